From an optimization exercise on the open Yosys and OpenROAD flow, aimed at small area, a short achievable clock period and few clock cycles; shortcuts taken in it are not production practice.
Where RTL was checked, it was by simulation tests only, not by an equivalence proof against the original.
Order is by start time. A run may have started before the one above it ended, and the first run may already hold edits.
The series may have gaps, and a smaller design here may also do less where the tests do not look.
For runs 2 to 6, 9, 10 and 16 to 18, only the layout was checked, not whether the RTL still works.

$ cat flow/design.v
package tlg_pkg;
	localparam int MAX_WIDTH  = 32;
	localparam int MAX_HEIGHT = 32;
	localparam int COL_W      = $clog2(MAX_WIDTH);
	localparam int ROW_W      = $clog2(MAX_HEIGHT);
	localparam int SIZE_W     = 7;
	localparam int CELL_W     = 2;
	localparam int COL_BITS   = MAX_HEIGHT * CELL_W;
	localparam logic [CELL_W-1:0] CELL_DEAD  = 2'd0;
	localparam logic [CELL_W-1:0] CELL_BORN  = 2'd1;
	localparam logic [CELL_W-1:0] CELL_ALIVE = 2'd2;
	localparam logic [CELL_W-1:0] CELL_DYING = 2'd3;
	localparam logic [1:0] KIND_WRITE = 2'd0;
	localparam logic [1:0] KIND_READ  = 2'd1;
	localparam logic [1:0] KIND_STEP  = 2'd2;
	localparam logic [1:0] KIND_NONE  = 2'd3;
	function automatic logic [4:0] clamp_m1(input logic [SIZE_W-1:0] v);
		logic [4:0] r;
		if (v < SIZE_W'(3)) begin
			r = 5'd2;
		end else if (v > SIZE_W'(32)) begin
			r = 5'd31;
		end else begin
			r = 5'(v - SIZE_W'(1));
		end
		clamp_m1 = r;
	endfunction
endpackage
module tlg_ram (
	input  logic                          clk,
	input  logic [tlg_pkg::COL_BITS-1:0]  d1,
	input  logic [tlg_pkg::COL_BITS-1:0]  d2,
	output logic [tlg_pkg::COL_BITS-1:0]  slot0,
	output logic [tlg_pkg::COL_BITS-1:0]  slot1
);
	localparam int S = tlg_pkg::MAX_WIDTH;
	logic [S-1:0][tlg_pkg::COL_BITS-1:0] ring_q;
	always_ff @(posedge clk) begin
		ring_q[0] <= ring_q[S-1];
		ring_q[1] <= d1;
		ring_q[2] <= d2;
		for (int k = 3; k < S; k++) begin
			ring_q[k] <= ring_q[k-1];
		end
	end
	assign slot0 = ring_q[0];
	assign slot1 = ring_q[1];
endmodule
module tlg_rule (
	input  logic [tlg_pkg::CELL_W-1:0] centre,
	input  logic [3:0]                 t,
	output logic [tlg_pkg::CELL_W-1:0] next_cell
);
	logic live, t3, t4;
	assign live = centre[0] ^ centre[1];
	assign t3   = t == 4'd3;
	assign t4   = t == 4'd4;
	assign next_cell[1] = live;
	assign next_cell[0] = live ? !(t3 || t4) : t3;
endmodule
module tlg_cell (
	input  logic [tlg_pkg::MAX_HEIGHT-1:0]  left,
	input  logic [tlg_pkg::COL_BITS-1:0]    centre,
	input  logic [tlg_pkg::MAX_HEIGHT-1:0]  right,
	input  logic [tlg_pkg::ROW_W-1:0]       hm1,
	output logic [tlg_pkg::COL_BITS-1:0]    next_col
);
	localparam int H = tlg_pkg::MAX_HEIGHT;
	logic [H-1:0]      live_c;
	logic [H-1:0][1:0] hs;
	logic [H-1:0][1:0] hu, hd;
	logic [1:0]        h_last;
	for (genvar r = 0; r < H; r++) begin : g_h
		assign live_c[r] = centre[2*r] ^ centre[2*r+1];
		assign hs[r]     = 2'(left[r]) + 2'(live_c[r]) + 2'(right[r]);
	end
	assign h_last = hs[hm1];
	for (genvar r = 0; r < H; r++) begin : g_row
		logic [3:0] t;
		logic [1:0] nx;
		if (r == 0) begin : g_first
			assign hu[r] = h_last;
		end else begin : g_mid
			assign hu[r] = hs[r-1];
		end
		assign hd[r] = (hm1 == 5'(r)) ? hs[0] : hs[(r + 1) % H];
		assign t = 4'(hu[r]) + 4'(hs[r]) + 4'(hd[r]);
		tlg_rule u_rule (
			.centre    (centre[2*r +: 2]),
			.t         (t),
			.next_cell (nx)
		);
		assign next_col[2*r +: 2] = (5'(r) <= hm1) ? nx : centre[2*r +: 2];
	end
endmodule
module toroidal_life_generation_step (
	input  logic        clk,
	input  logic        arst_n,
	input  logic        cfg_we,
	input  logic        cfg_index,
	input  logic [6:0]  cfg_data,
	input  logic        s_tvalid,
	output logic        s_tready,
	input  logic [15:0] s_tdata,    
	input  logic [1:0]  s_tuser,    
	output logic        m_tvalid,
	input  logic        m_tready,
	output logic [7:0]  m_tdata     
);
	localparam int H  = tlg_pkg::MAX_HEIGHT;
	localparam int CB = tlg_pkg::COL_BITS;
	localparam int CW = tlg_pkg::COL_W;
	localparam int RW = tlg_pkg::ROW_W;
	localparam int QD = 3;    
	localparam logic [1:0] G_WAIT  = 2'd0;
	localparam logic [1:0] G_ARMED = 2'd1;
	localparam logic [1:0] G_RUN   = 2'd2;
	logic [CW-1:0] wm1_q;
	logic [RW-1:0] hm1_q;
	logic          clr_q;
	logic [CW-1:0] pcol_q;
	logic          v1_q;
	logic [1:0]    kind1_q;
	logic [RW-1:0] row1_q;
	logic [CW-1:0] col1_q;
	logic [1:0]    wd1_q;
	logic [1:0]    gst_q;
	logic [1:0]    cnt_q;
	logic [QD-1:0][1:0] q_q;
	logic [H-1:0]  prev_q, sw_q, s0_q;
	logic          accept, hit, is_rd, is_wr, is_step, wr_hit, rd_hit, done1;
	logic          gen_go, gen_end, pop;
	logic [CW-1:0] k1;
	logic [CB-1:0] slot0, slot1, d1, d2, gen_col;
	logic [H-1:0]  live0, live1, left, right;
	logic [1:0]    rd_val;
	assign k1      = pcol_q - CW'(1);
	assign hit     = pcol_q == col1_q;
	assign is_rd   = kind1_q == tlg_pkg::KIND_READ;
	assign is_wr   = kind1_q == tlg_pkg::KIND_WRITE;
	assign is_step = kind1_q == tlg_pkg::KIND_STEP;
	assign wr_hit  = v1_q && is_wr && hit;
	assign rd_hit  = v1_q && is_rd && hit;
	assign gen_go  = v1_q && is_step && ((gst_q == G_ARMED && k1 == '0) || gst_q == G_RUN);
	assign gen_end = gen_go && k1 == wm1_q;
	assign done1   = wr_hit || rd_hit || gen_end || (v1_q && kind1_q == tlg_pkg::KIND_NONE);
	assign s_tready = (!v1_q || done1) && (cnt_q + 2'(v1_q && is_rd) < 2'(QD));
	assign accept   = s_tvalid && s_tready;
	assign pop      = m_tready && cnt_q != '0;
	always_ff @(posedge clk or negedge arst_n) begin
		if (!arst_n) begin
			wm1_q <= CW'(tlg_pkg::MAX_WIDTH - 1);
			hm1_q <= RW'(H - 1);
		end else if (cfg_we) begin
			if (cfg_index) begin
				hm1_q <= tlg_pkg::clamp_m1(cfg_data);
			end else begin
				wm1_q <= tlg_pkg::clamp_m1(cfg_data);
			end
		end
	end
	always_ff @(posedge clk or negedge arst_n) begin
		if (!arst_n) begin
			clr_q  <= 1'b1;
			pcol_q <= '0;
			v1_q   <= 1'b0;
			gst_q  <= G_WAIT;
			cnt_q  <= '0;
		end else begin
			pcol_q <= pcol_q + CW'(1);
			if (pcol_q == '1) begin
				clr_q <= 1'b0;
			end
			v1_q  <= accept || (v1_q && !done1);
			cnt_q <= cnt_q - 2'(pop) + 2'(rd_hit);
			if (!(v1_q && is_step) || gen_end) begin
				gst_q <= G_WAIT;
			end else if (gst_q == G_WAIT && k1 == wm1_q) begin
				gst_q <= G_ARMED;
			end else if (gen_go) begin
				gst_q <= G_RUN;
			end
		end
	end
	always_ff @(posedge clk) begin
		if (accept) begin
			kind1_q <= s_tuser;
			row1_q  <= s_tdata[10:6];
			col1_q  <= s_tdata[4:0];
			wd1_q   <= s_tdata[13:12];
		end
	end
	always_comb begin
		for (int r = 0; r < H; r++) begin
			if (wr_hit && row1_q == RW'(r)) begin
				d1[2*r +: 2] = wd1_q;
			end else if (clr_q) begin
				d1[2*r +: 2] = tlg_pkg::CELL_DEAD;
			end else begin
				d1[2*r +: 2] = slot0[2*r +: 2];
			end
		end
	end
	assign d2 = gen_go ? gen_col : slot1;
	tlg_ram u_grid (
		.clk   (clk),
		.d1    (d1),
		.d2    (d2),
		.slot0 (slot0),
		.slot1 (slot1)
	);
	always_comb begin
		for (int r = 0; r < H; r++) begin
			live0[r] = slot0[2*r] ^ slot0[2*r+1];
			live1[r] = slot1[2*r] ^ slot1[2*r+1];
		end
	end
	always_ff @(posedge clk) begin
		prev_q <= live1;
		if (k1 == wm1_q) begin
			sw_q <= live1;
		end
		if (k1 == '0) begin
			s0_q <= live1;
		end
	end
	assign left  = (k1 == '0) ? sw_q : prev_q;
	assign right = (k1 == wm1_q) ? s0_q : live0;
	tlg_cell u_gen (
		.left     (left),
		.centre   (slot1),
		.right    (right),
		.hm1      (hm1_q),
		.next_col (gen_col)
	);
	assign rd_val = clr_q ? tlg_pkg::CELL_DEAD : slot0[2*row1_q +: 2];
	always_ff @(posedge clk) begin
		for (int i = 0; i < QD; i++) begin
			if (rd_hit && 2'(i) == cnt_q - 2'(pop)) begin
				q_q[i] <= rd_val;
			end else if (pop) begin
				q_q[i] <= (i < QD - 1) ? q_q[(i + 1) % QD] : q_q[i];
			end
		end
	end
	assign m_tvalid = cnt_q != '0;
	assign m_tdata  = {6'd0, q_q[0]};
endmodule
$ cat flow/run.sh
#!/bin/bash
# synth_recipe.tcl (not shown) runs the flow's synth.tcl, then flattens the netlist and writes it again
# the make line also repeats each setting of config.mk as NAME=value (left out here)
make -C /OpenROAD-flow-scripts/flow DESIGN_CONFIG=/design/flow/config.mk WORK_HOME=/design/flow/orfs CLKGATE_MAP_FILE= SYNTH_SCRIPT=/design/flow/synth_recipe.tcl finish
$ cat flow/config.mk
export PLATFORM = sky130hd
export DESIGN_NAME = toroidal_life_generation_step
export DESIGN_NICKNAME = toroidal_life_generation_step
export VERILOG_FILES = /design/flow/design.v
export SDC_FILE = /design/flow/constraint.sdc
export NUM_CORES = 4
export LEC_CHECK = 0
export CAP_MARGIN = 20
export CORE_MARGIN = 2
export CORE_UTILIZATION = 30
export SLEW_MARGIN = 20
$ cat flow/constraint.sdc
create_clock -name core_clock -period 8.0 [get_ports {clk}]
set_input_delay 1.6000 -clock core_clock [delete_from_list [all_inputs] [get_ports {clk}]]
set_output_delay 1.6000 -clock core_clock [all_outputs]
set_load 0.01 [all_outputs]
==> flow_summary.ini, run 1 <==
[status]
status = complete, no violations

[sta]
slew_headroom = 0.211
fin_setup_tns_ps = 0
period_minus_slack_ps = 6180
skew_ps = 74.3
hold_viol = 0
finalCritPeriodShare = 0.772
setup_violations = 0
rsz0062_at_grt = no
maxSlewViolCount = 0
worst_pin_slew_ps = 1180
max_freq_mhz = 162

[clock_tree]
cts_buffers = 185
cts_resized = 0
cts_sinks = 2185
clk_path_buf_depth = 3
cts_tree = done
post_cts_buffers = 0
ctsHoldBuffers = 0
clkTransAtPathRegs_ps = 70
clk_latency_ps = 830
cts-htree-levels = 4
root_buffer = clkbuf_16

[grt]
grt_max_degree = 58
grt.total_usage = 0.0997
overflow = 0
grt_pass1_wl_um = 149000
antenna_found_initial = 6
grt_pass1_vias = 26500

[logic_synthesis]
ys.flop_type = dfxtp_1
seq_area_frac_synth = 0.779
syn-cell-area_um2 = 57400
yosysUniqueCellTypes = 65
synth_edf_count = 84
async_reset_ff_frac = 0.00961
ys_ff_latch = 2185
post_synth.cell_area_avg_um2 = 15.0
netlist_instances = 3822
yosys_warnings = 2

[cells_and_area]
final_nets = 4214
final_cells = 6648
nFillCells = 18000
fin_util = 0.352
drive_gt1_frac = 0.115
area_delta_synth_final_pct = 16.6

[placement]
io_buffers = 30
dp_cells = 6305
place.gp.congestion = 0.840
hpwl_um = 62500

[run]
cap_violations = 0

[floorplanning]
io_pins = 41
start_util = 0.302
fp.dieW_um = 441
dieArea_um2 = 195000
chipHeight_um = 441
num_rows = 160
fp.coreArea_um2 = 190000

[route]
via_per_inst = 3.97
met2_length_um = 40400
ant_nets = 0
finalWirelength_um = 96100
avgRoutedWirePerCell_um = 14.5
wl_met3_um = 5790
highest_layer = met4
dr.pass1.iters = 5
first_iter_violations = 1364
drc = 0
via_count = 26400
drt-met1-wl_um = 46700

[setup_path]
reg2reg_depth = 19
max_stage_delay_ps = 600
crit_type = flip-flop to flip-flop
r2r_setup_slack_ps = 1820
cp-start-kind = flip-flop
required_ps = 8710
cp.arrival_ps = 6890
critical_path.most_common_cell = fa_1
end_kind = flip-flop
path_delay_family = adder cells
crit_fanout = 28
worst-path-buf-inv = 2
timing.rr.start = pcol_q[0]
cp_cell_sequence = inv_1 > ha_1 > xor2_1 > xnor2_1 > and4_4 > buf_4 > nor2_1 > a21oi_1 > fa_1 > mux4_2 > mux4_2 > mux2i_1 > ha_1 > fa_1 > fa_1 > nor2_1 > a21oi_1 > o21ai_0 > o41ai_1
crit_path_top_delay_cell = fa_1
r2r-end = u_grid.ring_q[128]

[hold_path]
hold-path-cell-count = 0
min_from = u_grid.ring_q[461]
hold_end = u_grid.ring_q[525]
holdCritPathClass = flip-flop to flip-flop
synthesized netlist by cell type (6+ instances only):
cell type  count  area, um^2
dfxtp_1     2080       41600
inv_1        228         856
a21oi_1      127         636
ha_1         105        1310
nor2_1       104         390
fa_1          96        1920
xnor2_1       96         841
mux2_2        92        1040
edfxtp_1      84        2520
nor2b_1       82         513
mux2i_1       73         731
nand2_1       72         270
o21ai_0       69         345
nand3_1       58         290
nand2b_1      40         250
clkbuf_1      38         143
mux4_2        32         721
a21o_1        31         233
a31oi_1       31         194
nor3_1        24         120
and3_1        20         125
xor2_1        20         175
buf_2         17        85.1
a211oi_1      15         113
buf_4         15         113
nand3b_1      15         113
nor3b_1       15         113
a41o_1        13         130
dfstp_2       11         289
dfrtp_1       10         250
nand4_1        9        56.3
a221oi_1       8        70.1
and2_1         8        50.1
buf_1          8        30.0
o211ai_1       8        60.1
o31ai_1        6        45.0
metrics by stage:
step,area [um^2],hold slack (ps),worst slack (ps)
floorplan,57400,310,2260
global placement,60600,310,1900
detailed placement,60600,312,1840
CTS,66800,286,1790
global route,66900,292,1440
finish,66900,286,1820
area by class of cell:
cell class                      instances  area [um^2]  area share
Sequential cell                      2185        44700       0.668
Multi-Input combinational cell       1332        11400       0.171
Clock buffer                          264         5440      0.0813
Tap cell                             2511         3140      0.0470
Inverter                              228          856      0.0128
Clock inverter                         72          840      0.0126
Timing Repair Buffer                   50          467     0.00698
Antenna cell                            6         15.0    0.000225
layer usage:
metal  vias up  global-route usage
met5         -                   0
met4         0              0.0440
met3       194              0.0260
met2       593               0.147
met1     12700               0.137
li1      12800                   -
how the worst max path moves through the flow:
| stage | from | end | slack (ps) | cells past startpoint |
|---|---|---|---|---|
| 2_1_floorplan | pcol_q[0] | u_grid.ring_q[128] | 2260 | 20 |
| 3_3_place_gp | pcol_q[0] | u_grid.ring_q[128] | 1900 | 19 |
| 3_5_place_dp | pcol_q[0] | u_grid.ring_q[128] | 1840 | 19 |
| 4_1_cts | pcol_q[0] | u_grid.ring_q[128] | 1790 | 19 |
| 5_1_grt | pcol_q[0] | u_grid.ring_q[128] | 1440 | 19 |
| 6_report | pcol_q[0] | u_grid.ring_q[128] | 1820 | 19 |
state kept, by name (all words and copies together), names as in the netlist:
name and count:
hm1_q 5, gst_q 2, wd1_q 2, col1_q 5, q_q 6, kind1_q 2, prev_q 32, s0_q 32
cnt_q 2, wm1_q 5, v1_q 1, pcol_q 5, row1_q 5, u_grid.ring_q 2048, clr_q 1, sw_q 32
kinds of logic after synthesis:
family,count (synthesis),share of synthesized area
multiplexers,200,0.0440
AND/OR/NAND/NOR,465,0.0428
buffers and inverters,310,0.0222
XOR/XNOR,117,0.0181
AO/OA/AOI/OAI,343,0.0370
flip-flops,2185,0.779
other,1,0.0000654
adder cells (fa/ha/maj),201,0.0564
worst register-to-register path, cell delays in order, from the launching register on:
cell     delay [ps]
dfrtp_1         500
inv_1           100
ha_1            230
xor2_1          320
xnor2_1         170
and4_4          420
buf_4           420
nor2_1          120
a21oi_1         220
fa_1            510
mux4_2          490
mux4_2          530
mux2i_1         150
ha_1            190
fa_1            460
fa_1            600
nor2_1           70
a21oi_1         150
o21ai_0          90
o41ai_1         340
layout by cell type (no fill, tap or decap), drive strengths merged, types with 13 or more instances in the layout:
| cell | instances |
|---|---|
| nand2b | 40 |
| nor3 | 25 |
| nor3b | 15 |
| and3 | 20 |
| clkbuf | 264 |
| a211oi | 17 |
| dfxtp | 2080 |
| clkdlybuf4s50 | 30 |
| clkinv | 47 |
| inv | 245 |
| nand3 | 58 |
| a21o | 31 |
| nor2b | 82 |
| a21oi | 127 |
| nand3b | 15 |
| xor2 | 20 |
| fa | 96 |
| nor2 | 104 |
| xnor2 | 96 |
| ha | 105 |
| mux2 | 95 |
| mux2i | 73 |
| o21ai | 70 |
| nand2 | 72 |
| mux4 | 32 |
| buf | 20 |
| edfxtp | 84 |
| a31oi | 31 |
| a41o | 13 |
Testbench counts, summed over its fixed seeds: cycles 14,175.
Power of run 1 is not shown: the default activity estimate is doubtful for this run.
==> run 2: changes to the inputs <==
==> flow/design.v (replaced) <==
package tlg_pkg;
	localparam int MAX_WIDTH  = 32;
	localparam int MAX_HEIGHT = 32;
	localparam int COL_W      = $clog2(MAX_WIDTH);
	localparam int ROW_W      = $clog2(MAX_HEIGHT);
	localparam int SIZE_W     = 7;
	localparam int CELL_W     = 2;
	localparam int COL_BITS   = MAX_HEIGHT * CELL_W;
	localparam logic [CELL_W-1:0] CELL_DEAD  = 2'd0;
	localparam logic [CELL_W-1:0] CELL_BORN  = 2'd1;
	localparam logic [CELL_W-1:0] CELL_ALIVE = 2'd2;
	localparam logic [CELL_W-1:0] CELL_DYING = 2'd3;
	localparam logic [1:0] KIND_WRITE = 2'd0;
	localparam logic [1:0] KIND_READ  = 2'd1;
	localparam logic [1:0] KIND_STEP  = 2'd2;
	localparam logic [1:0] KIND_NONE  = 2'd3;
	function automatic logic [4:0] clamp_m1(input logic [SIZE_W-1:0] v);
		logic [4:0] r;
		if (v < SIZE_W'(3)) begin
			r = 5'd2;
		end else if (v > SIZE_W'(32)) begin
			r = 5'd31;
		end else begin
			r = 5'(v - SIZE_W'(1));
		end
		clamp_m1 = r;
	endfunction
endpackage
module tlg_ram (
	input  logic                          clk,
	input  logic [tlg_pkg::COL_BITS-1:0]  d1,
	input  logic [tlg_pkg::COL_BITS-1:0]  d3,
	output logic [tlg_pkg::COL_BITS-1:0]  slot0,
	output logic [tlg_pkg::COL_BITS-1:0]  slot1,
	output logic [tlg_pkg::COL_BITS-1:0]  slot2,
	output logic [tlg_pkg::COL_BITS-1:0]  slot3
);
	localparam int S = tlg_pkg::MAX_WIDTH;
	logic [S-1:0][tlg_pkg::COL_BITS-1:0] ring_q;
	always_ff @(posedge clk) begin
		ring_q[0] <= ring_q[S-1];
		ring_q[1] <= d1;
		ring_q[2] <= ring_q[1];
		ring_q[3] <= d3;
		for (int k = 4; k < S; k++) begin
			ring_q[k] <= ring_q[k-1];
		end
	end
	assign slot0 = ring_q[0];
	assign slot1 = ring_q[1];
	assign slot2 = ring_q[2];
	assign slot3 = ring_q[3];
endmodule
module tlg_rule (
	input  logic [tlg_pkg::CELL_W-1:0] centre,
	input  logic [3:0]                 t,
	output logic [tlg_pkg::CELL_W-1:0] next_cell
);
	logic live, t3, t4;
	assign live = centre[0] ^ centre[1];
	assign t3   = t == 4'd3;
	assign t4   = t == 4'd4;
	assign next_cell[1] = live;
	assign next_cell[0] = live ? !(t3 || t4) : t3;
endmodule
module tlg_cell (
	input  logic [tlg_pkg::MAX_HEIGHT-1:0][1:0] hs,
	input  logic [1:0]                          hs_last,   
	input  logic [tlg_pkg::COL_BITS-1:0]        centre,
	input  logic [tlg_pkg::ROW_W-1:0]           hm1,
	output logic [tlg_pkg::COL_BITS-1:0]        next_col
);
	localparam int H = tlg_pkg::MAX_HEIGHT;
	for (genvar r = 0; r < H; r++) begin : g_row
		logic [1:0] hu, hd, nx;
		logic [3:0] t;
		if (r == 0) begin : g_first
			assign hu = hs_last;
		end else begin : g_mid
			assign hu = hs[r-1];
		end
		assign hd = (hm1 == 5'(r)) ? hs[0] : hs[(r + 1) % H];
		assign t  = 4'(hu) + 4'(hs[r]) + 4'(hd);
		tlg_rule u_rule (
			.centre    (centre[2*r +: 2]),
			.t         (t),
			.next_cell (nx)
		);
		assign next_col[2*r +: 2] = (5'(r) <= hm1) ? nx : centre[2*r +: 2];
	end
endmodule
module toroidal_life_generation_step (
	input  logic        clk,
	input  logic        arst_n,
	input  logic        cfg_we,
	input  logic        cfg_index,
	input  logic [6:0]  cfg_data,
	input  logic        s_tvalid,
	output logic        s_tready,
	input  logic [15:0] s_tdata,    
	input  logic [1:0]  s_tuser,    
	output logic        m_tvalid,
	input  logic        m_tready,
	output logic [7:0]  m_tdata     
);
	localparam int H  = tlg_pkg::MAX_HEIGHT;
	localparam int CB = tlg_pkg::COL_BITS;
	localparam int CW = tlg_pkg::COL_W;
	localparam int RW = tlg_pkg::ROW_W;
	localparam int QD = 3;    
	localparam int IW = 14;   
	logic [CW-1:0] wm1_q;
	logic [RW-1:0] hm1_q;
	logic          clr_q;
	logic [CW-1:0] pcol_q;
	logic          ready_q;
	logic          v1_q, vb_q;
	logic [IW-1:0] it1_q, itb_q;
	logic          first_q;          
	logic          run_q, genb_q;
	logic [CW-1:0] rem_q;
	logic [RW-1:0] gh_q;
	logic          sw_ok_q;
	logic [1:0]    cnt_q;
	logic          mvalid_q;
	logic [QD-1:0][1:0] q_q;
	logic [H-1:0]      prev_q, sw_q, s0_q;
	logic [H-1:0][1:0] hs_q;
	logic [1:0]        hs_last_q;
	logic          w32, slot2_ok;
	logic [CW-1:0] k2;
	logic [H-1:0]  live_d3;
	logic          accept, adv, done1, wr_hit, rd_hit, gen_start, gen_a, last_a, slot3_ok;
	logic          is_rd1, is_wr1, is_step1, is_rdb, is_stepb, pop;
	logic [1:0]    kind1;
	logic [RW-1:0] row1;
	logic [CW-1:0] col1, k3;
	logic [1:0]    wd1;
	logic          v1_d, vb_d;
	logic [IW-1:0] item_in, it1_d, itb_d;
	logic [1:0]    cnt_d, inflight_d;
	logic [CB-1:0] slot0, slot1, slot2, slot3, d1, d3, gen_col;
	logic [H-1:0]  live0, live1, left, right;
	logic [H-1:0][1:0] hs;
	logic [1:0]    rd_val;
	assign item_in = {s_tuser, s_tdata[10:6], s_tdata[4:0], s_tdata[13:12]};
	assign {kind1, row1, col1, wd1} = it1_q;
	assign is_rd1   = kind1 == tlg_pkg::KIND_READ;
	assign is_wr1   = kind1 == tlg_pkg::KIND_WRITE;
	assign is_step1 = kind1 == tlg_pkg::KIND_STEP;
	assign is_rdb   = itb_q[IW-1:IW-2] == tlg_pkg::KIND_READ;
	assign is_stepb = itb_q[IW-1:IW-2] == tlg_pkg::KIND_STEP;
	assign k3       = pcol_q - CW'(3);
	assign k2       = pcol_q - CW'(2);
	assign slot3_ok = !(clr_q && pcol_q < CW'(3));
	assign slot2_ok = !(clr_q && pcol_q < CW'(2));
	assign wr_hit    = v1_q && is_wr1 && !run_q && !genb_q && pcol_q == col1;
	assign rd_hit    = v1_q && is_rd1 && k3 == col1;
	assign w32       = wm1_q == '1;
	assign gen_start = v1_q && is_step1 && first_q && (w32 ? !genb_q && !clr_q : sw_ok_q);
	assign done1     = wr_hit || rd_hit || gen_start || (v1_q && kind1 == tlg_pkg::KIND_NONE);
	assign s_tready = ready_q;
	assign accept   = s_tvalid && ready_q;
	assign pop      = m_tready && mvalid_q;
	assign adv = !v1_q || done1;
	always_comb begin
		v1_d  = v1_q;
		vb_d  = vb_q;
		it1_d = it1_q;
		itb_d = itb_q;
		if (adv) begin
			if (vb_q) begin
				v1_d  = 1'b1;
				it1_d = itb_q;
				vb_d  = accept;
				itb_d = item_in;
			end else begin
				v1_d  = accept;
				it1_d = item_in;
			end
		end else if (accept) begin
			vb_d  = 1'b1;
			itb_d = item_in;
		end
	end
	assign cnt_d      = cnt_q - 2'(pop) + 2'(rd_hit);
	assign inflight_d = 2'(v1_d && it1_d[IW-1:IW-2] == tlg_pkg::KIND_READ)
		+ 2'(vb_d && itb_d[IW-1:IW-2] == tlg_pkg::KIND_READ);
	always_ff @(posedge clk) begin
		it1_q <= it1_d;
		itb_q <= itb_d;
	end
	always_ff @(posedge clk or negedge arst_n) begin
		if (!arst_n) begin
			wm1_q <= CW'(tlg_pkg::MAX_WIDTH - 1);
			hm1_q <= RW'(H - 1);
		end else if (cfg_we) begin
			if (cfg_index) begin
				hm1_q <= tlg_pkg::clamp_m1(cfg_data);
			end else begin
				wm1_q <= tlg_pkg::clamp_m1(cfg_data);
			end
		end
	end
	assign gen_a  = gen_start || run_q;
	assign last_a = run_q && rem_q == '0;
	always_ff @(posedge clk or negedge arst_n) begin
		if (!arst_n) begin
			clr_q    <= 1'b1;
			pcol_q   <= '0;
			first_q  <= 1'b0;
			ready_q  <= 1'b0;
			v1_q     <= 1'b0;
			vb_q     <= 1'b0;
			run_q    <= 1'b0;
			genb_q   <= 1'b0;
			sw_ok_q  <= 1'b0;
			cnt_q    <= '0;
			mvalid_q <= 1'b0;
		end else begin
			pcol_q  <= pcol_q + CW'(1);
			first_q <= pcol_q == '0;
			if (pcol_q == '1) begin
				clr_q <= 1'b0;
			end
			v1_q     <= v1_d;
			vb_q     <= vb_d;
			cnt_q    <= cnt_d;
			mvalid_q <= cnt_d != '0;
			ready_q  <= !(v1_d && vb_d) && (cnt_d + inflight_d < 2'(QD))
				&& !(v1_d && it1_d[IW-1:IW-2] == tlg_pkg::KIND_STEP)
				&& !(vb_d && itb_d[IW-1:IW-2] == tlg_pkg::KIND_STEP);
			run_q    <= gen_a && !last_a;
			genb_q   <= gen_a;
			if ((cfg_we && !cfg_index) || gen_start || (wr_hit && col1 == wm1_q)) begin
				sw_ok_q <= 1'b0;
			end else if (k2 == wm1_q && slot2_ok) begin
				sw_ok_q <= 1'b1;
			end
		end
	end
	always_ff @(posedge clk) begin
		if (gen_start) begin
			rem_q <= wm1_q - CW'(1);
		end else begin
			rem_q <= rem_q - CW'(1);
		end
		if (!(gen_a || genb_q)) begin
			gh_q <= hm1_q;
		end
	end
	always_comb begin
		for (int r = 0; r < H; r++) begin
			if (wr_hit && row1 == RW'(r)) begin
				d1[2*r +: 2] = wd1;
			end else if (clr_q) begin
				d1[2*r +: 2] = tlg_pkg::CELL_DEAD;
			end else begin
				d1[2*r +: 2] = slot0[2*r +: 2];
			end
		end
	end
	assign d3 = genb_q ? gen_col : slot2;
	tlg_ram u_grid (
		.clk   (clk),
		.d1    (d1),
		.d3    (d3),
		.slot0 (slot0),
		.slot1 (slot1),
		.slot2 (slot2),
		.slot3 (slot3)
	);
	always_comb begin
		for (int r = 0; r < H; r++) begin
			live0[r] = slot0[2*r] ^ slot0[2*r+1];
			live1[r] = slot1[2*r] ^ slot1[2*r+1];
			live_d3[r] = d3[2*r] ^ d3[2*r+1];
		end
	end
	assign left  = (first_q && !w32) ? sw_q : prev_q;
	assign right = last_a ? s0_q : live0;
	always_comb begin
		for (int r = 0; r < H; r++) begin
			hs[r] = 2'(left[r]) + 2'(live1[r]) + 2'(right[r]);
		end
	end
	always_ff @(posedge clk) begin
		prev_q    <= live1;
		hs_q      <= hs;
		hs_last_q <= hs[gh_q];
		if (k2 == wm1_q) begin
			sw_q <= live_d3;
		end
		if (first_q) begin
			s0_q <= live1;
		end
	end
	tlg_cell u_gen (
		.hs       (hs_q),
		.hs_last  (hs_last_q),
		.centre   (slot2),
		.hm1      (gh_q),
		.next_col (gen_col)
	);
	assign rd_val = slot3_ok ? slot3[2*row1 +: 2] : tlg_pkg::CELL_DEAD;
	always_ff @(posedge clk) begin
		for (int i = 0; i < QD; i++) begin
			if (rd_hit && 2'(i) == cnt_q - 2'(pop)) begin
				q_q[i] <= rd_val;
			end else if (pop) begin
				q_q[i] <= (i < QD - 1) ? q_q[(i + 1) % QD] : q_q[i];
			end
		end
	end
	assign m_tvalid = mvalid_q;
	assign m_tdata  = {6'd0, q_q[0]};
endmodule
==> flow_summary.ini, run 2 <==
[logic_synthesis]
ys.flop_type = dfxtp_1
syn-cell-area_um2 = 60500
ys_ff_latch = 2280
synth.area.top_cells = dfxtp_1, edfxtp_1, fa_1
seq_area_frac_synth = 0.773
synth_edf_count = 99
synthTopCellsByCount = dfxtp_1, nand2_1, inv_1
netlist_instances = 4097
post_synth.cell_area_avg_um2 = 14.8
yosysTopAreaCellShare = 0.713
async_reset_ff_frac = 0.0114
yosys_warnings = 2
synth_top_area_cell = dfxtp_1
yosysMostFrequentCell = dfxtp_1
yosysUniqueCellTypes = 77

[clock_tree]
cts_resized = 0
clkTransAtPathRegs_ps = 70
clk_path_buf_depth = 3
cts_buffers = 200
cts_sinks = 2280
clk_latency_ps = 820
cts_tree = done
ctsHoldBuffers = 0
post_cts_buffers = 0
root_buffer = clkbuf_16
cts-htree-levels = 4

[sta]
slew_headroom = 0.321
skew_ps = 37.1
setup_violations = 0
worst_pin_slew_ps = 1020
period_minus_slack_ps = 4450
max_freq_mhz = 225
finalCritPeriodShare = 0.557
fin_setup_tns_ps = 0
maxSlewViolCount = 0
hold_slack_ps = 299
hold_viol = 0
rsz0062_at_grt = no

[grt]
overflow = 0
antenna_found_initial = 4
grt.total_usage = 0.0994
grt_pass1_vias = 28800
grt_pass1_wl_um = 160000
grt_max_degree = 67

[cells_and_area]
reg_top3 = u_grid.ring_q (2048), hs_q (64)
layout_common_cells = dfxtp_1, clkbuf_16, nand2_1
nFillCells = 19000
largest_register_ffs = 2048
multi_input_area_um2 = 12900
area_delta_synth_final_pct = 17.2
mostFrequentLayoutCell = dfxtp_1
drive_gt1_frac = 0.116
seq_area_um2 = 46800
regMostFlops = u_grid.ring_q
final_nets = 4508

[floorplanning]
dieArea_um2 = 205000
start_util = 0.303
chipHeight_um = 453
num_rows = 164
io_pins = 41
fp.dieW_um = 453
fp.coreArea_um2 = 200000

[setup_path]
required_ps = 8540
cp-start-kind = flip-flop
reg2reg_depth = 11
cp.arrival_ps = 4990
end_kind = flip-flop
crit_type = flip-flop to flip-flop
r2r-end = sw_q[5]
r2r_setup_slack_ps = 3550
timing.rr.start = gh_q[0]
crit_fanout = 15

[hold_path]
holdCritPathClass = flip-flop to flip-flop
hold-path-cell-count = 0
hold_end = u_grid.ring_q[363]
min_from = u_grid.ring_q[299]

[placement]
hpwl_um = 63600
place.gp.congestion = 0.843
io_buffers = 30

[route]
finalWirelength_um = 102000
drc = 0
avgRoutedWirePerCell_um = 14.3
ant_nets = 0
dr.pass1.iters = 8
first_iter_violations = 1417
via_per_inst = 3.97
via_count = 28200

[run]
cap_violations = 0

[status]
status = complete, no violations
==> run 2: how the worst max path moves through the flow <==
stage	to	startpoint	cells past startpoint	slack, ps
floorplan	sw_ok_q	pcol_q[2]	8	940
global placement	u_grid.ring_q[208]	gh_q[2]	13	3390
detailed placement	u_grid.ring_q[208]	gh_q[2]	13	3370
CTS	u_grid.ring_q[208]	gh_q[2]	13	3350
global route	sw_q[17]	gh_q[0]	12	3290
finish	sw_q[5]	gh_q[0]	11	3550
==> run 2: through the flow <==
step | utilization | setup WS (ps) | std cells | instance area (um^2)
after CTS | 0.354 | 3350 | 7094 | 70900
final | 0.354 | 3550 | 7095 | 70900
after global routing | 0.354 | 3290 | 7094 | 70900
after global placement | 0.320 | 3390 | 6727 | 64000
after floorplan | - | 944 | 4102 | 60500
after detailed placement | 0.320 | 3370 | 6727 | 64000
==> run 2: cells by family (layout without fill, tap and decap cells) <==
kind of cell             after synthesis  after routing  share of synthesized area
multiplexers                         199            199                     0.0427
AO/OA/AOI/OAI                        359            359                     0.0353
adder cells (fa/ha/maj)              204            204                     0.0542
buffers and inverters                240            576                     0.0157
AND/OR/NAND/NOR                      631            631                     0.0526
flip-flops                          2280           2280                      0.773
XOR/XNOR                             183            183                     0.0266
other                                  1              7                  0.0000620
==> run 2: per-layer routing <==
metal / GRT usage / up-vias / routed length, um
met4: 0.0467 / 0 / 3880
met5: 0 / - / 0
met2: 0.149 / 540 / 43300
li1: - / 13800 / -
met3: 0.0199 / 217 / 4420
met1: 0.137 / 13600 / 50100
==> run 2: critical path: stages, from the launching register on <==
cell and delay, ps:
edfxtp_1 920, nand2b_1 340, nor4b_1 730, mux2_2 420, ha_1 230, inv_1 70, fa_1 450, nand4_1 110
a21oi_1 60, or3_1 380, nor2_1 110, mux2_2 340
==> run 2: cell type report <==
cell class / count / share of cell area
Sequential cell: 2280 / 0.660
Tap cell: 2656 / 0.0469
Timing Repair Buffer: 53 / 0.00667
Clock inverter: 71 / 0.0129
Antenna cell: 1 / 0.0000353
Clock buffer: 296 / 0.0844
Multi-Input combinational cell: 1582 / 0.181
Inverter: 156 / 0.00826
Power of run 2 is not shown: the default activity estimate is doubtful for this run.
==> run 3: changes to the inputs <==
--- a/flow/config.mk
+++ b/flow/config.mk
@@ -5,7 +5,9 @@
 export SDC_FILE = /design/flow/constraint.sdc
 export NUM_CORES = 4
 export LEC_CHECK = 0
+export ABC_CLOCK_PERIOD_IN_PS = 3000
 export CAP_MARGIN = 20
 export CORE_MARGIN = 2
-export CORE_UTILIZATION = 30
+export CORE_UTILIZATION = 50
+export SETUP_SLACK_MARGIN = 4.6
 export SLEW_MARGIN = 20
==> flow_summary.ini, run 3 <==
[sta]
setup_violations = 0
maxSlewViolCount = 0
period_minus_slack_ps = 3470
fin_setup_tns_ps = 0
max_freq_mhz = 288
rsz0062_at_grt = yes
hold_viol = 0
skew_ps = 43.0
finalCritPeriodShare = 0.434
slew_headroom = 0.296
worst_pin_slew_ps = 1050

[grt]
antenna_found_initial = 0
grt_pass1_vias = 28600
grt_pass1_wl_um = 162000
overflow = 0
grt_max_degree = 67
grt.total_usage = 0.171

[logic_synthesis]
yosysTopAreaCellShare = 0.713
ys.flop_type = dfxtp_1
async_reset_ff_frac = 0.0114
synth.area.top_cells = dfxtp_1, edfxtp_1, fa_1
synth_edf_count = 99
seq_area_frac_synth = 0.773
yosysMostFrequentCell = dfxtp_1
yosysUniqueCellTypes = 77
yosys_warnings = 2
netlist_instances = 4097
synthTopCellsByCount = dfxtp_1, nand2_1, inv_1
ys_ff_latch = 2280
syn-cell-area_um2 = 60500
post_synth.cell_area_avg_um2 = 14.8
synth_top_area_cell = dfxtp_1

[route]
dr.pass1.iters = 6
via_count = 28800
via_per_inst = 4.67
first_iter_violations = 1583
avgRoutedWirePerCell_um = 17.1
finalWirelength_um = 105000
drc = 0
ant_nets = 0

[clock_tree]
cts_tree = done
clk_path_buf_depth = 3
root_buffer = clkbuf_16
clk_latency_ps = 830
clkTransAtPathRegs_ps = 60
cts_sinks = 2280
cts-htree-levels = 4
cts_buffers = 201

[setup_path]
crit_start = gh_q[3]
required_ps = 8540
end_kind = flip-flop
cp.arrival_ps = 4010
timing.rr.start = gh_q[3]
cp-start-kind = flip-flop
crit_type = flip-flop to flip-flop
crit_fanout = 8

[cells_and_area]
layout_common_cells = dfxtp_1, clkbuf_16, nand2_1
area_delta_synth_final_pct = 18.6
mostFrequentLayoutCell = dfxtp_1
final_nets = 4618
final_cells = 6158
largest_register_ffs = 2048
antennaDiodeCount = 0
reg_top3 = u_grid.ring_q (2048), hs_q (64)
nFillCells = 9166
drive_gt1_frac = 0.170
regMostFlops = u_grid.ring_q

[floorplanning]
chipHeight_um = 352
num_rows = 127
fp.dieW_um = 352
fp.coreArea_um2 = 120000
dieArea_um2 = 124000
start_util = 0.505
io_pins = 41

[placement]
io_buffers = 30
hpwl_um = 61100
dp_cells = 5683
place.gp.congestion = 0.803

[status]
status = complete, no violations

[run]
cap_violations = 0

[hold_path]
holdCritPathClass = flip-flop to flip-flop
min_from = u_grid.ring_q[653]
-- run 3: cell families after synthesis --
| kind of cell | after synthesis | synth area share |
|---|---|---|
| other | 1 | 0.0000620 |
| DFF | 2280 | 0.773 |
| adders and majority gates | 204 | 0.0542 |
| AOI/OAI and AO/OA | 359 | 0.0353 |
| xor gates and xnor gates | 183 | 0.0266 |
| and+or+nand+nor | 631 | 0.0526 |
| muxes | 199 | 0.0427 |
| buffers and inverters | 240 | 0.0157 |
-- run 3: final timing paths --
kind,cells past startpoint,endpoint,slack [ps]
max,13,sw_q[5],4530
min,0,u_grid.ring_q[717],300
max reg2reg,13,sw_q[5],4530
min reg2reg,0,u_grid.ring_q[717],300
max in group asynchronous,2,wm1_q[3],6520
min in group asynchronous,2,pcol_q[2],1150
-- run 3: stage by stage --
step                area (um^2)  setup slack [ps]  utilization  hold WS, ps
floorplan                 60700              4570            -          310
global placement          62700              3320        0.523          310
detailed placement        62700              3290        0.523          312
CTS                       70900              4470        0.591          300
global route              71800              4400        0.599          307
finish                    71800              4530        0.599          304
-- run 3: critical path: stages, from the launching register on --
cell	delay, ps
edfxtp_1	440
buf_12	180
buf_4	160
nor4b_4	270
buf_4	180
mux2_4	310
ha_4	170
inv_2	50
fa_1	440
nand4_1	130
a21oi_2	60
or3_4	400
nor2_4	90
mux2_4	300
-- run 3: area by class of cell --
cell class              count  area (um^2)  area share
flip-flops and latches   2280        46800       0.651
multi-input cells        1583        13900       0.194
clock buffers             291         5970      0.0832
well taps                1612         2020      0.0281
repair buffers            161         1750      0.0244
clock inverters            75          797      0.0111
inverters                 156          586     0.00815
-- run 3: layer usage --
layer  part of all wire  global-route usage  up-vias
li1                   -                   -    14000
met4              0.036              0.0720        0
met3              0.052              0.0413      230
met2               0.43               0.253      584
met1               0.49               0.241    13900
met5                  0                   0        -
-- run 3: what timing repair did --
action / 4_1_cts / 5_1_grt
setup buffers: 57 / 41
setup endpoints to repair: 78 / 64
hold buffers: 0 / 0
pin swaps: 47 / 69
resized for setup: 144 / 133
gates cloned: 10 / 1
Power of run 3 is not shown: the default activity estimate is doubtful for this run.
==> run 4: changes to the inputs <==
--- a/flow/design.v
+++ b/flow/design.v
@@ -67,7 +67,7 @@
 	input  logic [tlg_pkg::MAX_HEIGHT-1:0][1:0] hs,
 	input  logic [1:0]                          hs_last,   
 	input  logic [tlg_pkg::COL_BITS-1:0]        centre,
-	input  logic [tlg_pkg::ROW_W-1:0]           hm1,
+	input  logic [tlg_pkg::MAX_HEIGHT-1:0]      keep,      
 	output logic [tlg_pkg::COL_BITS-1:0]        next_col
 );
 	localparam int H = tlg_pkg::MAX_HEIGHT;
@@ -79,14 +79,14 @@
 		end else begin : g_mid
 			assign hu = hs[r-1];
 		end
-		assign hd = (hm1 == 5'(r)) ? hs[0] : hs[(r + 1) % H];
+		assign hd = hs[(r + 1) % H];
 		assign t  = 4'(hu) + 4'(hs[r]) + 4'(hd);
 		tlg_rule u_rule (
 			.centre    (centre[2*r +: 2]),
 			.t         (t),
 			.next_cell (nx)
 		);
-		assign next_col[2*r +: 2] = (5'(r) <= hm1) ? nx : centre[2*r +: 2];
+		assign next_col[2*r +: 2] = keep[r] ? centre[2*r +: 2] : nx;
 	end
 endmodule
 module toroidal_life_generation_step (
@@ -127,9 +127,9 @@
 	logic [H-1:0]      prev_q, sw_q, s0_q;
 	logic [H-1:0][1:0] hs_q;
 	logic [1:0]        hs_last_q;
-	logic          w32, slot2_ok;
-	logic [CW-1:0] k2;
-	logic [H-1:0]  live_d3;
+	logic          w32, w31;
+	logic [RW-1:0] gha;
+	logic [H-1:0]  live3, keep;
 	logic          accept, adv, done1, wr_hit, rd_hit, gen_start, gen_a, last_a, slot3_ok;
 	logic          is_rd1, is_wr1, is_step1, is_rdb, is_stepb, pop;
 	logic [1:0]    kind1;
@@ -141,7 +141,7 @@
 	logic [1:0]    cnt_d, inflight_d;
 	logic [CB-1:0] slot0, slot1, slot2, slot3, d1, d3, gen_col;
 	logic [H-1:0]  live0, live1, left, right;
-	logic [H-1:0][1:0] hs;
+	logic [H-1:0][1:0] hs, hsx;
 	logic [1:0]    rd_val;
 	assign item_in = {s_tuser, s_tdata[10:6], s_tdata[4:0], s_tdata[13:12]};
 	assign {kind1, row1, col1, wd1} = it1_q;
@@ -151,13 +151,13 @@
 	assign is_rdb   = itb_q[IW-1:IW-2] == tlg_pkg::KIND_READ;
 	assign is_stepb = itb_q[IW-1:IW-2] == tlg_pkg::KIND_STEP;
 	assign k3       = pcol_q - CW'(3);
-	assign k2       = pcol_q - CW'(2);
 	assign slot3_ok = !(clr_q && pcol_q < CW'(3));
-	assign slot2_ok = !(clr_q && pcol_q < CW'(2));
 	assign wr_hit    = v1_q && is_wr1 && !run_q && !genb_q && pcol_q == col1;
 	assign rd_hit    = v1_q && is_rd1 && k3 == col1;
-	assign w32       = wm1_q == '1;
-	assign gen_start = v1_q && is_step1 && first_q && (w32 ? !genb_q && !clr_q : sw_ok_q);
+	assign w32       = wm1_q == CW'(31);
+	assign w31       = wm1_q == CW'(30);
+	assign gen_start = v1_q && is_step1 && first_q && !clr_q
+		&& (w32 ? !genb_q : (w31 || sw_ok_q));
 	assign done1     = wr_hit || rd_hit || gen_start || (v1_q && kind1 == tlg_pkg::KIND_NONE);
 	assign s_tready = ready_q;
 	assign accept   = s_tvalid && ready_q;
@@ -234,7 +234,7 @@
 			genb_q   <= gen_a;
 			if ((cfg_we && !cfg_index) || gen_start || (wr_hit && col1 == wm1_q)) begin
 				sw_ok_q <= 1'b0;
-			end else if (k2 == wm1_q && slot2_ok) begin
+			end else if (k3 == wm1_q && slot3_ok && !gen_a && !genb_q) begin
 				sw_ok_q <= 1'b1;
 			end
 		end
@@ -245,7 +245,7 @@
 		end else begin
 			rem_q <= rem_q - CW'(1);
 		end
-		if (!(gen_a || genb_q)) begin
+		if (gen_start) begin
 			gh_q <= hm1_q;
 		end
 	end
@@ -274,32 +274,42 @@
 		for (int r = 0; r < H; r++) begin
 			live0[r] = slot0[2*r] ^ slot0[2*r+1];
 			live1[r] = slot1[2*r] ^ slot1[2*r+1];
-			live_d3[r] = d3[2*r] ^ d3[2*r+1];
+			live3[r] = slot3[2*r] ^ slot3[2*r+1];
 		end
 	end
-	assign left  = (first_q && !w32) ? sw_q : prev_q;
+	assign left  = (first_q && !w32) ? (w31 ? live3 : sw_q) : prev_q;
 	assign right = last_a ? s0_q : live0;
+	assign gha = run_q ? gh_q : hm1_q;
 	always_comb begin
 		for (int r = 0; r < H; r++) begin
 			hs[r] = 2'(left[r]) + 2'(live1[r]) + 2'(right[r]);
 		end
+		for (int r = 1; r < H; r++) begin
+			hsx[r] = (gha == RW'(r - 1)) ? hs[0] : hs[r];
+		end
+		hsx[0] = hs[0];
 	end
 	always_ff @(posedge clk) begin
 		prev_q    <= live1;
-		hs_q      <= hs;
-		hs_last_q <= hs[gh_q];
-		if (k2 == wm1_q) begin
-			sw_q <= live_d3;
+		hs_q      <= hsx;
+		hs_last_q <= hs[gha];
+		if (k3 == wm1_q) begin
+			sw_q <= live3;
 		end
 		if (first_q) begin
 			s0_q <= live1;
 		end
 	end
+	always_comb begin
+		for (int r = 0; r < H; r++) begin
+			keep[r] = RW'(r) > gh_q;
+		end
+	end
 	tlg_cell u_gen (
 		.hs       (hs_q),
 		.hs_last  (hs_last_q),
 		.centre   (slot2),
-		.hm1      (gh_q),
+		.keep     (keep),
 		.next_col (gen_col)
 	);
 	assign rd_val = slot3_ok ? slot3[2*row1 +: 2] : tlg_pkg::CELL_DEAD;
--- a/flow/config.mk
+++ b/flow/config.mk
@@ -9,5 +9,5 @@
 export CAP_MARGIN = 20
 export CORE_MARGIN = 2
 export CORE_UTILIZATION = 50
-export SETUP_SLACK_MARGIN = 4.6
+export SETUP_SLACK_MARGIN = 5
 export SLEW_MARGIN = 20
==> flow_summary.ini, run 4 <==
[status]
status = complete, no violations

[grt]
antenna_found_initial = 5
overflow = 0
grt_max_degree = 36
grt_pass1_wl_um = 161000
grt_pass1_vias = 27700
grt.total_usage = 0.175

[setup_path]
cp-start-kind = flip-flop
crit_path_top_delay_cell = fa_1
path_delay_family = multiplexers
crit_fanout = 6
cp_cell_sequence = and4_4 > nor2b_4 > buf_12 > buf_12 > buf_12 > mux2i_4 > o21ai_2 > fa_1 > mux4_2 > nand2b_1 > a41o_1 > o21ai_1
required_ps = 8700
cp.arrival_ps = 4020
crit_type = flip-flop to flip-flop
timing.rr.start = wm1_q[3]
r2r_setup_slack_ps = 4680
end_kind = flip-flop
critical_path.most_common_cell = buf_12
worst-path-buf-inv = 3
reg2reg_depth = 12
max_stage_delay_ps = 550
r2r-end = hs_last_q[0]

[sta]
slew_headroom = 0.202
finalCritPeriodShare = 0.415
worst_pin_slew_ps = 1200
hold_slack_ps = 303
maxSlewViolCount = 0
max_freq_mhz = 301
setup_violations = 0
fin_setup_tns_ps = 0
period_minus_slack_ps = 3320
hold_viol = 0
skew_ps = 41.3
rsz0062_at_grt = yes

[clock_tree]
cts_tree = done
clk_latency_ps = 820
cts_buffers = 202
root_buffer = clkbuf_16
clk_path_buf_depth = 3
cts_sinks = 2280
cts-htree-levels = 4
clkTransAtPathRegs_ps = 60

[logic_synthesis]
yosysTopAreaCellShare = 0.718
seq_area_frac_synth = 0.779
netlist_instances = 3948
syn-cell-area_um2 = 60100
ys.flop_type = dfxtp_1
yosysMostFrequentCell = dfxtp_1
async_reset_ff_frac = 0.0114
post_synth.cell_area_avg_um2 = 15.2
ys_ff_latch = 2280
synth.area.top_cells = dfxtp_1, edfxtp_1, fa_1
yosys_warnings = 2
synthTopCellsByCount = dfxtp_1, mux2_2, nand2_1
synth_edf_count = 99
yosysUniqueCellTypes = 74
synth_top_area_cell = dfxtp_1

[route]
ant_nets = 0
drc = 0
via_per_inst = 4.70
dr.pass1.iters = 5
first_iter_violations = 1506
finalWirelength_um = 105000
avgRoutedWirePerCell_um = 17.7
via_count = 27900

[cells_and_area]
fin_util = 0.585
layout_common_cells = dfxtp_1, clkbuf_16, mux2_2
drive_gt1_frac = 0.147
area_delta_synth_final_pct = 16.4
postLayoutCellArea_um2 = 69900
reg_top3 = u_grid.ring_q (2048), hs_q (64)
mostFrequentLayoutCell = dfxtp_1
final_nets = 4387
largest_register_ffs = 2048
regMostFlops = u_grid.ring_q

[floorplanning]
start_util = 0.503
num_rows = 127
dieArea_um2 = 123000
chipHeight_um = 351
fp.dieW_um = 351
fp.coreArea_um2 = 119000
io_pins = 41

[run]
cap_violations = 0

[hold_path]
min_from = u_grid.ring_q[1444]
holdCritPathClass = flip-flop to flip-flop
hold_end = u_grid.ring_q[1508]
hold-path-cell-count = 0

[placement]
io_buffers = 30
place.gp.congestion = 0.889
placed_area_um2 = 62300
hpwl_um = 63500
-- run 4: worst max-delay path by stage --
stage,start,end,slack (ps),cells after the start
global placement,run_q,hs_last_q[0],3310,12
finish,wm1_q[3],hs_last_q[0],4680,12
CTS,wm1_q[3],hs_last_q[0],4680,12
detailed placement,run_q,hs_last_q[0],3490,12
global route,wm1_q[4],hs_last_q[0],4610,12
floorplan,wm1_q[4],hs_last_q[0],4970,12
-- run 4: cells by family after synthesis --
logic type	count (synthesis)	share of synthesized area
buf+inv	112	0.00783
other cells	1	0.0000624
fa+ha+maj	202	0.0541
simple gates	583	0.0474
flops	2280	0.779
compound gates	336	0.0334
mux	244	0.0507
xor+xnor	190	0.0279
-- run 4: per-layer routing --
metal | part of all wire | vias up | wire (um) | track usage
met5 | 0 | - | 0 | 0
met4 | 0.037 | 0 | 3930 | 0.0811
met2 | 0.42 | 595 | 43700 | 0.252
met1 | 0.50 | 13500 | 52000 | 0.249
li1 | - | 13600 | - | -
met3 | 0.050 | 231 | 5250 | 0.0415
-- run 4: final cells by class --
cell class                      count  area (um^2)
Inverter                           35          149
Fill cell                        9364        49600
Tap cell                         1612         2020
Timing Repair Buffer               72          779
Multi-Input combinational cell   1564        13100
Clock inverter                     82         1090
Clock buffer                      290         5970
Sequential cell                  2280        46800
Antenna cell                        3         7.51
-- run 4: timing repair --
item / in CTS / in global routing
hold buffers: 0 / 0
endpoints found under the setup margin: 138 / 35
cloned: 5 / 1
gates resized for setup: 55 / 26
pin swaps: 17 / 8
setup buffers: 25 / 1
-- run 4: through the flow --
stage | std cells | setup WS (ps)
after global placement | 5531 | 3310
after global routing | 5935 | 4610
final | 5938 | 4680
after CTS | 5933 | 4680
after detailed placement | 5531 | 3490
after floorplan | 3953 | 4970
Power of run 4 is not shown: the default activity estimate is doubtful for this run.
==> run 5: changes to the inputs <==
--- a/flow/design.v
+++ b/flow/design.v
@@ -57,11 +57,11 @@
 	output logic [tlg_pkg::CELL_W-1:0] next_cell
 );
 	logic live, t3, t4;
-	assign live = centre[0] ^ centre[1];
+	assign live = centre[0];
 	assign t3   = t == 4'd3;
 	assign t4   = t == 4'd4;
 	assign next_cell[1] = live;
-	assign next_cell[0] = live ? !(t3 || t4) : t3;
+	assign next_cell[0] = live ? (t3 || t4) : t3;
 endmodule
 module tlg_cell (
 	input  logic [tlg_pkg::MAX_HEIGHT-1:0][1:0] hs,
@@ -127,7 +127,8 @@
 	logic [H-1:0]      prev_q, sw_q, s0_q;
 	logic [H-1:0][1:0] hs_q;
 	logic [1:0]        hs_last_q;
-	logic          w32, w31;
+	logic          w32, w31, lsw_q, l3_q;
+	logic [CW-1:0] wm1_d;
 	logic [RW-1:0] gha;
 	logic [H-1:0]  live3, keep;
 	logic          accept, adv, done1, wr_hit, rd_hit, gen_start, gen_a, last_a, slot3_ok;
@@ -142,8 +143,8 @@
 	logic [CB-1:0] slot0, slot1, slot2, slot3, d1, d3, gen_col;
 	logic [H-1:0]  live0, live1, left, right;
 	logic [H-1:0][1:0] hs, hsx;
-	logic [1:0]    rd_val;
-	assign item_in = {s_tuser, s_tdata[10:6], s_tdata[4:0], s_tdata[13:12]};
+	logic [1:0]    rd_val, rd_cell;
+	assign item_in = {s_tuser, s_tdata[10:6], s_tdata[4:0], s_tdata[13], s_tdata[13] ^ s_tdata[12]};
 	assign {kind1, row1, col1, wd1} = it1_q;
 	assign is_rd1   = kind1 == tlg_pkg::KIND_READ;
 	assign is_wr1   = kind1 == tlg_pkg::KIND_WRITE;
@@ -158,6 +159,7 @@
 	assign w31       = wm1_q == CW'(30);
 	assign gen_start = v1_q && is_step1 && first_q && !clr_q
 		&& (w32 ? !genb_q : (w31 || sw_ok_q));
+	assign wm1_d = (cfg_we && !cfg_index) ? tlg_pkg::clamp_m1(cfg_data) : wm1_q;
 	assign done1     = wr_hit || rd_hit || gen_start || (v1_q && kind1 == tlg_pkg::KIND_NONE);
 	assign s_tready = ready_q;
 	assign accept   = s_tvalid && ready_q;
@@ -209,6 +211,8 @@
 			clr_q    <= 1'b1;
 			pcol_q   <= '0;
 			first_q  <= 1'b0;
+			lsw_q    <= 1'b0;
+			l3_q     <= 1'b0;
 			ready_q  <= 1'b0;
 			v1_q     <= 1'b0;
 			vb_q     <= 1'b0;
@@ -220,6 +224,8 @@
 		end else begin
 			pcol_q  <= pcol_q + CW'(1);
 			first_q <= pcol_q == '0;
+			lsw_q   <= pcol_q == '0 && wm1_d < CW'(30);
+			l3_q    <= pcol_q == '0 && wm1_d == CW'(30);
 			if (pcol_q == '1) begin
 				clr_q <= 1'b0;
 			end
@@ -272,12 +278,12 @@
 	);
 	always_comb begin
 		for (int r = 0; r < H; r++) begin
-			live0[r] = slot0[2*r] ^ slot0[2*r+1];
-			live1[r] = slot1[2*r] ^ slot1[2*r+1];
-			live3[r] = slot3[2*r] ^ slot3[2*r+1];
+			live0[r] = slot0[2*r];
+			live1[r] = slot1[2*r];
+			live3[r] = slot3[2*r];
 		end
 	end
-	assign left  = (first_q && !w32) ? (w31 ? live3 : sw_q) : prev_q;
+	assign left  = lsw_q ? sw_q : (l3_q ? live3 : prev_q);
 	assign right = last_a ? s0_q : live0;
 	assign gha = run_q ? gh_q : hm1_q;
 	always_comb begin
@@ -312,7 +318,8 @@
 		.keep     (keep),
 		.next_col (gen_col)
 	);
-	assign rd_val = slot3_ok ? slot3[2*row1 +: 2] : tlg_pkg::CELL_DEAD;
+	assign rd_cell = slot3[2*row1 +: 2];
+	assign rd_val  = slot3_ok ? {rd_cell[1], rd_cell[1] ^ rd_cell[0]} : tlg_pkg::CELL_DEAD;
 	always_ff @(posedge clk) begin
 		for (int i = 0; i < QD; i++) begin
 			if (rd_hit && 2'(i) == cnt_q - 2'(pop)) begin
--- a/flow/config.mk
+++ b/flow/config.mk
@@ -9,5 +9,7 @@
 export CAP_MARGIN = 20
 export CORE_MARGIN = 2
 export CORE_UTILIZATION = 50
+export CTS_CLUSTER_DIAMETER = 80
+export CTS_CLUSTER_SIZE = 24
 export SETUP_SLACK_MARGIN = 5
 export SLEW_MARGIN = 20
==> flow_summary.ini, run 5 <==
[status]
status = complete, no violations

[setup_path]
required_ps = 8570
reg2reg_depth = 11
cp-start-kind = flip-flop
end_kind = flip-flop
crit_fanout = 16
crit_type = flip-flop to flip-flop
worstSetupPathDepth = 11
cp.arrival_ps = 3530
worst-path-buf-inv = 2
max_stage_delay_ps = 590
crit_path_top_delay_cell = fa_1
path_delay_family = simple AND/OR/NAND/NOR gates
cp_cell_sequence = nor4_2 > nand3b_1 > buf_4 > buf_16 > mux2i_1 > fa_1 > nand2_1 > a31oi_1 > o22ai_1 > nor2_2 > o21ai_0

[grt]
grt_pass1_wl_um = 143000
grt.total_usage = 0.160
grt_max_degree = 65
antenna_found_initial = 11
overflow = 0
grt_pass1_vias = 24500

[sta]
skew_ps = 41.5
fin_setup_tns_ps = 0
setup_violations = 0
max_freq_mhz = 338
finalCritPeriodShare = 0.370
period_minus_slack_ps = 2960
maxSlewViolCount = 0
rsz0062_at_grt = yes
hold_viol = 0
worst_pin_slew_ps = 1170
hold_slack_ps = 303
slew_headroom = 0.204

[floorplanning]
io_pins = 41
chipHeight_um = 343
fp.coreArea_um2 = 114000
num_rows = 124
dieArea_um2 = 118000
fp.dieW_um = 343
start_util = 0.504

[clock_tree]
ctsHoldBuffers = 0
cts_tree = done
cts_buffers = 106
clk_path_buf_depth = 3
clk_latency_ps = 740
cts_sinks = 2250
clkTransAtPathRegs_ps = 100
root_buffer = clkbuf_16
cts-htree-levels = 3

[logic_synthesis]
synthTopCellsByCount = dfxtp_1, mux2i_1, mux2_2
synthXorXnorAreaFrac = 0.00919
yosysTopAreaCellShare = 0.738
synth_comb_area_leader = multiplexers
netlist_instances = 3628
synth_compound_area_frac = 0.0238
yosys_warnings = 2
synth.area.top_cells = dfxtp_1, edfxtp_1, fa_1
async_reset_ff_frac = 0.0124
synth_top_area_cell = dfxtp_1
yosysMostFrequentCell = dfxtp_1
ys_ff_latch = 2250
synthAdderAreaFrac = 0.0563
syn-cell-area_um2 = 57600
seq_area_frac_synth = 0.802
synthMuxAreaShare = 0.0576
yosysUniqueCellTypes = 66
synth_edf_count = 99
post_synth.cell_area_avg_um2 = 15.9
synthSimpleGateAreaFrac = 0.0412
ys.flop_type = dfxtp_1

[cells_and_area]
reg_top3 = u_grid.ring_q (2048), hs_q (64)
multi_input_area_um2 = 11000
drive_gt1_frac = 0.0987
layout_common_cells = dfxtp_1, mux2i_1, mux2_2
area_delta_synth_final_pct = 9.41
final_nets = 3965
nFillCells = 9094
seq_area_um2 = 46200
postLayoutCellArea_um2 = 63000
mostFrequentLayoutCell = dfxtp_1
regMostFlops = u_grid.ring_q
largest_register_ffs = 2048

[route]
finalWirelength_um = 92700
avgRoutedWirePerCell_um = 17.5
via_per_inst = 4.71
drc = 0
dr.pass1.iters = 5
first_iter_violations = 1601
via_count = 24900
ant_nets = 0

[run]
cap_violations = 0

[placement]
place.gp.congestion = 0.861
io_buffers = 30
placed_area_um2 = 59600
hpwl_um = 58700

[hold_path]
holdCritPathClass = flip-flop to flip-flop
hold-path-cell-count = 0
[run 5: kinds of logic after synthesis]
family          Yosys count
flops                  2250
simple gates            471
compound gates          226
mux                     287
fa+ha+maj               201
xor+xnor                 58
buf+inv                 134
other cells               1
[run 5: area by class of cell]
class | count | share of cell area
well taps | 1512 | 0.0300
inverters | 57 | 0.00339
diodes | 6 | 0.000238
clock inverters | 15 | 0.00320
repair buffers | 68 | 0.0105
flip-flops and latches | 2250 | 0.733
multi-input cells | 1250 | 0.175
clock buffers | 130 | 0.0445
[run 5: through the flow]
step,instances,utilization,setup slack (ps)
5_1_grt,5282,0.551,4910
3_5_place_dp,5116,0.522,4140
2_1_floorplan,3633,-,4910
3_3_place_gp,5116,0.522,4160
4_1_cts,5277,0.550,4970
6_report,5288,0.551,5040
[run 5: path summary, 6_finish.rpt]
path	start	end	slack, ps
worst max-delay path	rem_q[1]	hs_last_q[0]	5040
worst min-delay path	u_grid.ring_q[1949]	u_grid.ring_q[2013]	300
worst max register to register	rem_q[1]	hs_last_q[0]	5040
min in group asynchronous	arst_n	run_q	1260
max in group asynchronous	arst_n	clr_q	6410
worst min register to register	u_grid.ring_q[1949]	u_grid.ring_q[2013]	300
[run 5: what timing repair did]
| action | CTS | global route |
|---|---|---|
| cloned | 2 | 0 |
| setup endpoints to repair | 92 | 10 |
| endpoints found under the hold margin | 0 | 0 |
| pin swaps | 2 | 7 |
| resized for setup | 33 | 26 |
| setup buffers | 14 | 5 |
[run 5: routing by layer]
metal / wire [um] / track usage / up-vias / share of wire
li1: - / - / 12100 / -
met1: 45700 / 0.233 / 12100 / 0.49
met2: 39700 / 0.241 / 486 / 0.43
met3: 4110 / 0.0279 / 184 / 0.044
met4: 3230 / 0.0568 / 0 / 0.035
met5: 0 / 0 / - / 0
Power of run 5 is not shown: the default activity estimate is doubtful for this run.
==> run 6: changes to the inputs <==
--- a/flow/config.mk
+++ b/flow/config.mk
@@ -9,7 +9,5 @@
 export CAP_MARGIN = 20
 export CORE_MARGIN = 2
 export CORE_UTILIZATION = 50
-export CTS_CLUSTER_DIAMETER = 80
-export CTS_CLUSTER_SIZE = 24
 export SETUP_SLACK_MARGIN = 5
 export SLEW_MARGIN = 20
==> flow_summary.ini, run 6 <==
[logic_synthesis]
async_reset_ff_frac = 0.0124
yosysTopAreaCellShare = 0.738
synth_comb_area_leader = multiplexers
netlist_instances = 3628
ys.flop_type = dfxtp_1
yosysMostFrequentCell = dfxtp_1
seq_area_frac_synth = 0.802
synth_compound_area_frac = 0.0238
syn-cell-area_um2 = 57600
synthSimpleGateAreaFrac = 0.0412
synthTopCellsByCount = dfxtp_1, mux2i_1, mux2_2
synthMuxAreaShare = 0.0576
synthXorXnorAreaFrac = 0.00919
post_synth.cell_area_avg_um2 = 15.9
synthAdderAreaFrac = 0.0563
yosysUniqueCellTypes = 66
synth_top_area_cell = dfxtp_1
ys_ff_latch = 2250
yosys_warnings = 2
synth_edf_count = 99
synth.area.top_cells = dfxtp_1, edfxtp_1, fa_1

[floorplanning]
start_util = 0.504
num_rows = 124
chipHeight_um = 343
io_pins = 41
fp.dieW_um = 343
fp.coreArea_um2 = 114000
dieArea_um2 = 118000

[sta]
period_minus_slack_ps = 3010
layout_setup_ws_ps = 4990
max_freq_mhz = 333
setup_violations = 0
skew_ps = 57.0
maxSlewViolCount = 0
hold_viol = 0
slew_headroom = 0.193
worst_pin_slew_ps = 1190
rsz0062_at_grt = yes
finalCritPeriodShare = 0.376
fin_setup_tns_ps = 0

[placement]
place.gp.congestion = 0.861
io_buffers = 30
post-place-ws_ps = 4140
hpwl_um = 58700

[cells_and_area]
final_nets = 4060
mostFrequentLayoutCell = dfxtp_1
layout_common_cells = dfxtp_1, clkbuf_16, mux2i_1
drive_gt1_frac = 0.141
nFillCells = 8797
area_delta_synth_final_pct = 15.5
regMostFlops = u_grid.ring_q
reg_top3 = u_grid.ring_q (2048), hs_q (64)
largest_register_ffs = 2048

[setup_path]
crit_fanout = 4
end_kind = flip-flop
reg2reg_depth = 10
required_ps = 8720
crit_type = primary input to flip-flop
cp-start-kind = primary input
cp.arrival_ps = 3730

[route]
via_count = 25700
ant_nets = 0
finalWirelength_um = 95200
first_iter_violations = 1451
drc = 0
avgRoutedWirePerCell_um = 17.3
dr.pass1.iters = 5
via_per_inst = 4.67

[clock_tree]
cts_tree = done
clk_path_buf_depth = 3
clkTransAtPathRegs_ps = 60
cts_buffers = 198
cts-htree-levels = 4
cts_sinks = 2250
root_buffer = clkbuf_16
clk_latency_ps = 800

[grt]
overflow = 0
grt_pass1_wl_um = 147000
grt_max_degree = 65
antenna_found_initial = 9
grt_pass1_vias = 25500
grt.total_usage = 0.165

[run]
cap_violations = 0

[status]
status = complete, no violations

[hold_path]
holdCritPathClass = flip-flop to flip-flop
hold-path-cell-count = 0
-- run 6: cell counts after synthesis --
No cell type changed its count.
-- run 6: routing by layer --
layer,wire length [um],vias to the layer above,track usage
met5,0,-,0
met4,3190,0,0.0685
met3,4540,197,0.0332
met2,40900,577,0.245
met1,46500,12500,0.237
li1,-,12400,-
-- run 6: cells by family after synthesis --
| logic type | count (synthesis) |
|---|---|
| DFF | 2250 |
| and+or+nand+nor | 471 |
| muxes | 287 |
| AOI/OAI and AO/OA | 226 |
| adders and majority gates | 201 |
| buffers and inverters | 134 |
| xor gates and xnor gates | 58 |
| other | 1 |
-- run 6: worst max-delay path, stage by stage --
cell and delay (ps):
clkdlybuf4s50_1 460, or3_4 420, a2111oi_4 390, buf_4 190
a21oi_1 80, mux2_2 320, nand4_1 120, and2_1 130
-- run 6: path summary, 6_finish.rpt --
check	start	endpoint	slack (ps)
worst max-delay path	cfg_data[3]	lsw_q	4990
worst min-delay path	u_grid.ring_q[1762]	u_grid.ring_q[1826]	310
worst max register to register	rem_q[1]	hs_last_q[0]	5030
worst min register to register	u_grid.ring_q[1762]	u_grid.ring_q[1826]	310
max in group asynchronous	arst_n	hm1_q[1]	6440
min in group asynchronous	arst_n	pcol_q[2]	1200
-- run 6: layout make-up --
| class | instances | area [um^2] | share of cell area |
|---|---|---|---|
| clock inverter | 76 | 838 | 0.0126 |
| sequential | 2250 | 46200 | 0.694 |
| tap | 1512 | 1890 | 0.0284 |
| inverter | 57 | 214 | 0.00322 |
| multi-input combinational | 1250 | 11000 | 0.166 |
| clock buffer | 278 | 5650 | 0.0849 |
| timing repair buffer | 71 | 697 | 0.0105 |
| antenna | 3 | 7.51 | 0.000113 |
-- run 6: per-stage QoR --
| stage | hold WS (ps) | util | instances | cell area (um^2) |
|---|---|---|---|---|
| floorplan | 310 | - | 3633 | 57700 |
| global route | 312 | 0.582 | 5494 | 66500 |
| global placement | 309 | 0.522 | 5116 | 59600 |
| detailed placement | 312 | 0.522 | 5116 | 59600 |
| CTS | 300 | 0.580 | 5485 | 66300 |
| finish | 306 | 0.582 | 5497 | 66500 |
-- run 6: timing repair --
action / CTS / global route
setup buffers: 13 / 9
setup endpoints to repair: 75 / 19
resized for setup: 32 / 27
pin swaps: 2 / 7
hold buffers: 0 / 0
cloned: 2 / 0
Power of run 6 is not shown: the default activity estimate is doubtful for this run.
==> run 7: changes to the inputs <==
--- a/flow/design.v
+++ b/flow/design.v
@@ -124,7 +124,7 @@
 	logic [1:0]    cnt_q;
 	logic          mvalid_q;
 	logic [QD-1:0][1:0] q_q;
-	logic [H-1:0]      prev_q, sw_q, s0_q;
+	logic [H-1:0]      sw_q;
 	logic [H-1:0][1:0] hs_q;
 	logic [1:0]        hs_last_q;
 	logic          w32, w31, lsw_q, l3_q;
@@ -141,7 +141,7 @@
 	logic [IW-1:0] item_in, it1_d, itb_d;
 	logic [1:0]    cnt_d, inflight_d;
 	logic [CB-1:0] slot0, slot1, slot2, slot3, d1, d3, gen_col;
-	logic [H-1:0]  live0, live1, left, right;
+	logic [H-1:0]  live0, live1, live2, left, right;
 	logic [H-1:0][1:0] hs, hsx;
 	logic [1:0]    rd_val, rd_cell;
 	assign item_in = {s_tuser, s_tdata[10:6], s_tdata[4:0], s_tdata[13], s_tdata[13] ^ s_tdata[12]};
@@ -280,11 +280,12 @@
 		for (int r = 0; r < H; r++) begin
 			live0[r] = slot0[2*r];
 			live1[r] = slot1[2*r];
+			live2[r] = slot2[2*r];
 			live3[r] = slot3[2*r];
 		end
 	end
-	assign left  = lsw_q ? sw_q : (l3_q ? live3 : prev_q);
-	assign right = last_a ? s0_q : live0;
+	assign left  = lsw_q ? sw_q : (l3_q ? live3 : live2);
+	assign right = last_a ? sw_q : live0;
 	assign gha = run_q ? gh_q : hm1_q;
 	always_comb begin
 		for (int r = 0; r < H; r++) begin
@@ -296,15 +297,13 @@
 		hsx[0] = hs[0];
 	end
 	always_ff @(posedge clk) begin
-		prev_q    <= live1;
 		hs_q      <= hsx;
 		hs_last_q <= hs[gha];
-		if (k3 == wm1_q) begin
+		if (gen_start) begin
+			sw_q <= live1;
+		end else if (k3 == wm1_q && !gen_a && !genb_q) begin
 			sw_q <= live3;
 		end
-		if (first_q) begin
-			s0_q <= live1;
-		end
 	end
 	always_comb begin
 		for (int r = 0; r < H; r++) begin
--- a/flow/config.mk
+++ b/flow/config.mk
@@ -9,5 +9,7 @@
 export CAP_MARGIN = 20
 export CORE_MARGIN = 2
 export CORE_UTILIZATION = 50
+export CTS_CLUSTER_DIAMETER = 80
+export CTS_CLUSTER_SIZE = 24
 export SETUP_SLACK_MARGIN = 5
 export SLEW_MARGIN = 20
==> flow_summary.ini, run 7 <==
[route]
via_count = 25100
finalWirelength_um = 93600
ant_nets = 0
dr.pass1.iters = 5
via_per_inst = 4.73
drc = 0
avgRoutedWirePerCell_um = 17.6
first_iter_violations = 1572

[floorplanning]
fp.dieW_um = 341
start_util = 0.505
io_pins = 41
num_rows = 123
fp.coreArea_um2 = 113000
dieArea_um2 = 117000
chipHeight_um = 341

[setup_path]
required_ps = 8650
cp-start-kind = flip-flop
end_kind = flip-flop
crit_fanout = 24
r2r_setup_slack_ps = 4710
cp.arrival_ps = 3940
crit_path_top_delay_cell = dfrtp_2
cp_cell_sequence = buf_6 > nor3_1 > nand4_1 > or3_1 > a41oi_1 > or2_1 > and3b_1 > fa_2 > and2_4 > nor3_4 > o21ai_1 > a21oi_1
worst-path-buf-inv = 1
path_delay_family = simple AND/OR/NAND/NOR gates
crit_type = flip-flop to flip-flop
max_stage_delay_ps = 490

[logic_synthesis]
synth_edf_count = 67
yosysTopAreaCellShare = 0.747
synthTopCellsByCount = dfxtp_1, mux2i_1, nand2_1
yosys_warnings = 2
syn-cell-area_um2 = 56900
yosysMostFrequentCell = dfxtp_1
ys.flop_type = dfxtp_1
netlist_instances = 3664
yosysUniqueCellTypes = 69
ys_ff_latch = 2218
seq_area_frac_synth = 0.795
synth_top_area_cell = dfxtp_1
post_synth.cell_area_avg_um2 = 15.5
async_reset_ff_frac = 0.0126
synth.area.top_cells = dfxtp_1, edfxtp_1, fa_1

[cells_and_area]
nFillCells = 9114
final_cells = 5313
reg_top3 = u_grid.ring_q (2048), hs_q (64), sw_q (32)
largest_register_ffs = 2048
regMostFlops = u_grid.ring_q
area_delta_synth_final_pct = 9.94
drive_gt1_frac = 0.105
mostFrequentLayoutCell = dfxtp_1
fin_util = 0.555
final_nets = 4010
layout_common_cells = dfxtp_1, mux2i_1, nand2_1

[sta]
period_minus_slack_ps = 3290
skew_ps = 34.2
hold_slack_ps = 300
worst_pin_slew_ps = 1120
rsz0062_at_grt = yes
fin_setup_tns_ps = 0
finalCritPeriodShare = 0.411
slew_headroom = 0.236
max_freq_mhz = 304
setup_violations = 0
hold_viol = 0
maxSlewViolCount = 0

[grt]
grt_util_met3 = 0.0315
busiest_layer = met2
grt_pass1_vias = 24900
grt_max_degree = 65
grt_util_met2 = 0.240
antenna_found_initial = 5
grt.total_usage = 0.163
overflow = 0
grt_pass1_wl_um = 145000
grt_util_met1 = 0.236

[run]
cap_violations = 0

[placement]
hpwl_um = 59200
dp_cells = 5139
place.gp.congestion = 0.852
io_buffers = 30

[clock_tree]
cts_sinks = 2218
cts-htree-levels = 3
clkTransAtPathRegs_ps = 110
cts_tree = done
clk_latency_ps = 720
root_buffer = clkbuf_16
ctsHoldBuffers = 0
cts_buffers = 105
clk_path_buf_depth = 3

[hold_path]
holdCritPathClass = flip-flop to flip-flop

[status]
status = complete, no violations
[run 7: cell count changes in the layout (fill, tap and decap cells not counted), moves of 6 or more]
cell | previous run | this run
o21ai_0 | 59 | 82
edfxtp_1 | 99 | 67
a21oi_1 | 79 | 94
clkbuf_16 | 202 | 107
nand3_1 | 42 | 49
nand2_1 | 102 | 123
and3_1 | 10 | 1
inv_1 | 55 | 44
buf_4 | 32 | 38
clkinv_16 | 7 | 1
bufinv_16 | 8 | 0
clkinv_2 | 42 | 4
clkbuf_1 | 45 | 17
clkbuf_8 | 31 | 0
[run 7: per-stage QoR]
| stage | area [um^2] | worst slack (ps) |
|---|---|---|
| after detailed placement | 59100 | 3420 |
| after global routing | 62500 | 4560 |
| after floorplan | 57100 | 4700 |
| final | 62500 | 4710 |
| after CTS | 62400 | 4620 |
| after global placement | 59100 | 3470 |
[run 7: metal layers]
layer	vias to the layer above	part of all wire
met2	498	0.42
met5	-	0
met1	12200	0.49
met3	173	0.054
li1	12200	-
met4	0	0.035
[run 7: repair_timing]
| action | CTS | global route |
|---|---|---|
| gates cloned | 2 | 1 |
| pin swaps | 5 | 7 |
| setup buffers | 20 | 9 |
| gates resized for setup | 57 | 21 |
| setup endpoints to repair | 185 | 101 |
[run 7: final timing paths]
check,start,endpoint,cells after the start
min,u_grid.ring_q[2037],u_grid.ring_q[53],0
max reg2reg,genb_q,ready_q,12
min reg2reg,u_grid.ring_q[2037],u_grid.ring_q[53],0
max,genb_q,ready_q,12
max in group asynchronous,arst_n,clr_q,2
min in group asynchronous,arst_n,ready_q,2
[run 7: layout make-up]
class | count | area [um^2] | area share
repair buffers | 82 | 850 | 0.0136
diodes | 4 | 10.0 | 0.000160
clock buffers | 123 | 2720 | 0.0434
inverters | 55 | 236 | 0.00378
flip-flops and latches | 2218 | 45200 | 0.723
clock inverters | 15 | 190 | 0.00304
multi-input cells | 1316 | 11400 | 0.183
well taps | 1500 | 1880 | 0.0300
[run 7: kinds of logic (layout without fill, tap and decap cells)]
logic type,Yosys count,in the layout,share of synthesized area
XOR/XNOR,59,59,0.00935
buffers and inverters,137,275,0.00979
flip-flops,2218,2218,0.795
multiplexers,283,283,0.0577
AND/OR/NAND/NOR,499,500,0.0436
adder cells (fa/ha/maj),201,201,0.0570
AO/OA/AOI/OAI,266,267,0.0276
other,1,10,0.0000659
Testbench counts for the RTL of run 7, summed over its fixed seeds: cycles 12,625.
Power of run 7 is not shown: the default activity estimate is doubtful for this run.
==> run 8: changes to the inputs <==
--- a/flow/config.mk
+++ b/flow/config.mk
@@ -8,8 +8,8 @@
 export ABC_CLOCK_PERIOD_IN_PS = 3000
 export CAP_MARGIN = 20
 export CORE_MARGIN = 2
-export CORE_UTILIZATION = 50
-export CTS_CLUSTER_DIAMETER = 80
-export CTS_CLUSTER_SIZE = 24
+export CORE_UTILIZATION = 60
+export CTS_CLUSTER_DIAMETER = 60
+export CTS_CLUSTER_SIZE = 32
 export SETUP_SLACK_MARGIN = 5
 export SLEW_MARGIN = 20
==> flow_summary.ini, run 8 <==
[hold_path]
hold-path-cell-count = 0
holdCritPathClass = flip-flop to flip-flop
min_from = u_grid.ring_q[866]
hold_end = u_grid.ring_q[930]

[logic_synthesis]
yosysTopAreaCellShare = 0.747
ys.flop_type = dfxtp_1
ys_ff_latch = 2218
syn-cell-area_um2 = 56900
synthTopCellsByCount = dfxtp_1, mux2i_1, nand2_1
yosysUniqueCellTypes = 69
synth_top_area_cell = dfxtp_1
yosysMostFrequentCell = dfxtp_1
synth.area.top_cells = dfxtp_1, edfxtp_1, fa_1
synth_edf_count = 67
yosys_warnings = 2
seq_area_frac_synth = 0.795
async_reset_ff_frac = 0.0126
netlist_instances = 3664
post_synth.cell_area_avg_um2 = 15.5

[sta]
rsz0062_at_grt = yes
finalCritPeriodShare = 0.423
max_freq_mhz = 296
period_minus_slack_ps = 3380
setup_violations = 0
hold_viol = 0
fin_setup_tns_ps = 0
skew_ps = 29.8
maxSlewViolCount = 0
worst_pin_slew_ps = 1110
slew_headroom = 0.263

[cells_and_area]
final_nets = 4022
layout_common_cells = dfxtp_1, mux2i_1, nand2_1
largest_register_ffs = 2048
reg_top3 = u_grid.ring_q (2048), hs_q (64), sw_q (32)
drive_gt1_frac = 0.121
multi_input_area_um2 = 11400
area_delta_synth_final_pct = 11.6
nFillCells = 6508
regMostFlops = u_grid.ring_q
mostFrequentLayoutCell = dfxtp_1
seq_area_um2 = 45200

[floorplanning]
dieArea_um2 = 97300
num_rows = 112
chipHeight_um = 312
fp.coreArea_um2 = 93600
fp.dieW_um = 312
start_util = 0.608
io_pins = 41

[clock_tree]
clk_latency_ps = 730
clk_path_buf_depth = 3
clkTransAtPathRegs_ps = 110
cts_sinks = 2218
cts-htree-levels = 3
cts_tree = done
ctsHoldBuffers = 0
cts_buffers = 109
root_buffer = clkbuf_16

[route]
first_iter_violations = 1587
ant_nets = 0
finalWirelength_um = 101000
via_per_inst = 4.98
drc = 0
via_count = 25500
dr.pass1.iters = 5
avgRoutedWirePerCell_um = 19.7

[setup_path]
required_ps = 8630
crit_path_top_delay_cell = or4_4
crit_start = pcol_q[0]
cp.arrival_ps = 4010
path_delay_family = simple AND/OR/NAND/NOR gates
r2r-end = ready_q
timing.rr.start = pcol_q[0]
cp-start-kind = flip-flop
critical_path.most_common_cell = xor2_1
crit_fanout = 5
r2r_setup_slack_ps = 4620
cp_cell_sequence = inv_2 > ha_4 > xor2_1 > or3_1 > or4_4 > nand3_1 > a2bb2oi_2 > and3b_2 > fa_2 > xor2_1 > and2_4 > a41oi_2 > o31ai_1 > a21oi_1
reg2reg_depth = 14
max_stage_delay_ps = 500
worst-path-buf-inv = 1
crit_type = flip-flop to flip-flop
end_kind = flip-flop

[placement]
io_buffers = 30
hpwl_um = 63500
place.gp.congestion = 0.868

[run]
cap_violations = 0

[grt]
grt_pass1_vias = 26600
grt_max_degree = 65
overflow = 0
grt_pass1_wl_um = 156000
antenna_found_initial = 3
grt.total_usage = 0.211

[status]
status = complete, no violations
run 8: cells by family (layout without fill, tap and decap cells):
logic type               count (synthesis)  after routing  share of synthesized area
AO/OA/AOI/OAI                          266            266                     0.0276
XOR/XNOR                                59             59                    0.00935
adder cells (fa/ha/maj)                201            201                     0.0570
buffers and inverters                  137            333                    0.00979
flip-flops                            2218           2218                      0.795
multiplexers                           283            283                     0.0577
other                                    1             11                  0.0000659
AND/OR/NAND/NOR                        499            500                     0.0436
run 8: metal layers:
layer,part of all wire,vias up,global-route usage
met2,0.45,526,0.335
met3,0.046,195,0.0373
met4,0.035,0,0.0775
met1,0.47,12500,0.292
met5,0,-,0
li1,-,12300,-
run 8: how the worst max path moves through the flow:
stage	slack, ps	depth (start not counted)	endpoint
final	4620	14	ready_q
after global routing	4490	14	ready_q
after CTS	4540	15	ready_q
after detailed placement	3770	8	sw_q[4]
after global placement	3840	8	sw_q[29]
after floorplan	4700	10	ready_q
run 8: stage by stage:
| stage | instances | utilization | setup slack, ps | hold WS [ps] | cell area, um^2 |
|---|---|---|---|---|---|
| final | 5125 | 0.678 | 4620 | 313 | 63500 |
| after global routing | 5120 | 0.678 | 4490 | 315 | 63500 |
| after CTS | 5112 | 0.676 | 4540 | 314 | 63300 |
| after detailed placement | 4893 | 0.628 | 3770 | 312 | 58700 |
| after global placement | 4892 | 0.627 | 3840 | 310 | 58700 |
| after floorplan | 3669 | - | 4700 | 310 | 57100 |
run 8: final cells by class:
cell class,instances,share of cell area
Multi-Input combinational cell,1315,0.180
Antenna cell,5,0.000197
Inverter,55,0.00371
Timing Repair Buffer,91,0.0156
Sequential cell,2218,0.713
Clock buffer,118,0.0445
Tap cell,1254,0.0247
Clock inverter,69,0.0186
run 8: repair_timing:
item | 4_1_cts | 5_1_grt
setup buffers | 27 | 8
setup endpoints to repair | 130 | 37
gates cloned | 5 | 0
resized for setup | 55 | 23
pin swaps | 6 | 9
Power of run 8 is not shown: the default activity estimate is doubtful for this run.
==> run 9: changes to the inputs <==
--- a/flow/design.v
+++ b/flow/design.v
@@ -28,28 +28,42 @@
 endpackage
 module tlg_ram (
 	input  logic                          clk,
+	input  logic [1:0]                    lsel,
 	input  logic [tlg_pkg::COL_BITS-1:0]  d1,
 	input  logic [tlg_pkg::COL_BITS-1:0]  d3,
+	input  logic [tlg_pkg::COL_BITS-1:0]  d31,
 	output logic [tlg_pkg::COL_BITS-1:0]  slot0,
 	output logic [tlg_pkg::COL_BITS-1:0]  slot1,
 	output logic [tlg_pkg::COL_BITS-1:0]  slot2,
-	output logic [tlg_pkg::COL_BITS-1:0]  slot3
+	output logic [tlg_pkg::COL_BITS-1:0]  slot3,
+	output logic [tlg_pkg::COL_BITS-1:0]  slot30
 );
 	localparam int S = tlg_pkg::MAX_WIDTH;
 	logic [S-1:0][tlg_pkg::COL_BITS-1:0] ring_q;
 	always_ff @(posedge clk) begin
-		ring_q[0] <= ring_q[S-1];
+		case (lsel)
+			2'd0:    ring_q[0] <= ring_q[19];
+			2'd1:    ring_q[0] <= ring_q[23];
+			2'd2:    ring_q[0] <= ring_q[27];
+			default: ring_q[0] <= ring_q[31];
+		endcase
 		ring_q[1] <= d1;
 		ring_q[2] <= ring_q[1];
 		ring_q[3] <= d3;
-		for (int k = 4; k < S; k++) begin
-			ring_q[k] <= ring_q[k-1];
+		for (int k = 4; k < S - 1; k++) begin
+			if (k == 20 || k == 24 || k == 28) begin
+				ring_q[k] <= (lsel == 2'((k - 20) / 4)) ? ring_q[S-1] : ring_q[k-1];
+			end else begin
+				ring_q[k] <= ring_q[k-1];
+			end
 		end
+		ring_q[S-1] <= d31;
 	end
-	assign slot0 = ring_q[0];
-	assign slot1 = ring_q[1];
-	assign slot2 = ring_q[2];
-	assign slot3 = ring_q[3];
+	assign slot0  = ring_q[0];
+	assign slot1  = ring_q[1];
+	assign slot2  = ring_q[2];
+	assign slot3  = ring_q[3];
+	assign slot30 = ring_q[S-2];
 endmodule
 module tlg_rule (
 	input  logic [tlg_pkg::CELL_W-1:0] centre,
@@ -127,8 +141,15 @@
 	logic [H-1:0]      sw_q;
 	logic [H-1:0][1:0] hs_q;
 	logic [1:0]        hs_last_q;
-	logic          w32, w31, lsw_q, l3_q;
+	logic          wl, wl1, lsw_q, l3_q;
 	logic [CW-1:0] wm1_d;
+	logic [1:0]    lsel_q, lsel_d, lt;
+	logic [CW-1:0] lm1, lm1_d, ltm1;
+	logic [CW-1:0] c1_q, c2_q, c3_q;   
+	logic [CW-1:0] qcol_q;             
+	logic          split_now, merge_now, gen_busy, in_p;
+	logic          wra_hit, wrp_hit, rda_hit, rdp_hit;
+	logic [CB-1:0] slot30, d31;
 	logic [RW-1:0] gha;
 	logic [H-1:0]  live3, keep;
 	logic          accept, adv, done1, wr_hit, rd_hit, gen_start, gen_a, last_a, slot3_ok;
@@ -151,14 +172,28 @@
 	assign is_step1 = kind1 == tlg_pkg::KIND_STEP;
 	assign is_rdb   = itb_q[IW-1:IW-2] == tlg_pkg::KIND_READ;
 	assign is_stepb = itb_q[IW-1:IW-2] == tlg_pkg::KIND_STEP;
-	assign k3       = pcol_q - CW'(3);
+	assign k3       = c3_q;
 	assign slot3_ok = !(clr_q && pcol_q < CW'(3));
-	assign wr_hit    = v1_q && is_wr1 && !run_q && !genb_q && pcol_q == col1;
-	assign rd_hit    = v1_q && is_rd1 && k3 == col1;
-	assign w32       = wm1_q == CW'(31);
-	assign w31       = wm1_q == CW'(30);
-	assign gen_start = v1_q && is_step1 && first_q && !clr_q
-		&& (w32 ? !genb_q : (w31 || sw_ok_q));
+	assign lm1  = CW'(19) + {lsel_q, 2'b00};
+	assign lt   = (wm1_q < CW'(20)) ? 2'd0 : (wm1_q < CW'(24)) ? 2'd1 : (wm1_q < CW'(28)) ? 2'd2 : 2'd3;
+	assign ltm1 = CW'(19) + {lt, 2'b00};
+	assign gen_busy = gen_a || genb_q;
+	assign split_now = lsel_q == 2'd3 && lt != 2'd3 && pcol_q == ltm1 && !clr_q && !gen_busy;
+	assign merge_now = lsel_q != 2'd3 && lt != lsel_q && pcol_q == lm1
+		&& qcol_q == lm1 + CW'(2) && !gen_busy;
+	assign lsel_d = split_now ? lt : (merge_now ? 2'd3 : lsel_q);
+	assign lm1_d  = CW'(19) + {lsel_d, 2'b00};
+	assign in_p    = lsel_q != 2'd3 && col1 > lm1;
+	assign wra_hit = v1_q && is_wr1 && !in_p && !run_q && !genb_q && pcol_q == col1;
+	assign wrp_hit = v1_q && is_wr1 && in_p && qcol_q == col1;
+	assign rda_hit = v1_q && is_rd1 && !in_p && k3 == col1;
+	assign rdp_hit = v1_q && is_rd1 && in_p && qcol_q == col1;
+	assign wr_hit  = wra_hit || wrp_hit;
+	assign rd_hit  = rda_hit || rdp_hit;
+	assign wl        = wm1_q == lm1;
+	assign wl1       = wm1_q == lm1 - CW'(1);
+	assign gen_start = v1_q && is_step1 && first_q && !clr_q && wm1_q <= lm1
+		&& (wl ? !genb_q : (wl1 || sw_ok_q));
 	assign wm1_d = (cfg_we && !cfg_index) ? tlg_pkg::clamp_m1(cfg_data) : wm1_q;
 	assign done1     = wr_hit || rd_hit || gen_start || (v1_q && kind1 == tlg_pkg::KIND_NONE);
 	assign s_tready = ready_q;
@@ -211,6 +246,11 @@
 			clr_q    <= 1'b1;
 			pcol_q   <= '0;
 			first_q  <= 1'b0;
+			c1_q     <= CW'(31);
+			c2_q     <= CW'(30);
+			c3_q     <= CW'(29);
+			qcol_q   <= CW'(2);
+			lsel_q   <= 2'd3;
 			lsw_q    <= 1'b0;
 			l3_q     <= 1'b0;
 			ready_q  <= 1'b0;
@@ -222,10 +262,15 @@
 			cnt_q    <= '0;
 			mvalid_q <= 1'b0;
 		end else begin
-			pcol_q  <= pcol_q + CW'(1);
+			pcol_q  <= (pcol_q == lm1_d) ? '0 : pcol_q + CW'(1);
+			c1_q    <= pcol_q;
+			c2_q    <= c1_q;
+			c3_q    <= c2_q;
+			qcol_q  <= (qcol_q == CW'(31) && lsel_d != 2'd3) ? lm1 + CW'(1) : qcol_q + CW'(1);
+			lsel_q  <= lsel_d;
 			first_q <= pcol_q == '0;
-			lsw_q   <= pcol_q == '0 && wm1_d < CW'(30);
-			l3_q    <= pcol_q == '0 && wm1_d == CW'(30);
+			lsw_q   <= pcol_q == '0 && wm1_d < lm1_d - CW'(1);
+			l3_q    <= pcol_q == '0 && wm1_d == lm1_d - CW'(1);
 			if (pcol_q == '1) begin
 				clr_q <= 1'b0;
 			end
@@ -238,7 +283,7 @@
 				&& !(vb_d && itb_d[IW-1:IW-2] == tlg_pkg::KIND_STEP);
 			run_q    <= gen_a && !last_a;
 			genb_q   <= gen_a;
-			if ((cfg_we && !cfg_index) || gen_start || (wr_hit && col1 == wm1_q)) begin
+			if ((cfg_we && !cfg_index) || gen_start || (wra_hit && col1 == wm1_q)) begin
 				sw_ok_q <= 1'b0;
 			end else if (k3 == wm1_q && slot3_ok && !gen_a && !genb_q) begin
 				sw_ok_q <= 1'b1;
@@ -257,7 +302,7 @@
 	end
 	always_comb begin
 		for (int r = 0; r < H; r++) begin
-			if (wr_hit && row1 == RW'(r)) begin
+			if (wra_hit && row1 == RW'(r)) begin
 				d1[2*r +: 2] = wd1;
 			end else if (clr_q) begin
 				d1[2*r +: 2] = tlg_pkg::CELL_DEAD;
@@ -267,14 +312,26 @@
 		end
 	end
 	assign d3 = genb_q ? gen_col : slot2;
+	always_comb begin
+		for (int r = 0; r < H; r++) begin
+			if (wrp_hit && row1 == RW'(r)) begin
+				d31[2*r +: 2] = wd1;
+			end else begin
+				d31[2*r +: 2] = slot30[2*r +: 2];
+			end
+		end
+	end
 	tlg_ram u_grid (
-		.clk   (clk),
-		.d1    (d1),
-		.d3    (d3),
-		.slot0 (slot0),
-		.slot1 (slot1),
-		.slot2 (slot2),
-		.slot3 (slot3)
+		.clk    (clk),
+		.lsel   (lsel_d),
+		.d1     (d1),
+		.d3     (d3),
+		.d31    (d31),
+		.slot0  (slot0),
+		.slot1  (slot1),
+		.slot2  (slot2),
+		.slot3  (slot3),
+		.slot30 (slot30)
 	);
 	always_comb begin
 		for (int r = 0; r < H; r++) begin
@@ -317,7 +374,7 @@
 		.keep     (keep),
 		.next_col (gen_col)
 	);
-	assign rd_cell = slot3[2*row1 +: 2];
+	assign rd_cell = in_p ? slot30[2*row1 +: 2] : slot3[2*row1 +: 2];
 	assign rd_val  = slot3_ok ? {rd_cell[1], rd_cell[1] ^ rd_cell[0]} : tlg_pkg::CELL_DEAD;
 	always_ff @(posedge clk) begin
 		for (int i = 0; i < QD; i++) begin
--- a/flow/config.mk
+++ b/flow/config.mk
@@ -8,8 +8,8 @@
 export ABC_CLOCK_PERIOD_IN_PS = 3000
 export CAP_MARGIN = 20
 export CORE_MARGIN = 2
-export CORE_UTILIZATION = 60
-export CTS_CLUSTER_DIAMETER = 60
-export CTS_CLUSTER_SIZE = 32
+export CORE_UTILIZATION = 50
+export CTS_CLUSTER_DIAMETER = 80
+export CTS_CLUSTER_SIZE = 24
 export SETUP_SLACK_MARGIN = 5
 export SLEW_MARGIN = 20
==> flow_summary.ini, run 9 <==
[logic_synthesis]
yosysTopAreaCellShare = 0.662
post_synth.cell_area_avg_um2 = 13.6
syn-cell-area_um2 = 64200
netlist_instances = 4714
synth_top_area_cell = dfxtp_1
yosys_warnings = 2
ys_ff_latch = 2240
yosysMostFrequentCell = dfxtp_1
ys.flop_type = dfxtp_1
seq_area_frac_synth = 0.713
synth_edf_count = 67
synthTopCellsByCount = dfxtp_1, nand3_1, nand2_1
async_reset_ff_frac = 0.0223
synth.area.top_cells = dfxtp_1, mux2_2, edfxtp_1
yosysUniqueCellTypes = 83

[route]
avgRoutedWirePerCell_um = 24.1
ant_nets = 0
dr.pass1.iters = 5
first_iter_violations = 3192
via_count = 35200
drc = 0
finalWirelength_um = 159000
via_per_inst = 5.34

[hold_path]
min_from = u_grid.ring_q[737]
holdCritPathClass = flip-flop to flip-flop

[sta]
worst_pin_slew_ps = 1210
hold_viol = 0
fin_setup_tns_ps = 0
finalCritPeriodShare = 0.467
rsz0062_at_grt = yes
skew_ps = 39.6
slew_headroom = 0.191
setup_violations = 0
period_minus_slack_ps = 3730
maxSlewViolCount = 0
max_freq_mhz = 268

[setup_path]
crit_start = lsel_q[0]
cp-start-kind = flip-flop
end_kind = flip-flop
cp.arrival_ps = 4250
required_ps = 8520
timing.rr.start = lsel_q[0]
crit_fanout = 6
crit_type = flip-flop to flip-flop

[cells_and_area]
nFillCells = 10000
postLayoutCellArea_um2 = 74600
largest_register_ffs = 2048
layout_common_cells = dfxtp_1, nand2_1, nand3_1
drive_gt1_frac = 0.194
final_nets = 5142
reg_top3 = u_grid.ring_q (2048), hs_q (64), sw_q (32)
area_delta_synth_final_pct = 16.1
mostFrequentLayoutCell = dfxtp_1
regMostFlops = u_grid.ring_q

[clock_tree]
clk_path_buf_depth = 3
root_buffer = clkbuf_16
cts_tree = done
clkTransAtPathRegs_ps = 90
cts_sinks = 2240
clk_latency_ps = 770
cts-htree-levels = 3
cts_buffers = 106

[floorplanning]
fp.coreArea_um2 = 128000
num_rows = 131
fp.dieW_um = 362
dieArea_um2 = 131000
io_pins = 41
chipHeight_um = 362
start_util = 0.504

[run]
cap_violations = 0

[placement]
io_buffers = 30
hpwl_um = 85200
placed_area_um2 = 66200
place.gp.congestion = 0.898

[grt]
overflow = 0
grt_pass1_wl_um = 222000
grt_max_degree = 70
grt_pass1_vias = 33300
grt.total_usage = 0.231
antenna_found_initial = 11

[status]
status = complete, no violations
## run 9: worst paths after layout
| path | depth (start not counted) | endpoint | slack, ps |
|---|---|---|---|
| setup / recovery | 14 | q_q[0] | 4270 |
| max in group asynchronous | 2 | l3_q | 6550 |
| setup reg to reg | 14 | q_q[0] | 4270 |
| hold reg to reg | 0 | u_grid.ring_q[801] | 300 |
| hold / removal | 0 | u_grid.ring_q[801] | 300 |
| min in group asynchronous | 2 | ready_q | 920 |
## run 9: timing repair
item	4_1_cts	5_1_grt
setup buffers	95	25
endpoints found under the setup margin	469	396
hold endpoints to repair	0	0
hold buffers	0	0
pin swaps	49	59
gates resized for setup	272	286
gates cloned	53	20
## run 9: layout make-up
class | count | area (um^2) | share of cell area
flip-flops and latches | 2240 | 45800 | 0.614
multi-input cells | 2221 | 19200 | 0.257
repair buffers | 259 | 4130 | 0.0554
clock buffers | 123 | 2760 | 0.0370
well taps | 1662 | 2080 | 0.0279
inverters | 69 | 344 | 0.00461
clock inverters | 16 | 186 | 0.00250
repair inverters | 3 | 56.3 | 0.000755
diodes | 1 | 2.50 | 0.0000336
## run 9: critical path: stages (launching register included)
cell and delay (ps):
dfstp_2 620, inv_2 70, ha_4 210, and4_4 190, nor3_4 170, buf_12 180
buf_16 180, mux2i_4 280, nand4_1 250, a21oi_2 270, nand4_1 270, and2_4 270
mux2i_4 180, inv_2 60, mux2_2 250
## run 9: metrics by stage
step | hold WS [ps] | cells | util | setup WS [ps]
2_1_floorplan | 310 | 4719 | - | 4550
3_3_place_gp | 310 | 6260 | 0.519 | 3040
3_5_place_dp | 312 | 6261 | 0.519 | 2930
4_1_cts | 301 | 6548 | 0.569 | 4380
5_1_grt | 304 | 6593 | 0.585 | 4310
6_report | 300 | 6594 | 0.585 | 4270
## run 9: cells by family after synthesis
| group | after synthesis | share of synthesized area |
|---|---|---|
| AO/OA/AOI/OAI | 450 | 0.0411 |
| XOR/XNOR | 62 | 0.00846 |
| adder cells (fa/ha/maj) | 212 | 0.0526 |
| buffers and inverters | 265 | 0.0186 |
| flip-flops | 2240 | 0.713 |
| multiplexers | 480 | 0.0872 |
| other | 1 | 0.0000584 |
| AND/OR/NAND/NOR | 1004 | 0.0786 |
## run 9: per-layer routing
| metal | vias up | global-route usage | part of all wire |
|---|---|---|---|
| li1 | 16300 | - | - |
| met1 | 17500 | 0.327 | 0.45 |
| met2 | 1104 | 0.352 | 0.44 |
| met3 | 308 | 0.0350 | 0.061 |
| met4 | 4 | 0.0976 | 0.045 |
| met5 | - | 0 | 0.00013 |
Power of run 9 is not shown: the default activity estimate is doubtful for this run.
==> run 10: changes to the inputs <==
--- a/flow/design.v
+++ b/flow/design.v
@@ -31,18 +31,15 @@
 	input  logic [1:0]                    lsel,
 	input  logic [tlg_pkg::COL_BITS-1:0]  d1,
 	input  logic [tlg_pkg::COL_BITS-1:0]  d3,
-	input  logic [tlg_pkg::COL_BITS-1:0]  d31,
 	output logic [tlg_pkg::COL_BITS-1:0]  slot0,
 	output logic [tlg_pkg::COL_BITS-1:0]  slot1,
 	output logic [tlg_pkg::COL_BITS-1:0]  slot2,
-	output logic [tlg_pkg::COL_BITS-1:0]  slot3,
-	output logic [tlg_pkg::COL_BITS-1:0]  slot30
+	output logic [tlg_pkg::COL_BITS-1:0]  slot3
 );
 	localparam int S = tlg_pkg::MAX_WIDTH;
 	logic [S-1:0][tlg_pkg::COL_BITS-1:0] ring_q;
 	always_ff @(posedge clk) begin
 		case (lsel)
-			2'd0:    ring_q[0] <= ring_q[19];
 			2'd1:    ring_q[0] <= ring_q[23];
 			2'd2:    ring_q[0] <= ring_q[27];
 			default: ring_q[0] <= ring_q[31];
@@ -50,20 +47,18 @@
 		ring_q[1] <= d1;
 		ring_q[2] <= ring_q[1];
 		ring_q[3] <= d3;
-		for (int k = 4; k < S - 1; k++) begin
-			if (k == 20 || k == 24 || k == 28) begin
+		for (int k = 4; k < S; k++) begin
+			if (k == 24 || k == 28) begin
 				ring_q[k] <= (lsel == 2'((k - 20) / 4)) ? ring_q[S-1] : ring_q[k-1];
 			end else begin
 				ring_q[k] <= ring_q[k-1];
 			end
 		end
-		ring_q[S-1] <= d31;
 	end
-	assign slot0  = ring_q[0];
-	assign slot1  = ring_q[1];
-	assign slot2  = ring_q[2];
-	assign slot3  = ring_q[3];
-	assign slot30 = ring_q[S-2];
+	assign slot0 = ring_q[0];
+	assign slot1 = ring_q[1];
+	assign slot2 = ring_q[2];
+	assign slot3 = ring_q[3];
 endmodule
 module tlg_rule (
 	input  logic [tlg_pkg::CELL_W-1:0] centre,
@@ -143,24 +138,23 @@
 	logic [1:0]        hs_last_q;
 	logic          wl, wl1, lsw_q, l3_q;
 	logic [CW-1:0] wm1_d;
-	logic [1:0]    lsel_q, lsel_d, lt;
-	logic [CW-1:0] lm1, lm1_d, ltm1;
+	logic [1:0]    lsel_q, lsel_d, lt_q, lt_d;
+	logic [CW-1:0] lm1_q, lm1_d, lp2_q, ltm1_q, ltm1_d;
 	logic [CW-1:0] c1_q, c2_q, c3_q;   
 	logic [CW-1:0] qcol_q;             
-	logic          split_now, merge_now, gen_busy, in_p;
-	logic          wra_hit, wrp_hit, rda_hit, rdp_hit;
-	logic [CB-1:0] slot30, d31;
+	logic          split_now, merge_now, gen_busy, acc1;
 	logic [RW-1:0] gha;
 	logic [H-1:0]  live3, keep;
 	logic          accept, adv, done1, wr_hit, rd_hit, gen_start, gen_a, last_a, slot3_ok;
-	logic          is_rd1, is_wr1, is_step1, is_rdb, is_stepb, pop;
+	logic          is_rd1, is_wr1, is_step1, pop;
 	logic [1:0]    kind1;
 	logic [RW-1:0] row1;
 	logic [CW-1:0] col1, k3;
 	logic [1:0]    wd1;
 	logic          v1_d, vb_d;
 	logic [IW-1:0] item_in, it1_d, itb_d;
-	logic [1:0]    cnt_d, inflight_d;
+	logic [1:0]    cnt_d, tot_q, tot_d;
+	logic          stp_q;
 	logic [CB-1:0] slot0, slot1, slot2, slot3, d1, d3, gen_col;
 	logic [H-1:0]  live0, live1, live2, left, right;
 	logic [H-1:0][1:0] hs, hsx;
@@ -170,29 +164,23 @@
 	assign is_rd1   = kind1 == tlg_pkg::KIND_READ;
 	assign is_wr1   = kind1 == tlg_pkg::KIND_WRITE;
 	assign is_step1 = kind1 == tlg_pkg::KIND_STEP;
-	assign is_rdb   = itb_q[IW-1:IW-2] == tlg_pkg::KIND_READ;
-	assign is_stepb = itb_q[IW-1:IW-2] == tlg_pkg::KIND_STEP;
 	assign k3       = c3_q;
 	assign slot3_ok = !(clr_q && pcol_q < CW'(3));
-	assign lm1  = CW'(19) + {lsel_q, 2'b00};
-	assign lt   = (wm1_q < CW'(20)) ? 2'd0 : (wm1_q < CW'(24)) ? 2'd1 : (wm1_q < CW'(28)) ? 2'd2 : 2'd3;
-	assign ltm1 = CW'(19) + {lt, 2'b00};
-	assign gen_busy = gen_a || genb_q;
-	assign split_now = lsel_q == 2'd3 && lt != 2'd3 && pcol_q == ltm1 && !clr_q && !gen_busy;
-	assign merge_now = lsel_q != 2'd3 && lt != lsel_q && pcol_q == lm1
-		&& qcol_q == lm1 + CW'(2) && !gen_busy;
-	assign lsel_d = split_now ? lt : (merge_now ? 2'd3 : lsel_q);
-	assign lm1_d  = CW'(19) + {lsel_d, 2'b00};
-	assign in_p    = lsel_q != 2'd3 && col1 > lm1;
-	assign wra_hit = v1_q && is_wr1 && !in_p && !run_q && !genb_q && pcol_q == col1;
-	assign wrp_hit = v1_q && is_wr1 && in_p && qcol_q == col1;
-	assign rda_hit = v1_q && is_rd1 && !in_p && k3 == col1;
-	assign rdp_hit = v1_q && is_rd1 && in_p && qcol_q == col1;
-	assign wr_hit  = wra_hit || wrp_hit;
-	assign rd_hit  = rda_hit || rdp_hit;
-	assign wl        = wm1_q == lm1;
-	assign wl1       = wm1_q == lm1 - CW'(1);
-	assign gen_start = v1_q && is_step1 && first_q && !clr_q && wm1_q <= lm1
+	assign lt_d   = (wm1_d < CW'(24)) ? 2'd1 : (wm1_d < CW'(28)) ? 2'd2 : 2'd3;
+	assign ltm1_d = CW'(20) + {lt_d, 2'b00} - CW'(1);
+	assign gen_busy = run_q || genb_q;
+	assign acc1     = v1_q && (is_wr1 || is_rd1);
+	assign split_now = lsel_q == 2'd3 && lt_q != 2'd3 && pcol_q == ltm1_q && !clr_q && !gen_busy
+		&& !(acc1 && col1 > ltm1_q);
+	assign merge_now = lsel_q != 2'd3 && (lt_q != lsel_q || (acc1 && col1 > lm1_q))
+		&& pcol_q == lm1_q && qcol_q == lp2_q && !gen_busy;
+	assign lsel_d = split_now ? lt_q : (merge_now ? 2'd3 : lsel_q);
+	assign lm1_d  = split_now ? ltm1_q : (merge_now ? CW'(31) : lm1_q);
+	assign wr_hit    = v1_q && is_wr1 && !run_q && !genb_q && pcol_q == col1;
+	assign rd_hit    = v1_q && is_rd1 && k3 == col1;
+	assign wl        = wm1_q == lm1_q;
+	assign wl1       = wm1_q == lm1_q - CW'(1);
+	assign gen_start = v1_q && is_step1 && first_q && !clr_q && wm1_q <= lm1_q
 		&& (wl ? !genb_q : (wl1 || sw_ok_q));
 	assign wm1_d = (cfg_we && !cfg_index) ? tlg_pkg::clamp_m1(cfg_data) : wm1_q;
 	assign done1     = wr_hit || rd_hit || gen_start || (v1_q && kind1 == tlg_pkg::KIND_NONE);
@@ -221,8 +209,7 @@
 		end
 	end
 	assign cnt_d      = cnt_q - 2'(pop) + 2'(rd_hit);
-	assign inflight_d = 2'(v1_d && it1_d[IW-1:IW-2] == tlg_pkg::KIND_READ)
-		+ 2'(vb_d && itb_d[IW-1:IW-2] == tlg_pkg::KIND_READ);
+	assign tot_d      = tot_q + 2'(accept && s_tuser == tlg_pkg::KIND_READ) - 2'(pop);
 	always_ff @(posedge clk) begin
 		it1_q <= it1_d;
 		itb_q <= itb_d;
@@ -251,9 +238,15 @@
 			c3_q     <= CW'(29);
 			qcol_q   <= CW'(2);
 			lsel_q   <= 2'd3;
+			lm1_q    <= CW'(31);
+			lp2_q    <= CW'(1);
+			lt_q     <= 2'd3;
+			ltm1_q   <= CW'(31);
 			lsw_q    <= 1'b0;
 			l3_q     <= 1'b0;
 			ready_q  <= 1'b0;
+			tot_q    <= '0;
+			stp_q    <= 1'b0;
 			v1_q     <= 1'b0;
 			vb_q     <= 1'b0;
 			run_q    <= 1'b0;
@@ -266,8 +259,12 @@
 			c1_q    <= pcol_q;
 			c2_q    <= c1_q;
 			c3_q    <= c2_q;
-			qcol_q  <= (qcol_q == CW'(31) && lsel_d != 2'd3) ? lm1 + CW'(1) : qcol_q + CW'(1);
+			qcol_q  <= (qcol_q == CW'(31) && lsel_d != 2'd3) ? lm1_q + CW'(1) : qcol_q + CW'(1);
 			lsel_q  <= lsel_d;
+			lm1_q   <= lm1_d;
+			lp2_q   <= lm1_d + CW'(2);
+			lt_q    <= lt_d;
+			ltm1_q  <= ltm1_d;
 			first_q <= pcol_q == '0;
 			lsw_q   <= pcol_q == '0 && wm1_d < lm1_d - CW'(1);
 			l3_q    <= pcol_q == '0 && wm1_d == lm1_d - CW'(1);
@@ -278,12 +275,13 @@
 			vb_q     <= vb_d;
 			cnt_q    <= cnt_d;
 			mvalid_q <= cnt_d != '0;
-			ready_q  <= !(v1_d && vb_d) && (cnt_d + inflight_d < 2'(QD))
-				&& !(v1_d && it1_d[IW-1:IW-2] == tlg_pkg::KIND_STEP)
-				&& !(vb_d && itb_d[IW-1:IW-2] == tlg_pkg::KIND_STEP);
+			tot_q    <= tot_d;
+			stp_q    <= (accept && s_tuser == tlg_pkg::KIND_STEP) || (stp_q && !gen_start);
+			ready_q  <= !vb_d && tot_d < 2'(QD)
+				&& !(accept && s_tuser == tlg_pkg::KIND_STEP) && !(stp_q && !gen_start);
 			run_q    <= gen_a && !last_a;
 			genb_q   <= gen_a;
-			if ((cfg_we && !cfg_index) || gen_start || (wra_hit && col1 == wm1_q)) begin
+			if ((cfg_we && !cfg_index) || gen_start || (wr_hit && col1 == wm1_q)) begin
 				sw_ok_q <= 1'b0;
 			end else if (k3 == wm1_q && slot3_ok && !gen_a && !genb_q) begin
 				sw_ok_q <= 1'b1;
@@ -302,7 +300,7 @@
 	end
 	always_comb begin
 		for (int r = 0; r < H; r++) begin
-			if (wra_hit && row1 == RW'(r)) begin
+			if (wr_hit && row1 == RW'(r)) begin
 				d1[2*r +: 2] = wd1;
 			end else if (clr_q) begin
 				d1[2*r +: 2] = tlg_pkg::CELL_DEAD;
@@ -312,26 +310,15 @@
 		end
 	end
 	assign d3 = genb_q ? gen_col : slot2;
-	always_comb begin
-		for (int r = 0; r < H; r++) begin
-			if (wrp_hit && row1 == RW'(r)) begin
-				d31[2*r +: 2] = wd1;
-			end else begin
-				d31[2*r +: 2] = slot30[2*r +: 2];
-			end
-		end
-	end
 	tlg_ram u_grid (
-		.clk    (clk),
-		.lsel   (lsel_d),
-		.d1     (d1),
-		.d3     (d3),
-		.d31    (d31),
-		.slot0  (slot0),
-		.slot1  (slot1),
-		.slot2  (slot2),
-		.slot3  (slot3),
-		.slot30 (slot30)
+		.clk   (clk),
+		.lsel  (lsel_d),
+		.d1    (d1),
+		.d3    (d3),
+		.slot0 (slot0),
+		.slot1 (slot1),
+		.slot2 (slot2),
+		.slot3 (slot3)
 	);
 	always_comb begin
 		for (int r = 0; r < H; r++) begin
@@ -374,7 +361,7 @@
 		.keep     (keep),
 		.next_col (gen_col)
 	);
-	assign rd_cell = in_p ? slot30[2*row1 +: 2] : slot3[2*row1 +: 2];
+	assign rd_cell = slot3[2*row1 +: 2];
 	assign rd_val  = slot3_ok ? {rd_cell[1], rd_cell[1] ^ rd_cell[0]} : tlg_pkg::CELL_DEAD;
 	always_ff @(posedge clk) begin
 		for (int i = 0; i < QD; i++) begin
==> flow_summary.ini, run 10 <==
[placement]
io_buffers = 30
hpwl_um = 68100
place.gp.congestion = 0.849

[cells_and_area]
drive_gt1_frac = 0.189
seq_area_um2 = 46200
layout_common_cells = dfxtp_1, nand2_1, mux2i_1
mostFrequentLayoutCell = dfxtp_1
antennaDiodeCount = 0
final_nets = 4649
area_delta_synth_final_pct = 15.0
nFillCells = 9472
largest_register_ffs = 2048
multi_input_area_um2 = 16000
regMostFlops = u_grid.ring_q
reg_top3 = u_grid.ring_q (2048), hs_q (64), sw_q (32)

[grt]
grt_pass1_wl_um = 191000
overflow = 0
antenna_found_initial = 5
busiest_layer = met2
grt_util_met2 = 0.326
grt_util_met3 = 0.0306
grt_pass1_vias = 29500
grt_util_met1 = 0.289
grt.total_usage = 0.206
grt_max_degree = 65

[logic_synthesis]
synth_edf_count = 71
synth.area.top_cells = dfxtp_1, mux2_2, edfxtp_1
async_reset_ff_frac = 0.0284
synth_top_area_cell = dfxtp_1
synthTopCellsByCount = dfxtp_1, mux2_2, nand2_1
seq_area_frac_synth = 0.750
yosysUniqueCellTypes = 72
ys.flop_type = dfxtp_1
yosys_warnings = 2
syn-cell-area_um2 = 61600
ys_ff_latch = 2254
netlist_instances = 4182
yosysTopAreaCellShare = 0.689
yosysMostFrequentCell = dfxtp_1
post_synth.cell_area_avg_um2 = 14.7

[hold_path]
holdCritPathClass = flip-flop to flip-flop
min_from = u_grid.ring_q[991]
hold-path-cell-count = 0

[sta]
fin_setup_tns_ps = 0
rsz0062_at_grt = yes
slew_headroom = 0.254
finalCritPeriodShare = 0.433
hold_slack_ps = 313
hold_viol = 0
setup_violations = 0
max_freq_mhz = 289
maxSlewViolCount = 0
period_minus_slack_ps = 3460
worst_pin_slew_ps = 1120
skew_ps = 43.9

[run]
cap_violations = 0

[route]
via_per_inst = 5.00
first_iter_violations = 1905
drc = 0
via_count = 30200
finalWirelength_um = 131000
ant_nets = 0
avgRoutedWirePerCell_um = 21.7
dr.pass1.iters = 5

[floorplanning]
dieArea_um2 = 126000
start_util = 0.505
fp.dieW_um = 355
num_rows = 128
fp.coreArea_um2 = 122000
io_pins = 41
chipHeight_um = 355

[status]
status = complete, no violations

[setup_path]
crit_type = flip-flop to flip-flop
reg2reg_depth = 15
timing.rr.start = lm1_q[4]
path_delay_family = compound AO/OA/AOI/OAI gates
worst-path-buf-inv = 4
cp-start-kind = flip-flop
worstSetupPathDepth = 15
end_kind = flip-flop
critical_path.most_common_cell = ha_4
required_ps = 8660
crit_start = lm1_q[4]
cp_cell_sequence = inv_4 > ha_4 > nand2_4 > o311ai_4 > o22ai_4 > buf_6 > o211ai_1 > inv_2 > ha_4 > buf_12 > xnor2_4 > ha_4 > a21o_1 > a21o_1 > a2111oi_2
max_stage_delay_ps = 580
cp.arrival_ps = 4120
crit_path_top_delay_cell = dfstp_2
crit_fanout = 5

[clock_tree]
ctsHoldBuffers = 0
clkTransAtPathRegs_ps = 90
cts_buffers = 108
root_buffer = clkbuf_16
cts-htree-levels = 3
cts_sinks = 2254
clk_path_buf_depth = 3
cts_tree = done
clk_latency_ps = 770
## run 10: logic make-up (layout without fill, tap and decap cells)
| logic type | after synthesis | count (layout) | share of synthesized area |
|---|---|---|---|
| xor+xnor | 81 | 81 | 0.0115 |
| compound gates | 395 | 395 | 0.0393 |
| simple gates | 594 | 594 | 0.0460 |
| fa+ha+maj | 228 | 228 | 0.0580 |
| other cells | 1 | 6 | 0.0000609 |
| flops | 2254 | 2254 | 0.750 |
| buf+inv | 205 | 443 | 0.0138 |
| mux | 424 | 424 | 0.0813 |
## run 10: layout make-up
type                            count  area share
Clock buffer                      125      0.0392
Clock inverter                     20     0.00367
Inverter                           73     0.00447
Multi-Input combinational cell   1728       0.226
Sequential cell                  2254       0.652
Tap cell                         1625      0.0287
Timing Repair Buffer              225      0.0461
## run 10: per-layer routing
| layer | part of all wire | up-vias |
|---|---|---|
| li1 | - | 14400 |
| met1 | 0.46 | 14900 |
| met2 | 0.45 | 742 |
| met3 | 0.050 | 241 |
| met4 | 0.041 | 4 |
| met5 | 0.00015 | - |
## run 10: worst register-to-register path, cell delays in order, from the launching register on
cell and delay, ps:
dfstp_2 580, inv_4 60, ha_4 270, nand2_4 60, o311ai_4 280, o22ai_4 150, buf_6 150, o211ai_1 320
inv_2 110, ha_4 190, buf_12 130, xnor2_4 150, ha_4 220, a21o_1 170, a21o_1 190, a2111oi_2 340
## run 10: per-stage QoR
stage | setup slack (ps) | instances | util | area (um^2)
floorplan | 4160 | 4187 | - | 61800
global placement | 3120 | 5732 | 0.523 | 63800
detailed placement | 3170 | 5732 | 0.523 | 63800
CTS | 4630 | 6015 | 0.571 | 69700
global route | 4440 | 6050 | 0.581 | 70900
finish | 4540 | 6050 | 0.581 | 70900
## run 10: worst paths after layout
| path | to | slack, ps |
|---|---|---|
| worst max-delay path | lsw_q | 4540 |
| worst max register to register | lsw_q | 4540 |
| min in group asynchronous | pcol_q[1] | 1020 |
| worst min-delay path | u_grid.ring_q[1055] | 310 |
| max in group asynchronous | run_q | 6350 |
| worst min register to register | u_grid.ring_q[1055] | 310 |
## run 10: timing repair
item / CTS / global route
gates resized for setup: 279 / 229
setup buffers: 97 / 34
hold endpoints to repair: 0 / 0
setup endpoints to repair: 376 / 302
cloned: 41 / 1
pin swaps: 43 / 81
Power of run 10 is not shown: the default activity estimate is doubtful for this run.
==> run 11: changes to the inputs <==
--- a/flow/design.v
+++ b/flow/design.v
@@ -28,7 +28,6 @@
 endpackage
 module tlg_ram (
 	input  logic                          clk,
-	input  logic [1:0]                    lsel,
 	input  logic [tlg_pkg::COL_BITS-1:0]  d1,
 	input  logic [tlg_pkg::COL_BITS-1:0]  d3,
 	output logic [tlg_pkg::COL_BITS-1:0]  slot0,
@@ -39,20 +38,12 @@
 	localparam int S = tlg_pkg::MAX_WIDTH;
 	logic [S-1:0][tlg_pkg::COL_BITS-1:0] ring_q;
 	always_ff @(posedge clk) begin
-		case (lsel)
-			2'd1:    ring_q[0] <= ring_q[23];
-			2'd2:    ring_q[0] <= ring_q[27];
-			default: ring_q[0] <= ring_q[31];
-		endcase
+		ring_q[0] <= ring_q[S-1];
 		ring_q[1] <= d1;
 		ring_q[2] <= ring_q[1];
 		ring_q[3] <= d3;
 		for (int k = 4; k < S; k++) begin
-			if (k == 24 || k == 28) begin
-				ring_q[k] <= (lsel == 2'((k - 20) / 4)) ? ring_q[S-1] : ring_q[k-1];
-			end else begin
-				ring_q[k] <= ring_q[k-1];
-			end
+			ring_q[k] <= ring_q[k-1];
 		end
 	end
 	assign slot0 = ring_q[0];
@@ -136,13 +127,8 @@
 	logic [H-1:0]      sw_q;
 	logic [H-1:0][1:0] hs_q;
 	logic [1:0]        hs_last_q;
-	logic          wl, wl1, lsw_q, l3_q;
+	logic          w32, w31, lsw_q, l3_q;
 	logic [CW-1:0] wm1_d;
-	logic [1:0]    lsel_q, lsel_d, lt_q, lt_d;
-	logic [CW-1:0] lm1_q, lm1_d, lp2_q, ltm1_q, ltm1_d;
-	logic [CW-1:0] c1_q, c2_q, c3_q;   
-	logic [CW-1:0] qcol_q;             
-	logic          split_now, merge_now, gen_busy, acc1;
 	logic [RW-1:0] gha;
 	logic [H-1:0]  live3, keep;
 	logic          accept, adv, done1, wr_hit, rd_hit, gen_start, gen_a, last_a, slot3_ok;
@@ -164,24 +150,14 @@
 	assign is_rd1   = kind1 == tlg_pkg::KIND_READ;
 	assign is_wr1   = kind1 == tlg_pkg::KIND_WRITE;
 	assign is_step1 = kind1 == tlg_pkg::KIND_STEP;
-	assign k3       = c3_q;
+	assign k3       = pcol_q - CW'(3);
 	assign slot3_ok = !(clr_q && pcol_q < CW'(3));
-	assign lt_d   = (wm1_d < CW'(24)) ? 2'd1 : (wm1_d < CW'(28)) ? 2'd2 : 2'd3;
-	assign ltm1_d = CW'(20) + {lt_d, 2'b00} - CW'(1);
-	assign gen_busy = run_q || genb_q;
-	assign acc1     = v1_q && (is_wr1 || is_rd1);
-	assign split_now = lsel_q == 2'd3 && lt_q != 2'd3 && pcol_q == ltm1_q && !clr_q && !gen_busy
-		&& !(acc1 && col1 > ltm1_q);
-	assign merge_now = lsel_q != 2'd3 && (lt_q != lsel_q || (acc1 && col1 > lm1_q))
-		&& pcol_q == lm1_q && qcol_q == lp2_q && !gen_busy;
-	assign lsel_d = split_now ? lt_q : (merge_now ? 2'd3 : lsel_q);
-	assign lm1_d  = split_now ? ltm1_q : (merge_now ? CW'(31) : lm1_q);
 	assign wr_hit    = v1_q && is_wr1 && !run_q && !genb_q && pcol_q == col1;
 	assign rd_hit    = v1_q && is_rd1 && k3 == col1;
-	assign wl        = wm1_q == lm1_q;
-	assign wl1       = wm1_q == lm1_q - CW'(1);
-	assign gen_start = v1_q && is_step1 && first_q && !clr_q && wm1_q <= lm1_q
-		&& (wl ? !genb_q : (wl1 || sw_ok_q));
+	assign w32       = wm1_q == CW'(31);
+	assign w31       = wm1_q == CW'(30);
+	assign gen_start = v1_q && is_step1 && first_q && !clr_q
+		&& (w32 ? !genb_q : (w31 || sw_ok_q));
 	assign wm1_d = (cfg_we && !cfg_index) ? tlg_pkg::clamp_m1(cfg_data) : wm1_q;
 	assign done1     = wr_hit || rd_hit || gen_start || (v1_q && kind1 == tlg_pkg::KIND_NONE);
 	assign s_tready = ready_q;
@@ -233,15 +209,6 @@
 			clr_q    <= 1'b1;
 			pcol_q   <= '0;
 			first_q  <= 1'b0;
-			c1_q     <= CW'(31);
-			c2_q     <= CW'(30);
-			c3_q     <= CW'(29);
-			qcol_q   <= CW'(2);
-			lsel_q   <= 2'd3;
-			lm1_q    <= CW'(31);
-			lp2_q    <= CW'(1);
-			lt_q     <= 2'd3;
-			ltm1_q   <= CW'(31);
 			lsw_q    <= 1'b0;
 			l3_q     <= 1'b0;
 			ready_q  <= 1'b0;
@@ -255,19 +222,10 @@
 			cnt_q    <= '0;
 			mvalid_q <= 1'b0;
 		end else begin
-			pcol_q  <= (pcol_q == lm1_d) ? '0 : pcol_q + CW'(1);
-			c1_q    <= pcol_q;
-			c2_q    <= c1_q;
-			c3_q    <= c2_q;
-			qcol_q  <= (qcol_q == CW'(31) && lsel_d != 2'd3) ? lm1_q + CW'(1) : qcol_q + CW'(1);
-			lsel_q  <= lsel_d;
-			lm1_q   <= lm1_d;
-			lp2_q   <= lm1_d + CW'(2);
-			lt_q    <= lt_d;
-			ltm1_q  <= ltm1_d;
+			pcol_q  <= pcol_q + CW'(1);
 			first_q <= pcol_q == '0;
-			lsw_q   <= pcol_q == '0 && wm1_d < lm1_d - CW'(1);
-			l3_q    <= pcol_q == '0 && wm1_d == lm1_d - CW'(1);
+			lsw_q   <= pcol_q == '0 && wm1_d < CW'(30);
+			l3_q    <= pcol_q == '0 && wm1_d == CW'(30);
 			if (pcol_q == '1) begin
 				clr_q <= 1'b0;
 			end
@@ -312,7 +270,6 @@
 	assign d3 = genb_q ? gen_col : slot2;
 	tlg_ram u_grid (
 		.clk   (clk),
-		.lsel  (lsel_d),
 		.d1    (d1),
 		.d3    (d3),
 		.slot0 (slot0),
==> flow_summary.ini, run 11 <==
[logic_synthesis]
syn-cell-area_um2 = 56900
seq_area_frac_synth = 0.797
synth_edf_count = 71
async_reset_ff_frac = 0.0140
yosys_warnings = 2
yosysTopAreaCellShare = 0.746
ys_ff_latch = 2221
ys.flop_type = dfxtp_1
yosysUniqueCellTypes = 69
yosysMostFrequentCell = dfxtp_1
netlist_instances = 3675
post_synth.cell_area_avg_um2 = 15.5
synthTopCellsByCount = dfxtp_1, mux2i_1, nand2_1
synth_top_area_cell = dfxtp_1
synth.area.top_cells = dfxtp_1, edfxtp_1, fa_1

[floorplanning]
num_rows = 123
chipHeight_um = 341
start_util = 0.505
fp.dieW_um = 341
fp.coreArea_um2 = 113000
dieArea_um2 = 116000
io_pins = 41

[route]
via_count = 25100
finalWirelength_um = 94000
drc = 0
via_per_inst = 4.73
dr.pass1.iters = 5
first_iter_violations = 1434
ant_nets = 0
avgRoutedWirePerCell_um = 17.7

[sta]
layout_setup_ws_ps = 4970
rsz0062_at_grt = yes
skew_ps = 51.5
slew_headroom = 0.271
max_freq_mhz = 329
setup_violations = 0
hold_viol = 0
period_minus_slack_ps = 3030
maxSlewViolCount = 0
finalCritPeriodShare = 0.379
worst_pin_slew_ps = 1090
fin_setup_tns_ps = 0

[setup_path]
crit_fanout = 16
r2r-end = hs_last_q[0]
cp.arrival_ps = 3700
crit_type = flip-flop to flip-flop
end_kind = flip-flop
timing.rr.start = run_q
r2r_setup_slack_ps = 4970
reg2reg_depth = 9
required_ps = 8660
cp-start-kind = flip-flop

[grt]
grt_max_degree = 55
grt.total_usage = 0.162
antenna_found_initial = 8
overflow = 0
grt_pass1_vias = 24400
grt_pass1_wl_um = 144000

[clock_tree]
cts-htree-levels = 3
cts_buffers = 104
cts_sinks = 2221
clk_path_buf_depth = 3
ctsHoldBuffers = 0
cts_tree = done
clkTransAtPathRegs_ps = 100
clk_latency_ps = 730
root_buffer = clkbuf_16

[placement]
placed_area_um2 = 58900
io_buffers = 30
place.gp.congestion = 0.852
dp_cells = 5144
post-place-ws_ps = 4200
hpwl_um = 60500

[hold_path]
holdCritPathClass = flip-flop to flip-flop
hold-path-cell-count = 0
hold_end = u_grid.ring_q[769]
min_from = u_grid.ring_q[705]

[cells_and_area]
mostFrequentLayoutCell = dfxtp_1
final_cells = 5308
area_delta_synth_final_pct = 9.35
postLayoutCellArea_um2 = 62200
regMostFlops = u_grid.ring_q
reg_top3 = u_grid.ring_q (2048), hs_q (64), sw_q (32)
largest_register_ffs = 2048
layout_common_cells = dfxtp_1, mux2i_1, nand2_1
final_nets = 4005
drive_gt1_frac = 0.0867

[status]
status = complete, no violations

[run]
cap_violations = 0
-- run 11: kinds of logic after synthesis --
logic type,after synthesis,synth area share
multiplexers,282,0.0549
other,1,0.0000659
buffers and inverters,140,0.0102
flip-flops,2221,0.797
XOR/XNOR,57,0.00878
AND/OR/NAND/NOR,493,0.0424
adder cells (fa/ha/maj),203,0.0573
AO/OA/AOI/OAI,278,0.0293
-- run 11: how the worst max path moves through the flow --
stage | from | endpoint
6_report | run_q | hs_last_q[0]
3_5_place_dp | cfg_data[1] | l3_q
2_1_floorplan | cfg_data[1] | lsw_q
4_1_cts | ready_q | s_tready
5_1_grt | rem_q[3] | hs_last_q[0]
3_3_place_gp | cfg_data[0] | l3_q
-- run 11: cell type report --
class | instances | area, um^2
flip-flops and latches | 2221 | 45400
well taps | 1500 | 1880
fillers | 9121 | 50400
clock inverters | 11 | 178
multi-input cells | 1320 | 11100
inverters | 53 | 215
repair buffers | 72 | 688
diodes | 1 | 2.50
clock buffers | 130 | 2760
-- run 11: timing repair --
| item | in CTS | in global routing |
|---|---|---|
| gates resized for setup | 42 | 19 |
| cloned | 1 | 1 |
| pin swaps | 0 | 5 |
| endpoints found under the setup margin | 155 | 71 |
| setup buffers | 10 | 10 |
-- run 11: worst max-delay path, cell delays in order, from the launching register on --
cell and delay, ps:
dfrtp_4 590, nand3b_1 190, buf_4 170, bufbuf_16 350
mux2i_1 230, fa_1 470, mux4_2 490, o22ai_1 180
o21ai_0 180, nand2_1 120
-- run 11: metrics by stage --
stage | hold slack, ps | utilization
4_1_cts | 284 | 0.551
3_5_place_dp | 312 | 0.523
3_3_place_gp | 310 | 0.523
5_1_grt | 291 | 0.552
6_report | 296 | 0.552
2_1_floorplan | 310 | -
-- run 11: layer usage --
layer	part of all wire	global-route usage
met5	0	0
met4	0.029	0.0590
met3	0.048	0.0252
met2	0.42	0.242
met1	0.50	0.239
Testbench counts for the RTL of run 11, summed over its fixed seeds: cycles 12,625.
Power of run 11 is not shown: the default activity estimate is doubtful for this run.
==> run 12: changes to the inputs <==
--- a/flow/design.v
+++ b/flow/design.v
@@ -28,6 +28,7 @@
 endpackage
 module tlg_ram (
 	input  logic                          clk,
+	input  logic [1:0]                    lsel,
 	input  logic [tlg_pkg::COL_BITS-1:0]  d1,
 	input  logic [tlg_pkg::COL_BITS-1:0]  d3,
 	output logic [tlg_pkg::COL_BITS-1:0]  slot0,
@@ -38,12 +39,20 @@
 	localparam int S = tlg_pkg::MAX_WIDTH;
 	logic [S-1:0][tlg_pkg::COL_BITS-1:0] ring_q;
 	always_ff @(posedge clk) begin
-		ring_q[0] <= ring_q[S-1];
+		case (lsel)
+			2'd1:    ring_q[0] <= ring_q[23];
+			2'd2:    ring_q[0] <= ring_q[27];
+			default: ring_q[0] <= ring_q[31];
+		endcase
 		ring_q[1] <= d1;
 		ring_q[2] <= ring_q[1];
 		ring_q[3] <= d3;
 		for (int k = 4; k < S; k++) begin
-			ring_q[k] <= ring_q[k-1];
+			if (k == 24 || k == 28) begin
+				ring_q[k] <= (lsel == 2'((k - 20) / 4)) ? ring_q[S-1] : ring_q[k-1];
+			end else begin
+				ring_q[k] <= ring_q[k-1];
+			end
 		end
 	end
 	assign slot0 = ring_q[0];
@@ -127,8 +136,13 @@
 	logic [H-1:0]      sw_q;
 	logic [H-1:0][1:0] hs_q;
 	logic [1:0]        hs_last_q;
-	logic          w32, w31, lsw_q, l3_q;
+	logic          wl, wl1, lsw_q, l3_q;
 	logic [CW-1:0] wm1_d;
+	logic [1:0]    lsel_q, rs_q, lt_q, lt_d;
+	logic [CW-1:0] lm1_q, rm1_q, rl_q, ltm1_q, ltm1_d;
+	logic [CW-1:0] c1_q, c2_q, c3_q;   
+	logic [CW-1:0] qcol_q;             
+	logic          split_next, merge_next, gen_busy, acc1;
 	logic [RW-1:0] gha;
 	logic [H-1:0]  live3, keep;
 	logic          accept, adv, done1, wr_hit, rd_hit, gen_start, gen_a, last_a, slot3_ok;
@@ -150,14 +164,22 @@
 	assign is_rd1   = kind1 == tlg_pkg::KIND_READ;
 	assign is_wr1   = kind1 == tlg_pkg::KIND_WRITE;
 	assign is_step1 = kind1 == tlg_pkg::KIND_STEP;
-	assign k3       = pcol_q - CW'(3);
+	assign k3       = c3_q;
 	assign slot3_ok = !(clr_q && pcol_q < CW'(3));
+	assign lt_d   = (wm1_d < CW'(24)) ? 2'd1 : (wm1_d < CW'(28)) ? 2'd2 : 2'd3;
+	assign ltm1_d = CW'(20) + {lt_d, 2'b00} - CW'(1);
+	assign gen_busy = run_q || genb_q;
+	assign acc1     = v1_q && (is_wr1 || is_rd1);
+	assign split_next = rs_q == 2'd3 && lt_q != 2'd3 && pcol_q + CW'(1) == ltm1_q && !clr_q
+		&& !gen_busy && !(acc1 && col1 > ltm1_q);
+	assign merge_next = rs_q != 2'd3 && (lt_q != rs_q || (acc1 && col1 > rm1_q))
+		&& pcol_q + CW'(1) == rm1_q && qcol_q == rl_q && !gen_busy;
 	assign wr_hit    = v1_q && is_wr1 && !run_q && !genb_q && pcol_q == col1;
 	assign rd_hit    = v1_q && is_rd1 && k3 == col1;
-	assign w32       = wm1_q == CW'(31);
-	assign w31       = wm1_q == CW'(30);
-	assign gen_start = v1_q && is_step1 && first_q && !clr_q
-		&& (w32 ? !genb_q : (w31 || sw_ok_q));
+	assign wl        = wm1_q == lm1_q;
+	assign wl1       = wm1_q == lm1_q - CW'(1);
+	assign gen_start = v1_q && is_step1 && first_q && !clr_q && wm1_q <= lm1_q
+		&& (wl ? !genb_q : (wl1 || sw_ok_q));
 	assign wm1_d = (cfg_we && !cfg_index) ? tlg_pkg::clamp_m1(cfg_data) : wm1_q;
 	assign done1     = wr_hit || rd_hit || gen_start || (v1_q && kind1 == tlg_pkg::KIND_NONE);
 	assign s_tready = ready_q;
@@ -209,6 +231,17 @@
 			clr_q    <= 1'b1;
 			pcol_q   <= '0;
 			first_q  <= 1'b0;
+			c1_q     <= CW'(31);
+			c2_q     <= CW'(30);
+			c3_q     <= CW'(29);
+			qcol_q   <= CW'(2);
+			lsel_q   <= 2'd3;
+			lm1_q    <= CW'(31);
+			rs_q     <= 2'd3;
+			rm1_q    <= CW'(31);
+			rl_q     <= '0;
+			lt_q     <= 2'd3;
+			ltm1_q   <= CW'(31);
 			lsw_q    <= 1'b0;
 			l3_q     <= 1'b0;
 			ready_q  <= 1'b0;
@@ -222,10 +255,27 @@
 			cnt_q    <= '0;
 			mvalid_q <= 1'b0;
 		end else begin
-			pcol_q  <= pcol_q + CW'(1);
+			pcol_q  <= (pcol_q == rm1_q) ? '0 : pcol_q + CW'(1);
+			c1_q    <= pcol_q;
+			c2_q    <= c1_q;
+			c3_q    <= c2_q;
+			qcol_q  <= (qcol_q == CW'(31) && rs_q != 2'd3) ? rl_q : qcol_q + CW'(1);
+			lsel_q  <= rs_q;
+			lm1_q   <= rm1_q;
+			if (split_next) begin
+				rs_q  <= lt_q;
+				rm1_q <= ltm1_q;
+				rl_q  <= ltm1_q + CW'(1);
+			end else if (merge_next) begin
+				rs_q  <= 2'd3;
+				rm1_q <= CW'(31);
+				rl_q  <= '0;
+			end
+			lt_q    <= lt_d;
+			ltm1_q  <= ltm1_d;
 			first_q <= pcol_q == '0;
-			lsw_q   <= pcol_q == '0 && wm1_d < CW'(30);
-			l3_q    <= pcol_q == '0 && wm1_d == CW'(30);
+			lsw_q   <= pcol_q == '0 && wm1_d < rm1_q - CW'(1);
+			l3_q    <= pcol_q == '0 && wm1_d == rm1_q - CW'(1);
 			if (pcol_q == '1) begin
 				clr_q <= 1'b0;
 			end
@@ -270,6 +320,7 @@
 	assign d3 = genb_q ? gen_col : slot2;
 	tlg_ram u_grid (
 		.clk   (clk),
+		.lsel  (rs_q),
 		.d1    (d1),
 		.d3    (d3),
 		.slot0 (slot0),
==> flow_summary.ini, run 12 <==
[status]
status = complete, no violations

[setup_path]
r2r_setup_slack_ps = 4930
crit_path_top_delay_cell = mux4_2
cp_cell_sequence = nor4_4 > nand3b_1 > buf_12 > buf_4 > mux2i_1 > fa_1 > mux4_2 > o22ai_1 > nor4b_2 > nor2_1
cp.arrival_ps = 3780
path_delay_family = multiplexers
worstSetupPathDepth = 10
crit_fanout = 8
r2r-end = hs_last_q[0]
required_ps = 8710
crit_type = flip-flop to flip-flop
crit_start = rem_q[2]
worst-path-buf-inv = 2
crit_path_end = hs_last_q[0]
reg2reg_depth = 10
end_kind = flip-flop
timing.rr.start = rem_q[2]
cp-start-kind = flip-flop
max_stage_delay_ps = 570

[grt]
grt.total_usage = 0.173
grt_max_degree = 66
grt_pass1_wl_um = 165000
overflow = 0
antenna_found_initial = 3
grt_pass1_vias = 28100

[logic_synthesis]
seq_area_frac_synth = 0.752
syn-cell-area_um2 = 61300
synth_edf_count = 71
post_synth.cell_area_avg_um2 = 14.7
synth.area.top_cells = dfxtp_1, mux2_2, edfxtp_1
netlist_instances = 4170
yosys_warnings = 2
yosysUniqueCellTypes = 64
synth_top_area_cell = dfxtp_1
yosysTopAreaCellShare = 0.692
synthTopCellsByCount = dfxtp_1, mux2_2, nor2_1
yosysMostFrequentCell = dfxtp_1
async_reset_ff_frac = 0.0267
ys.flop_type = dfxtp_1
ys_ff_latch = 2250

[sta]
max_freq_mhz = 326
skew_ps = 44.7
maxSlewViolCount = 0
slew_headroom = 0.257
worst_pin_slew_ps = 1110
fin_setup_tns_ps = 0
finalCritPeriodShare = 0.384
period_minus_slack_ps = 3070
setup_violations = 0
rsz0062_at_grt = yes
hold_viol = 0

[floorplanning]
chipHeight_um = 354
fp.dieW_um = 354
num_rows = 128
start_util = 0.503
io_pins = 41
fp.coreArea_um2 = 122000
dieArea_um2 = 125000

[route]
via_per_inst = 4.84
dr.pass1.iters = 5
drc = 0
ant_nets = 0
finalWirelength_um = 109000
avgRoutedWirePerCell_um = 18.4
via_count = 28600
first_iter_violations = 1809

[run]
cap_violations = 0

[cells_and_area]
reg_top3 = u_grid.ring_q (2048), hs_q (64), sw_q (32)
regMostFlops = u_grid.ring_q
mostFrequentLayoutCell = dfxtp_1
layout_common_cells = dfxtp_1, mux2_2, nor2_1
area_delta_synth_final_pct = 9.63
largest_register_ffs = 2048
drive_gt1_frac = 0.137
final_nets = 4505

[placement]
place.gp.congestion = 0.878
hpwl_um = 70300
io_buffers = 30

[clock_tree]
clk_path_buf_depth = 3
cts_buffers = 110
root_buffer = clkbuf_16
cts_tree = done
clkTransAtPathRegs_ps = 110
cts-htree-levels = 3
cts_sinks = 2250
clk_latency_ps = 770

[hold_path]
holdCritPathClass = flip-flop to flip-flop
==> run 12: changes by cell type in the layout (fill, tap and decap cells not counted), moves of 12 or more <==
cell | previous run | this run
mux2_2 | 98 | 276
nand2_1 | 133 | 98
nor2_1 | 121 | 199
mux2_1 | 16 | 0
dfstp_2 | 10 | 31
a21oi_1 | 90 | 144
o21ai_1 | 32 | 0
ha_1 | 105 | 117
nor2b_1 | 99 | 71
a22oi_1 | 12 | 65
inv_1 | 47 | 157
xor2_1 | 17 | 43
==> run 12: how the worst min path moves through the flow <==
| stage | from | endpoint | slack (ps) | depth (start not counted) |
|---|---|---|---|---|
| 6_report | u_grid.ring_q[599] | u_grid.ring_q[663] | 310 | 0 |
| 5_1_grt | u_grid.ring_q[599] | u_grid.ring_q[663] | 310 | 0 |
| 4_1_cts | u_grid.ring_q[599] | u_grid.ring_q[663] | 310 | 0 |
| 3_5_place_dp | u_grid.ring_q[1936] | u_grid.ring_q[2000] | 310 | 0 |
| 3_3_place_gp | u_grid.ring_q[1720] | u_grid.ring_q[1784] | 310 | 0 |
| 2_1_floorplan | u_grid.ring_q[936] | u_grid.ring_q[1000] | 310 | 0 |
==> run 12: cell families (layout without fill, tap and decap cells) <==
logic type,count (synthesis),in the layout,synth area share
buf+inv,284,398,0.0184
mux,452,452,0.0838
xor+xnor,73,73,0.0104
compound gates,356,356,0.0361
fa+ha+maj,220,220,0.0567
simple gates,534,534,0.0422
other cells,1,10,0.0000612
flops,2250,2250,0.752
==> run 12: final cells by class <==
type                    count  area [um^2]
diodes                      3         7.51
clock inverters            23          319
repair buffers             90          900
multi-input cells        1642        14300
fillers                  9962        54600
well taps                1625         2030
flip-flops and latches   2250        46100
clock buffers             125         2870
inverters                 160          622
==> run 12: through the flow <==
step	setup slack [ps]	util	area (um^2)	hold slack (ps)	cells
finish	4930	0.552	67200	308	5918
global placement	3750	0.521	63400	310	5734
detailed placement	3700	0.521	63500	312	5735
floorplan	4610	-	61400	310	4176
global route	4870	0.552	67200	306	5915
CTS	4880	0.549	66900	306	5891
==> run 12: repair_timing <==
action	in CTS	in global routing
setup buffers	7	21
hold buffers	0	0
hold endpoints to repair	0	0
resized for setup	53	16
gates cloned	1	2
pin swaps	3	8
endpoints found under the setup margin	198	103
==> run 12: layer usage <==
metal  track usage  share of wire
met5             0              0
met3        0.0302          0.046
met2         0.276           0.45
met1         0.238           0.47
met4        0.0613          0.030
Testbench counts for the RTL of run 12, summed over its fixed seeds: cycles 11,153.
Power of run 12 is not shown: the default activity estimate is doubtful for this run.
==> run 13: changes to the inputs <==
==> flow/design.v: back to that of run 11 <==
--- a/flow/config.mk
+++ b/flow/config.mk
@@ -5,7 +5,7 @@
 export SDC_FILE = /design/flow/constraint.sdc
 export NUM_CORES = 4
 export LEC_CHECK = 0
-export ABC_CLOCK_PERIOD_IN_PS = 3000
+export ABC_AREA = 1
 export CAP_MARGIN = 20
 export CORE_MARGIN = 2
 export CORE_UTILIZATION = 50
==> flow_summary.ini, run 13 <==
[route]
via_count = 27300
avgRoutedWirePerCell_um = 16.9
ant_nets = 0
drc = 0
dr.pass1.iters = 6
via_per_inst = 4.73
first_iter_violations = 2041
finalWirelength_um = 97600

[grt]
grt_max_degree = 76
grt_pass1_vias = 26300
overflow = 0
grt_pass1_wl_um = 151000
grt.total_usage = 0.170
antenna_found_initial = 2

[logic_synthesis]
synth.area.top_cells = dfxtp_1, edfxtp_1, nand2_1
async_reset_ff_frac = 0.0140
ys_ff_latch = 2221
yosysMostFrequentCell = dfxtp_1
yosysUniqueCellTypes = 55
yosysTopAreaCellShare = 0.745
syn-cell-area_um2 = 57000
netlist_instances = 4146
synthTopCellsByCount = dfxtp_1, nand2_1, o21ai_0
synth_top_area_cell = dfxtp_1
synth_edf_count = 71
ys.flop_type = dfxtp_1
post_synth.cell_area_avg_um2 = 13.7
seq_area_frac_synth = 0.796
yosys_warnings = 2

[cells_and_area]
final_cells = 5764
area_delta_synth_final_pct = 8.51
reg_top3 = u_grid.ring_q (2048), hs_q (64), sw_q (32)
drive_gt1_frac = 0.0528
mostFrequentLayoutCell = dfxtp_1
final_nets = 4466
largest_register_ffs = 2048
layout_common_cells = dfxtp_1, nand2_1, o21ai_0
antennaDiodeCount = 0
regMostFlops = u_grid.ring_q

[clock_tree]
cts-htree-levels = 3
cts_tree = done
clkTransAtPathRegs_ps = 110
cts_sinks = 2221
cts_buffers = 103
clk_latency_ps = 730
clk_path_buf_depth = 3
root_buffer = clkbuf_16

[placement]
io_buffers = 30
place.gp.congestion = 0.930
dp_cells = 5627
post-place-ws_ps = 4270
hpwl_um = 64900

[hold_path]
min_from = u_grid.ring_q[65]
hold-path-cell-count = 0
hold_end = u_grid.ring_q[129]
holdCritPathClass = flip-flop to flip-flop

[setup_path]
reg2reg_depth = 12
r2r_setup_slack_ps = 5070
required_ps = 8540
crit_fanout = 35
cp-start-kind = flip-flop
r2r-end = q_q[4]
crit_type = flip-flop to flip-flop
cp_cell_sequence = buf_6 > inv_6 > nand2_1 > nand2_1 > nand2_1 > nand2_1 > nand2_1 > nand3_1 > nor2_1 > nor2_1 > nand2_1 > a21boi_0
critical_path.most_common_cell = nand2_1
cp.arrival_ps = 3470
crit_path_top_delay_cell = edfxtp_1
max_stage_delay_ps = 400
timing.rr.start = it1_q[7]
end_kind = flip-flop

[sta]
skew_ps = 35.3
setup_violations = 0
maxSlewViolCount = 0
hold_viol = 0
rsz0062_at_grt = yes
finalCritPeriodShare = 0.366
period_minus_slack_ps = 2930
layout_setup_ws_ps = 5070
max_freq_mhz = 342
slew_headroom = 0.282
fin_setup_tns_ps = 0
worst_pin_slew_ps = 1060

[floorplanning]
dieArea_um2 = 117000
io_pins = 41
fp.dieW_um = 341
num_rows = 123
start_util = 0.505
fp.coreArea_um2 = 113000
chipHeight_um = 341

[status]
status = complete, no violations

[run]
cap_violations = 0
run 13: cell count changes in the layout (fill, tap and decap cells not counted), sizes merged, moves of 21 or more:
cell	previous run	this run
a21oi	150	71
o21ai	62	298
nor2	204	132
inv	176	233
nor2b	72	0
nand3	44	127
buf	63	24
mux2i	152	32
nand2	98	567
mux2	279	5
mux4	21	0
a22oi	66	24
run 13: worst max-delay path by stage:
stage	from	to	slack, ps	cells past startpoint
finish	it1_q[7]	q_q[4]	5070	12
floorplan	pcol_q[0]	itb_q[0]	5130	9
CTS	lsw_q	hs_last_q[0]	4880	11
detailed placement	l3_q	hs_last_q[0]	4270	10
global route	lsw_q	hs_last_q[0]	4950	11
global placement	genb_q	itb_q[10]	4170	8
run 13: area by class of cell:
class                   count  area [um^2]
clock inverters            11          153
inverters                 230          875
fillers                  9277        51000
flip-flops and latches   2221        45300
multi-input cells        1627        10400
clock buffers             125         2680
repair buffers             50          470
well taps                1500         1880
run 13: repair_timing:
action / in CTS / in global routing
hold buffers: 0 / 0
pin swaps: 1 / 0
gates resized for setup: 25 / 8
gates cloned: 0 / 0
hold endpoints to repair: 0 / 0
endpoints found under the setup margin: 70 / 51
setup buffers: 1 / 0
run 13: through the flow:
step	area (um^2)	utilization	hold slack (ps)
floorplan	57000	-	310
global placement	58900	0.522	310
global route	61800	0.548	310
finish	61800	0.548	311
detailed placement	58900	0.522	312
CTS	61800	0.548	306
run 13: critical path: cells and delay by family, from the launching register on:
kind | cells | cell delay [ps]
flops | 1 | 400
simple gates | 9 | 1370
buf+inv | 2 | 630
compound gates | 1 | 280
run 13: layer usage:
layer,GRT usage,wire length [um],up-vias
li1,-,-,13400
met1,0.238,46000,13000
met2,0.259,41800,659
met3,0.0329,5530,213
met4,0.0707,4190,0
met5,0,0,-
run 13: kinds of logic (layout without fill, tap and decap cells):
family,count (synthesis),count (layout),synth area share
AND/OR/NAND/NOR,881,881,0.0665
flip-flops,2221,2221,0.796
buffers and inverters,303,416,0.0221
other,1,6,0.0000658
adder cells (fa/ha/maj),202,202,0.0570
multiplexers,37,37,0.00661
XOR/XNOR,59,59,0.00921
AO/OA/AOI/OAI,442,442,0.0423
Testbench counts for the RTL of run 13, summed over its fixed seeds: cycles 12,625.
Power of run 13 is not shown: the default activity estimate is doubtful for this run.
==> run 14: changes to the inputs <==
--- a/flow/design.v
+++ b/flow/design.v
@@ -28,6 +28,7 @@
 endpackage
 module tlg_ram (
 	input  logic                          clk,
+	input  logic [1:0]                    lsel,
 	input  logic [tlg_pkg::COL_BITS-1:0]  d1,
 	input  logic [tlg_pkg::COL_BITS-1:0]  d3,
 	output logic [tlg_pkg::COL_BITS-1:0]  slot0,
@@ -38,12 +39,20 @@
 	localparam int S = tlg_pkg::MAX_WIDTH;
 	logic [S-1:0][tlg_pkg::COL_BITS-1:0] ring_q;
 	always_ff @(posedge clk) begin
-		ring_q[0] <= ring_q[S-1];
+		case (lsel)
+			2'd1:    ring_q[0] <= ring_q[23];
+			2'd2:    ring_q[0] <= ring_q[27];
+			default: ring_q[0] <= ring_q[31];
+		endcase
 		ring_q[1] <= d1;
 		ring_q[2] <= ring_q[1];
 		ring_q[3] <= d3;
 		for (int k = 4; k < S; k++) begin
-			ring_q[k] <= ring_q[k-1];
+			if (k == 24 || k == 28) begin
+				ring_q[k] <= (lsel == 2'((k - 20) / 4)) ? ring_q[S-1] : ring_q[k-1];
+			end else begin
+				ring_q[k] <= ring_q[k-1];
+			end
 		end
 	end
 	assign slot0 = ring_q[0];
@@ -117,7 +126,7 @@
 	logic          v1_q, vb_q;
 	logic [IW-1:0] it1_q, itb_q;
 	logic          first_q;          
-	logic          run_q, genb_q;
+	logic          run_q, genb_q, last_q;
 	logic [CW-1:0] rem_q;
 	logic [RW-1:0] gh_q;
 	logic          sw_ok_q;
@@ -127,8 +136,12 @@
 	logic [H-1:0]      sw_q;
 	logic [H-1:0][1:0] hs_q;
 	logic [1:0]        hs_last_q;
-	logic          w32, w31, lsw_q, l3_q;
-	logic [CW-1:0] wm1_d;
+	logic          wl, wl1, lsw_q, l3_q;
+	logic [1:0]    lsel_q, rs_q, lt_q, lt_d;
+	logic [CW-1:0] lm1_q, rm1_q, rl_q, ltm1_q, ltm1_d;
+	logic [CW-1:0] c1_q, c2_q, c3_q;   
+	logic [CW-1:0] qcol_q;             
+	logic          split_next, merge_next, gen_busy, acc1;
 	logic [RW-1:0] gha;
 	logic [H-1:0]  live3, keep;
 	logic          accept, adv, done1, wr_hit, rd_hit, gen_start, gen_a, last_a, slot3_ok;
@@ -150,15 +163,22 @@
 	assign is_rd1   = kind1 == tlg_pkg::KIND_READ;
 	assign is_wr1   = kind1 == tlg_pkg::KIND_WRITE;
 	assign is_step1 = kind1 == tlg_pkg::KIND_STEP;
-	assign k3       = pcol_q - CW'(3);
+	assign k3       = c3_q;
 	assign slot3_ok = !(clr_q && pcol_q < CW'(3));
+	assign lt_d   = (wm1_q < CW'(24)) ? 2'd1 : (wm1_q < CW'(28)) ? 2'd2 : 2'd3;
+	assign ltm1_d = CW'(20) + {lt_d, 2'b00} - CW'(1);
+	assign gen_busy = run_q || genb_q;
+	assign acc1     = v1_q && (is_wr1 || is_rd1);
+	assign split_next = rs_q == 2'd3 && lt_q != 2'd3 && pcol_q + CW'(1) == ltm1_q && !clr_q
+		&& !gen_busy && !(acc1 && col1 > ltm1_q);
+	assign merge_next = rs_q != 2'd3 && (lt_q != rs_q || (acc1 && col1 > rm1_q))
+		&& pcol_q + CW'(1) == rm1_q && qcol_q == rl_q && !gen_busy;
 	assign wr_hit    = v1_q && is_wr1 && !run_q && !genb_q && pcol_q == col1;
 	assign rd_hit    = v1_q && is_rd1 && k3 == col1;
-	assign w32       = wm1_q == CW'(31);
-	assign w31       = wm1_q == CW'(30);
-	assign gen_start = v1_q && is_step1 && first_q && !clr_q
-		&& (w32 ? !genb_q : (w31 || sw_ok_q));
-	assign wm1_d = (cfg_we && !cfg_index) ? tlg_pkg::clamp_m1(cfg_data) : wm1_q;
+	assign wl        = wm1_q == lm1_q;
+	assign wl1       = wm1_q == lm1_q - CW'(1);
+	assign gen_start = v1_q && is_step1 && first_q && !clr_q && wm1_q <= lm1_q
+		&& (wl ? !genb_q : (wl1 || sw_ok_q));
 	assign done1     = wr_hit || rd_hit || gen_start || (v1_q && kind1 == tlg_pkg::KIND_NONE);
 	assign s_tready = ready_q;
 	assign accept   = s_tvalid && ready_q;
@@ -203,12 +223,23 @@
 		end
 	end
 	assign gen_a  = gen_start || run_q;
-	assign last_a = run_q && rem_q == '0;
+	assign last_a = last_q;
 	always_ff @(posedge clk or negedge arst_n) begin
 		if (!arst_n) begin
 			clr_q    <= 1'b1;
 			pcol_q   <= '0;
 			first_q  <= 1'b0;
+			c1_q     <= CW'(31);
+			c2_q     <= CW'(30);
+			c3_q     <= CW'(29);
+			qcol_q   <= CW'(2);
+			lsel_q   <= 2'd3;
+			lm1_q    <= CW'(31);
+			rs_q     <= 2'd3;
+			rm1_q    <= CW'(31);
+			rl_q     <= '0;
+			lt_q     <= 2'd3;
+			ltm1_q   <= CW'(31);
 			lsw_q    <= 1'b0;
 			l3_q     <= 1'b0;
 			ready_q  <= 1'b0;
@@ -217,15 +248,33 @@
 			v1_q     <= 1'b0;
 			vb_q     <= 1'b0;
 			run_q    <= 1'b0;
+			last_q   <= 1'b0;
 			genb_q   <= 1'b0;
 			sw_ok_q  <= 1'b0;
 			cnt_q    <= '0;
 			mvalid_q <= 1'b0;
 		end else begin
-			pcol_q  <= pcol_q + CW'(1);
+			pcol_q  <= (pcol_q == rm1_q) ? '0 : pcol_q + CW'(1);
+			c1_q    <= pcol_q;
+			c2_q    <= c1_q;
+			c3_q    <= c2_q;
+			qcol_q  <= (qcol_q == CW'(31) && rs_q != 2'd3) ? rl_q : qcol_q + CW'(1);
+			lsel_q  <= rs_q;
+			lm1_q   <= rm1_q;
+			if (split_next) begin
+				rs_q  <= lt_q;
+				rm1_q <= ltm1_q;
+				rl_q  <= ltm1_q + CW'(1);
+			end else if (merge_next) begin
+				rs_q  <= 2'd3;
+				rm1_q <= CW'(31);
+				rl_q  <= '0;
+			end
+			lt_q    <= lt_d;
+			ltm1_q  <= ltm1_d;
 			first_q <= pcol_q == '0;
-			lsw_q   <= pcol_q == '0 && wm1_d < CW'(30);
-			l3_q    <= pcol_q == '0 && wm1_d == CW'(30);
+			lsw_q   <= pcol_q == '0 && wm1_q < rm1_q - CW'(1);
+			l3_q    <= pcol_q == '0 && wm1_q == rm1_q - CW'(1);
 			if (pcol_q == '1) begin
 				clr_q <= 1'b0;
 			end
@@ -238,6 +287,7 @@
 			ready_q  <= !vb_d && tot_d < 2'(QD)
 				&& !(accept && s_tuser == tlg_pkg::KIND_STEP) && !(stp_q && !gen_start);
 			run_q    <= gen_a && !last_a;
+			last_q   <= run_q && rem_q == CW'(1);
 			genb_q   <= gen_a;
 			if ((cfg_we && !cfg_index) || gen_start || (wr_hit && col1 == wm1_q)) begin
 				sw_ok_q <= 1'b0;
@@ -270,6 +320,7 @@
 	assign d3 = genb_q ? gen_col : slot2;
 	tlg_ram u_grid (
 		.clk   (clk),
+		.lsel  (rs_q),
 		.d1    (d1),
 		.d3    (d3),
 		.slot0 (slot0),
==> flow_summary.ini, run 14 <==
[clock_tree]
clk_latency_ps = 780
clkTransAtPathRegs_ps = 100
clk_path_buf_depth = 3
cts_tree = done
cts_sinks = 2251
root_buffer = clkbuf_16
cts_buffers = 106
cts-htree-levels = 3

[floorplanning]
io_pins = 41
num_rows = 128
chipHeight_um = 354
dieArea_um2 = 126000
fp.dieW_um = 354
start_util = 0.504
fp.coreArea_um2 = 122000

[sta]
finalCritPeriodShare = 0.377
rsz0062_at_grt = yes
slew_headroom = 0.300
period_minus_slack_ps = 3020
worst_pin_slew_ps = 1050
hold_viol = 0
skew_ps = 43.9
max_freq_mhz = 332
setup_violations = 0
maxSlewViolCount = 0
fin_setup_tns_ps = 0

[setup_path]
crit_type = flip-flop to flip-flop
max_stage_delay_ps = 640
cp.arrival_ps = 3680
crit_fanout = 25
cp-start-kind = flip-flop
cp_cell_sequence = buf_6 > a21oi_1 > o21ai_0 > o21ai_0 > fa_1 > buf_6 > inv_2 > a22oi_1 > nand2_1 > nand2_1 > nand3_1 > nor2_1 > nor2_1
end_kind = flip-flop
crit_path_top_delay_cell = dfrtp_4
required_ps = 8670

[route]
drc = 0
finalWirelength_um = 117000
via_per_inst = 4.81
dr.pass1.iters = 5
first_iter_violations = 2381
ant_nets = 0
avgRoutedWirePerCell_um = 17.2
via_count = 32700

[cells_and_area]
largest_register_ffs = 2048
postLayoutCellArea_um2 = 66500
layout_common_cells = dfxtp_1, nand2_1, inv_1
regMostFlops = u_grid.ring_q
final_nets = 5378
reg_top3 = u_grid.ring_q (2048), hs_q (64), sw_q (32)
mostFrequentLayoutCell = dfxtp_1
drive_gt1_frac = 0.0485
area_delta_synth_final_pct = 8.45

[grt]
overflow = 0
antenna_found_initial = 3
grt_pass1_vias = 31000
grt_pass1_wl_um = 178000
grt.total_usage = 0.185
grt_max_degree = 79

[placement]
io_buffers = 30
place.gp.congestion = 0.948
hpwl_um = 76300
placed_area_um2 = 63400

[logic_synthesis]
yosysMostFrequentCell = dfxtp_1
syn-cell-area_um2 = 61300
async_reset_ff_frac = 0.0271
ys_ff_latch = 2251
post_synth.cell_area_avg_um2 = 12.1
yosysUniqueCellTypes = 44
netlist_instances = 5075
ys.flop_type = dfxtp_1
yosysTopAreaCellShare = 0.692
synth_top_area_cell = dfxtp_1
seq_area_frac_synth = 0.752
synth_edf_count = 71
synthTopCellsByCount = dfxtp_1, nand2_1, inv_1
yosys_warnings = 2
synth.area.top_cells = dfxtp_1, nand2_1, edfxtp_1

[run]
cap_violations = 0

[hold_path]
holdCritPathClass = flip-flop to flip-flop

[status]
status = complete, no violations
==> run 14: changes by cell type after synthesis, sizes merged, moves of 20 or more <==
cell | previous run | this run
a31oi | 3 | 70
clkbuf | 32 | 91
dfstp | 11 | 31
ha | 106 | 128
inv | 229 | 336
nand2 | 567 | 1091
nor2 | 132 | 218
==> run 14: metrics by stage <==
stage	cells	setup WS [ps]	utilization	hold WS (ps)
finish	6785	4980	0.547	307
CTS	6782	4900	0.546	297
global route	6784	4820	0.547	314
detailed placement	6633	4270	0.521	312
global placement	6633	4280	0.521	309
floorplan	5081	5040	-	310
==> run 14: cell type report <==
type / instances / area, um^2
Clock inverter: 15 / 204
Antenna cell: 1 / 2.50
Timing Repair Buffer: 65 / 594
Fill cell: 10400 / 55200
Multi-Input combinational cell: 2362 / 13500
Sequential cell: 2251 / 46100
Clock buffer: 129 / 2800
Tap cell: 1625 / 2030
Inverter: 337 / 1270
==> run 14: logic make-up after synthesis <==
kind of cell | after synthesis | share of synthesized area
AND/OR/NAND/NOR | 1494 | 0.0968
AO/OA/AOI/OAI | 534 | 0.0485
other | 1 | 0.0000611
adder cells (fa/ha/maj) | 224 | 0.0574
buffers and inverters | 468 | 0.0297
multiplexers | 40 | 0.00667
flip-flops | 2251 | 0.752
XOR/XNOR | 63 | 0.00900
==> run 14: path summary, 6_finish.rpt <==
path                                     start                   to  slack, ps  depth (start not counted)
max                                       l3_q         hs_last_q[0]       4980                         13
min in group asynchronous               arst_n             mvalid_q       1000                          2
max in group asynchronous               arst_n                 l3_q       6390                          2
min reg2reg                u_grid.ring_q[1241]  u_grid.ring_q[1305]        310                          0
min                        u_grid.ring_q[1241]  u_grid.ring_q[1305]        310                          0
max reg2reg                               l3_q         hs_last_q[0]       4980                         13
==> run 14: worst max-delay path: cells and delay by family, from the launching register on <==
kind                     cells  cell delay (ps)
AO/OA/AOI/OAI                4              520
adder cells (fa/ha/maj)      1              550
buffers and inverters        3              760
flip-flops                   1              640
AND/OR/NAND/NOR              5              420
==> run 14: per-layer routing <==
layer | global-route usage | wire [um]
met1 | 0.263 | 55200
met2 | 0.285 | 50900
met3 | 0.0316 | 6690
met4 | 0.0698 | 4200
met5 | 0 | 11
==> run 14: repair_timing <==
action                                  4_1_cts  5_1_grt
pin swaps                                     0        1
endpoints found under the setup margin       93       49
hold endpoints to repair                      0        0
setup buffers                                 5        2
hold buffers                                  0        0
resized for setup                            25        7
Testbench counts for the RTL of run 14, summed over its fixed seeds: cycles 11,153.
Power of run 14 is not shown: the default activity estimate is doubtful for this run.
==> run 15: changes to the inputs <==
==> flow/design.v: back to that of run 12 <==
==> flow_summary.ini, run 15 <==
[logic_synthesis]
synthXorXnorAreaFrac = 0.00843
seq_area_frac_synth = 0.752
syn-cell-area_um2 = 61300
ys.flop_type = dfxtp_1
synthTopCellsByCount = dfxtp_1, nand2_1, inv_1
post_synth.cell_area_avg_um2 = 12.0
synthAdderAreaFrac = 0.0567
ys_ff_latch = 2250
synth_comb_area_leader = simple AND/OR/NAND/NOR gates
yosys_warnings = 2
synth.area.top_cells = dfxtp_1, nand2_1, edfxtp_1
synthMuxAreaShare = 0.00614
yosysUniqueCellTypes = 49
synth_top_area_cell = dfxtp_1
synth_edf_count = 71
yosysTopAreaCellShare = 0.692
async_reset_ff_frac = 0.0267
synth_compound_area_frac = 0.0475
yosysMostFrequentCell = dfxtp_1
synthSimpleGateAreaFrac = 0.0992
netlist_instances = 5089

[setup_path]
crit_path_top_delay_cell = dlygate4sd2_1
worst-path-buf-inv = 4
crit_type = primary input to flip-flop
r2r-end = hs_q[27]
end_kind = flip-flop
cp_cell_sequence = dlygate4sd2_1 > inv_6 > ha_4 > nand3b_1 > a21oi_2 > inv_1 > o21ai_2 > o21ai_2 > ha_1 > nand2_1 > inv_1 > a221oi_1 > o21ai_1 > nor2_1
cp-start-kind = primary input
path_delay_family = compound AO/OA/AOI/OAI gates
reg2reg_depth = 8
required_ps = 8650
cp.arrival_ps = 3630
crit_start = cfg_data[1]
crit_fanout = 3
r2r_setup_slack_ps = 5100
timing.rr.start = gh_q[1]
max_stage_delay_ps = 300

[route]
dr.pass1.iters = 7
ant_nets = 0
finalWirelength_um = 120000
first_iter_violations = 2524
via_per_inst = 4.83
drc = 0
avgRoutedWirePerCell_um = 17.5
via_count = 33000

[grt]
antenna_found_initial = 3
grt_util_met3 = 0.0339
grt_util_met1 = 0.265
overflow = 0
grt.total_usage = 0.190
grt_util_met2 = 0.295
grt_pass1_wl_um = 182000
grt_pass1_vias = 31500
busiest_layer = met2
grt_max_degree = 77

[cells_and_area]
largest_register_ffs = 2048
mostFrequentLayoutCell = dfxtp_1
regMostFlops = u_grid.ring_q
drive_gt1_frac = 0.0535
area_delta_synth_final_pct = 8.98
final_nets = 5409
reg_top3 = u_grid.ring_q (2048), hs_q (64), sw_q (32)
multi_input_area_um2 = 13500
seq_area_um2 = 46100
nFillCells = 10400
layout_common_cells = dfxtp_1, nand2_1, inv_1

[clock_tree]
root_buffer = clkbuf_16
clk_path_buf_depth = 3
cts_buffers = 107
cts_sinks = 2250
cts_tree = done
ctsHoldBuffers = 0
cts-htree-levels = 3
clk_latency_ps = 740
clkTransAtPathRegs_ps = 90

[floorplanning]
num_rows = 128
io_pins = 41
dieArea_um2 = 125000
start_util = 0.504
fp.coreArea_um2 = 122000
fp.dieW_um = 354
chipHeight_um = 354

[sta]
skew_ps = 32.1
fin_setup_tns_ps = 0
max_freq_mhz = 336
maxSlewViolCount = 0
period_minus_slack_ps = 2980
slew_headroom = 0.253
worst_pin_slew_ps = 1120
finalCritPeriodShare = 0.372
rsz0062_at_grt = yes
setup_violations = 0
hold_viol = 0

[hold_path]
hold_end = u_grid.ring_q[137]
holdCritPathClass = flip-flop to flip-flop
min_from = u_grid.ring_q[73]
hold-path-cell-count = 0

[status]
status = complete, no violations

[placement]
place.gp.congestion = 0.938
io_buffers = 30
hpwl_um = 79200

[run]
cap_violations = 0
-- run 15: changes by cell type in the layout (fill, tap and decap cells not counted), sizes merged, moves of 4 or more --
cell,change
buf,+15
nor2,+9
nand2,+8
inv,+7
nor3,+6
o21ai,-6
clkdlybuf4s50,-5
o31ai,-5
dlygate4sd2,+4
ha,-4
nor4,+4
o211ai,-4
-- run 15: worst max-delay path by stage --
stage | endpoint | cells past startpoint | slack (ps)
2_1_floorplan | lsw_q | 13 | 4880
3_3_place_gp | itb_q[10] | 7 | 3480
3_5_place_dp | itb_q[8] | 7 | 3760
4_1_cts | rem_q[4] | 10 | 5000
5_1_grt | lsw_q | 12 | 4820
6_report | lsw_q | 14 | 5020
-- run 15: per-stage QoR --
step | worst slack, ps | hold WS [ps] | area (um^2) | std cells | util
floorplan | 4880 | 310 | 61400 | 5095 | -
global placement | 3480 | 309 | 63400 | 6650 | 0.521
detailed placement | 3760 | 312 | 63400 | 6650 | 0.521
CTS | 5000 | 316 | 66600 | 6801 | 0.547
global route | 4820 | 315 | 66800 | 6818 | 0.549
finish | 5020 | 319 | 66800 | 6819 | 0.549
-- run 15: cell families (layout without fill, tap and decap cells) --
family | after synthesis | after routing
other | 1 | 8
muxes | 37 | 37
xor gates and xnor gates | 59 | 59
buffers and inverters | 473 | 571
AOI/OAI and AO/OA | 526 | 526
and+or+nand+nor | 1523 | 1523
adders and majority gates | 220 | 220
DFF | 2250 | 2250
-- run 15: layer usage --
layer	up-vias	wire [um]
met3	225	6940
met4	0	4930
li1	16200	-
met5	-	0
met1	15700	55500
met2	812	52200
-- run 15: cell type report --
type / instances / area share
inverters: 346 / 0.0199
clock buffers: 130 / 0.0428
flip-flops and latches: 2250 / 0.690
clock inverters: 14 / 0.00264
well taps: 1625 / 0.0304
repair buffers: 81 / 0.0119
diodes: 1 / 0.0000375
multi-input cells: 2372 / 0.202
-- run 15: timing repair --
item	in CTS	in global routing
gates cloned	0	1
pin swaps	6	7
gates resized for setup	42	19
setup endpoints to repair	145	68
setup buffers	7	16
Testbench counts for the RTL of run 15, summed over its fixed seeds: cycles 11,153.
Power of run 15 is not shown: the default activity estimate is doubtful for this run.
==> run 16: changes to the inputs <==
--- a/flow/design.v
+++ b/flow/design.v
@@ -126,7 +126,7 @@
 	logic          v1_q, vb_q;
 	logic [IW-1:0] it1_q, itb_q;
 	logic          first_q;          
-	logic          run_q, genb_q;
+	logic          run_q, genb_q, last_q;
 	logic [CW-1:0] rem_q;
 	logic [RW-1:0] gh_q;
 	logic          sw_ok_q;
@@ -137,13 +137,13 @@
 	logic [H-1:0][1:0] hs_q;
 	logic [1:0]        hs_last_q;
 	logic          wl, wl1, lsw_q, l3_q;
-	logic [CW-1:0] wm1_d;
 	logic [1:0]    lsel_q, rs_q, lt_q, lt_d;
 	logic [CW-1:0] lm1_q, rm1_q, rl_q, ltm1_q, ltm1_d;
 	logic [CW-1:0] c1_q, c2_q, c3_q;   
 	logic [CW-1:0] qcol_q;             
 	logic          split_next, merge_next, gen_busy, acc1;
-	logic [RW-1:0] gha;
+	logic [H-1:0]  hsel_q;    
+	logic [1:0]    hs_last;
 	logic [H-1:0]  live3, keep;
 	logic          accept, adv, done1, wr_hit, rd_hit, gen_start, gen_a, last_a, slot3_ok;
 	logic          is_rd1, is_wr1, is_step1, pop;
@@ -166,7 +166,7 @@
 	assign is_step1 = kind1 == tlg_pkg::KIND_STEP;
 	assign k3       = c3_q;
 	assign slot3_ok = !(clr_q && pcol_q < CW'(3));
-	assign lt_d   = (wm1_d < CW'(24)) ? 2'd1 : (wm1_d < CW'(28)) ? 2'd2 : 2'd3;
+	assign lt_d   = (wm1_q < CW'(24)) ? 2'd1 : (wm1_q < CW'(28)) ? 2'd2 : 2'd3;
 	assign ltm1_d = CW'(20) + {lt_d, 2'b00} - CW'(1);
 	assign gen_busy = run_q || genb_q;
 	assign acc1     = v1_q && (is_wr1 || is_rd1);
@@ -180,7 +180,6 @@
 	assign wl1       = wm1_q == lm1_q - CW'(1);
 	assign gen_start = v1_q && is_step1 && first_q && !clr_q && wm1_q <= lm1_q
 		&& (wl ? !genb_q : (wl1 || sw_ok_q));
-	assign wm1_d = (cfg_we && !cfg_index) ? tlg_pkg::clamp_m1(cfg_data) : wm1_q;
 	assign done1     = wr_hit || rd_hit || gen_start || (v1_q && kind1 == tlg_pkg::KIND_NONE);
 	assign s_tready = ready_q;
 	assign accept   = s_tvalid && ready_q;
@@ -225,7 +224,7 @@
 		end
 	end
 	assign gen_a  = gen_start || run_q;
-	assign last_a = run_q && rem_q == '0;
+	assign last_a = last_q;
 	always_ff @(posedge clk or negedge arst_n) begin
 		if (!arst_n) begin
 			clr_q    <= 1'b1;
@@ -250,6 +249,7 @@
 			v1_q     <= 1'b0;
 			vb_q     <= 1'b0;
 			run_q    <= 1'b0;
+			last_q   <= 1'b0;
 			genb_q   <= 1'b0;
 			sw_ok_q  <= 1'b0;
 			cnt_q    <= '0;
@@ -274,8 +274,8 @@
 			lt_q    <= lt_d;
 			ltm1_q  <= ltm1_d;
 			first_q <= pcol_q == '0;
-			lsw_q   <= pcol_q == '0 && wm1_d < rm1_q - CW'(1);
-			l3_q    <= pcol_q == '0 && wm1_d == rm1_q - CW'(1);
+			lsw_q   <= pcol_q == '0 && wm1_q < rm1_q - CW'(1);
+			l3_q    <= pcol_q == '0 && wm1_q == rm1_q - CW'(1);
 			if (pcol_q == '1) begin
 				clr_q <= 1'b0;
 			end
@@ -288,6 +288,7 @@
 			ready_q  <= !vb_d && tot_d < 2'(QD)
 				&& !(accept && s_tuser == tlg_pkg::KIND_STEP) && !(stp_q && !gen_start);
 			run_q    <= gen_a && !last_a;
+			last_q   <= run_q && rem_q == CW'(1);
 			genb_q   <= gen_a;
 			if ((cfg_we && !cfg_index) || gen_start || (wr_hit && col1 == wm1_q)) begin
 				sw_ok_q <= 1'b0;
@@ -338,19 +339,23 @@
 	end
 	assign left  = lsw_q ? sw_q : (l3_q ? live3 : live2);
 	assign right = last_a ? sw_q : live0;
-	assign gha = run_q ? gh_q : hm1_q;
 	always_comb begin
+		hs_last = '0;
 		for (int r = 0; r < H; r++) begin
-			hs[r] = 2'(left[r]) + 2'(live1[r]) + 2'(right[r]);
+			hs[r]   = 2'(left[r]) + 2'(live1[r]) + 2'(right[r]);
+			hs_last = hs_last | (hs[r] & {2{hsel_q[r]}});
 		end
 		for (int r = 1; r < H; r++) begin
-			hsx[r] = (gha == RW'(r - 1)) ? hs[0] : hs[r];
+			hsx[r] = hsel_q[r-1] ? hs[0] : hs[r];
 		end
 		hsx[0] = hs[0];
 	end
 	always_ff @(posedge clk) begin
+		for (int r = 0; r < H; r++) begin
+			hsel_q[r] <= ((run_q && !last_a) ? gh_q : hm1_q) == RW'(r);
+		end
 		hs_q      <= hsx;
-		hs_last_q <= hs[gha];
+		hs_last_q <= hs_last;
 		if (gen_start) begin
 			sw_q <= live1;
 		end else if (k3 == wm1_q && !gen_a && !genb_q) begin
==> flow_summary.ini, run 16 <==
[cells_and_area]
multi_input_area_um2 = 13800
layout_common_cells = dfxtp_1, nand2_1, nor2_1
largest_register_ffs = 2048
drive_gt1_frac = 0.0512
mostFrequentLayoutCell = dfxtp_1
area_delta_synth_final_pct = 8.54
final_nets = 5398
regMostFlops = u_grid.ring_q
seq_area_um2 = 46800
final_cells = 6806
postLayoutCellArea_um2 = 67000
reg_top3 = u_grid.ring_q (2048), hs_q (64)
nFillCells = 10300

[setup_path]
cp.arrival_ps = 3590
crit_type = flip-flop to flip-flop
end_kind = flip-flop
max_stage_delay_ps = 570
path_delay_family = buffers and inverters
crit_path_top_delay_cell = fa_1
r2r_setup_slack_ps = 5010
crit_fanout = 33
cp_cell_sequence = buf_12 > inv_2 > buf_8 > o21ai_0 > fa_1 > buf_12 > inv_1 > nand2_1 > nand4_1 > nor3_2 > nand4_1
required_ps = 8600
worst-path-buf-inv = 5
cp-start-kind = flip-flop

[floorplanning]
io_pins = 41
fp.coreArea_um2 = 122000
start_util = 0.505
num_rows = 128
dieArea_um2 = 126000
fp.dieW_um = 355
chipHeight_um = 355

[sta]
period_minus_slack_ps = 2990
fin_setup_tns_ps = 0
layout_setup_ws_ps = 5010
maxSlewViolCount = 0
hold_viol = 0
skew_ps = 59.8
slew_headroom = 0.380
setup_violations = 0
max_freq_mhz = 334
worst_pin_slew_ps = 929
finalCritPeriodShare = 0.374
rsz0062_at_grt = yes

[logic_synthesis]
synth_edf_count = 71
post_synth.cell_area_avg_um2 = 12.1
yosys_warnings = 2
async_reset_ff_frac = 0.0267
seq_area_frac_synth = 0.757
yosysUniqueCellTypes = 48
syn-cell-area_um2 = 61800
ys.flop_type = dfxtp_1
yosysTopAreaCellShare = 0.697
ys_ff_latch = 2283
synthTopCellsByCount = dfxtp_1, nand2_1, nor2_1
netlist_instances = 5094
yosysMostFrequentCell = dfxtp_1
synth_top_area_cell = dfxtp_1
synth.area.top_cells = dfxtp_1, nand2_1, edfxtp_1

[clock_tree]
cts_sinks = 2283
cts_tree = done
root_buffer = clkbuf_16
clkTransAtPathRegs_ps = 100
cts_buffers = 109
clk_path_buf_depth = 3
cts-htree-levels = 3
ctsHoldBuffers = 0
clk_latency_ps = 790

[route]
via_count = 32800
dr.pass1.iters = 6
drc = 0
avgRoutedWirePerCell_um = 17.2
ant_nets = 0
finalWirelength_um = 117000
via_per_inst = 4.82
first_iter_violations = 2435

[grt]
grt_pass1_vias = 31200
grt.total_usage = 0.187
grt_max_degree = 68
grt_pass1_wl_um = 180000
antenna_found_initial = 2
overflow = 0

[hold_path]
holdCritPathClass = flip-flop to flip-flop

[placement]
io_buffers = 30
hpwl_um = 78200
dp_cells = 6652
post-place-ws_ps = 4380
placed_area_um2 = 63800
place.gp.congestion = 0.984

[status]
status = complete, no violations

[run]
cap_violations = 0
[run 16: cell types whose count changed in the layout (fill, tap and decap cells not counted), sizes merged, moves of 11 or more]
cell / change
a22oi: -24
buf: -19
dfxtp: +32
inv: -134
mux2i: -26
nand2: +172
nand3: -12
nand4: +28
nor2: +13
o21ai: -33
o31ai: -11
[run 16: cells by family (layout without fill, tap and decap cells)]
logic type               after synthesis  in the layout  share of synthesized area
AO/OA/AOI/OAI                        459            459                     0.0405
XOR/XNOR                              63             63                    0.00894
adder cells (fa/ha/maj)              224            224                     0.0571
buffers and inverters                333            413                     0.0214
flip-flops                          2283           2283                      0.757
multiplexers                          15             15                    0.00261
other                                  1              8                  0.0000607
AND/OR/NAND/NOR                     1716           1716                      0.112
[run 16: area by class of cell]
| type | instances | share of cell area |
|---|---|---|
| sequential | 2283 | 0.698 |
| multi-input combinational | 2484 | 0.205 |
| clock buffer | 130 | 0.0426 |
| tap | 1625 | 0.0303 |
| inverter | 204 | 0.0116 |
| timing repair buffer | 61 | 0.00879 |
| clock inverter | 18 | 0.00351 |
| antenna | 1 | 0.0000373 |
[run 16: timing repair]
item,in CTS,in global routing
setup buffers,5,0
pin swaps,1,0
endpoints found under the setup margin,94,49
resized for setup,32,13
[run 16: path summary, 6_finish.rpt]
path,startpoint,depth (start not counted),end
max in group asynchronous,arst_n,2,l3_q
hold reg to reg,u_grid.ring_q[968],0,u_grid.ring_q[1032]
setup reg to reg,lsw_q,11,hs_last_q[0]
setup / recovery,lsw_q,11,hs_last_q[0]
min in group asynchronous,arst_n,2,qcol_q[0]
hold / removal,u_grid.ring_q[968],0,u_grid.ring_q[1032]
[run 16: layer usage]
metal,GRT usage,part of all wire,up-vias
li1,-,-,16200
met1,0.258,0.47,15700
met4,0.0717,0.037,0
met3,0.0333,0.050,210
met2,0.294,0.44,692
met5,0,0,-
[run 16: through the flow]
step	hold WS, ps	util
after floorplan	310	-
after global placement	310	0.522
after detailed placement	312	0.522
after CTS	295	0.548
after global routing	302	0.548
final	293	0.549
Power of run 16 is not shown: the default activity estimate is doubtful for this run.
==> run 17: changes to the inputs <==
--- a/flow/config.mk
+++ b/flow/config.mk
@@ -10,6 +10,6 @@
 export CORE_MARGIN = 2
 export CORE_UTILIZATION = 50
 export CTS_CLUSTER_DIAMETER = 80
-export CTS_CLUSTER_SIZE = 24
+export CTS_CLUSTER_SIZE = 27
 export SETUP_SLACK_MARGIN = 5
 export SLEW_MARGIN = 20
==> flow_summary.ini, run 17 <==
[clock_tree]
clk_latency_ps = 730
root_buffer = clkbuf_16
clkTransAtPathRegs_ps = 110
clk_path_buf_depth = 3
cts_tree = done
cts_buffers = 98
cts_sinks = 2283
cts-htree-levels = 3

[route]
met2_length_um = 51300
drt-met1-wl_um = 55200
wl_met3_um = 5250
drc = 0
highest_layer = met4
ant_nets = 0
via_count = 32700
avgRoutedWirePerCell_um = 17.2
via_per_inst = 4.82
finalWirelength_um = 117000
first_iter_violations = 2442
dr.pass1.iters = 5

[cells_and_area]
regMostFlops = u_grid.ring_q
reg_top3 = u_grid.ring_q (2048), hs_q (64)
drive_gt1_frac = 0.0484
final_cells = 6793
nFillCells = 10300
mostFrequentLayoutCell = dfxtp_1
largest_register_ffs = 2048
area_delta_synth_final_pct = 8.09
final_nets = 5387
layout_common_cells = dfxtp_1, nand2_1, nor2_1

[sta]
fin_setup_tns_ps = 0
skew_ps = 51.5
worst_pin_slew_ps = 958
period_minus_slack_ps = 3030
setup_violations = 0
hold_viol = 0
finalCritPeriodShare = 0.378
maxSlewViolCount = 0
hold_slack_ps = 285
rsz0062_at_grt = yes
slew_headroom = 0.361
max_freq_mhz = 331

[floorplanning]
num_rows = 128
fp.coreArea_um2 = 122000
start_util = 0.505
chipHeight_um = 355
io_pins = 41
dieArea_um2 = 126000
fp.dieW_um = 355

[placement]
hpwl_um = 78200
place.gp.congestion = 0.984
dp_cells = 6652
io_buffers = 30

[grt]
grt.total_usage = 0.185
grt_max_degree = 68
grt_pass1_vias = 31100
overflow = 0
grt_pass1_wl_um = 179000
antenna_found_initial = 2

[logic_synthesis]
yosys_warnings = 2
yosysTopAreaCellShare = 0.697
synth.area.top_cells = dfxtp_1, nand2_1, edfxtp_1
synth_top_area_cell = dfxtp_1
yosysMostFrequentCell = dfxtp_1
syn-cell-area_um2 = 61800
ys_ff_latch = 2283
netlist_instances = 5094
post_synth.cell_area_avg_um2 = 12.1
yosysUniqueCellTypes = 48
ys.flop_type = dfxtp_1
async_reset_ff_frac = 0.0267
synthTopCellsByCount = dfxtp_1, nand2_1, nor2_1
seq_area_frac_synth = 0.757
synth_edf_count = 71

[setup_path]
reg2reg_depth = 11
required_ps = 8560
crit_start = lsw_q
crit_fanout = 33
crit_type = flip-flop to flip-flop
end_kind = flip-flop
cp-start-kind = flip-flop
cp.arrival_ps = 3590
timing.rr.start = lsw_q

[run]
cap_violations = 0

[status]
status = complete, no violations

[hold_path]
hold-path-cell-count = 0
holdCritPathClass = flip-flop to flip-flop
min_from = u_grid.ring_q[1826]
==> run 17: final cells by class <==
class | count | area (um^2) | share of cell area
Sequential cell | 2283 | 46800 | 0.701
Multi-Input combinational cell | 2484 | 13800 | 0.206
Clock buffer | 119 | 2560 | 0.0384
Tap cell | 1625 | 2030 | 0.0305
Inverter | 204 | 778 | 0.0117
Timing Repair Buffer | 61 | 594 | 0.00890
Clock inverter | 16 | 239 | 0.00358
Antenna cell | 1 | 2.50 | 0.0000375
==> run 17: repair_timing <==
| item | 4_1_cts | 5_1_grt |
|---|---|---|
| setup buffers | 5 | 0 |
| gates resized for setup | 27 | 16 |
| setup endpoints to repair | 92 | 74 |
| pin swaps | 1 | 0 |
| hold buffers | 0 | 0 |
==> run 17: path summary, 6_finish.rpt <==
kind	end	slack (ps)
worst min-delay path	u_grid.ring_q[1890]	290
worst max register to register	hs_last_q[0]	4970
worst min register to register	u_grid.ring_q[1890]	290
min in group asynchronous	qcol_q[0]	1050
worst max-delay path	hs_last_q[0]	4970
max in group asynchronous	l3_q	6380
==> run 17: kinds of logic after synthesis <==
family	synth area share
simple gates	0.112
other cells	0.0000607
xor+xnor	0.00894
fa+ha+maj	0.0571
flops	0.757
compound gates	0.0405
mux	0.00261
buf+inv	0.0214
==> run 17: per-stage QoR <==
stage	setup WS, ps	util	cell area, um^2
floorplan	5010	-	61800
global placement	4370	0.522	63800
detailed placement	4380	0.522	63800
CTS	4930	0.546	66700
global route	4960	0.546	66700
finish	4970	0.546	66700
==> run 17: per-layer routing <==
metal / up-vias / track usage
met1: 15600 / 0.259
li1: 16200 / -
met2: 727 / 0.290
met5: - / 0
met4: 0 / 0.0763
met3: 219 / 0.0245
==> run 17: worst max-delay path, cell delays in order, from the launching register on <==
cell	delay, ps
dfrtp_1	410
buf_12	200
inv_2	90
buf_8	320
o21ai_0	170
fa_1	570
buf_12	220
inv_1	140
nand2_1	150
nand4_1	110
nor3_2	290
nand4_1	150
Power of run 17 is not shown: the default activity estimate is doubtful for this run.
==> run 18: changes to the inputs <==
--- a/flow/config.mk
+++ b/flow/config.mk
@@ -9,7 +9,7 @@
 export CAP_MARGIN = 20
 export CORE_MARGIN = 2
 export CORE_UTILIZATION = 50
-export CTS_CLUSTER_DIAMETER = 80
-export CTS_CLUSTER_SIZE = 27
+export CTS_CLUSTER_DIAMETER = 60
+export CTS_CLUSTER_SIZE = 30
 export SETUP_SLACK_MARGIN = 5
 export SLEW_MARGIN = 20
==> flow_summary.ini, run 18 <==
[setup_path]
required_ps = 8580
timing.rr.start = lsw_q
end_kind = flip-flop
crit_fanout = 33
crit_start = lsw_q
cp-start-kind = flip-flop
cp.arrival_ps = 3630
crit_type = flip-flop to flip-flop

[floorplanning]
start_util = 0.505
chipHeight_um = 355
dieArea_um2 = 126000
io_pins = 41
num_rows = 128
fp.dieW_um = 355
fp.coreArea_um2 = 122000

[logic_synthesis]
post_synth.cell_area_avg_um2 = 12.1
synthTopCellsByCount = dfxtp_1, nand2_1, nor2_1
yosys_warnings = 2
synth.area.top_cells = dfxtp_1, nand2_1, edfxtp_1
yosysTopAreaCellShare = 0.697
synthXorXnorAreaFrac = 0.00894
async_reset_ff_frac = 0.0267
ys_ff_latch = 2283
synth_comb_area_leader = simple AND/OR/NAND/NOR gates
ys.flop_type = dfxtp_1
yosysMostFrequentCell = dfxtp_1
synthMuxAreaShare = 0.00261
synth_edf_count = 71
netlist_instances = 5094
synthSimpleGateAreaFrac = 0.112
synthAdderAreaFrac = 0.0571
yosysUniqueCellTypes = 48
synth_top_area_cell = dfxtp_1
synth_compound_area_frac = 0.0405
syn-cell-area_um2 = 61800
seq_area_frac_synth = 0.757

[cells_and_area]
final_cells = 6883
area_delta_synth_final_pct = 11.1
drive_gt1_frac = 0.0666
fin_util = 0.561
layout_common_cells = dfxtp_1, nand2_1, nor2_1
largest_register_ffs = 2048
regMostFlops = u_grid.ring_q
reg_top3 = u_grid.ring_q (2048), hs_q (64)
mostFrequentLayoutCell = dfxtp_1
final_nets = 5421
nFillCells = 10100

[route]
via_count = 33100
ant_nets = 0
avgRoutedWirePerCell_um = 17.1
first_iter_violations = 2486
dr.pass1.iters = 5
drc = 0
via_per_inst = 4.80
finalWirelength_um = 118000

[sta]
period_minus_slack_ps = 3040
slew_headroom = 0.361
layout_setup_ws_ps = 4960
worst_pin_slew_ps = 957
fin_setup_tns_ps = 0
setup_violations = 0
maxSlewViolCount = 0
hold_viol = 0
finalCritPeriodShare = 0.380
max_freq_mhz = 329
rsz0062_at_grt = yes
skew_ps = 40.6

[clock_tree]
clk_latency_ps = 750
clkTransAtPathRegs_ps = 100
root_buffer = clkbuf_16
cts_tree = done
clk_path_buf_depth = 3
cts_buffers = 131
cts-htree-levels = 4
cts_sinks = 2283

[placement]
hpwl_um = 78200
place.gp.congestion = 0.984
dp_cells = 6652
io_buffers = 30
post-place-ws_ps = 4380

[grt]
grt_util_met1 = 0.258
grt_util_met2 = 0.295
grt_pass1_vias = 31600
grt_pass1_wl_um = 181000
grt_util_met3 = 0.0316
grt.total_usage = 0.188
overflow = 0
grt_max_degree = 68
antenna_found_initial = 3
busiest_layer = met2

[status]
status = complete, no violations

[hold_path]
holdCritPathClass = flip-flop to flip-flop
min_from = u_grid.ring_q[536]

[run]
cap_violations = 0
-- run 18: cell counts after synthesis --
Identical to the previous run, type by type.
-- run 18: area by class of cell --
| cell class | instances | area [um^2] | share of cell area |
|---|---|---|---|
| sequential | 2283 | 46800 | 0.682 |
| multi-input combinational | 2484 | 13800 | 0.201 |
| clock buffer | 148 | 3470 | 0.0505 |
| tap | 1625 | 2030 | 0.0296 |
| clock inverter | 75 | 1150 | 0.0168 |
| inverter | 204 | 776 | 0.0113 |
| timing repair buffer | 62 | 622 | 0.00907 |
| antenna | 2 | 5.00 | 0.0000730 |
-- run 18: final timing paths --
path,to,slack [ps],depth (start not counted)
setup / recovery,hs_last_q[0],4960,11
hold / removal,u_grid.ring_q[600],290,0
setup reg to reg,hs_last_q[0],4960,11
hold reg to reg,u_grid.ring_q[600],290,0
max in group asynchronous,l3_q,6410,2
min in group asynchronous,qcol_q[0],1020,2
-- run 18: stage by stage --
step                      area [um^2]  hold slack (ps)
final                           68600              291
after global routing            68600              298
after CTS                       68500              290
after detailed placement        63800              312
after global placement          63800              310
after floorplan                 61800              310
-- run 18: routing by layer --
layer / vias to the layer above / wire length (um)
met2: 741 / 52000
met3: 244 / 5710
met4: 2 / 4680
met1: 15700 / 55400
met5: - / 12
li1: 16400 / -
-- run 18: kinds of logic after synthesis --
family,count (synthesis)
xor+xnor,63
other cells,1
flops,2283
compound gates,459
fa+ha+maj,224
mux,15
buf+inv,333
simple gates,1716
-- run 18: worst max-delay path, cell delays in order (launching register included) --
cell and delay (ps):
dfrtp_1 410, buf_12 200, inv_2 90, buf_8 320, o21ai_0 190, fa_1 580
buf_12 220, inv_1 140, nand2_1 140, nand4_1 110, nor3_2 290, nand4_1 150
-- run 18: what timing repair did --
action | in CTS | in global routing
hold buffers | 0 | 0
pin swaps | 1 | 0
resized for setup | 31 | 16
endpoints found under the setup margin | 92 | 49
setup buffers | 6 | 0
Power of run 18 is not shown: the default activity estimate is doubtful for this run.
==> run 19: changes to the inputs <==
--- a/flow/design.v
+++ b/flow/design.v
@@ -142,8 +142,7 @@
 	logic [CW-1:0] c1_q, c2_q, c3_q;   
 	logic [CW-1:0] qcol_q;             
 	logic          split_next, merge_next, gen_busy, acc1;
-	logic [H-1:0]  hsel_q;    
-	logic [1:0]    hs_last;
+	logic [RW-1:0] gha;
 	logic [H-1:0]  live3, keep;
 	logic          accept, adv, done1, wr_hit, rd_hit, gen_start, gen_a, last_a, slot3_ok;
 	logic          is_rd1, is_wr1, is_step1, pop;
@@ -339,23 +338,19 @@
 	end
 	assign left  = lsw_q ? sw_q : (l3_q ? live3 : live2);
 	assign right = last_a ? sw_q : live0;
+	assign gha = run_q ? gh_q : hm1_q;
 	always_comb begin
-		hs_last = '0;
 		for (int r = 0; r < H; r++) begin
-			hs[r]   = 2'(left[r]) + 2'(live1[r]) + 2'(right[r]);
-			hs_last = hs_last | (hs[r] & {2{hsel_q[r]}});
+			hs[r] = 2'(left[r]) + 2'(live1[r]) + 2'(right[r]);
 		end
 		for (int r = 1; r < H; r++) begin
-			hsx[r] = hsel_q[r-1] ? hs[0] : hs[r];
+			hsx[r] = (gha == RW'(r - 1)) ? hs[0] : hs[r];
 		end
 		hsx[0] = hs[0];
 	end
 	always_ff @(posedge clk) begin
-		for (int r = 0; r < H; r++) begin
-			hsel_q[r] <= ((run_q && !last_a) ? gh_q : hm1_q) == RW'(r);
-		end
 		hs_q      <= hsx;
-		hs_last_q <= hs_last;
+		hs_last_q <= hs[gha];
 		if (gen_start) begin
 			sw_q <= live1;
 		end else if (k3 == wm1_q && !gen_a && !genb_q) begin
--- a/flow/config.mk
+++ b/flow/config.mk
@@ -9,7 +9,7 @@
 export CAP_MARGIN = 20
 export CORE_MARGIN = 2
 export CORE_UTILIZATION = 50
-export CTS_CLUSTER_DIAMETER = 60
+export CTS_CLUSTER_DIAMETER = 80
 export CTS_CLUSTER_SIZE = 30
 export SETUP_SLACK_MARGIN = 5
 export SLEW_MARGIN = 20
==> flow_summary.ini, run 19 <==
[logic_synthesis]
synth_top_area_cell = dfxtp_1
synth.area.top_cells = dfxtp_1, nand2_1, edfxtp_1
yosysUniqueCellTypes = 44
synthTopCellsByCount = dfxtp_1, nand2_1, inv_1
synthMuxAreaShare = 0.00667
synthXorXnorAreaFrac = 0.00900
ys_ff_latch = 2251
synthSimpleGateAreaFrac = 0.0968
synth_compound_area_frac = 0.0485
synth_edf_count = 71
synth_comb_area_leader = simple AND/OR/NAND/NOR gates
seq_area_frac_synth = 0.752
post_synth.cell_area_avg_um2 = 12.1
netlist_instances = 5075
async_reset_ff_frac = 0.0271
yosysTopAreaCellShare = 0.692
ys.flop_type = dfxtp_1
syn-cell-area_um2 = 61300
yosys_warnings = 2
synthAdderAreaFrac = 0.0574
yosysMostFrequentCell = dfxtp_1

[floorplanning]
chipHeight_um = 354
start_util = 0.504
fp.dieW_um = 354
io_pins = 41
fp.coreArea_um2 = 122000
num_rows = 128
dieArea_um2 = 126000

[setup_path]
cp-start-kind = flip-flop
r2r-end = hs_last_q[0]
worst-path-buf-inv = 5
cp_cell_sequence = buf_4 > inv_2 > buf_8 > o21ai_0 > fa_1 > buf_6 > inv_2 > a22oi_1 > nand2_1 > nand2_1 > nand3_1 > nor2_1 > nor2_1
crit_start = lsw_q
reg2reg_depth = 13
cp.arrival_ps = 3600
crit_fanout = 45
end_kind = flip-flop
path_delay_family = buffers and inverters
crit_path_end = hs_last_q[0]
required_ps = 8630
crit_type = flip-flop to flip-flop
worstSetupPathDepth = 13
crit_path_top_delay_cell = fa_1
timing.rr.start = lsw_q
r2r_setup_slack_ps = 5030
max_stage_delay_ps = 540

[clock_tree]
root_buffer = clkbuf_16
ctsHoldBuffers = 0
cts_tree = done
clk_path_buf_depth = 3
clk_latency_ps = 740
cts_sinks = 2251
clkTransAtPathRegs_ps = 110
cts-htree-levels = 3
cts_buffers = 90

[route]
met2_length_um = 51000
ant_nets = 0
via_count = 32600
finalWirelength_um = 117000
via_per_inst = 4.82
avgRoutedWirePerCell_um = 17.2
dr.pass1.iters = 6
first_iter_violations = 2440
drt-met1-wl_um = 54700
highest_layer = met4
drc = 0
wl_met3_um = 6910

[run]
cap_violations = 0

[cells_and_area]
mostFrequentLayoutCell = dfxtp_1
regMostFlops = u_grid.ring_q
antennaDiodeCount = 0
nFillCells = 10500
largest_register_ffs = 2048
seq_area_um2 = 46100
drive_gt1_frac = 0.0478
multi_input_area_um2 = 13500
reg_top3 = u_grid.ring_q (2048), hs_q (64), sw_q (32)
final_nets = 5364
layout_common_cells = dfxtp_1, nand2_1, inv_1
area_delta_synth_final_pct = 7.93
fin_util = 0.544

[grt]
grt.total_usage = 0.184
overflow = 0
grt_pass1_wl_um = 178000
antenna_found_initial = 3
grt_pass1_vias = 30800
grt_max_degree = 79

[placement]
place.gp.congestion = 0.948
io_buffers = 30
hpwl_um = 76300

[sta]
max_freq_mhz = 337
period_minus_slack_ps = 2970
setup_violations = 0
maxSlewViolCount = 0
rsz0062_at_grt = yes
skew_ps = 38.4
fin_setup_tns_ps = 0
hold_viol = 0
worst_pin_slew_ps = 1060
finalCritPeriodShare = 0.371
slew_headroom = 0.293

[hold_path]
holdCritPathClass = flip-flop to flip-flop

[status]
status = complete, no violations
## run 19: cell count changes after synthesis, moves of 24 or more
cell | before | now
mux2i_1 | 6 | 33
o21ai_0 | 215 | 259
inv_1 | 195 | 321
nor2_1 | 239 | 206
nand2_1 | 1249 | 1091
a22oi_1 | 0 | 24
dfxtp_1 | 2151 | 2119
nand4_1 | 47 | 16
## run 19: what timing repair did
action / in CTS / in global routing
setup endpoints to repair: 93 / 48
setup buffers: 4 / 5
hold endpoints to repair: 0 / 0
resized for setup: 23 / 9
pin swaps: 0 / 1
cloned: 0 / 0
## run 19: layout make-up
cell class	instances	area share
flip-flops and latches	2251	0.697
multi-input cells	2362	0.204
clock buffers	106	0.0362
well taps	1625	0.0307
inverters	337	0.0193
repair buffers	67	0.00917
clock inverters	23	0.00412
## run 19: worst min path at each step
| stage | cells past startpoint | to | slack (ps) | startpoint |
|---|---|---|---|---|
| 2_1_floorplan | 0 | u_grid.ring_q[1000] | 310 | u_grid.ring_q[936] |
| 3_3_place_gp | 0 | u_grid.ring_q[1927] | 310 | u_grid.ring_q[1863] |
| 3_5_place_dp | 0 | u_grid.ring_q[440] | 310 | u_grid.ring_q[376] |
| 4_1_cts | 0 | u_grid.ring_q[1305] | 310 | u_grid.ring_q[1241] |
| 5_1_grt | 0 | u_grid.ring_q[1305] | 300 | u_grid.ring_q[1241] |
| 6_report | 0 | u_grid.ring_q[1305] | 310 | u_grid.ring_q[1241] |
## run 19: cells by family (layout without fill, tap and decap cells)
family	Yosys count	in the layout
compound gates	534	534
xor+xnor	63	63
fa+ha+maj	224	224
buf+inv	468	533
flops	2251	2251
mux	40	40
other cells	1	7
simple gates	1494	1494
## run 19: stage by stage
step / hold WS (ps) / instance area (um^2) / instances / setup WS (ps)
2_1_floorplan: 310 / 61400 / 5081 / 5040
3_3_place_gp: 309 / 63400 / 6633 / 4280
3_5_place_dp: 312 / 63400 / 6633 / 4270
4_1_cts: 306 / 66100 / 6766 / 4870
5_1_grt: 304 / 66200 / 6771 / 4850
6_report: 307 / 66200 / 6771 / 5030
## run 19: worst register-to-register path, delay by kind of cell, from the launching register on
family,cells,cell delay [ps]
and+or+nand+nor,5,400
AOI/OAI and AO/OA,2,390
buffers and inverters,5,1170
DFF,1,370
adders and majority gates,1,540
## run 19: metal layers
layer / vias up / GRT usage
met5: - / 0
met2: 810 / 0.286
met3: 197 / 0.0310
met4: 0 / 0.0621
met1: 15500 / 0.261
li1: 16100 / -
Testbench counts for the RTL of run 19, summed over its fixed seeds: cycles 11,153.
Power of run 19 is not shown: the default activity estimate is doubtful for this run.
==> run 20: changes to the inputs <==
==> flow/design.v: back to that of run 12 <==
--- a/flow/config.mk
+++ b/flow/config.mk
@@ -10,6 +10,6 @@
 export CORE_MARGIN = 2
 export CORE_UTILIZATION = 50
 export CTS_CLUSTER_DIAMETER = 80
-export CTS_CLUSTER_SIZE = 30
+export CTS_CLUSTER_SIZE = 27
 export SETUP_SLACK_MARGIN = 5
 export SLEW_MARGIN = 20
==> flow_summary.ini, run 20 <==
[status]
status = complete, no violations

[floorplanning]
chipHeight_um = 354
fp.coreArea_um2 = 122000
io_pins = 41
start_util = 0.504
dieArea_um2 = 125000
fp.dieW_um = 354
num_rows = 128

[clock_tree]
ctsHoldBuffers = 0
cts_tree = done
cts_sinks = 2250
clk_latency_ps = 730
cts_buffers = 98
cts-htree-levels = 3
clkTransAtPathRegs_ps = 90
root_buffer = clkbuf_16
clk_path_buf_depth = 3

[setup_path]
end_kind = flip-flop
crit_type = primary input to flip-flop
crit_fanout = 4
cp-start-kind = primary input
cp.arrival_ps = 3630
required_ps = 8610

[route]
via_count = 32800
avgRoutedWirePerCell_um = 17.5
ant_nets = 0
drt-met1-wl_um = 55300
finalWirelength_um = 119000
met2_length_um = 51500
wl_met3_um = 6610
dr.pass1.iters = 5
first_iter_violations = 2475
via_per_inst = 4.81
highest_layer = met4
drc = 0

[sta]
worst_pin_slew_ps = 1090
setup_violations = 0
fin_setup_tns_ps = 0
max_freq_mhz = 332
maxSlewViolCount = 0
hold_viol = 0
rsz0062_at_grt = yes
hold_slack_ps = 307
finalCritPeriodShare = 0.376
skew_ps = 42.7
slew_headroom = 0.270
period_minus_slack_ps = 3010

[cells_and_area]
nFillCells = 10400
postLayoutCellArea_um2 = 66600
reg_top3 = u_grid.ring_q (2048), hs_q (64), sw_q (32)
layout_common_cells = dfxtp_1, nand2_1, inv_1
area_delta_synth_final_pct = 8.71
mostFrequentLayoutCell = dfxtp_1
fin_util = 0.548
largest_register_ffs = 2048
regMostFlops = u_grid.ring_q
drive_gt1_frac = 0.0532
final_nets = 5401

[grt]
grt_pass1_vias = 31400
grt_pass1_wl_um = 182000
grt_max_degree = 77
grt.total_usage = 0.189
overflow = 0
antenna_found_initial = 4

[logic_synthesis]
seq_area_frac_synth = 0.752
netlist_instances = 5089
ys.flop_type = dfxtp_1
yosysMostFrequentCell = dfxtp_1
synth.area.top_cells = dfxtp_1, nand2_1, edfxtp_1
ys_ff_latch = 2250
synthTopCellsByCount = dfxtp_1, nand2_1, inv_1
post_synth.cell_area_avg_um2 = 12.0
yosysUniqueCellTypes = 49
synth_top_area_cell = dfxtp_1
synth_edf_count = 71
yosysTopAreaCellShare = 0.692
syn-cell-area_um2 = 61300
async_reset_ff_frac = 0.0267
yosys_warnings = 2

[placement]
io_buffers = 30
hpwl_um = 79200
placed_area_um2 = 63400
place.gp.congestion = 0.938

[run]
cap_violations = 0

[hold_path]
holdCritPathClass = flip-flop to flip-flop
[run 20: through the flow]
| step | instances | setup WS, ps |
|---|---|---|
| 4_1_cts | 6795 | 5000 |
| 6_report | 6813 | 4990 |
| 3_3_place_gp | 6650 | 3480 |
| 2_1_floorplan | 5095 | 4880 |
| 3_5_place_dp | 6650 | 3760 |
| 5_1_grt | 6812 | 4790 |
[run 20: layer usage]
metal  vias up  track usage
li1      16200            -
met1     15600        0.263
met2       698        0.292
met3       232       0.0320
met4         0       0.0838
met5         -            0
[run 20: timing repair]
action,CTS,global route
setup buffers,8,16
setup endpoints to repair,126,83
gates cloned,0,1
resized for setup,40,21
pin swaps,6,6
[run 20: critical path: stages]
cell and delay [ps]:
clkdlybuf4s15_2 280, inv_12 80, ha_4 120, nand3b_1 80, a21oi_2 190, inv_1 80
o21ai_2 210, o21ai_2 80, ha_1 280, nand2_1 80, inv_1 50, a221oi_1 220
o21ai_1 120, nor2_1 150
[run 20: logic make-up after synthesis]
kind of cell	Yosys count	synth area share
AOI/OAI and AO/OA	526	0.0475
xor gates and xnor gates	59	0.00843
adders and majority gates	220	0.0567
buffers and inverters	473	0.0302
DFF	2250	0.752
muxes	37	0.00614
other	1	0.0000612
and+or+nand+nor	1523	0.0992
[run 20: path summary, 6_finish.rpt]
kind	to	slack, ps	depth (start not counted)	from
worst max-delay path	lsw_q	4990	14	cfg_data[0]
worst min-delay path	u_grid.ring_q[1321]	310	0	u_grid.ring_q[1257]
worst max register to register	hs_q[27]	5090	8	gh_q[1]
worst min register to register	u_grid.ring_q[1321]	310	0	u_grid.ring_q[1257]
max in group asynchronous	genb_q	6380	2	arst_n
min in group asynchronous	qcol_q[2]	1040	2	arst_n
[run 20: layout make-up]
class,instances,area (um^2),share of cell area
Sequential cell,2250,46100,0.692
Clock inverter,18,240,0.00360
Antenna cell,1,2.50,0.0000375
Inverter,346,1330,0.0200
Multi-Input combinational cell,2372,13500,0.203
Tap cell,1625,2030,0.0305
Clock buffer,119,2630,0.0394
Timing Repair Buffer,82,802,0.0120
Testbench counts for the RTL of run 20, summed over its fixed seeds: cycles 11,153.
Power of run 20 is not shown: the default activity estimate is doubtful for this run.

[static timing again, ports no longer ideal]
Ports are ideal in the flow. The routed layouts listed here were re-timed in OpenROAD. Step 1 sets driving cells, clkbuf_16 on the clock port and buf_2 on the other inputs (assumed; they add their load-dependent delay and slew). Step 2 times the ports against the registers' clock, not the clock port: input delays grow and output delays shrink by t, the midpoint of the rising clock arrivals with the driver on. Slacks: ideal ports / drivers / drivers and shift; pairs: ideal ports / drivers.
| run | t (ns) | setup WS [ns] | worst hold slack (ns) | worst register clock-pin slew, ns | pins driven straight from the clock port |
|---|---|---|---|---|---|
| run 1 | 0.862 | 1.821 / 1.821 / 1.821 | 0.286 / 0.286 / 0.286 | 0.07 / 0.07 | 1 |
| run 2 | 0.884 | 3.547 / 3.547 / 3.547 | 0.299 / 0.299 / 0.299 | 0.07 / 0.07 | 1 |
| run 3 | 0.878 | 4.528 / 4.528 / 4.126 | 0.304 / 0.304 / 0.304 | 0.07 / 0.07 | 1 |
| run 4 | 0.875 | 4.683 / 4.683 / 4.332 | 0.303 / 0.303 / 0.303 | 0.07 / 0.07 | 1 |
| run 5 | 0.793 | 5.041 / 4.971 / 4.324 | 0.303 / 0.303 / 0.303 | 0.10 / 0.10 | 1 |
| run 6 | 0.851 | 4.994 / 4.930 / 4.197 | 0.306 / 0.306 / 0.306 | 0.07 / 0.07 | 1 |
| run 7 | 0.770 | 4.711 / 4.711 / 4.052 | 0.300 / 0.300 / 0.300 | 0.11 / 0.11 | 1 |
| run 8 | 0.784 | 4.620 / 4.620 / 4.016 | 0.313 / 0.313 / 0.313 | 0.11 / 0.11 | 1 |
| run 9 | 0.824 | 4.268 / 4.268 / 3.761 | 0.300 / 0.300 / 0.300 | 0.10 / 0.10 | 1 |
| run 10 | 0.828 | 4.539 / 4.539 / 3.787 | 0.313 / 0.313 / 0.313 | 0.10 / 0.10 | 1 |
| run 11 | 0.774 | 4.965 / 4.965 / 4.361 | 0.296 / 0.296 / 0.296 | 0.10 / 0.10 | 1 |
| run 12 | 0.830 | 4.930 / 4.930 / 4.271 | 0.308 / 0.308 / 0.308 | 0.11 / 0.11 | 1 |
| run 13 | 0.783 | 5.072 / 5.039 / 4.476 | 0.311 / 0.311 / 0.311 | 0.11 / 0.11 | 1 |
| run 14 | 0.831 | 4.984 / 4.984 / 4.418 | 0.307 / 0.307 / 0.307 | 0.10 / 0.10 | 1 |
| run 15 | 0.798 | 5.020 / 5.030 / 4.282 | 0.319 / 0.319 / 0.319 | 0.11 / 0.11 | 1 |
| run 16 | 0.834 | 5.009 / 4.990 / 4.409 | 0.293 / 0.293 / 0.293 | 0.11 / 0.11 | 1 |
| run 17 | 0.779 | 4.975 / 4.975 / 4.330 | 0.285 / 0.285 / 0.285 | 0.11 / 0.11 | 1 |
| run 18 | 0.813 | 4.958 / 4.958 / 4.329 | 0.291 / 0.291 / 0.291 | 0.11 / 0.11 | 1 |
| run 19 | 0.791 | 5.029 / 5.029 / 4.488 | 0.307 / 0.307 / 0.307 | 0.12 / 0.12 | 1 |
| run 20 | 0.781 | 4.989 / 5.006 / 4.258 | 0.307 / 0.307 / 0.307 | 0.11 / 0.11 | 1 |
After both steps every run listed still meets setup and hold. For run 6, which loses most, drivers alone change the setup slack by -0.064 ns; drivers and shift together by -0.797 ns.
